This design comes from an exercise in tuning for small area, a short achievable clock period and few clock cycles on the open sky130 flow, not from production work.
RTL that was checked went through simulation tests only; none was proved equivalent to the original.
Order is by start time. A run may have started before the one above it ended, and the first run may already hold edits.
Some runs may be left out. An edit can pass the tests and still lose a function that they never use.
Function not checked in runs 1 to 4: the RTL went through the layout flow alone.

### flow/run.sh
#!/bin/bash
# synth_recipe.tcl (not shown) runs the flow's synth.tcl, then flattens the netlist and writes it again
# the make line also repeats each setting of config.mk as NAME=value (left out here)
make -C /OpenROAD-flow-scripts/flow DESIGN_CONFIG=/design/flow/config.mk WORK_HOME=/design/flow/orfs CLKGATE_MAP_FILE= SYNTH_SCRIPT=/design/flow/synth_recipe.tcl finish
### flow/config.mk
export PLATFORM = sky130hd
export DESIGN_NAME = bf_machine
export DESIGN_NICKNAME = bf_machine
export VERILOG_FILES = /design/flow/design.v
export SDC_FILE = /design/flow/constraint.sdc
export NUM_CORES = 4
export LEC_CHECK = 0
export CAP_MARGIN = 20
export CORE_MARGIN = 2
export CORE_UTILIZATION = 40
export SLEW_MARGIN = 20
### flow/constraint.sdc
create_clock -name core_clock -period 10.0 [get_ports {clk}]
set_input_delay 2.0000 -clock core_clock [delete_from_list [all_inputs] [get_ports {clk}]]
set_output_delay 2.0000 -clock core_clock [all_outputs]
set_load 0.01 [all_outputs]
### flow/design.v
module bf_machine #(
  parameter int PSIZELOG = 8,
  parameter int MSIZELOG = 8,
  parameter int CWIDTH   = 8,
  parameter int NESTLOG  = 5,
  parameter int MPWRAP   = 0
) (
  input  logic       clk,
  input  logic       rst,
  input  logic [7:0] rx_data,
  input  logic       new_rx,
  output logic       rx_ready,
  output logic [7:0] tx_data,
  output logic       tx_send,
  input  logic       tx_busy,
  output logic [2:0] state,
  output logic [4:0] err
);
  typedef enum logic [2:0] {
    S_IDLE  = 3'd0,
    S_LOAD  = 3'd1,
    S_CLEAR = 3'd2,
    S_EXEC  = 3'd3,
    S_SKIPR = 3'd4,
    S_SKIPL = 3'd5
  } state_t;
  localparam logic [2:0] OP_INC   = 3'd0;
  localparam logic [2:0] OP_DEC   = 3'd1;
  localparam logic [2:0] OP_LEFT  = 3'd2;
  localparam logic [2:0] OP_RIGHT = 3'd3;
  localparam logic [2:0] OP_JZ    = 3'd4;
  localparam logic [2:0] OP_JNZ   = 3'd5;
  localparam logic [2:0] OP_OUT   = 3'd6;
  localparam logic [2:0] OP_IN    = 3'd7;
  localparam int E_POVER   = 4;
  localparam int E_MPUNDER = 3;
  localparam int E_MPOVER  = 2;
  localparam int E_NEST    = 1;
  localparam int E_UNM     = 0;
  localparam int PDEPTH_N = 1 << PSIZELOG;
  localparam int MDEPTH_N = 1 << MSIZELOG;
  localparam logic WRAP   = (MPWRAP != 0);
  localparam logic [PSIZELOG:0]   P_ZERO  = {(PSIZELOG+1){1'b0}};
  localparam logic [PSIZELOG:0]   P_ONE   = {{PSIZELOG{1'b0}}, 1'b1};
  localparam logic [PSIZELOG:0]   P_DEPTH = {1'b1, {PSIZELOG{1'b0}}};
  localparam logic [MSIZELOG-1:0] M_ZERO  = {MSIZELOG{1'b0}};
  localparam logic [MSIZELOG-1:0] M_ONE   = {{(MSIZELOG-1){1'b0}}, 1'b1};
  localparam logic [MSIZELOG-1:0] M_MAX   = {MSIZELOG{1'b1}};
  localparam logic [NESTLOG-1:0]  N_ZERO  = {NESTLOG{1'b0}};
  localparam logic [NESTLOG-1:0]  N_ONE   = {{(NESTLOG-1){1'b0}}, 1'b1};
  localparam logic [NESTLOG-1:0]  N_MAX   = {NESTLOG{1'b1}};
  localparam logic [CWIDTH-1:0]   C_ZERO  = {CWIDTH{1'b0}};
  localparam logic [CWIDTH-1:0]   C_ONE   = {{(CWIDTH-1){1'b0}}, 1'b1};
  function automatic logic f_is_cmd(input logic [7:0] b);
    case (b)
      8'h2B, 8'h2D, 8'h3C, 8'h3E, 8'h5B, 8'h5D, 8'h2E, 8'h2C: f_is_cmd = 1'b1;
      default: f_is_cmd = 1'b0;
    endcase
  endfunction
  function automatic logic [2:0] f_encode(input logic [7:0] b);
    case (b)
      8'h2B:   f_encode = OP_INC;
      8'h2D:   f_encode = OP_DEC;
      8'h3C:   f_encode = OP_LEFT;
      8'h3E:   f_encode = OP_RIGHT;
      8'h5B:   f_encode = OP_JZ;
      8'h5D:   f_encode = OP_JNZ;
      8'h2E:   f_encode = OP_OUT;
      8'h2C:   f_encode = OP_IN;
      default: f_encode = OP_INC;
    endcase
  endfunction
  logic [2:0]        r_prog [0:PDEPTH_N-1];
  logic [CWIDTH-1:0] r_mem  [0:MDEPTH_N-1];
  state_t              r_state;
  logic [PSIZELOG:0]   r_pc;
  logic [PSIZELOG:0]   r_plen;
  logic [MSIZELOG-1:0] r_mp;
  logic [NESTLOG-1:0]  r_nest;
  logic [4:0]          r_err;
  logic [2:0]          w_op;
  logic [CWIDTH-1:0]   w_cell;
  logic                w_at_end;
  logic                w_pc_zero;
  logic [PSIZELOG:0]   w_plen_eff;
  logic                w_rx_cmd;
  logic [2:0]          w_rx_op;
  logic                w_prog_we;
  logic                w_mem_we;
  logic [CWIDTH-1:0]   w_mem_wdata;
  assign w_op       = r_prog[r_pc[PSIZELOG-1:0]];
  assign w_cell     = r_mem[r_mp];
  assign w_at_end   = (r_pc == r_plen);
  assign w_pc_zero  = (r_pc == P_ZERO);
  assign w_plen_eff = (r_state == S_IDLE) ? P_ZERO : r_plen;
  assign w_rx_cmd   = f_is_cmd(rx_data);
  assign w_rx_op    = f_encode(rx_data);
  assign w_prog_we  = ((r_state == S_IDLE) || (r_state == S_LOAD)) && new_rx &&
                      w_rx_cmd && (w_plen_eff != P_DEPTH);
  assign tx_data = w_cell[7:0];
  assign tx_send = (r_state == S_EXEC) && !w_at_end && (w_op == OP_OUT) && !tx_busy;
  assign rx_ready = (r_state == S_EXEC) && !w_at_end && (w_op == OP_IN);
  assign state   = r_state;
  assign err     = r_err;
  always_comb begin
    w_mem_we    = 1'b0;
    w_mem_wdata = C_ZERO;
    case (r_state)
      S_CLEAR: w_mem_we = 1'b1;
      S_EXEC: begin
        if (!w_at_end) begin
          case (w_op)
            OP_INC: begin
              w_mem_we    = 1'b1;
              w_mem_wdata = w_cell + C_ONE;
            end
            OP_DEC: begin
              w_mem_we    = 1'b1;
              w_mem_wdata = w_cell - C_ONE;
            end
            OP_IN: begin
              w_mem_we    = new_rx;
              w_mem_wdata = CWIDTH'(rx_data);
            end
            default: w_mem_we = 1'b0;
          endcase
        end else begin
          w_mem_we = 1'b0;
        end
      end
      default: w_mem_we = 1'b0;
    endcase
  end
  always_ff @(posedge clk) begin
    if (w_prog_we) begin
      r_prog[w_plen_eff[PSIZELOG-1:0]] <= w_rx_op;
    end
    if (w_mem_we) begin
      r_mem[r_mp] <= w_mem_wdata;
    end
  end
  always_ff @(posedge clk or posedge rst) begin
    if (rst) begin
      r_state <= S_IDLE;
      r_pc    <= P_ZERO;
      r_plen  <= P_ZERO;
      r_mp    <= M_ZERO;
      r_nest  <= N_ZERO;
      r_err   <= 5'b00000;
    end else begin
      case (r_state)
        S_IDLE, S_LOAD: begin
          if (new_rx) begin
            if (r_state == S_IDLE) begin
              r_err <= 5'b00000;
            end
            if (rx_data == 8'h21) begin
              r_plen  <= w_plen_eff;
              r_mp    <= M_ZERO;
              r_state <= S_CLEAR;
            end else if (w_rx_cmd) begin
              if (w_plen_eff == P_DEPTH) begin
                r_err[E_POVER] <= 1'b1;
                r_state        <= S_IDLE;
              end else begin
                r_plen  <= w_plen_eff + P_ONE;
                r_state <= S_LOAD;
              end
            end else begin
              r_plen  <= w_plen_eff;
              r_state <= S_LOAD;
            end
          end
        end
        S_CLEAR: begin
          r_mp <= r_mp + M_ONE;
          if (r_mp == M_MAX) begin
            r_pc    <= P_ZERO;
            r_state <= S_EXEC;
          end
        end
        S_EXEC: begin
          if (w_at_end) begin
            r_state <= S_IDLE;
          end else begin
            case (w_op)
              OP_INC, OP_DEC: r_pc <= r_pc + P_ONE;
              OP_LEFT: begin
                if (!WRAP && (r_mp == M_ZERO)) begin
                  r_err[E_MPUNDER] <= 1'b1;
                  r_state          <= S_IDLE;
                end else begin
                  r_mp <= r_mp - M_ONE;
                  r_pc <= r_pc + P_ONE;
                end
              end
              OP_RIGHT: begin
                if (!WRAP && (r_mp == M_MAX)) begin
                  r_err[E_MPOVER] <= 1'b1;
                  r_state         <= S_IDLE;
                end else begin
                  r_mp <= r_mp + M_ONE;
                  r_pc <= r_pc + P_ONE;
                end
              end
              OP_JZ: begin
                r_nest <= N_ZERO;
                r_pc   <= r_pc + P_ONE;
                if (w_cell == C_ZERO) begin
                  r_state <= S_SKIPR;
                end
              end
              OP_JNZ: begin
                r_nest <= N_ZERO;
                if (w_cell == C_ZERO) begin
                  r_pc <= r_pc + P_ONE;
                end else if (w_pc_zero) begin
                  r_err[E_UNM] <= 1'b1;
                  r_state      <= S_IDLE;
                end else begin
                  r_pc    <= r_pc - P_ONE;
                  r_state <= S_SKIPL;
                end
              end
              OP_OUT: begin
                if (!tx_busy) begin
                  r_pc <= r_pc + P_ONE;
                end
              end
              OP_IN: begin
                if (new_rx) begin
                  r_pc <= r_pc + P_ONE;
                end
              end
              default: r_state <= S_IDLE;
            endcase
          end
        end
        S_SKIPR: begin
          if (w_at_end) begin
            r_err[E_UNM] <= 1'b1;
            r_state      <= S_IDLE;
          end else begin
            case (w_op)
              OP_JZ: begin
                if (r_nest == N_MAX) begin
                  r_err[E_NEST] <= 1'b1;
                  r_state       <= S_IDLE;
                end else begin
                  r_nest <= r_nest + N_ONE;
                  r_pc   <= r_pc + P_ONE;
                end
              end
              OP_JNZ: begin
                r_pc <= r_pc + P_ONE;
                if (r_nest != N_ZERO) begin
                  r_nest <= r_nest - N_ONE;
                end else begin
                  r_state <= S_EXEC;
                end
              end
              default: r_pc <= r_pc + P_ONE;
            endcase
          end
        end
        S_SKIPL: begin
          case (w_op)
            OP_JNZ: begin
              if (r_nest == N_MAX) begin
                r_err[E_NEST] <= 1'b1;
                r_state       <= S_IDLE;
              end else if (w_pc_zero) begin
                r_err[E_UNM] <= 1'b1;
                r_state      <= S_IDLE;
              end else begin
                r_nest <= r_nest + N_ONE;
                r_pc   <= r_pc - P_ONE;
              end
            end
            OP_JZ: begin
              if (r_nest == N_ZERO) begin
                r_pc    <= r_pc + P_ONE;
                r_state <= S_EXEC;
              end else if (w_pc_zero) begin
                r_err[E_UNM] <= 1'b1;
                r_state      <= S_IDLE;
              end else begin
                r_nest <= r_nest - N_ONE;
                r_pc   <= r_pc - P_ONE;
              end
            end
            default: begin
              if (w_pc_zero) begin
                r_err[E_UNM] <= 1'b1;
                r_state      <= S_IDLE;
              end else begin
                r_pc <= r_pc - P_ONE;
              end
            end
          endcase
        end
        default: r_state <= S_IDLE;
      endcase
    end
  end
endmodule
==> impl_results.md, run 1 <==
* Die Width at 541.0 um
* Max-Slew Margin vs Limit at 0.2216
* IO Count at 30
* Setup CP Type: reg -> out
* Synth warnings at 1
* Family with the most delay on the worst path: simple AND/OR/NAND/NOR gates
* Placed cells at 9,596
* Post-DP HPWL at 208,200 um
* Cell area after synthesis at 115,400 sq um
* Port buffer count at 29
* Largest net degree at the start of global routing at 197
* Seq/Total Area, Yosys at 0.7415
* Clk buf depth at 4
* Drt via density at 6.115
* Top cells by area, synth: edfxtp_1, mux4_2, mux2i_1, nor2_1, a22oi_1
* Post-route setup slack at 1.536 ns
* Initial DRC Count at 8,524
* R2r setup slk at 2.15 ns
* Post-route ant nets at 0
* Core area at 287,400 sq um
* Detailed Routing Iterations Pass 1 at 6
* First-pass GRT wire length at 465,200 um
* Mapped Avg Cell Area at 19.26 sq um
* Synth top area share at 0.7330
* Layout filler cell count at 24,150
* Post-synth cell types at 117
* Worst Path Required at 8.00 ns
* Post-route setup TNS at 0 ns
* Status: finished clean
* Flops & latches, synth at 2,855
* Minimum clock period at 8.464 ns
* Routed WL at 331,600 um
* Endpoint type of the worst setup path: primary output
* Crit-path max cell delay at 0.88 ns
* DRC at 0
* Hold path depth at 1
* Skew final at 0.1062 ns
* CP most frequent cell: buf_12
* Hold Path Class: reg -> reg
* CTS tree: built
* Fin cells at 10,120
* Sink Count at 2,855
* Hold wc startpoint: r_err[2]$_DFFE_PP0P_
* Worst path slowest cell: nand4b_2
* R2r worst-path depth at 15
* Utilization after layout at 0.4494
* Worst Setup Start Kind: flip-flop
* CP arrival at 6.46 ns
* Final setup violation count at 0
* Number of global-route vias before repair at 60,050
* Routed wire per std cell at 32.78 um
* # nets final at 6,144
* Max FO, Critical Path at 36
* Critical Path Source: r_mp[0]$_DFFE_PP0P_
* H-tree levels at 5
* Worst skew pair latency at 0.88 ns
* CP Cell Sequence: buf_12 -> buf_12 -> mux4_2 -> a22oi_1 -> o22ai_1 -> nor4_1 -> nand4b_2 -> clkdlybuf4s50_1
* Critical path depth at 8
* # rows at 197
* Number of maximum-capacitance violations at 0
* Die footprint at 292,700 sq um
* GR Util All Layers at 0.2221
* EDFF count, synth at 2,816
* Dpl ws at 2.557 ns
* Worst flop-to-flop path startpoint: r_mp[0]$_DFFE_PP0P_
* # Post-CTS Setup Buffers at 0
* Most frequent cell after synthesis: edfxtp_1
* Initial antenna violation count at 16
* RSZ-0062 raised after global routing: false
* Starting Density at 0.4014
* Placer Congestion at 0.9252
* FMAX at 0.1181 GHz
* Synth async-reset ratio at 0.01366
* Die H at 541.0 um
* Period Utilization, post-route at 0.8464
* Post-synth top flop: edfxtp_1
* R2r endpoint: r_mem[142][7]$_DFFE_PP_
* Slew @ Worst Pin at 1.163 ns
* Largest area contributor in the netlist: edfxtp_1
* Mapped Cells at 5,990
* Clock Tree Root: clkbuf_16
* Commonest cells in the netlist: edfxtp_1, nor2_1, mux4_2
* CTS Buf Count at 291
* Buf/Inv on CP at 3
* CTS resizes at 0
* Hold Fails Final Rpt at 0
* Via Count at 61,860
* CTS Hold Bufs at 0
* Post-Syn Nets at 6,025
* Slew Limit Fails at 0
* Worst setup path end: tx_data[6]
* Share of layout cells above drive strength 1 at 0.2059
* Syn-to-layout area delta at 11.96%
* GRT Residual Overflow at 0
* Clk slew on worst S/H paths at 0.06 ns
## metal layers
layer,up-vias,GRT usage,part of all wire,wire (um)
met5,-,0,0.00016,52
met4,8,0.06574,0.030,9923
met3,514,0.05468,0.11,35460
met2,3483,0.3338,0.45,150400
met1,33060,0.3203,0.41,135800
li1,24800,-,-,-
## worst min path at each step
stage,endpoint,slack (ns)
3_5_place_dp,r_err[4]$_DFFE_PP0P_,0.48
4_1_cts,r_err[4]$_DFFE_PP0P_,0.50
5_1_grt,r_err[0]$_DFFE_PP0P_,0.53
3_3_place_gp,r_err[4]$_DFFE_PP0P_,0.48
2_1_floorplan,r_nest[3]$_DFFE_PP0P_,0.50
6_report,r_err[2]$_DFFE_PP0P_,0.50
## state kept, by name (all words and copies together), names as in the netlist
| signal | count |
|---|---|
| r_nest | 5 |
| r_plen | 9 |
| r_pc | 9 |
| r_err | 5 |
| r_state | 3 |
| r_mp | 8 |
| r_mem | 2048 |
| r_prog | 768 |
## area by class of cell
class / instances / area [sq um] / area share
multi-input cells: 2726 / 27650 / 0.2141
clock buffers: 345 / 7655 / 0.05927
repair buffers: 204 / 2003 / 0.01551
inverters: 31 / 123.9 / 0.0009591
clock inverters: 167 / 1409 / 0.01091
flip-flops and latches: 2855 / 85570 / 0.6625
diodes: 7 / 17.52 / 0.0001356
well taps: 3781 / 4731 / 0.03663
## layout by cell type (no fill, tap or decap), types with 32 or more instances in the layout
master,synthesis,routed
edfxtp_1,2816,2816
nor2_1,596,593
mux4_2,574,574
clkbuf_16,0,299
mux2i_1,242,242
nand2_1,189,189
a22oi_1,169,169
buf_4,51,143
nand3_1,131,115
a21oi_1,89,89
clkinv_1,4,74
o21ai_0,65,59
mux2_2,47,47
clkinv_2,0,47
clkbuf_1,140,46
mux4_1,44,44
nor3_1,36,35
a221oi_1,32,32
## cells by family (layout without fill, tap and decap cells)
kind of cell	Yosys count	after routing	synth area share
xor gates and xnor gates	31	31	0.002354
other	0	7	0
adders and majority gates	23	23	0.002495
AOI/OAI and AO/OA	585	585	0.03655
DFF	2855	2855	0.7415
and+or+nand+nor	1176	1176	0.04757
muxes	911	911	0.1482
buffers and inverters	409	747	0.02133
## per-stage QoR
step | instance area (sq um) | hold slack [ns]
floorplan | 115400 | 0.4994
global placement | 120000 | 0.4818
detailed placement | 120000 | 0.4828
CTS | 129100 | 0.4966
global route | 129100 | 0.5334
finish | 129200 | 0.4963
Power of run 1 is not shown: the default activity estimate is doubtful for this run.
==> run 2, diff against run 1 <==
==> flow/design.v (replaced) <==
module bf_machine (
  input  logic       clk,
  input  logic       rst,
  input  logic [7:0] rx_data,
  input  logic       new_rx,
  output logic       rx_ready,
  output logic [7:0] tx_data,
  output logic       tx_send,
  input  logic       tx_busy,
  output logic [2:0] state,
  output logic [4:0] err
);
  localparam logic [2:0] S_IDLE  = 3'd0;
  localparam logic [2:0] S_LOAD  = 3'd1;
  localparam logic [2:0] S_EXEC  = 3'd2;
  localparam logic [2:0] S_OUT   = 3'd3;
  localparam logic [2:0] S_IN    = 3'd4;
  localparam logic [2:0] S_SKIPR = 3'd5;
  localparam logic [2:0] S_SKIPL = 3'd6;
  localparam logic [2:0] OP_INC   = 3'd0;
  localparam logic [2:0] OP_DEC   = 3'd1;
  localparam logic [2:0] OP_LEFT  = 3'd2;
  localparam logic [2:0] OP_RIGHT = 3'd3;
  localparam logic [2:0] OP_JZ    = 3'd4;
  localparam logic [2:0] OP_JNZ   = 3'd5;
  localparam logic [2:0] OP_OUT   = 3'd6;
  localparam logic [2:0] OP_IN    = 3'd7;
  localparam int SDEPTH = 4;
  function automatic logic f_is_cmd(input logic [7:0] b);
    case (b)
      8'h2B, 8'h2D, 8'h3C, 8'h3E, 8'h5B, 8'h5D, 8'h2E, 8'h2C: f_is_cmd = 1'b1;
      default: f_is_cmd = 1'b0;
    endcase
  endfunction
  function automatic logic [2:0] f_encode(input logic [7:0] b);
    case (b)
      8'h2B:   f_encode = OP_INC;
      8'h2D:   f_encode = OP_DEC;
      8'h3C:   f_encode = OP_LEFT;
      8'h3E:   f_encode = OP_RIGHT;
      8'h5B:   f_encode = OP_JZ;
      8'h5D:   f_encode = OP_JNZ;
      8'h2E:   f_encode = OP_OUT;
      8'h2C:   f_encode = OP_IN;
      default: f_encode = OP_INC;
    endcase
  endfunction
  logic [2:0] r_prog0 [0:63];
  logic [2:0] r_prog1 [0:63];
  logic [2:0] r_prog2 [0:63];
  logic [2:0] r_prog3 [0:63];
  logic [7:0] r_mem   [0:255];
  logic [2:0] r_state;
  logic [8:0] r_pc;
  logic [8:0] r_plen;
  logic [7:0] r_mp;
  logic [8:0] r_hw;       
  logic [4:0] r_nest;
  logic [4:0] r_err;
  logic [5:0] r_depth;    
  logic       r_deep;     
  logic [7:0] r_stk [0:SDEPTH-1];    
  logic [2:0] r_scnt;
  logic [7:0] r_tx;
  logic [5:0] w_q, w_q1;
  logic [5:0] w_a [0:3];
  logic [2:0] w_b [0:3];
  logic [2:0] w_op [0:3];
  logic [3:0] w_v;        
  logic [8:0] w_rem;
  assign w_q  = r_pc[7:2];
  assign w_q1 = r_pc[7:2] + 6'd1;
  always_comb begin
    for (int b = 0; b < 4; b++) w_a[b] = (2'(b) < r_pc[1:0]) ? w_q1 : w_q;
  end
  assign w_b[0] = r_prog0[w_a[0]];
  assign w_b[1] = r_prog1[w_a[1]];
  assign w_b[2] = r_prog2[w_a[2]];
  assign w_b[3] = r_prog3[w_a[3]];
  always_comb begin
    for (int i = 0; i < 4; i++) w_op[i] = w_b[2'(r_pc[1:0] + 2'(i))];
  end
  assign w_rem = r_plen - r_pc;
  always_comb begin
    for (int i = 0; i < 4; i++) w_v[i] = (w_rem > 9'(i));
  end
  logic       w_fresh;
  logic [7:0] w_cell;
  logic       w_cz;
  assign w_fresh = ({1'b0, r_mp} == r_hw);
  assign w_cell  = w_fresh ? 8'd0 : r_mem[r_mp];
  assign w_cz    = (w_cell == 8'd0);
  logic       w_rx_cmd;
  logic [2:0] w_rx_op;
  logic [8:0] w_plen_eff;
  logic       w_prog_we;
  assign w_rx_cmd   = f_is_cmd(rx_data);
  assign w_rx_op    = f_encode(rx_data);
  assign w_plen_eff = (r_state == S_IDLE) ? 9'd0 : r_plen;
  assign w_prog_we  = ((r_state == S_IDLE) || (r_state == S_LOAD)) && new_rx &&
                      w_rx_cmd && !w_plen_eff[8];
  assign tx_data  = r_tx;
  assign tx_send  = (r_state == S_OUT) && !tx_busy;
  assign rx_ready = (r_state == S_IN);
  assign state    = r_state;
  assign err      = r_err;
  logic [2:0] n_state;
  logic [8:0] n_pc;
  logic [8:0] n_plen;
  logic [7:0] n_mp;
  logic [8:0] n_hw;
  logic [4:0] n_nest;
  logic [4:0] n_err;
  logic [5:0] n_depth;
  logic       n_deep;
  logic [7:0] n_tx;
  logic       s_push, s_pop;
  logic [7:0] s_pushv;
  logic       m_we;
  logic [7:0] m_wd;
  logic [2:0] w_run;
  logic [8:0] w_mpk;       
  logic       w_stk_ok;
  logic [7:0] w_newv;
  logic       w_brk;       
  logic [4:0] w_sn;
  logic       w_sfound;
  logic [2:0] w_sidx;
  logic       w_send;
  logic [2:0] w_slim;
  always_comb begin
    w_run = 3'd1;
    if (w_v[1] && w_op[1] == w_op[0]) begin
      w_run = 3'd2;
      if (w_v[2] && w_op[2] == w_op[0]) begin
        w_run = 3'd3;
        if (w_v[3] && w_op[3] == w_op[0]) w_run = 3'd4;
      end
    end
  end
  assign w_stk_ok = (r_scnt != 3'd0) && !r_deep;
  assign w_mpk    = {1'b0, r_mp} + 9'(w_run);
  assign w_newv   = (w_op[0] == OP_INC) ? (w_cell + 8'(w_run)) : (w_cell - 8'(w_run));
  always_comb begin
    w_brk = 1'b0;
    case (w_run)
      3'd1: w_brk = w_v[1] && (w_op[1] == OP_JNZ);
      3'd2: w_brk = w_v[2] && (w_op[2] == OP_JNZ);
      3'd3: w_brk = w_v[3] && (w_op[3] == OP_JNZ);
      default: w_brk = 1'b0;
    endcase
    w_brk = w_brk && w_stk_ok;
  end
  always_comb begin
    w_sn     = r_nest;
    w_sfound = 1'b0;
    w_send   = 1'b0;
    w_sidx   = 3'd0;
    w_slim   = r_deep ? 3'd1 : 3'd4;
    for (int i = 0; i < 4; i++) begin
      if (!w_sfound && !w_send && 3'(i) < w_slim) begin
        if (!w_v[i]) begin
          w_send = 1'b1;
        end else if (w_op[i] == OP_JNZ) begin
          if (w_sn == 5'd0) begin
            w_sfound = 1'b1;
            w_sidx   = 3'(i);
          end else begin
            w_sn = w_sn - 5'd1;
          end
        end else if (w_op[i] == OP_JZ) begin
          w_sn = w_sn + 5'd1;
        end
      end
    end
  end
  always_comb begin
    n_state = r_state;
    n_pc    = r_pc;
    n_plen  = r_plen;
    n_mp    = r_mp;
    n_hw    = r_hw;
    n_nest  = r_nest;
    n_err   = r_err;
    n_depth = r_depth;
    n_deep  = r_deep;
    n_tx    = r_tx;
    s_push  = 1'b0;
    s_pop   = 1'b0;
    s_pushv = r_pc[7:0] + 8'd1;
    m_we    = 1'b0;
    m_wd    = 8'd0;
    case (r_state)
      S_IDLE, S_LOAD: begin
        if (new_rx) begin
          if (r_state == S_IDLE) begin
            n_err   = 5'd0;
            n_depth = 6'd0;
            n_deep  = 1'b0;
          end
          if (rx_data == 8'h21) begin
            n_plen  = w_plen_eff;
            n_state = S_EXEC;
            n_pc    = 9'd0;
            n_mp    = 8'd0;
            n_hw    = 9'd0;
          end else if (w_rx_cmd) begin
            if (w_plen_eff[8]) begin
              n_err[4] = 1'b1;
              n_state  = S_IDLE;
            end else begin
              n_plen  = w_plen_eff + 9'd1;
              n_state = S_LOAD;
              if (rx_data == 8'h5B) begin
                if (n_depth == 6'd31) n_deep = 1'b1;
                if (!n_depth[5]) n_depth = n_depth + 6'd1;
              end else if (rx_data == 8'h5D) begin
                if (n_depth != 6'd0) n_depth = n_depth - 6'd1;
              end
            end
          end else begin
            n_plen  = w_plen_eff;
            n_state = S_LOAD;
          end
        end
      end
      S_EXEC: begin
        if (!w_v[0]) begin
          n_state = S_IDLE;
        end else begin
          case (w_op[0])
            OP_INC, OP_DEC: begin
              m_we = 1'b1;
              m_wd = w_newv;
              if (w_brk) begin
                if (w_newv != 8'd0) begin
                  n_pc = {1'b0, r_stk[0]};
                end else begin
                  n_pc  = r_pc + 9'(w_run) + 9'd1;
                  s_pop = 1'b1;
                end
              end else begin
                n_pc = r_pc + 9'(w_run);
              end
            end
            OP_RIGHT: begin
              if (w_mpk[8]) begin
                n_err[2] = 1'b1;
                n_state  = S_IDLE;
              end else if (w_mpk <= r_hw) begin
                n_mp = w_mpk[7:0];
                n_pc = r_pc + 9'(w_run);
              end else begin
                if (w_fresh) m_we = 1'b1;
                n_mp = r_mp + 8'd1;
                n_pc = r_pc + 9'd1;
              end
            end
            OP_LEFT: begin
              if ({1'b0, r_mp} < 9'(w_run)) begin
                n_err[3] = 1'b1;
                n_state  = S_IDLE;
              end else begin
                n_mp = r_mp - 8'(w_run);
                n_pc = r_pc + 9'(w_run);
              end
            end
            OP_JZ: begin
              if (w_v[2] && (w_op[1] == OP_INC || w_op[1] == OP_DEC) && w_op[2] == OP_JNZ) begin
                m_we = 1'b1;
                m_wd = 8'd0;
                n_pc = r_pc + 9'd3;
              end else if (w_cz) begin
                n_nest  = 5'd0;
                n_pc    = r_pc + 9'd1;
                n_state = S_SKIPR;
              end else begin
                n_pc   = r_pc + 9'd1;
                s_push = !r_deep;
              end
            end
            OP_JNZ: begin
              if (w_cz) begin
                n_pc  = r_pc + 9'd1;
                s_pop = (r_scnt != 3'd0);
              end else if (w_stk_ok) begin
                n_pc = {1'b0, r_stk[0]};
              end else if (r_pc == 9'd0) begin
                n_err[0] = 1'b1;
                n_state  = S_IDLE;
              end else begin
                n_nest  = 5'd0;
                n_pc    = r_pc - 9'd1;
                n_state = S_SKIPL;
              end
            end
            OP_OUT: begin
              n_tx    = w_cell;
              n_state = S_OUT;
            end
            default: begin  
              n_state = S_IN;
            end
          endcase
        end
      end
      S_OUT: begin
        if (!tx_busy) begin
          n_pc    = r_pc + 9'd1;
          n_state = S_EXEC;
        end
      end
      S_IN: begin
        if (new_rx) begin
          m_we    = 1'b1;
          m_wd    = rx_data;
          n_pc    = r_pc + 9'd1;
          n_state = S_EXEC;
        end
      end
      S_SKIPR: begin
        if (w_send) begin
          n_err[0] = 1'b1;
          n_state  = S_IDLE;
        end else if (w_sfound) begin
          n_pc    = r_pc + 9'(w_sidx) + 9'd1;
          n_state = S_EXEC;
        end else if (r_deep && w_op[0] == OP_JZ && r_nest == 5'd31) begin
          n_err[1] = 1'b1;
          n_state  = S_IDLE;
        end else begin
          n_nest = w_sn;
          n_pc   = r_pc + 9'(w_slim);
        end
      end
      S_SKIPL: begin
        case (w_op[0])
          OP_JNZ: begin
            if (r_nest == 5'd31) begin
              n_err[1] = 1'b1;
              n_state  = S_IDLE;
            end else if (r_pc == 9'd0) begin
              n_err[0] = 1'b1;
              n_state  = S_IDLE;
            end else begin
              n_nest = r_nest + 5'd1;
              n_pc   = r_pc - 9'd1;
            end
          end
          OP_JZ: begin
            if (r_nest == 5'd0) begin
              n_pc    = r_pc + 9'd1;
              n_state = S_EXEC;
              s_push  = !r_deep;
            end else if (r_pc == 9'd0) begin
              n_err[0] = 1'b1;
              n_state  = S_IDLE;
            end else begin
              n_nest = r_nest - 5'd1;
              n_pc   = r_pc - 9'd1;
            end
          end
          default: begin
            if (r_pc == 9'd0) begin
              n_err[0] = 1'b1;
              n_state  = S_IDLE;
            end else begin
              n_pc = r_pc - 9'd1;
            end
          end
        endcase
      end
      default: n_state = S_IDLE;
    endcase
    if (m_we && w_fresh) n_hw = r_hw + 9'd1;
  end
  always_ff @(posedge clk) begin
    if (w_prog_we) begin
      case (w_plen_eff[1:0])
        2'd0: r_prog0[w_plen_eff[7:2]] <= w_rx_op;
        2'd1: r_prog1[w_plen_eff[7:2]] <= w_rx_op;
        2'd2: r_prog2[w_plen_eff[7:2]] <= w_rx_op;
        default: r_prog3[w_plen_eff[7:2]] <= w_rx_op;
      endcase
    end
    if (m_we) r_mem[r_mp] <= m_wd;
    if (s_push) begin
      r_stk[0] <= s_pushv;
      for (int i = 1; i < SDEPTH; i++) r_stk[i] <= r_stk[i-1];
    end else if (s_pop) begin
      for (int i = 0; i < SDEPTH-1; i++) r_stk[i] <= r_stk[i+1];
    end
    r_tx <= n_tx;
  end
  always_ff @(posedge clk or posedge rst) begin
    if (rst) begin
      r_state <= S_IDLE;
      r_pc    <= 9'd0;
      r_plen  <= 9'd0;
      r_mp    <= 8'd0;
      r_hw    <= 9'd0;
      r_nest  <= 5'd0;
      r_err   <= 5'd0;
      r_depth <= 6'd0;
      r_deep  <= 1'b0;
      r_scnt  <= 3'd0;
    end else begin
      r_state <= n_state;
      r_pc    <= n_pc;
      r_plen  <= n_plen;
      r_mp    <= n_mp;
      r_hw    <= n_hw;
      r_nest  <= n_nest;
      r_err   <= n_err;
      r_depth <= n_depth;
      r_deep  <= n_deep;
      if (r_state == S_IDLE || r_state == S_LOAD) begin
        r_scnt <= 3'd0;
      end else if (s_push) begin
        if (r_scnt != 3'(SDEPTH)) r_scnt <= r_scnt + 3'd1;
      end else if (s_pop) begin
        r_scnt <= r_scnt - 3'd1;
      end
    end
  end
endmodule
==> run 2 against run 1 <==
  * Wire length grew 4.4%
  * Hold slack got worse by 0.046 ns
  * Still clean on timing, DRC and antenna
  * Highest routed layer unchanged
  * Setup slack worse by 1.1 ns
  * Clock-buffer cell count rose by 16
  * Synthesized cell count up 15%
  * Via count up 11%
  * Maximum frequency down 12%
  * Sequential cell count up 59
  * Critical path depth rose by 28
==> impl_results.md, run 2 <==
* Simple-Gate Fraction of Synth Area at 0.05164 (was 0.04757)
* Synth top area share at 0.6896 (was 0.7330)
* Port buffer count at 29 (unchanged)
* CTS Hold Bufs at 0 (unchanged)
* Seq/Total Area, Yosys at 0.7013 (was 0.7415)
* Flops & latches, synth at 2,914 (was 2,855)
* Most frequent cells in the layout: edfxtp_1, mux4_2, nor2_1, clkbuf_16, nand2_1 (was edfxtp_1, nor2_1, mux4_2, clkbuf_16, mux2i_1)
* Core area at 309,100 sq um (was 287,400 sq um)
* Clock Tree Root: clkbuf_16 (unchanged)
* Die H at 561.6 um (was 541.0 um)
* Sink Count at 2,914 (was 2,855)
* Worst skew pair latency at 0.88 ns (about the same)
* Max-Slew Margin vs Limit at 0.2105 (was 0.2216)
* Fin cells at 11,420 (was 10,120)
* DRC at 0 (unchanged)
* Layout filler cell count at 25,730 (was 24,150)
* Placed cells at 10,860 (was 9,596)
* Final hold slack at 0.4502 ns (was 0.4963 ns)
* Max FO, Critical Path at 21 (was 36)
* # rows at 204 (was 197)
* Share of layout cells above drive strength 1 at 0.2485 (was 0.2059)
* Syn-to-layout area delta at 13.57% (was 11.96%)
* Post-synth cell types at 118 (was 117)
* Initial DRC Count at 8,570 (was 8,524)
* Post-Syn Nets at 6,971 (was 6,025)
* Worst flop-to-flop path startpoint: r_pc[4]$_DFFE_PP0P_ (was r_mp[0]$_DFFE_PP0P_)
* CP arrival at 10.07 ns (was 6.46 ns)
* Clk buf depth at 4 (unchanged)
* # nets final at 7,155 (was 6,144)
* IO Count at 30 (unchanged)
* GR Util All Layers at 0.2160 (was 0.2221)
* Compound-Gate Fraction of Synth Area at 0.04189 (was 0.03655)
* Top cells by area, synth: edfxtp_1, mux4_2, mux2i_1, nor2_1, dfrtp_1 (was edfxtp_1, mux4_2, mux2i_1, nor2_1, a22oi_1)
* FMAX at 0.1045 GHz (was 0.1181 GHz)
* Max reg flops at 2,048 (unchanged)
* Dpl cell area at 130,800 sq um (was 120,000 sq um)
* Die Width at 561.6 um (was 541.0 um)
* Drt via density at 6.006 (was 6.115)
* Hold Fails Final Rpt at 0 (unchanged)
* Clk slew on worst S/H paths at 0.07 ns (was 0.06 ns)
* Hold wc startpoint: r_stk[2][1]$_DFFE_PP_ (was r_err[2]$_DFFE_PP0P_)
* Multi-input logic area at 35,400 sq um (was 27,650 sq um)
* Skew final at 0.09046 ns (was 0.1062 ns)
* Placer Congestion at 0.9315 (was 0.9252)
* Mapped Avg Cell Area at 18.10 sq um (was 19.26 sq um)
* Post-route cell area at 141,200 sq um (was 129,200 sq um)
* Minimum clock period at 9.571 ns (was 8.464 ns)
* Detailed Routing Iterations Pass 1 at 8 (was 6)
* CTS Buf Count at 303 (was 291)
* H-tree levels at 5 (unchanged)
* CP most frequent cell: a21oi_1 (was buf_12)
* Slew @ Worst Pin at 1.181 ns (was 1.163 ns)
* GRT Residual Overflow at 0 (unchanged)
* Hold Path Class: reg -> reg (unchanged)
* Crit-path max cell delay at 0.80 ns (was 0.88 ns)
* Starting Density at 0.4023 (was 0.4014)
* Initial antenna violation count at 7 (was 16)
* Die footprint at 315,400 sq um (was 292,700 sq um)
* Routed WL at 346,200 um (was 331,600 um)
* Synth async-reset ratio at 0.01990 (was 0.01366)
* Largest net degree at the start of global routing at 185 (was 197)
* Endpoint type of the worst setup path: flip-flop (was primary output)
* Number of maximum-capacitance violations at 0 (unchanged)
* Largest area contributor in the netlist: edfxtp_1 (unchanged)
* Top reg by flops: r_mem (unchanged)
* Worst Path Required at 10.50 ns (was 8.00 ns)
* Cell area after synthesis at 124,400 sq um (was 115,400 sq um)
* Status: finished clean (unchanged)
* Via Count at 68,570 (was 61,860)
* Slew Limit Fails at 0 (unchanged)
* Commonest cells in the netlist: edfxtp_1, mux4_2, nor2_1 (was edfxtp_1, nor2_1, mux4_2)
* Utilization after layout at 0.4569 (was 0.4494)
* Period Utilization, post-route at 0.9571 (was 0.8464)
* First-pass GRT wire length at 499,600 um (was 465,200 um)
* Setup CP Type: reg -> reg (was reg -> out)
* RSZ-0062 raised after global routing: false (unchanged)
* Worst Setup Start Kind: flip-flop (unchanged)
* Most frequent cell after synthesis: edfxtp_1 (unchanged)
* Commonest non-fill, non-tap cell in the layout: edfxtp_1 (unchanged)
* Post-DP HPWL at 222,600 um (was 208,200 um)
* Adder-cell area share of the yosys netlist at 0.009276 (was 0.002495)
* Post-synth top flop: edfxtp_1 (unchanged)
* Worst path slowest cell: nor2b_2 (was nand4b_2)
* Synth warnings at 5 (was 1)
* EDFF count, synth at 2,856 (was 2,816)
* Critical Path Source: r_pc[4]$_DFFE_PP0P_ (was r_mp[0]$_DFFE_PP0P_)
* Mux cell area share after synthesis at 0.1697 (was 0.1482)
* Routed wire per std cell at 30.32 um (was 32.78 um)
* Post-synthesis xor/xnor area fraction at 0.007314 (was 0.002354)
* Post-route ant nets at 0 (unchanged)
* FF/Latch Area at 87,240 sq um (was 85,570 sq um)
* Final setup violation count at 0 (unchanged)
* Number of global-route vias before repair at 68,140 (was 60,050)
* CTS tree: built (unchanged)
* Largest family of logic cells by synthesized area: multiplexers (unchanged)
* Mapped Cells at 6,871 (was 5,990)
## run 2: changes by cell type in the layout (fill, tap and decap cells not counted), sizes merged, moves of 40 or more
cell    previous run  this run
inv               40        88
ha                23        81
buf              175       276
xnor2             18        86
a22oi            169        94
a21oi             92       132
mux4             618       799
nor3              37       152
o21ai             69       143
nand2            190       283
edfxtp          2816      2856
## run 2: final timing paths
| kind | end | slack (ns) | depth (start not counted) |
|---|---|---|---|
| max in group asynchronous | r_mp[3]$_DFFE_PP0P_ | 7.56 | 3 |
| worst max-delay path | r_mem[45][5]$_DFFE_PP_ | 0.43 | 36 |
| worst max register to register | r_mem[45][5]$_DFFE_PP_ | 0.43 | 36 |
| worst min-delay path | r_stk[3][1]$_DFFE_PP_ | 0.45 | 0 |
| min in group asynchronous | r_state[0]$_DFFE_PP0P_ | 1.74 | 3 |
| worst min register to register | r_stk[3][1]$_DFFE_PP_ | 0.45 | 0 |
## run 2: layout make-up
cell class,count,area share
Clock buffer,361,0.05672
Tap cell,4120,0.03650
Sequential cell,2914,0.6177
Multi-Input combinational cell,3446,0.2507
Timing Repair Buffer,305,0.02218
Antenna cell,6,0.0001063
Inverter,85,0.002321
Clock inverter,180,0.01381
## run 2: critical path: cells and delay by family (launching register included)
family | cells | cell delay (ns)
multiplexers | 2 | 0.85
buffers and inverters | 4 | 0.80
adder cells (fa/ha/maj) | 3 | 0.97
AO/OA/AOI/OAI | 10 | 1.73
XOR/XNOR | 2 | 0.32
flip-flops | 1 | 0.75
AND/OR/NAND/NOR | 15 | 3.72
## run 2: cell families (layout without fill, tap and decap cells)
logic type	after synthesis	count (layout)
buffers and inverters	511	931
xor gates and xnor gates	103	103
DFF	2914	2914
AOI/OAI and AO/OA	744	744
and+or+nand+nor	1409	1409
muxes	1102	1102
other	0	6
adders and majority gates	88	88
## run 2: timing repair
| action | CTS | global route |
|---|---|---|
| resized for setup | 13 | 115 |
| pin swaps | 0 | 2 |
| setup buffers | 0 | 11 |
| endpoints found under the setup margin | 120 | 2084 |
## run 2: stage by stage
step	setup slack, ns	TNS [ns]
2_1_floorplan	-0.1812	-76.39
3_5_place_dp	-0.1634	-12.04
4_1_cts	-0.04881	-0.7818
6_report	0.4291	0
3_3_place_gp	-0.3128	-36.74
5_1_grt	0.002508	0
## run 2: layer usage
metal  GRT usage  part of all wire
met3     0.03348             0.077
met5           0           0.00020
met2      0.3461              0.48
met4     0.08135             0.041
met1      0.2987              0.41
Power of run 2 is not shown: the default activity estimate is doubtful for this run.
==> run 3, diff against run 2 <==
==> flow/design.v (replaced) <==
module bf_machine (
  input  logic       clk,
  input  logic       rst,
  input  logic [7:0] rx_data,
  input  logic       new_rx,
  output logic       rx_ready,
  output logic [7:0] tx_data,
  output logic       tx_send,
  input  logic       tx_busy,
  output logic [2:0] state,
  output logic [4:0] err
);
  localparam logic [2:0] S_IDLE  = 3'd0;
  localparam logic [2:0] S_LOAD  = 3'd1;
  localparam logic [2:0] S_EXEC  = 3'd2;
  localparam logic [2:0] S_OUT   = 3'd3;
  localparam logic [2:0] S_IN    = 3'd4;
  localparam logic [2:0] S_SKIPR = 3'd5;
  localparam logic [2:0] S_SKIPL = 3'd6;
  localparam logic [2:0] OP_INC   = 3'd0;
  localparam logic [2:0] OP_DEC   = 3'd1;
  localparam logic [2:0] OP_LEFT  = 3'd2;
  localparam logic [2:0] OP_RIGHT = 3'd3;
  localparam logic [2:0] OP_JZ    = 3'd4;
  localparam logic [2:0] OP_JNZ   = 3'd5;
  localparam logic [2:0] OP_OUT   = 3'd6;
  localparam logic [2:0] OP_IN    = 3'd7;
  localparam int SDEPTH = 4;
  function automatic logic f_is_cmd(input logic [7:0] b);
    case (b)
      8'h2B, 8'h2D, 8'h3C, 8'h3E, 8'h5B, 8'h5D, 8'h2E, 8'h2C: f_is_cmd = 1'b1;
      default: f_is_cmd = 1'b0;
    endcase
  endfunction
  function automatic logic [2:0] f_encode(input logic [7:0] b);
    case (b)
      8'h2B:   f_encode = OP_INC;
      8'h2D:   f_encode = OP_DEC;
      8'h3C:   f_encode = OP_LEFT;
      8'h3E:   f_encode = OP_RIGHT;
      8'h5B:   f_encode = OP_JZ;
      8'h5D:   f_encode = OP_JNZ;
      8'h2E:   f_encode = OP_OUT;
      8'h2C:   f_encode = OP_IN;
      default: f_encode = OP_INC;
    endcase
  endfunction
  logic [2:0] r_prog0 [0:63];
  logic [2:0] r_prog1 [0:63];
  logic [2:0] r_prog2 [0:63];
  logic [2:0] r_prog3 [0:63];
  logic [7:0] r_mem   [0:255];
  logic [2:0] r_state;
  logic [8:0] r_pc;
  logic [5:0] r_pcq1;     
  logic [8:0] r_plen;
  logic [7:0] r_mp;
  logic [8:0] r_hw;       
  logic [4:0] r_nest;
  logic [4:0] r_err;
  logic [5:0] r_depth;    
  logic       r_deep;     
  logic [7:0] r_stk [0:SDEPTH-1];    
  logic [2:0] r_scnt;
  logic [7:0] r_tx;
  logic       r_wpend;    
  logic [7:0] r_waddr;
  logic [7:0] r_wdata;
  logic       st_idle, st_load, st_exec, st_out, st_in, st_skipr, st_skipl;
  assign st_idle  = (r_state == S_IDLE);
  assign st_load  = (r_state == S_LOAD);
  assign st_exec  = (r_state == S_EXEC);
  assign st_out   = (r_state == S_OUT);
  assign st_in    = (r_state == S_IN);
  assign st_skipr = (r_state == S_SKIPR);
  assign st_skipl = (r_state == S_SKIPL);
  logic [8:0] w_rem;
  logic [3:0] w_v;        
  assign w_rem = r_plen - r_pc;
  assign w_v[0] = (w_rem != 9'd0);
  assign w_v[1] = (w_rem > 9'd1);
  assign w_v[2] = (w_rem > 9'd2);
  assign w_v[3] = (w_rem > 9'd3);
  logic       w_pc0;
  assign w_pc0 = (r_pc == 9'd0);
  logic       w_stk_ok;
  assign w_stk_ok = (r_scnt != 3'd0) && !r_deep;
  logic [8:0] w_pcp [1:5];
  logic [5:0] w_pcq [1:5];
  logic [8:0] w_pcm1;
  logic [5:0] w_pcqm1, w_stkq;
  always_comb begin
    for (int k = 1; k <= 5; k++) begin
      w_pcp[k] = r_pc + 9'(k);
      w_pcq[k] = 6'((r_pc[7:0] + 8'(k + 4)) >> 2);
    end
    w_pcm1  = r_pc - 9'd1;
    w_pcqm1 = 6'((r_pc[7:0] + 8'd3) >> 2);
    w_stkq  = 6'((r_stk[0] + 8'd4) >> 2);
  end
  logic [7:0] w_mpp [1:4];
  logic [7:0] w_mpm [1:4];
  logic [4:1] w_lok;      
  logic [4:1] w_rok;      
  logic [4:1] w_hok;      
  logic [8:0] w_room;
  logic       w_fresh;
  assign w_room  = r_hw - {1'b0, r_mp};
  assign w_fresh = (w_room == 9'd0);
  always_comb begin
    for (int k = 1; k <= 4; k++) begin
      w_mpp[k] = r_mp + 8'(k);
      w_mpm[k] = r_mp - 8'(k);
      w_lok[k] = (r_mp >= 8'(k));
      w_rok[k] = (r_mp <= 8'(255 - k));
      w_hok[k] = (w_room >= 9'(k));
    end
  end
  logic [4:0] w_nk [0:8];    
  always_comb begin
    for (int k = 0; k <= 8; k++) w_nk[k] = r_nest + 5'(k) - 5'd4;
  end
  logic [3:0] w_nq;       
  assign w_nq[0] = (r_nest == 5'd0);
  assign w_nq[1] = (r_nest == 5'd1);
  assign w_nq[2] = (r_nest == 5'd2);
  assign w_nq[3] = (r_nest == 5'd3);
  logic [5:0] w_a [0:3];
  logic [2:0] w_b [0:3];
  logic [2:0] w_op [0:3];
  always_comb begin
    for (int b = 0; b < 4; b++) w_a[b] = (2'(b) < r_pc[1:0]) ? r_pcq1 : r_pc[7:2];
  end
  assign w_b[0] = r_prog0[w_a[0]];
  assign w_b[1] = r_prog1[w_a[1]];
  assign w_b[2] = r_prog2[w_a[2]];
  assign w_b[3] = r_prog3[w_a[3]];
  always_comb begin
    case (r_pc[1:0])
      2'd0: begin w_op[0] = w_b[0]; w_op[1] = w_b[1]; w_op[2] = w_b[2]; w_op[3] = w_b[3]; end
      2'd1: begin w_op[0] = w_b[1]; w_op[1] = w_b[2]; w_op[2] = w_b[3]; w_op[3] = w_b[0]; end
      2'd2: begin w_op[0] = w_b[2]; w_op[1] = w_b[3]; w_op[2] = w_b[0]; w_op[3] = w_b[1]; end
      default: begin w_op[0] = w_b[3]; w_op[1] = w_b[0]; w_op[2] = w_b[1]; w_op[3] = w_b[2]; end
    endcase
  end
  logic [3:0] d_inc, d_dec, d_left, d_right, d_jz, d_jnz, d_out, d_in;
  always_comb begin
    for (int i = 0; i < 4; i++) begin
      d_inc[i]   = w_v[i] && (w_op[i] == OP_INC);
      d_dec[i]   = w_v[i] && (w_op[i] == OP_DEC);
      d_left[i]  = w_v[i] && (w_op[i] == OP_LEFT);
      d_right[i] = w_v[i] && (w_op[i] == OP_RIGHT);
      d_jz[i]    = w_v[i] && (w_op[i] == OP_JZ);
      d_jnz[i]   = w_v[i] && (w_op[i] == OP_JNZ);
      d_out[i]   = w_v[i] && (w_op[i] == OP_OUT);
      d_in[i]    = w_v[i] && (w_op[i] == OP_IN);
    end
  end
  logic e1, e2, e3;
  logic [4:1] run;
  assign e1 = w_v[1] && (w_op[1] == w_op[0]);
  assign e2 = e1 && w_v[2] && (w_op[2] == w_op[0]);
  assign e3 = e2 && w_v[3] && (w_op[3] == w_op[0]);
  assign run[1] = !e1;
  assign run[2] = e1 && !e2;
  assign run[3] = e2 && !e3;
  assign run[4] = e3;
  logic w_brk;
  assign w_brk = w_stk_ok &&
                 ((run[1] && d_jnz[1]) || (run[2] && d_jnz[2]) || (run[3] && d_jnz[3]));
  logic w_clr;            
  assign w_clr = (d_inc[1] || d_dec[1]) && d_jnz[2];
  logic [7:0] w_cell;
  logic       w_cz;
  assign w_cell = w_fresh ? 8'd0 :
                  (r_wpend && (r_waddr == r_mp)) ? r_wdata : r_mem[r_mp];
  assign w_cz   = (w_cell == 8'd0);
  logic [7:0] w_newv;
  logic       w_newnz;
  logic [7:0] w_cp [1:4];
  logic [7:0] w_cm [1:4];
  logic [4:1] w_cpz, w_cmz;
  logic       w_isinc;
  always_comb begin
    for (int k = 1; k <= 4; k++) begin
      w_cp[k]  = w_cell + 8'(k);
      w_cm[k]  = w_cell - 8'(k);
      w_cpz[k] = (w_cell == 8'(256 - k));
      w_cmz[k] = (w_cell == 8'(k));
    end
  end
  assign w_isinc = (w_op[0] == OP_INC);
  always_comb begin
    w_newv  = 8'd0;
    w_newnz = 1'b0;
    for (int k = 1; k <= 4; k++) begin
      w_newv  = w_newv | ({8{run[k] && w_isinc}} & w_cp[k]) | ({8{run[k] && !w_isinc}} & w_cm[k]);
      w_newnz = w_newnz | (run[k] && w_isinc && !w_cpz[k]) | (run[k] && !w_isinc && !w_cmz[k]);
    end
  end
  logic [4:0] dep [0:4];
  logic [3:0] w_hit;
  logic       w_sfound;
  logic [1:0] w_sidx;
  logic       w_send;
  logic [4:0] w_snest;
  logic [2:0] w_nopen, w_nclose;
  always_comb begin
    dep[0] = {(r_nest > 5'd3), w_nq[3], w_nq[2], w_nq[1], w_nq[0]};
    for (int i = 0; i < 4; i++) begin
      if (d_jz[i])       dep[i+1] = {dep[i][4] | dep[i][3], dep[i][2:0], 1'b0};
      else if (d_jnz[i]) dep[i+1] = {dep[i][4], dep[i][4:1]};
      else               dep[i+1] = dep[i];
      w_hit[i] = d_jnz[i] && dep[i][0];
    end
    w_sfound = 1'b0;
    w_send   = 1'b0;
    w_sidx   = 2'd0;
    for (int i = 3; i >= 0; i--) begin
      if (w_hit[i]) begin
        w_sfound = 1'b1;
        w_send   = 1'b0;
        w_sidx   = 2'(i);
      end else if (!w_v[i]) begin
        w_sfound = 1'b0;
        w_send   = 1'b1;
      end
    end
    w_nopen  = 3'(d_jz[0]) + 3'(d_jz[1]) + 3'(d_jz[2]) + 3'(d_jz[3]);
    w_nclose = 3'(d_jnz[0]) + 3'(d_jnz[1]) + 3'(d_jnz[2]) + 3'(d_jnz[3]);
    w_snest = 5'd0;
    for (int k = -4; k <= 4; k++)
      w_snest = w_snest | ({5{(4'(w_nopen) - 4'(w_nclose)) == 4'(k)}} & w_nk[k+4]);
  end
  logic       w_rx_cmd;
  logic [2:0] w_rx_op;
  logic [8:0] w_plen_eff;
  logic       w_prog_we;
  assign w_rx_cmd   = f_is_cmd(rx_data);
  assign w_rx_op    = f_encode(rx_data);
  assign w_plen_eff = st_idle ? 9'd0 : r_plen;
  assign w_prog_we  = (st_idle || st_load) && new_rx && w_rx_cmd && !w_plen_eff[8];
  assign tx_data  = r_tx;
  assign tx_send  = st_out && !tx_busy;
  assign rx_ready = st_in;
  assign state    = r_state;
  assign err      = r_err;
  localparam logic [3:0] PC_HOLD = 4'd0, PC_P1 = 4'd1, PC_P2 = 4'd2, PC_P3 = 4'd3,
                         PC_P4 = 4'd4, PC_P5 = 4'd5, PC_M1 = 4'd6, PC_STK = 4'd7,
                         PC_ZERO = 4'd8;
  logic [2:0] n_state;
  logic [3:0] pcsel;
  logic [8:0] n_pc;
  logic [5:0] n_pcq1;
  logic [8:0] n_plen;
  logic [7:0] n_mp;
  logic [8:0] n_hw;
  logic [4:0] n_nest;
  logic [4:0] n_err;
  logic [5:0] n_depth;
  logic       n_deep;
  logic       n_txe;
  logic       s_push, s_pop;
  logic       m_we;
  logic [7:0] m_wd;
  always_comb begin
    n_state = r_state;
    pcsel   = PC_HOLD;
    n_plen  = r_plen;
    n_mp    = r_mp;
    n_nest  = r_nest;
    n_err   = r_err;
    n_depth = r_depth;
    n_deep  = r_deep;
    n_txe   = 1'b0;
    s_push  = 1'b0;
    s_pop   = 1'b0;
    m_we    = 1'b0;
    m_wd    = 8'd0;
    case (r_state)
      S_IDLE, S_LOAD: begin
        if (new_rx) begin
          if (st_idle) begin
            n_err   = 5'd0;
            n_depth = 6'd0;
            n_deep  = 1'b0;
          end
          if (rx_data == 8'h21) begin
            n_plen  = w_plen_eff;
            n_state = S_EXEC;
            pcsel   = PC_ZERO;
            n_mp    = 8'd0;
          end else if (w_rx_cmd) begin
            if (w_plen_eff[8]) begin
              n_err[4] = 1'b1;
              n_state  = S_IDLE;
            end else begin
              n_plen  = w_plen_eff + 9'd1;
              n_state = S_LOAD;
              if (rx_data == 8'h5B) begin
                if (n_depth == 6'd31) n_deep = 1'b1;
                if (!n_depth[5]) n_depth = n_depth + 6'd1;
              end else if (rx_data == 8'h5D) begin
                if (n_depth != 6'd0) n_depth = n_depth - 6'd1;
              end
            end
          end else begin
            n_plen  = w_plen_eff;
            n_state = S_LOAD;
          end
        end
      end
      S_EXEC: begin
        if (!w_v[0]) begin
          n_state = S_IDLE;
        end else if (d_inc[0] || d_dec[0]) begin
          m_we = 1'b1;
          m_wd = w_newv;
          if (w_brk && w_newnz) begin
            pcsel = PC_STK;
          end else if (w_brk) begin
            s_pop = 1'b1;
            pcsel = run[1] ? PC_P2 : run[2] ? PC_P3 : PC_P4;
          end else begin
            pcsel = run[1] ? PC_P1 : run[2] ? PC_P2 : run[3] ? PC_P3 : PC_P4;
          end
        end else if (d_right[0]) begin
          if ((run[1] && !w_rok[1]) || (run[2] && !w_rok[2]) ||
              (run[3] && !w_rok[3]) || (run[4] && !w_rok[4])) begin
            n_err[2] = 1'b1;
            n_state  = S_IDLE;
          end else if ((run[1] && w_hok[1]) || (run[2] && w_hok[2]) ||
                       (run[3] && w_hok[3]) || (run[4] && w_hok[4])) begin
            n_mp  = ({8{run[1]}} & w_mpp[1]) | ({8{run[2]}} & w_mpp[2]) | ({8{run[3]}} & w_mpp[3]) | ({8{run[4]}} & w_mpp[4]);
            pcsel = run[1] ? PC_P1 : run[2] ? PC_P2 : run[3] ? PC_P3 : PC_P4;
          end else begin
            m_we  = w_fresh;
            n_mp  = w_mpp[1];
            pcsel = PC_P1;
          end
        end else if (d_left[0]) begin
          if ((run[1] && !w_lok[1]) || (run[2] && !w_lok[2]) ||
              (run[3] && !w_lok[3]) || (run[4] && !w_lok[4])) begin
            n_err[3] = 1'b1;
            n_state  = S_IDLE;
          end else begin
            n_mp  = ({8{run[1]}} & w_mpm[1]) | ({8{run[2]}} & w_mpm[2]) | ({8{run[3]}} & w_mpm[3]) | ({8{run[4]}} & w_mpm[4]);
            pcsel = run[1] ? PC_P1 : run[2] ? PC_P2 : run[3] ? PC_P3 : PC_P4;
          end
        end else if (d_jz[0]) begin
          if (w_clr) begin
            m_we  = 1'b1;
            pcsel = PC_P3;
          end else if (w_cz) begin
            n_nest  = 5'd0;
            pcsel   = PC_P1;
            n_state = S_SKIPR;
          end else begin
            pcsel  = PC_P1;
            s_push = !r_deep;
          end
        end else if (d_jnz[0]) begin
          if (w_cz) begin
            pcsel = PC_P1;
            s_pop = (r_scnt != 3'd0);
          end else if (w_stk_ok) begin
            pcsel = PC_STK;
          end else if (w_pc0) begin
            n_err[0] = 1'b1;
            n_state  = S_IDLE;
          end else begin
            n_nest  = 5'd0;
            pcsel   = PC_M1;
            n_state = S_SKIPL;
          end
        end else if (d_out[0]) begin
          n_txe   = 1'b1;
          n_state = S_OUT;
        end else begin
          n_state = S_IN;
        end
      end
      S_OUT: begin
        if (!tx_busy) begin
          pcsel   = PC_P1;
          n_state = S_EXEC;
        end
      end
      S_IN: begin
        if (new_rx) begin
          m_we    = 1'b1;
          m_wd    = rx_data;
          pcsel   = PC_P1;
          n_state = S_EXEC;
        end
      end
      S_SKIPR: begin
        if (r_deep) begin
          if (!w_v[0]) begin
            n_err[0] = 1'b1;
            n_state  = S_IDLE;
          end else if (d_jz[0]) begin
            if (r_nest == 5'd31) begin
              n_err[1] = 1'b1;
              n_state  = S_IDLE;
            end else begin
              n_nest = r_nest + 5'd1;
              pcsel  = PC_P1;
            end
          end else if (d_jnz[0]) begin
            pcsel = PC_P1;
            if (w_nq[0]) n_state = S_EXEC;
            else n_nest = r_nest - 5'd1;
          end else begin
            pcsel = PC_P1;
          end
        end else if (w_sfound) begin
          pcsel   = (w_sidx == 2'd0) ? PC_P1 : (w_sidx == 2'd1) ? PC_P2 :
                    (w_sidx == 2'd2) ? PC_P3 : PC_P4;
          n_state = S_EXEC;
        end else if (w_send) begin
          n_err[0] = 1'b1;
          n_state  = S_IDLE;
        end else begin
          n_nest = w_snest;
          pcsel  = PC_P4;
        end
      end
      S_SKIPL: begin
        if (d_jnz[0]) begin
          if (r_nest == 5'd31) begin
            n_err[1] = 1'b1;
            n_state  = S_IDLE;
          end else if (w_pc0) begin
            n_err[0] = 1'b1;
            n_state  = S_IDLE;
          end else begin
            n_nest = r_nest + 5'd1;
            pcsel  = PC_M1;
          end
        end else if (d_jz[0]) begin
          if (w_nq[0]) begin
            pcsel   = PC_P1;
            n_state = S_EXEC;
            s_push  = !r_deep;
          end else if (w_pc0) begin
            n_err[0] = 1'b1;
            n_state  = S_IDLE;
          end else begin
            n_nest = r_nest - 5'd1;
            pcsel  = PC_M1;
          end
        end else begin
          if (w_pc0) begin
            n_err[0] = 1'b1;
            n_state  = S_IDLE;
          end else begin
            pcsel = PC_M1;
          end
        end
      end
      default: n_state = S_IDLE;
    endcase
  end
  always_comb begin
    n_pc   = ({9{pcsel == PC_P1}}   & w_pcp[1]) | ({9{pcsel == PC_P2}} & w_pcp[2]) |
             ({9{pcsel == PC_P3}}   & w_pcp[3]) | ({9{pcsel == PC_P4}} & w_pcp[4]) |
             ({9{pcsel == PC_P5}}   & w_pcp[5]) | ({9{pcsel == PC_M1}} & w_pcm1) |
             ({9{pcsel == PC_STK}}  & {1'b0, r_stk[0]}) |
             ({9{pcsel == PC_HOLD}} & r_pc);
    n_pcq1 = ({6{pcsel == PC_P1}}   & w_pcq[1]) | ({6{pcsel == PC_P2}} & w_pcq[2]) |
             ({6{pcsel == PC_P3}}   & w_pcq[3]) | ({6{pcsel == PC_P4}} & w_pcq[4]) |
             ({6{pcsel == PC_P5}}   & w_pcq[5]) | ({6{pcsel == PC_M1}} & w_pcqm1) |
             ({6{pcsel == PC_STK}}  & w_stkq) |
             ({6{pcsel == PC_ZERO}} & 6'd1) |
             ({6{pcsel == PC_HOLD}} & r_pcq1);
  end
  always_comb begin
    n_hw = r_hw;
    if (st_idle || st_load) n_hw = 9'd0;
    else if (m_we && w_fresh) n_hw = r_hw + 9'd1;
  end
  always_ff @(posedge clk) begin
    if (w_prog_we) begin
      case (w_plen_eff[1:0])
        2'd0: r_prog0[w_plen_eff[7:2]] <= w_rx_op;
        2'd1: r_prog1[w_plen_eff[7:2]] <= w_rx_op;
        2'd2: r_prog2[w_plen_eff[7:2]] <= w_rx_op;
        default: r_prog3[w_plen_eff[7:2]] <= w_rx_op;
      endcase
    end
    if (r_wpend) r_mem[r_waddr] <= r_wdata;
    r_waddr <= r_mp;
    r_wdata <= m_wd;
    if (s_push) begin
      r_stk[0] <= w_pcp[1][7:0];
      for (int i = 1; i < SDEPTH; i++) r_stk[i] <= r_stk[i-1];
    end else if (s_pop) begin
      for (int i = 0; i < SDEPTH-1; i++) r_stk[i] <= r_stk[i+1];
    end
    if (n_txe) r_tx <= w_cell;
  end
  always_ff @(posedge clk or posedge rst) begin
    if (rst) begin
      r_state <= S_IDLE;
      r_pc    <= 9'd0;
      r_pcq1  <= 6'd1;
      r_plen  <= 9'd0;
      r_mp    <= 8'd0;
      r_hw    <= 9'd0;
      r_nest  <= 5'd0;
      r_err   <= 5'd0;
      r_depth <= 6'd0;
      r_deep  <= 1'b0;
      r_scnt  <= 3'd0;
      r_wpend <= 1'b0;
    end else begin
      r_state <= n_state;
      r_pc    <= n_pc;
      r_pcq1  <= n_pcq1;
      r_plen  <= n_plen;
      r_mp    <= n_mp;
      r_hw    <= n_hw;
      r_nest  <= n_nest;
      r_err   <= n_err;
      r_depth <= n_depth;
      r_deep  <= n_deep;
      r_wpend <= m_we;
      if (st_idle || st_load) begin
        r_scnt <= 3'd0;
      end else if (s_push) begin
        if (r_scnt != 3'(SDEPTH)) r_scnt <= r_scnt + 3'd1;
      end else if (s_pop) begin
        r_scnt <= r_scnt - 3'd1;
      end
    end
  end
endmodule
--- a/flow/config.mk
+++ b/flow/config.mk
@@ -8,4 +8,5 @@
 export CAP_MARGIN = 20
 export CORE_MARGIN = 2
 export CORE_UTILIZATION = 40
+export SETUP_SLACK_MARGIN = 4
 export SLEW_MARGIN = 20
==> run 3 against run 2 <==
  * Sequential cell count grew 23
  * Maximum frequency grew 40%
  * Utilization increased by 1.5 points
  * Critical path depth fell by 11
  * Hold slack worse by 0.0040 ns
  * Die area increased by 4.0%
  * Largest cell class unchanged
  * Global-route usage up 4.3 points
==> impl_results.md, run 3 <==
* IO Count at 30 (unchanged)
* CP arrival at 7.59 ns (was 10.07 ns)
* FMAX at 0.1465 GHz (was 0.1045 GHz)
* Top cells by area, synth: edfxtp_1, mux4_2, mux2i_1, nor2_1, o22ai_1 (was edfxtp_1, mux4_2, mux2i_1, nor2_1, dfrtp_1)
* Initial antenna violation count at 15 (was 7)
* Utilization after layout at 0.4717 (was 0.4569)
* Slew Limit Fails at 0 (unchanged)
* Clk slew on worst S/H paths at 0.06 ns (was 0.07 ns)
* Clk buf depth at 4 (unchanged)
* Number of global-route vias before repair at 81,680 (was 68,140)
* Setup CP Type: reg -> reg (unchanged)
* CTS Buf Count at 304 (was 303)
* Sink Count at 2,937 (was 2,914)
* Worst Path Required at 10.76 ns (was 10.50 ns)
* Status: finished clean (unchanged)
* Core area at 321,400 sq um (was 309,100 sq um)
* GRT Residual Overflow at 0 (unchanged)
* Worst Setup Start Kind: flip-flop (unchanged)
* Commonest cells in the netlist: edfxtp_1, nor2_1, nand2_1 (was edfxtp_1, mux4_2, nor2_1)
* Skew final at 0.06972 ns (was 0.09046 ns)
* Most frequent cell after synthesis: edfxtp_1 (unchanged)
* Flops & latches, synth at 2,937 (was 2,914)
* Number of maximum-capacitance violations at 0 (unchanged)
* Slew @ Worst Pin at 1.267 ns (was 1.181 ns)
* Mapped Cells at 8,658 (was 6,871)
* Minimum clock period at 6.825 ns (was 9.571 ns)
* Hold EP: r_stk[3][4]$_DFFE_PP_ (was r_stk[3][1]$_DFFE_PP_)
* Routed WL at 436,400 um (was 346,200 um)
* Largest net degree at the start of global routing at 233 (was 185)
* Synth warnings at 13 (was 5)
* Routed wire per std cell at 32.06 um (was 30.32 um)
* Dpl ws at 1.286 ns (was -0.1634 ns)
* Period Utilization, post-route at 0.6825 (was 0.9571)
* Mapped Avg Cell Area at 14.94 sq um (was 18.10 sq um)
* Cell area after synthesis at 129,300 sq um (was 124,400 sq um)
* R2r setup slk at 3.17 ns (was 0.43 ns)
* Die Width at 572.7 um (was 561.6 um)
* Port buffer count at 29 (unchanged)
* H-tree levels at 5 (unchanged)
* Hold path depth at 0 (unchanged)
* Most frequent cells in the layout: edfxtp_1, nor2_1, nand2_1, mux4_2, buf_4 (was edfxtp_1, mux4_2, nor2_1, clkbuf_16, nand2_1)
* Starting Density at 0.4024 (was 0.4023)
* Worst flop-to-flop path startpoint: r_pc[0]$_DFF_PP0_ (was r_pc[4]$_DFFE_PP0P_)
* Worst skew pair latency at 0.91 ns (was 0.88 ns)
* Post-Syn Nets at 8,766 (was 6,971)
* Die H at 572.7 um (was 561.6 um)
* Initial DRC Count at 11,930 (was 8,570)
* Synth top area share at 0.6630 (was 0.6896)
* R2r worst-path depth at 25 (was 36)
* First-pass GRT wire length at 612,100 um (was 499,600 um)
* RSZ-0062 raised after global routing: true (was false)
* DRC at 0 (unchanged)
* Top reg by flops: r_mem (unchanged)
* Post-route setup TNS at 0 ns (unchanged)
* Syn-to-layout area delta at 17.21% (was 13.57%)
* # nets final at 9,162 (was 7,155)
* GR Util All Layers at 0.2594 (was 0.2160)
* Drt via density at 6.234 (was 6.006)
* Hold wc startpoint: r_stk[2][4]$_DFFE_PP_ (was r_stk[2][1]$_DFFE_PP_)
* Die footprint at 327,900 sq um (was 315,400 sq um)
* Post-route ant nets at 0 (unchanged)
* Detailed Routing Iterations Pass 1 at 7 (was 8)
* Hold Path Class: reg -> reg (unchanged)
* Synth async-reset ratio at 0.02213 (was 0.01990)
* Hold Fails Final Rpt at 0 (unchanged)
* Max reg flops at 2,048 (unchanged)
* Clock Tree Root: clkbuf_16 (unchanged)
* Post-DP HPWL at 262,600 um (was 222,600 um)
* Via Count at 84,860 (was 68,570)
* Commonest non-fill, non-tap cell in the layout: edfxtp_1 (unchanged)
* Largest area contributor in the netlist: edfxtp_1 (unchanged)
* Seq/Total Area, Yosys at 0.6781 (was 0.7013)
* CTS Hold Bufs at 0 (unchanged)
* EDFF count, synth at 2,856 (unchanged)
* Post-synth top flop: edfxtp_1 (unchanged)
* Max FO, Critical Path at 12 (was 21)
* Post-synth cell types at 112 (was 118)
* CTS tree: built (unchanged)
* Post-route setup slack at 3.175 ns (was 0.4291 ns)
* # rows at 208 (was 204)
* Max-Slew Margin vs Limit at 0.1551 (was 0.2105)
* R2r endpoint: r_pcq1[1]$_DFF_PP0_ (was r_mem[45][5]$_DFFE_PP_)
* Placer Congestion at 0.9399 (was 0.9315)
* Final setup violation count at 0 (unchanged)
* Endpoint type of the worst setup path: flip-flop (unchanged)
* Share of layout cells above drive strength 1 at 0.2145 (was 0.2485)
-- run 3: through the flow --
stage,hold WS [ns],std cells,instance area (sq um)
2_1_floorplan,0.3454,8658,130200
3_3_place_gp,0.4377,12700,135100
3_5_place_dp,0.4413,12700,135100
4_1_cts,0.4411,13530,150100
5_1_grt,0.4516,13600,151600
6_report,0.4462,13610,151600
-- run 3: kinds of logic after synthesis --
| group | count (synthesis) | share of synthesized area |
|---|---|---|
| XOR/XNOR | 100 | 0.006771 |
| adder cells (fa/ha/maj) | 96 | 0.009751 |
| AND/OR/NAND/NOR | 2387 | 0.08722 |
| AO/OA/AOI/OAI | 1588 | 0.08123 |
| buffers and inverters | 685 | 0.02644 |
| flip-flops | 2937 | 0.6781 |
| multiplexers | 865 | 0.1105 |
-- run 3: per-layer routing --
| metal | GRT usage | wire length (um) | up-vias |
|---|---|---|---|
| met3 | 0.05008 | 42310 | 1274 |
| met2 | 0.4063 | 199400 | 5350 |
| met5 | 0 | 50 | - |
| met4 | 0.1522 | 31000 | 8 |
| met1 | 0.3368 | 163700 | 43320 |
| li1 | - | - | 34910 |
-- run 3: cell type report --
| class | instances | area (sq um) |
|---|---|---|
| clock inverter | 178 | 1808 |
| sequential | 2937 | 87790 |
| tap | 4305 | 5386 |
| timing repair inverter | 2 | 18.77 |
| inverter | 106 | 483.0 |
| timing repair buffer | 650 | 7318 |
| multi-input combinational | 5053 | 40710 |
| fill | 27420 | 169800 |
| antenna | 12 | 30.03 |
| clock buffer | 371 | 8059 |
-- run 3: worst max-delay path by stage --
stage	start	to	cells after the start
floorplan	rx_data[4]	r_prog0[0][0]$_DFFE_PP_	4
global placement	r_pc[0]$_DFF_PP0_	r_nest[2]$_DFFE_PP0P_	27
detailed placement	r_pc[0]$_DFF_PP0_	r_nest[2]$_DFFE_PP0P_	27
CTS	r_mp[0]$_DFFE_PP0P_	r_pc[5]$_DFF_PP0_	23
global route	r_pc[0]$_DFF_PP0_	r_nest[2]$_DFFE_PP0P_	32
finish	r_pc[0]$_DFF_PP0_	r_pcq1[1]$_DFF_PP0_	25
-- run 3: critical path, stage by stage, from the launching register on --
cell	delay, ns
dfrtp_4	0.54
clkinvlp_4	0.12
ha_4	0.24
nand2b_2	0.46
o22ai_1	0.22
a22oi_1	0.26
nand3_1	0.13
a221o_1	0.46
a32o_1	0.35
a31oi_4	0.25
nand4_4	0.20
buf_4	0.21
nor2_4	0.19
mux2_2	0.40
a22oi_2	0.28
a221oi_1	0.20
nor2b_1	0.17
o21a_1	0.18
ha_1	0.19
o21ai_1	0.49
nand4_1	0.19
buf_6	0.18
buf_6	0.11
or3_4	0.36
o211a_1	0.15
o2111ai_2	0.18
-- run 3: timing repair --
action                                  CTS  global route
endpoints found under the hold margin     0             0
gates resized for setup                 447           156
pin swaps                                95            73
setup buffers                           239            61
endpoints found under the setup margin  120            72
gates cloned                             40            10
Power of run 3 is not shown: the default activity estimate is doubtful for this run.
==> run 4, diff against run 3 <==
--- a/flow/design.v
+++ b/flow/design.v
@@ -17,6 +17,7 @@
   localparam logic [2:0] S_IN    = 3'd4;
   localparam logic [2:0] S_SKIPR = 3'd5;
   localparam logic [2:0] S_SKIPL = 3'd6;
+  localparam logic [2:0] S_FETCH = 3'd7;
   localparam logic [2:0] OP_INC   = 3'd0;
   localparam logic [2:0] OP_DEC   = 3'd1;
   localparam logic [2:0] OP_LEFT  = 3'd2;
@@ -53,6 +54,9 @@
   logic [2:0] r_state;
   logic [8:0] r_pc;
   logic [5:0] r_pcq1;     
+  logic [5:0] r_pcq2;     
+  logic [2:0] r_w [0:3];  
+  logic [11:0] r_stkw [0:SDEPTH-1];      
   logic [8:0] r_plen;
   logic [7:0] r_mp;
   logic [8:0] r_hw;       
@@ -66,7 +70,7 @@
   logic       r_wpend;    
   logic [7:0] r_waddr;
   logic [7:0] r_wdata;
-  logic       st_idle, st_load, st_exec, st_out, st_in, st_skipr, st_skipl;
+  logic       st_idle, st_load, st_exec, st_out, st_in, st_skipr, st_skipl, st_fetch;
   assign st_idle  = (r_state == S_IDLE);
   assign st_load  = (r_state == S_LOAD);
   assign st_exec  = (r_state == S_EXEC);
@@ -74,6 +78,7 @@
   assign st_in    = (r_state == S_IN);
   assign st_skipr = (r_state == S_SKIPR);
   assign st_skipl = (r_state == S_SKIPL);
+  assign st_fetch = (r_state == S_FETCH);
   logic [8:0] w_rem;
   logic [3:0] w_v;        
   assign w_rem = r_plen - r_pc;
@@ -89,14 +94,19 @@
   logic [5:0] w_pcq [1:5];
   logic [8:0] w_pcm1;
   logic [5:0] w_pcqm1, w_stkq;
+  logic [5:0] w_pcr [1:5];
+  logic [5:0] w_pcrm1, w_stkr;
   always_comb begin
     for (int k = 1; k <= 5; k++) begin
       w_pcp[k] = r_pc + 9'(k);
       w_pcq[k] = 6'((r_pc[7:0] + 8'(k + 4)) >> 2);
+      w_pcr[k] = 6'((r_pc[7:0] + 8'(k + 8)) >> 2);
     end
     w_pcm1  = r_pc - 9'd1;
     w_pcqm1 = 6'((r_pc[7:0] + 8'd3) >> 2);
+    w_pcrm1 = 6'((r_pc[7:0] + 8'd7) >> 2);
     w_stkq  = 6'((r_stk[0] + 8'd4) >> 2);
+    w_stkr  = 6'((r_stk[0] + 8'd8) >> 2);
   end
   logic [7:0] w_mpp [1:4];
   logic [7:0] w_mpm [1:4];
@@ -125,11 +135,17 @@
   assign w_nq[1] = (r_nest == 5'd1);
   assign w_nq[2] = (r_nest == 5'd2);
   assign w_nq[3] = (r_nest == 5'd3);
+  logic       w_direct;
   logic [5:0] w_a [0:3];
   logic [2:0] w_b [0:3];
+  logic [2:0] w_rd [0:3];
   logic [2:0] w_op [0:3];
+  assign w_direct = st_idle || st_load || st_fetch;
   always_comb begin
-    for (int b = 0; b < 4; b++) w_a[b] = (2'(b) < r_pc[1:0]) ? r_pcq1 : r_pc[7:2];
+    for (int b = 0; b < 4; b++) begin
+      if (w_direct) w_a[b] = (2'(b) < r_pc[1:0]) ? r_pcq1 : r_pc[7:2];
+      else          w_a[b] = (2'(b) < r_pc[1:0]) ? r_pcq2 : r_pcq1;
+    end
   end
   assign w_b[0] = r_prog0[w_a[0]];
   assign w_b[1] = r_prog1[w_a[1]];
@@ -137,12 +153,22 @@
   assign w_b[3] = r_prog3[w_a[3]];
   always_comb begin
     case (r_pc[1:0])
-      2'd0: begin w_op[0] = w_b[0]; w_op[1] = w_b[1]; w_op[2] = w_b[2]; w_op[3] = w_b[3]; end
-      2'd1: begin w_op[0] = w_b[1]; w_op[1] = w_b[2]; w_op[2] = w_b[3]; w_op[3] = w_b[0]; end
-      2'd2: begin w_op[0] = w_b[2]; w_op[1] = w_b[3]; w_op[2] = w_b[0]; w_op[3] = w_b[1]; end
-      default: begin w_op[0] = w_b[3]; w_op[1] = w_b[0]; w_op[2] = w_b[1]; w_op[3] = w_b[2]; end
+      2'd0: begin w_rd[0] = w_b[0]; w_rd[1] = w_b[1]; w_rd[2] = w_b[2]; w_rd[3] = w_b[3]; end
+      2'd1: begin w_rd[0] = w_b[1]; w_rd[1] = w_b[2]; w_rd[2] = w_b[3]; w_rd[3] = w_b[0]; end
+      2'd2: begin w_rd[0] = w_b[2]; w_rd[1] = w_b[3]; w_rd[2] = w_b[0]; w_rd[3] = w_b[1]; end
+      default: begin w_rd[0] = w_b[3]; w_rd[1] = w_b[0]; w_rd[2] = w_b[1]; w_rd[3] = w_b[2]; end
     endcase
   end
+  always_comb begin
+    for (int i = 0; i < 4; i++) w_op[i] = r_w[i];
+  end
+  logic [2:0] w_ext [0:7];
+  always_comb begin
+    for (int i = 0; i < 4; i++) begin
+      w_ext[i]   = r_w[i];
+      w_ext[i+4] = w_rd[i];
+    end
+  end
   logic [3:0] d_inc, d_dec, d_left, d_right, d_jz, d_jnz, d_out, d_in;
   always_comb begin
     for (int i = 0; i < 4; i++) begin
@@ -168,8 +194,6 @@
   logic w_brk;
   assign w_brk = w_stk_ok &&
                  ((run[1] && d_jnz[1]) || (run[2] && d_jnz[2]) || (run[3] && d_jnz[3]));
-  logic w_clr;            
-  assign w_clr = (d_inc[1] || d_dec[1]) && d_jnz[2];
   logic [7:0] w_cell;
   logic       w_cz;
   assign w_cell = w_fresh ? 8'd0 :
@@ -198,6 +222,9 @@
       w_newnz = w_newnz | (run[k] && w_isinc && !w_cpz[k]) | (run[k] && !w_isinc && !w_cmz[k]);
     end
   end
+  logic w_clr, w_clr_done;
+  assign w_clr      = (d_inc[1] || d_dec[1]) && d_jnz[2];
+  assign w_clr_done = d_dec[1] ? (w_cell <= 8'd4) : (w_cz || w_cell >= 8'd252);
   logic [4:0] dep [0:4];
   logic [3:0] w_hit;
   logic       w_sfound;
@@ -252,6 +279,8 @@
   logic [3:0] pcsel;
   logic [8:0] n_pc;
   logic [5:0] n_pcq1;
+  logic [5:0] n_pcq2;
+  logic [2:0] n_w [0:3];
   logic [8:0] n_plen;
   logic [7:0] n_mp;
   logic [8:0] n_hw;
@@ -279,6 +308,7 @@
     m_wd    = 8'd0;
     case (r_state)
       S_IDLE, S_LOAD: begin
+        pcsel = PC_ZERO;
         if (new_rx) begin
           if (st_idle) begin
             n_err   = 5'd0;
@@ -288,7 +318,6 @@
           if (rx_data == 8'h21) begin
             n_plen  = w_plen_eff;
             n_state = S_EXEC;
-            pcsel   = PC_ZERO;
             n_mp    = 8'd0;
           end else if (w_rx_cmd) begin
             if (w_plen_eff[8]) begin
@@ -349,8 +378,12 @@
           end
         end else if (d_jz[0]) begin
           if (w_clr) begin
-            m_we  = 1'b1;
-            pcsel = PC_P3;
+            m_we = 1'b1;
+            if (w_clr_done) begin
+              pcsel = PC_P3;
+            end else begin
+              m_wd = d_dec[1] ? w_cm[4] : w_cp[4];
+            end
           end else if (w_cz) begin
             n_nest  = 5'd0;
             pcsel   = PC_P1;
@@ -371,7 +404,7 @@
           end else begin
             n_nest  = 5'd0;
             pcsel   = PC_M1;
-            n_state = S_SKIPL;
+            n_state = S_FETCH;
           end
         end else if (d_out[0]) begin
           n_txe   = 1'b1;
@@ -435,8 +468,9 @@
             n_err[0] = 1'b1;
             n_state  = S_IDLE;
           end else begin
-            n_nest = r_nest + 5'd1;
-            pcsel  = PC_M1;
+            n_nest  = r_nest + 5'd1;
+            pcsel   = PC_M1;
+            n_state = S_FETCH;
           end
         end else if (d_jz[0]) begin
           if (w_nq[0]) begin
@@ -447,22 +481,38 @@
             n_err[0] = 1'b1;
             n_state  = S_IDLE;
           end else begin
-            n_nest = r_nest - 5'd1;
-            pcsel  = PC_M1;
+            n_nest  = r_nest - 5'd1;
+            pcsel   = PC_M1;
+            n_state = S_FETCH;
           end
         end else begin
           if (w_pc0) begin
             n_err[0] = 1'b1;
             n_state  = S_IDLE;
           end else begin
-            pcsel = PC_M1;
+            pcsel   = PC_M1;
+            n_state = S_FETCH;
           end
         end
       end
+      S_FETCH: n_state = S_SKIPL;
       default: n_state = S_IDLE;
     endcase
   end
   always_comb begin
+    n_pcq2 = ({6{pcsel == PC_P1}}   & w_pcr[1]) | ({6{pcsel == PC_P2}} & w_pcr[2]) |
+             ({6{pcsel == PC_P3}}   & w_pcr[3]) | ({6{pcsel == PC_P4}} & w_pcr[4]) |
+             ({6{pcsel == PC_P5}}   & w_pcr[5]) | ({6{pcsel == PC_M1}} & w_pcrm1) |
+             ({6{pcsel == PC_STK}}  & w_stkr) |
+             ({6{pcsel == PC_ZERO}} & 6'd2) |
+             ({6{pcsel == PC_HOLD}} & r_pcq2);
+    for (int i = 0; i < 4; i++) begin
+      n_w[i] = ({3{pcsel == PC_P1}}   & w_ext[i+1]) | ({3{pcsel == PC_P2}} & w_ext[i+2]) |
+               ({3{pcsel == PC_P3}}   & w_ext[i+3]) | ({3{pcsel == PC_P4}} & w_ext[i+4]) |
+               ({3{pcsel == PC_STK}}  & r_stkw[0][3*i +: 3]) |
+               ({3{pcsel == PC_HOLD && !w_direct}} & r_w[i]) |
+               ({3{w_direct}} & w_rd[i]);
+    end
     n_pc   = ({9{pcsel == PC_P1}}   & w_pcp[1]) | ({9{pcsel == PC_P2}} & w_pcp[2]) |
              ({9{pcsel == PC_P3}}   & w_pcp[3]) | ({9{pcsel == PC_P4}} & w_pcp[4]) |
              ({9{pcsel == PC_P5}}   & w_pcp[5]) | ({9{pcsel == PC_M1}} & w_pcm1) |
@@ -494,10 +544,18 @@
     r_wdata <= m_wd;
     if (s_push) begin
       r_stk[0] <= w_pcp[1][7:0];
-      for (int i = 1; i < SDEPTH; i++) r_stk[i] <= r_stk[i-1];
+      r_stkw[0] <= {w_ext[4], w_ext[3], w_ext[2], w_ext[1]};
+      for (int i = 1; i < SDEPTH; i++) begin
+        r_stk[i]  <= r_stk[i-1];
+        r_stkw[i] <= r_stkw[i-1];
+      end
     end else if (s_pop) begin
-      for (int i = 0; i < SDEPTH-1; i++) r_stk[i] <= r_stk[i+1];
+      for (int i = 0; i < SDEPTH-1; i++) begin
+        r_stk[i]  <= r_stk[i+1];
+        r_stkw[i] <= r_stkw[i+1];
+      end
     end
+    for (int i = 0; i < 4; i++) r_w[i] <= n_w[i];
     if (n_txe) r_tx <= w_cell;
   end
   always_ff @(posedge clk or posedge rst) begin
@@ -505,6 +563,7 @@
       r_state <= S_IDLE;
       r_pc    <= 9'd0;
       r_pcq1  <= 6'd1;
+      r_pcq2  <= 6'd2;
       r_plen  <= 9'd0;
       r_mp    <= 8'd0;
       r_hw    <= 9'd0;
@@ -518,6 +577,7 @@
       r_state <= n_state;
       r_pc    <= n_pc;
       r_pcq1  <= n_pcq1;
+      r_pcq2  <= n_pcq2;
       r_plen  <= n_plen;
       r_mp    <= n_mp;
       r_hw    <= n_hw;
--- a/flow/config.mk
+++ b/flow/config.mk
@@ -8,5 +8,5 @@
 export CAP_MARGIN = 20
 export CORE_MARGIN = 2
 export CORE_UTILIZATION = 40
-export SETUP_SLACK_MARGIN = 4
+export SETUP_SLACK_MARGIN = 5
 export SLEW_MARGIN = 20
==> run 4 against run 3 <==
  * Utilization increased by 0.44 points
  * Still clean on timing, DRC and antenna
  * Hold slack worse by 0.019 ns
  * Setup slack better by 0.55 ns
  * Critical path type unchanged
  * Non-clock buffer count down 64
  * Global-route usage shrank 2.0 points
  * Cell count shrank 8.7%
  * Critical path depth fell by 3
==> impl_results.md, run 4 <==
* Status: finished clean (unchanged)
* Commonest non-fill, non-tap cell in the layout: edfxtp_1 (unchanged)
* Busiest grt layer: met2 (unchanged)
* Post-route ant nets at 0 (unchanged)
* RSZ-0062 raised after global routing: true (unchanged)
* Synth top area share at 0.6799 (was 0.6630)
* Most frequent cell after synthesis: edfxtp_1 (unchanged)
* Mapped Cells at 7,595 (was 8,658)
* Post-DP HPWL at 238,500 um (was 262,600 um)
* Routed wire per std cell at 32.24 um (was 32.06 um)
* Hold Path Class: reg -> reg (unchanged)
* Worst skew pair latency at 0.90 ns (was 0.91 ns)
* Max-Slew Margin vs Limit at 0.1833 (was 0.1551)
* Period Utilization, post-route at 0.6274 (was 0.6825)
* Top reg by flops: r_mem (unchanged)
* Grt met1 use at 0.3369 (was 0.3368)
* Setup CP Type: reg -> reg (unchanged)
* Core area at 318,600 sq um (was 321,400 sq um)
* Placer Congestion at 0.9124 (was 0.9399)
* Syn-to-layout area delta at 18.25% (was 17.21%)
* Most frequent cells in the layout: edfxtp_1, mux4_2, nor2_1, nand2_1, buf_4 (was edfxtp_1, nor2_1, nand2_1, mux4_2, buf_4)
* Mapped Avg Cell Area at 16.89 sq um (was 14.94 sq um)
* GRT Residual Overflow at 0 (unchanged)
* Utilization after layout at 0.4761 (was 0.4717)
* CP Cell Sequence: buf_8 -> nor2_4 -> buf_4 -> a32o_2 -> o31ai_1 -> a311o_1 -> nand4_1 -> a31o_4 -> inv_2 -> ha_2 -> inv_2 -> a211o_1 -> o31ai_4 -> a21bo_4 -> or4_4 -> a21bo_4 -> buf_6 -> nor4_4 -> buf_4 -> buf_6 -> a2111oi_4 -> o21ai_1
* Worst path slowest cell: dfrtp_4 (unchanged)
* CTS tree: built (unchanged)
* Endpoint type of the worst setup path: flip-flop (unchanged)
* IO Count at 30 (unchanged)
* Post-Syn Nets at 7,703 (was 8,766)
* Detailed Routing Iterations Pass 1 at 11 (was 7)
* FMAX at 0.1594 GHz (was 0.1465 GHz)
* Post-route setup TNS at 0 ns (unchanged)
* Drt via density at 6.225 (was 6.234)
* Cell area after synthesis at 128,300 sq um (was 129,300 sq um)
* Clk slew on worst S/H paths at 0.07 ns (was 0.06 ns)
* Share of layout cells above drive strength 1 at 0.2766 (was 0.2145)
* Worst Setup Start Kind: flip-flop (unchanged)
* Skew final at 0.08235 ns (was 0.06972 ns)
* Final hold slack at 0.4268 ns (was 0.4462 ns)
* Slew @ Worst Pin at 1.220 ns (was 1.267 ns)
* Initial DRC Count at 11,040 (was 11,930)
* DRC at 0 (unchanged)
* Hold Fails Final Rpt at 0 (unchanged)
* Number of maximum-capacitance violations at 0 (unchanged)
* # nets final at 8,111 (was 9,162)
* Sink Count at 3,003 (was 2,937)
* GR Util All Layers at 0.2390 (was 0.2594)
* Port buffer count at 29 (unchanged)
* Flops & latches, synth at 3,003 (was 2,937)
* H-tree levels at 5 (unchanged)
* Max FO, Critical Path at 23 (was 12)
* Worst Path Required at 10.76 ns (about the same)
* Seq/Total Area, Yosys at 0.6981 (was 0.6781)
* Crit-path max cell delay at 0.68 ns (was 0.54 ns)
* Die Width at 570.3 um (was 572.7 um)
* EDFF count, synth at 2,904 (was 2,856)
* Synth warnings at 19 (was 13)
* Slew Limit Fails at 0 (unchanged)
* Minimum clock period at 6.274 ns (was 6.825 ns)
* Final setup violation count at 0 (unchanged)
* CP arrival at 7.03 ns (was 7.59 ns)
* CTS Buf Count at 308 (was 304)
* Number of global-route vias before repair at 75,080 (was 81,680)
* Post-synth top flop: edfxtp_1 (unchanged)
* Post-synth cell types at 109 (was 112)
* Routed WL at 400,600 um (was 436,400 um)
* Die H at 570.3 um (was 572.7 um)
* Largest area contributor in the netlist: edfxtp_1 (unchanged)
* Max reg flops at 2,048 (unchanged)
* Via Count at 77,340 (was 84,860)
* Placed cells at 11,510 (was 12,700)
* Initial antenna violation count at 13 (was 15)
* Clk buf depth at 4 (unchanged)
* Synth async-reset ratio at 0.02364 (was 0.02213)
* Met2 usage at 0.3647 (was 0.4063)
* # rows at 207 (was 208)
* First-pass GRT wire length at 560,900 um (was 612,100 um)
* Starting Density at 0.4026 (was 0.4024)
* Fin cells at 12,420 (was 13,610)
* Die footprint at 325,200 sq um (was 327,900 sq um)
* Top cells by area, synth: edfxtp_1, mux4_2, mux2i_1, nor2_1, dfrtp_1 (was edfxtp_1, mux4_2, mux2i_1, nor2_1, o22ai_1)
* Clock Tree Root: clkbuf_16 (unchanged)
* Commonest cells in the netlist: edfxtp_1, nor2_1, mux4_2 (was edfxtp_1, nor2_1, nand2_1)
* Met3 usage at 0.05688 (was 0.05008)
* Largest net degree at the start of global routing at 181 (was 233)
[run 4: changes by cell type after synthesis, sizes merged, moves of 58 or more]
cell and change:
a211oi +58, buf -100, mux4 +201, nor2 -165, nor2b -275, nor3 -76, o21ai -143, o22ai -349
[run 4: final cells by class]
type | instances | area, sq um
fill | 26410 | 166900
sequential | 3003 | 89620
multi-input combinational | 4025 | 39540
clock buffer | 372 | 8043
timing repair buffer | 586 | 6993
tap | 4180 | 5230
clock inverter | 174 | 1843
inverter | 79 | 396.6
antenna | 5 | 12.51
[run 4: final timing paths]
| check | from | end | slack, ns | cells after the start |
|---|---|---|---|---|
| min in group asynchronous | rst | r_pcq2[3]$_DFF_PP0_ | 1.60 | 2 |
| max | r_mp[4]$_DFFE_PP0P_ | r_pcq1[1]$_DFF_PP0_ | 3.73 | 22 |
| min reg2reg | r_stkw[2][5]$_DFFE_PP_ | r_stkw[3][5]$_DFFE_PP_ | 0.43 | 0 |
| min | r_stkw[2][5]$_DFFE_PP_ | r_stkw[3][5]$_DFFE_PP_ | 0.43 | 0 |
| max reg2reg | r_mp[4]$_DFFE_PP0P_ | r_pcq1[1]$_DFF_PP0_ | 3.73 | 22 |
| max in group asynchronous | rst | r_mp[0]$_DFFE_PP0P_ | 7.08 | 3 |
[run 4: worst max-delay path, delay by kind of cell (launching register included)]
family / cells / cell delay (ns)
AO/OA/AOI/OAI: 10 / 2.73
adder cells (fa/ha/maj): 1 / 0.24
AND/OR/NAND/NOR: 4 / 1.15
buffers and inverters: 7 / 1.26
flip-flops: 1 / 0.68
[run 4: cell families after synthesis]
group,share of synthesized area
AOI/OAI and AO/OA,0.05585
xor gates and xnor gates,0.007784
adders and majority gates,0.009833
buffers and inverters,0.02204
DFF,0.6981
muxes,0.1462
and+or+nand+nor,0.06019
[run 4: layer usage]
layer	share of wire	up-vias
met1	0.40	40320
met3	0.11	872
met5	0.000075	-
met4	0.039	4
met2	0.45	4822
li1	-	31330
[run 4: repair_timing]
action	4_1_cts	5_1_grt
setup buffers	212	89
gates resized for setup	555	216
pin swaps	144	122
cloned	40	16
hold buffers	0	0
endpoints found under the setup margin	758	480
[run 4: through the flow]
| step | setup WS (ns) | area, sq um |
|---|---|---|
| 3_3_place_gp | 1.428 | 134300 |
| 6_report | 3.726 | 151700 |
| 4_1_cts | 3.911 | 149600 |
| 5_1_grt | 3.723 | 151700 |
| 2_1_floorplan | 2.475 | 129500 |
| 3_5_place_dp | 1.433 | 134400 |
Power of run 4 is not shown: the default activity estimate is doubtful for this run.
==> run 5, diff against run 4 <==
==> flow/design.v (replaced) <==
module bf_machine (
  input  logic       clk,
  input  logic       rst,
  input  logic [7:0] rx_data,
  input  logic       new_rx,
  output logic       rx_ready,
  output logic [7:0] tx_data,
  output logic       tx_send,
  input  logic       tx_busy,
  output logic [2:0] state,
  output logic [4:0] err
);
  localparam logic [2:0] S_IDLE  = 3'd0;
  localparam logic [2:0] S_LOAD  = 3'd1;
  localparam logic [2:0] S_EXEC  = 3'd2;
  localparam logic [2:0] S_OUT   = 3'd3;
  localparam logic [2:0] S_IN    = 3'd4;
  localparam logic [2:0] S_SKIPR = 3'd5;
  localparam logic [2:0] S_SKIPL = 3'd6;
  localparam logic [2:0] S_FETCH = 3'd7;
  localparam logic [2:0] OP_INC   = 3'd0;
  localparam logic [2:0] OP_DEC   = 3'd1;
  localparam logic [2:0] OP_LEFT  = 3'd2;
  localparam logic [2:0] OP_RIGHT = 3'd3;
  localparam logic [2:0] OP_JZ    = 3'd4;
  localparam logic [2:0] OP_JNZ   = 3'd5;
  localparam logic [2:0] OP_OUT   = 3'd6;
  localparam logic [2:0] OP_IN    = 3'd7;
  localparam int SDEPTH = 4;
  function automatic logic f_is_cmd(input logic [7:0] b);
    case (b)
      8'h2B, 8'h2D, 8'h3C, 8'h3E, 8'h5B, 8'h5D, 8'h2E, 8'h2C: f_is_cmd = 1'b1;
      default: f_is_cmd = 1'b0;
    endcase
  endfunction
  function automatic logic [2:0] f_encode(input logic [7:0] b);
    case (b)
      8'h2B:   f_encode = OP_INC;
      8'h2D:   f_encode = OP_DEC;
      8'h3C:   f_encode = OP_LEFT;
      8'h3E:   f_encode = OP_RIGHT;
      8'h5B:   f_encode = OP_JZ;
      8'h5D:   f_encode = OP_JNZ;
      8'h2E:   f_encode = OP_OUT;
      8'h2C:   f_encode = OP_IN;
      default: f_encode = OP_INC;
    endcase
  endfunction
  logic [2:0] r_prog0 [0:63];
  logic [2:0] r_prog1 [0:63];
  logic [2:0] r_prog2 [0:63];
  logic [2:0] r_prog3 [0:63];
  logic [7:0] r_mem   [0:255];
  logic [2:0] r_state;
  logic [8:0] r_pc;
  logic [5:0] r_pcq1;     
  logic [5:0] r_pcq2;     
  logic [2:0] r_w [0:3];  
  logic [11:0] r_stkw [0:SDEPTH-1];      
  logic [8:0] r_plen;
  logic [8:0] r_left;     
  logic [7:0] r_mp;
  logic [8:0] r_hw;       
  logic [4:0] r_nest;
  logic [4:0] r_err;
  logic [5:0] r_depth;    
  logic       r_deep;     
  logic [7:0] r_stk [0:SDEPTH-1];    
  logic [2:0] r_scnt;
  logic [7:0] r_cell;     
  logic       st_idle, st_load, st_exec, st_out, st_in, st_skipr, st_skipl, st_fetch;
  assign st_idle  = (r_state == S_IDLE);
  assign st_load  = (r_state == S_LOAD);
  assign st_exec  = (r_state == S_EXEC);
  assign st_out   = (r_state == S_OUT);
  assign st_in    = (r_state == S_IN);
  assign st_skipr = (r_state == S_SKIPR);
  assign st_skipl = (r_state == S_SKIPL);
  assign st_fetch = (r_state == S_FETCH);
  logic [3:0] w_v;        
  assign w_v[0] = (r_left != 9'd0);
  assign w_v[1] = (r_left > 9'd1);
  assign w_v[2] = (r_left > 9'd2);
  assign w_v[3] = (r_left > 9'd3);
  logic       w_pc0;
  assign w_pc0 = (r_pc == 9'd0);
  logic       w_stk_ok;
  assign w_stk_ok = (r_scnt != 3'd0) && !r_deep;
  logic [8:0] w_pcp [1:4];
  logic [5:0] w_pcq [1:4];
  logic [8:0] w_pcm1;
  logic [5:0] w_pcqm1, w_stkq;
  logic [5:0] w_pcr [1:4];
  logic [5:0] w_pcrm1, w_stkr;
  logic [8:0] w_lm [1:4];
  logic [8:0] w_lp1, w_lstk;
  always_comb begin
    for (int k = 1; k <= 4; k++) begin
      w_pcp[k] = r_pc + 9'(k);
      w_pcq[k] = 6'((r_pc[7:0] + 8'(k + 4)) >> 2);
      w_pcr[k] = 6'((r_pc[7:0] + 8'(k + 8)) >> 2);
    end
    for (int k = 1; k <= 4; k++) w_lm[k] = r_left - 9'(k);
    w_lp1   = r_left + 9'd1;
    w_lstk  = r_plen - {1'b0, r_stk[0]};
    w_pcm1  = r_pc - 9'd1;
    w_pcqm1 = 6'((r_pc[7:0] + 8'd3) >> 2);
    w_pcrm1 = 6'((r_pc[7:0] + 8'd7) >> 2);
    w_stkq  = 6'((r_stk[0] + 8'd4) >> 2);
    w_stkr  = 6'((r_stk[0] + 8'd8) >> 2);
  end
  logic [7:0] w_mpp [1:4];
  logic [7:0] w_mpm [1:4];
  logic [4:1] w_lok;      
  logic [4:1] w_rok;      
  logic [4:1] w_hok;      
  logic [4:1] w_hgt;      
  logic [3:1] w_room1;    
  logic [8:0] w_room;
  logic       w_fresh;
  assign w_room  = r_hw - {1'b0, r_mp};
  assign w_fresh = (w_room == 9'd0);
  always_comb begin
    for (int k = 1; k <= 4; k++) begin
      w_mpp[k] = r_mp + 8'(k);
      w_mpm[k] = r_mp - 8'(k);
      w_lok[k] = (r_mp >= 8'(k));
      w_rok[k] = (r_mp <= 8'(255 - k));
      w_hok[k] = (w_room >= 9'(k));
      w_hgt[k] = (w_room > 9'(k));
      if (k < 4) w_room1[k] = (w_room == 9'(k));
    end
  end
  logic [4:0] w_nk [0:8];    
  always_comb begin
    for (int k = 0; k <= 8; k++) w_nk[k] = r_nest + 5'(k) - 5'd4;
  end
  logic [3:0] w_nq;       
  assign w_nq[0] = (r_nest == 5'd0);
  assign w_nq[1] = (r_nest == 5'd1);
  assign w_nq[2] = (r_nest == 5'd2);
  assign w_nq[3] = (r_nest == 5'd3);
  logic       w_direct;
  logic [5:0] w_a [0:3];
  logic [2:0] w_b [0:3];
  logic [2:0] w_rd [0:3];
  logic [2:0] w_op [0:3];
  assign w_direct = st_idle || st_load || st_fetch;
  always_comb begin
    for (int b = 0; b < 4; b++) begin
      if (w_direct) w_a[b] = (2'(b) < r_pc[1:0]) ? r_pcq1 : r_pc[7:2];
      else          w_a[b] = (2'(b) < r_pc[1:0]) ? r_pcq2 : r_pcq1;
    end
  end
  assign w_b[0] = r_prog0[w_a[0]];
  assign w_b[1] = r_prog1[w_a[1]];
  assign w_b[2] = r_prog2[w_a[2]];
  assign w_b[3] = r_prog3[w_a[3]];
  always_comb begin
    case (r_pc[1:0])
      2'd0: begin w_rd[0] = w_b[0]; w_rd[1] = w_b[1]; w_rd[2] = w_b[2]; w_rd[3] = w_b[3]; end
      2'd1: begin w_rd[0] = w_b[1]; w_rd[1] = w_b[2]; w_rd[2] = w_b[3]; w_rd[3] = w_b[0]; end
      2'd2: begin w_rd[0] = w_b[2]; w_rd[1] = w_b[3]; w_rd[2] = w_b[0]; w_rd[3] = w_b[1]; end
      default: begin w_rd[0] = w_b[3]; w_rd[1] = w_b[0]; w_rd[2] = w_b[1]; w_rd[3] = w_b[2]; end
    endcase
  end
  always_comb begin
    for (int i = 0; i < 4; i++) w_op[i] = r_w[i];
  end
  logic [2:0] w_ext [0:7];
  always_comb begin
    for (int i = 0; i < 4; i++) begin
      w_ext[i]   = r_w[i];
      w_ext[i+4] = w_rd[i];
    end
  end
  logic [3:0] d_inc, d_dec, d_left, d_right, d_jz, d_jnz, d_out, d_in;
  always_comb begin
    for (int i = 0; i < 4; i++) begin
      d_inc[i]   = w_v[i] && (w_op[i] == OP_INC);
      d_dec[i]   = w_v[i] && (w_op[i] == OP_DEC);
      d_left[i]  = w_v[i] && (w_op[i] == OP_LEFT);
      d_right[i] = w_v[i] && (w_op[i] == OP_RIGHT);
      d_jz[i]    = w_v[i] && (w_op[i] == OP_JZ);
      d_jnz[i]   = w_v[i] && (w_op[i] == OP_JNZ);
      d_out[i]   = w_v[i] && (w_op[i] == OP_OUT);
      d_in[i]    = w_v[i] && (w_op[i] == OP_IN);
    end
  end
  logic e1, e2, e3;
  logic [4:1] run;
  assign e1 = w_v[1] && (w_op[1] == w_op[0]);
  assign e2 = e1 && w_v[2] && (w_op[2] == w_op[0]);
  assign e3 = e2 && w_v[3] && (w_op[3] == w_op[0]);
  assign run[1] = !e1;
  assign run[2] = e1 && !e2;
  assign run[3] = e2 && !e3;
  assign run[4] = e3;
  logic w_brk;
  assign w_brk = w_stk_ok &&
                 ((run[1] && d_jnz[1]) || (run[2] && d_jnz[2]) || (run[3] && d_jnz[3]));
  logic [7:0] w_cell;
  logic       w_cz;
  assign w_cell = r_cell;
  assign w_cz   = (w_cell == 8'd0);
  logic [7:0] w_newv;
  logic       w_newnz;
  logic [7:0] w_cp [1:4];
  logic [7:0] w_cm [1:4];
  logic [4:1] w_cpz, w_cmz;
  logic       w_isinc;
  always_comb begin
    for (int k = 1; k <= 4; k++) begin
      w_cp[k]  = w_cell + 8'(k);
      w_cm[k]  = w_cell - 8'(k);
      w_cpz[k] = (w_cell == 8'(256 - k));
      w_cmz[k] = (w_cell == 8'(k));
    end
  end
  assign w_isinc = (w_op[0] == OP_INC);
  always_comb begin
    w_newv  = 8'd0;
    w_newnz = 1'b0;
    for (int k = 1; k <= 4; k++) begin
      w_newv  = w_newv | ({8{run[k] && w_isinc}} & w_cp[k]) | ({8{run[k] && !w_isinc}} & w_cm[k]);
      w_newnz = w_newnz | (run[k] && w_isinc && !w_cpz[k]) | (run[k] && !w_isinc && !w_cmz[k]);
    end
  end
  logic w_clr, w_clr_done;
  assign w_clr      = (d_inc[1] || d_dec[1]) && d_jnz[2];
  assign w_clr_done = d_dec[1] ? (w_cell <= 8'd4) : (w_cz || w_cell >= 8'd252);
  logic [4:0] dep [0:4];
  logic [3:0] w_hit;
  logic       w_sfound;
  logic [1:0] w_sidx;
  logic       w_send;
  logic [4:0] w_snest;
  logic [8:0] dl [0:4];   
  always_comb begin
    dep[0] = {(r_nest > 5'd3), w_nq[3], w_nq[2], w_nq[1], w_nq[0]};
    for (int i = 0; i < 4; i++) begin
      if (d_jz[i])       dep[i+1] = {dep[i][4] | dep[i][3], dep[i][2:0], 1'b0};
      else if (d_jnz[i]) dep[i+1] = {dep[i][4], dep[i][4:1]};
      else               dep[i+1] = dep[i];
      w_hit[i] = d_jnz[i] && dep[i][0];
    end
    w_sfound = 1'b0;
    w_send   = 1'b0;
    w_sidx   = 2'd0;
    for (int i = 3; i >= 0; i--) begin
      if (w_hit[i]) begin
        w_sfound = 1'b1;
        w_send   = 1'b0;
        w_sidx   = 2'(i);
      end else if (!w_v[i]) begin
        w_sfound = 1'b0;
        w_send   = 1'b1;
      end
    end
    dl[0] = 9'b000010000;
    for (int i = 0; i < 4; i++) begin
      if (d_jz[i])       dl[i+1] = {dl[i][7:0], 1'b0};
      else if (d_jnz[i]) dl[i+1] = {1'b0, dl[i][8:1]};
      else               dl[i+1] = dl[i];
    end
    w_snest = 5'd0;
    for (int k = 0; k <= 8; k++)
      w_snest = w_snest | ({5{dl[4][k]}} & w_nk[k]);
  end
  logic       w_rx_cmd;
  logic [2:0] w_rx_op;
  logic [8:0] w_plen_eff;
  logic       w_prog_we;
  assign w_rx_cmd   = f_is_cmd(rx_data);
  assign w_rx_op    = f_encode(rx_data);
  assign w_plen_eff = st_idle ? 9'd0 : r_plen;
  assign w_prog_we  = (st_idle || st_load) && new_rx && w_rx_cmd && !w_plen_eff[8];
  assign tx_data  = r_cell;
  assign tx_send  = st_out && !tx_busy;
  assign rx_ready = st_in;
  assign state    = r_state;
  assign err      = r_err;
  localparam logic [3:0] PC_HOLD = 4'd0, PC_P1 = 4'd1, PC_P2 = 4'd2, PC_P3 = 4'd3,
                         PC_P4 = 4'd4, PC_P5 = 4'd5, PC_M1 = 4'd6, PC_STK = 4'd7,
                         PC_ZERO = 4'd8;
  logic [2:0] p_state [0:1];
  logic [3:0] p_pcsel [0:1];
  logic [8:0] p_plen  [0:1];
  logic [7:0] p_mp    [0:1];
  logic [4:0] p_nest  [0:1];
  logic [4:0] p_err   [0:1];
  logic [5:0] p_depth [0:1];
  logic       p_deep  [0:1];
  logic       p_txe   [0:1];
  logic       p_push  [0:1];
  logic       p_pop   [0:1];
  logic       p_we    [0:1];
  logic [8:0] p_pc    [0:1];
  logic [5:0] p_pcq1  [0:1];
  logic [5:0] p_pcq2  [0:1];
  logic [8:0] p_left  [0:1];
  logic [2:0] p_w     [0:1][0:3];
  logic       w_late;
  logic [2:0] n_state;
  logic [8:0] n_pc;
  logic [5:0] n_pcq1;
  logic [5:0] n_pcq2;
  logic [8:0] n_left;
  logic [2:0] n_w [0:3];
  logic [8:0] n_plen;
  logic [7:0] n_mp;
  logic [8:0] n_hw;
  logic [4:0] n_nest;
  logic [4:0] n_err;
  logic [5:0] n_depth;
  logic       n_deep;
  logic       n_txe;
  logic       s_push, s_pop;
  logic       m_we;
  logic [7:0] m_wd;
  always_comb begin
    for (int L = 0; L < 2; L++) begin
      p_state[L] = r_state;
      p_pcsel[L]   = PC_HOLD;
      p_plen[L]  = r_plen;
      p_mp[L]    = r_mp;
      p_nest[L]  = r_nest;
      p_err[L]   = r_err;
      p_depth[L] = r_depth;
      p_deep[L]  = r_deep;
      p_txe[L]   = 1'b0;
      p_push[L]  = 1'b0;
      p_pop[L]   = 1'b0;
      p_we[L]    = 1'b0;
      case (r_state)
        S_IDLE, S_LOAD: begin
          p_pcsel[L] = PC_ZERO;
          p_mp[L]    = 8'd0;
          if (new_rx) begin
            if (st_idle) begin
              p_err[L]   = 5'd0;
              p_depth[L] = 6'd0;
              p_deep[L]  = 1'b0;
            end
            if (rx_data == 8'h21) begin
              p_plen[L]  = w_plen_eff;
              p_state[L] = S_EXEC;
            end else if (w_rx_cmd) begin
              if (w_plen_eff[8]) begin
                p_err[L][4] = 1'b1;
                p_state[L]  = S_IDLE;
              end else begin
                p_plen[L]  = w_plen_eff + 9'd1;
                p_state[L] = S_LOAD;
                if (rx_data == 8'h5B) begin
                  if (p_depth[L] == 6'd31) p_deep[L] = 1'b1;
                  if (!p_depth[L][5]) p_depth[L] = p_depth[L] + 6'd1;
                end else if (rx_data == 8'h5D) begin
                  if (p_depth[L] != 6'd0) p_depth[L] = p_depth[L] - 6'd1;
                end
              end
            end else begin
              p_plen[L]  = w_plen_eff;
              p_state[L] = S_LOAD;
            end
          end
        end
        S_EXEC: begin
          if (!w_v[0]) begin
            p_state[L] = S_IDLE;
          end else if (d_inc[0] || d_dec[0]) begin
            p_we[L] = 1'b1;
            if (w_brk && L[0]) begin
              p_pcsel[L] = PC_STK;
            end else if (w_brk) begin
              p_pop[L] = 1'b1;
              p_pcsel[L] = run[1] ? PC_P2 : run[2] ? PC_P3 : PC_P4;
            end else begin
              p_pcsel[L] = run[1] ? PC_P1 : run[2] ? PC_P2 : run[3] ? PC_P3 : PC_P4;
            end
          end else if (d_right[0]) begin
            if ((run[1] && !w_rok[1]) || (run[2] && !w_rok[2]) ||
                (run[3] && !w_rok[3]) || (run[4] && !w_rok[4])) begin
              p_err[L][2] = 1'b1;
              p_state[L]  = S_IDLE;
            end else if ((run[1] && w_hok[1]) || (run[2] && w_hok[2]) ||
                         (run[3] && w_hok[3]) || (run[4] && w_hok[4])) begin
              p_mp[L]  = ({8{run[1]}} & w_mpp[1]) | ({8{run[2]}} & w_mpp[2]) | ({8{run[3]}} & w_mpp[3]) | ({8{run[4]}} & w_mpp[4]);
              p_pcsel[L] = run[1] ? PC_P1 : run[2] ? PC_P2 : run[3] ? PC_P3 : PC_P4;
            end else if (w_fresh) begin
              p_we[L]  = 1'b1;
              p_mp[L]  = w_mpp[1];
              p_pcsel[L] = PC_P1;
            end else begin
              p_mp[L]  = r_hw[7:0];
              p_pcsel[L] = w_room1[1] ? PC_P1 : w_room1[2] ? PC_P2 : PC_P3;
            end
          end else if (d_left[0]) begin
            if ((run[1] && !w_lok[1]) || (run[2] && !w_lok[2]) ||
                (run[3] && !w_lok[3]) || (run[4] && !w_lok[4])) begin
              p_err[L][3] = 1'b1;
              p_state[L]  = S_IDLE;
            end else begin
              p_mp[L]  = ({8{run[1]}} & w_mpm[1]) | ({8{run[2]}} & w_mpm[2]) | ({8{run[3]}} & w_mpm[3]) | ({8{run[4]}} & w_mpm[4]);
              p_pcsel[L] = run[1] ? PC_P1 : run[2] ? PC_P2 : run[3] ? PC_P3 : PC_P4;
            end
          end else if (d_jz[0]) begin
            if (w_clr) begin
              p_we[L] = 1'b1;
              if (L[0]) begin
                p_pcsel[L] = PC_P3;
              end else begin
              end
            end else if (L[0]) begin
              p_nest[L]  = 5'd0;
              p_pcsel[L]   = PC_P1;
              p_state[L] = S_SKIPR;
            end else begin
              p_pcsel[L]  = PC_P1;
              p_push[L] = !r_deep;
            end
          end else if (d_jnz[0]) begin
            if (L[0]) begin
              p_pcsel[L] = PC_P1;
              p_pop[L] = (r_scnt != 3'd0);
            end else if (w_stk_ok) begin
              p_pcsel[L] = PC_STK;
            end else if (w_pc0) begin
              p_err[L][0] = 1'b1;
              p_state[L]  = S_IDLE;
            end else begin
              p_nest[L]  = 5'd0;
              p_pcsel[L]   = PC_M1;
              p_state[L] = S_FETCH;
            end
          end else if (d_out[0]) begin
            p_txe[L]   = 1'b1;
            p_state[L] = S_OUT;
          end else begin
            p_state[L] = S_IN;
          end
        end
        S_OUT: begin
          if (!tx_busy) begin
            p_pcsel[L]   = PC_P1;
            p_state[L] = S_EXEC;
          end
        end
        S_IN: begin
          if (new_rx) begin
            p_we[L]    = 1'b1;
            p_pcsel[L]   = PC_P1;
            p_state[L] = S_EXEC;
          end
        end
        S_SKIPR: begin
          if (r_deep) begin
            if (!w_v[0]) begin
              p_err[L][0] = 1'b1;
              p_state[L]  = S_IDLE;
            end else if (d_jz[0]) begin
              if (r_nest == 5'd31) begin
                p_err[L][1] = 1'b1;
                p_state[L]  = S_IDLE;
              end else begin
                p_nest[L] = r_nest + 5'd1;
                p_pcsel[L]  = PC_P1;
              end
            end else if (d_jnz[0]) begin
              p_pcsel[L] = PC_P1;
              if (w_nq[0]) p_state[L] = S_EXEC;
              else p_nest[L] = r_nest - 5'd1;
            end else begin
              p_pcsel[L] = PC_P1;
            end
          end else if (w_sfound) begin
            p_pcsel[L]   = (w_sidx == 2'd0) ? PC_P1 : (w_sidx == 2'd1) ? PC_P2 :
                      (w_sidx == 2'd2) ? PC_P3 : PC_P4;
            p_state[L] = S_EXEC;
          end else if (w_send) begin
            p_err[L][0] = 1'b1;
            p_state[L]  = S_IDLE;
          end else begin
            p_nest[L] = w_snest;
            p_pcsel[L]  = PC_P4;
          end
        end
        S_SKIPL: begin
          if (d_jnz[0]) begin
            if (r_nest == 5'd31) begin
              p_err[L][1] = 1'b1;
              p_state[L]  = S_IDLE;
            end else if (w_pc0) begin
              p_err[L][0] = 1'b1;
              p_state[L]  = S_IDLE;
            end else begin
              p_nest[L]  = r_nest + 5'd1;
              p_pcsel[L]   = PC_M1;
              p_state[L] = S_FETCH;
            end
          end else if (d_jz[0]) begin
            if (w_nq[0]) begin
              p_pcsel[L]   = PC_P1;
              p_state[L] = S_EXEC;
              p_push[L]  = !r_deep;
            end else if (w_pc0) begin
              p_err[L][0] = 1'b1;
              p_state[L]  = S_IDLE;
            end else begin
              p_nest[L]  = r_nest - 5'd1;
              p_pcsel[L]   = PC_M1;
              p_state[L] = S_FETCH;
            end
          end else begin
            if (w_pc0) begin
              p_err[L][0] = 1'b1;
              p_state[L]  = S_IDLE;
            end else begin
              p_pcsel[L]   = PC_M1;
              p_state[L] = S_FETCH;
            end
          end
        end
        S_FETCH: p_state[L] = S_SKIPL;
        default: p_state[L] = S_IDLE;
      endcase
    end
  end
  always_comb begin
    for (int L = 0; L < 2; L++) begin
      p_pcq2[L] = ({6{p_pcsel[L] == PC_P1}}   & w_pcr[1]) | ({6{p_pcsel[L] == PC_P2}} & w_pcr[2]) |
             ({6{p_pcsel[L] == PC_P3}}   & w_pcr[3]) | ({6{p_pcsel[L] == PC_P4}} & w_pcr[4]) |
             ({6{p_pcsel[L] == PC_M1}} & w_pcrm1) |
             ({6{p_pcsel[L] == PC_STK}}  & w_stkr) |
             ({6{p_pcsel[L] == PC_ZERO}} & 6'd2) |
             ({6{p_pcsel[L] == PC_HOLD}} & r_pcq2);
    for (int i = 0; i < 4; i++) begin
      p_w[L][i] = ({3{p_pcsel[L] == PC_P1}}   & w_ext[i+1]) | ({3{p_pcsel[L] == PC_P2}} & w_ext[i+2]) |
               ({3{p_pcsel[L] == PC_P3}}   & w_ext[i+3]) | ({3{p_pcsel[L] == PC_P4}} & w_ext[i+4]) |
               ({3{p_pcsel[L] == PC_STK}}  & r_stkw[0][3*i +: 3]) |
               ({3{p_pcsel[L] == PC_HOLD && !w_direct}} & r_w[i]) |
               ({3{w_direct}} & w_rd[i]);
    end
    p_left[L] = ({9{p_pcsel[L] == PC_P1}}   & w_lm[1]) | ({9{p_pcsel[L] == PC_P2}} & w_lm[2]) |
                ({9{p_pcsel[L] == PC_P3}}   & w_lm[3]) | ({9{p_pcsel[L] == PC_P4}} & w_lm[4]) |
                ({9{p_pcsel[L] == PC_M1}}   & w_lp1) |
                ({9{p_pcsel[L] == PC_STK}}  & w_lstk) |
                ({9{p_pcsel[L] == PC_ZERO}} & w_plen_eff) |
                ({9{p_pcsel[L] == PC_HOLD}} & r_left);
    p_pc[L]   = ({9{p_pcsel[L] == PC_P1}}   & w_pcp[1]) | ({9{p_pcsel[L] == PC_P2}} & w_pcp[2]) |
             ({9{p_pcsel[L] == PC_P3}}   & w_pcp[3]) | ({9{p_pcsel[L] == PC_P4}} & w_pcp[4]) |
             ({9{p_pcsel[L] == PC_M1}} & w_pcm1) |
             ({9{p_pcsel[L] == PC_STK}}  & {1'b0, r_stk[0]}) |
             ({9{p_pcsel[L] == PC_HOLD}} & r_pc);
    p_pcq1[L] = ({6{p_pcsel[L] == PC_P1}}   & w_pcq[1]) | ({6{p_pcsel[L] == PC_P2}} & w_pcq[2]) |
             ({6{p_pcsel[L] == PC_P3}}   & w_pcq[3]) | ({6{p_pcsel[L] == PC_P4}} & w_pcq[4]) |
             ({6{p_pcsel[L] == PC_M1}} & w_pcqm1) |
             ({6{p_pcsel[L] == PC_STK}}  & w_stkq) |
             ({6{p_pcsel[L] == PC_ZERO}} & 6'd1) |
             ({6{p_pcsel[L] == PC_HOLD}} & r_pcq1);
  end
  end
  assign w_late = ((d_inc[0] || d_dec[0]) && w_brk && w_newnz) ||
                  (d_jz[0] && w_clr && w_clr_done) ||
                  (((d_jz[0] && !w_clr) || d_jnz[0]) && w_cz);
  always_comb begin
    n_state = w_late ? p_state[1] : p_state[0];
    n_plen  = w_late ? p_plen[1]  : p_plen[0];
    n_mp    = w_late ? p_mp[1]    : p_mp[0];
    n_nest  = w_late ? p_nest[1]  : p_nest[0];
    n_err   = w_late ? p_err[1]   : p_err[0];
    n_depth = w_late ? p_depth[1] : p_depth[0];
    n_deep  = w_late ? p_deep[1]  : p_deep[0];
    n_txe   = w_late ? p_txe[1]   : p_txe[0];
    s_push  = w_late ? p_push[1]  : p_push[0];
    s_pop   = w_late ? p_pop[1]   : p_pop[0];
    m_we    = w_late ? p_we[1]    : p_we[0];
    n_pc    = w_late ? p_pc[1]    : p_pc[0];
    n_pcq1  = w_late ? p_pcq1[1]  : p_pcq1[0];
    n_pcq2  = w_late ? p_pcq2[1]  : p_pcq2[0];
    n_left  = w_late ? p_left[1]  : p_left[0];
    for (int i = 0; i < 4; i++) n_w[i] = w_late ? p_w[1][i] : p_w[0][i];
  end
  always_comb begin
    if (st_in)
      m_wd = rx_data;
    else if (d_inc[0] || d_dec[0])
      m_wd = w_newv;
    else if (d_jz[0] && w_clr && !w_clr_done)
      m_wd = d_dec[1] ? w_cm[4] : w_cp[4];
    else
      m_wd = 8'd0;
  end
  always_comb begin
    n_hw = r_hw;
    if (st_idle || st_load) n_hw = 9'd0;
    else if (m_we && w_fresh) n_hw = r_hw + 9'd1;
  end
  logic       w_mvr, w_mvl;
  logic [7:0] w_rdaddr;
  logic [7:0] w_rdcell;
  logic [7:0] n_cell;
  logic       w_rgt;
  assign w_mvr = st_exec && d_right[0];
  assign w_mvl = st_exec && d_left[0];
  always_comb begin
    w_rdaddr = {8{!w_mvr && !w_mvl}} & r_mp;
    w_rgt    = 1'b0;
    for (int k = 1; k <= 4; k++) begin
      w_rdaddr = w_rdaddr | ({8{w_mvr && run[k]}} & w_mpp[k]) | ({8{w_mvl && run[k]}} & w_mpm[k]);
      w_rgt    = w_rgt | (run[k] && w_hgt[k]);
    end
  end
  assign w_rdcell = r_mem[w_rdaddr];
  always_comb begin
    if (st_idle || st_load)
      n_cell = 8'd0;
    else if (w_mvr)
      n_cell = w_rgt ? w_rdcell : 8'd0;
    else if (w_mvl)
      n_cell = w_rdcell;
    else if (m_we)
      n_cell = m_wd;
    else
      n_cell = r_cell;
  end
  always_ff @(posedge clk) begin
    if (w_prog_we) begin
      case (w_plen_eff[1:0])
        2'd0: r_prog0[w_plen_eff[7:2]] <= w_rx_op;
        2'd1: r_prog1[w_plen_eff[7:2]] <= w_rx_op;
        2'd2: r_prog2[w_plen_eff[7:2]] <= w_rx_op;
        default: r_prog3[w_plen_eff[7:2]] <= w_rx_op;
      endcase
    end
    if (m_we) r_mem[r_mp] <= m_wd;
    r_cell <= n_cell;
    if (s_push) begin
      r_stk[0] <= w_pcp[1][7:0];
      r_stkw[0] <= {w_ext[4], w_ext[3], w_ext[2], w_ext[1]};
      for (int i = 1; i < SDEPTH; i++) begin
        r_stk[i]  <= r_stk[i-1];
        r_stkw[i] <= r_stkw[i-1];
      end
    end else if (s_pop) begin
      for (int i = 0; i < SDEPTH-1; i++) begin
        r_stk[i]  <= r_stk[i+1];
        r_stkw[i] <= r_stkw[i+1];
      end
    end
    for (int i = 0; i < 4; i++) r_w[i] <= n_w[i];
  end
  always_ff @(posedge clk or posedge rst) begin
    if (rst) begin
      r_state <= S_IDLE;
      r_pc    <= 9'd0;
      r_pcq1  <= 6'd1;
      r_pcq2  <= 6'd2;
      r_left  <= 9'd0;
      r_plen  <= 9'd0;
      r_mp    <= 8'd0;
      r_hw    <= 9'd0;
      r_nest  <= 5'd0;
      r_err   <= 5'd0;
      r_depth <= 6'd0;
      r_deep  <= 1'b0;
      r_scnt  <= 3'd0;
    end else begin
      r_state <= n_state;
      r_pc    <= n_pc;
      r_pcq1  <= n_pcq1;
      r_pcq2  <= n_pcq2;
      r_left  <= n_left;
      r_plen  <= n_plen;
      r_mp    <= n_mp;
      r_hw    <= n_hw;
      r_nest  <= n_nest;
      r_err   <= n_err;
      r_depth <= n_depth;
      r_deep  <= n_deep;
      if (st_idle || st_load) begin
        r_scnt <= 3'd0;
      end else if (s_push) begin
        if (r_scnt != 3'(SDEPTH)) r_scnt <= r_scnt + 3'd1;
      end else if (s_pop) begin
        r_scnt <= r_scnt - 3'd1;
      end
    end
  end
endmodule
==> run 5 against run 4 <==
  * Via count increased by 22%
  * Still clean
  * First-iteration DRC count increased by 24%
  * Global-route usage rose by 2.1 points
  * Design area up 4.0%
  * Hold slack better by 0.016 ns
  * Sequential share of layout area is 2.4 points lower
==> impl_results.md, run 5 <==
* Top cells by area, synth: edfxtp_1, mux4_2, nand2_1, nor2_1, mux2i_1 (was edfxtp_1, mux4_2, mux2i_1, nor2_1, dfrtp_1)
* Initial DRC Count at 13,690 (was 11,040)
* Number of global-route vias before repair at 89,420 (was 75,080)
* Top reg by flops: r_mem (unchanged)
* Routed WL at 463,200 um (was 400,600 um)
* Drt via density at 6.323 (was 6.225)
* Layout filler cell count at 28,740 (was 26,410)
* Post-route ant nets at 0 (unchanged)
* Port buffer count at 29 (unchanged)
* R2r worst-path depth at 13 (was 22)
* Number of maximum-capacitance violations at 0 (unchanged)
* Clk slew on worst S/H paths at 0.06 ns (was 0.07 ns)
* Endpoint type of the worst setup path: flip-flop (unchanged)
* Worst Path Required at 10.78 ns (was 10.76 ns)
* CTS Buf Count at 311 (was 308)
* Final hold slack at 0.4428 ns (was 0.4268 ns)
* R2r setup slk at 4.91 ns (was 3.73 ns)
* Hold Path Class: reg -> reg (unchanged)
* Synth async-reset ratio at 0.02638 (was 0.02364)
* Die H at 583.3 um (was 570.3 um)
* DRC at 0 (unchanged)
* Setup CP Type: reg -> reg (unchanged)
* Flops & latches, synth at 2,995 (was 3,003)
* Share of layout cells above drive strength 1 at 0.2023 (was 0.2766)
* Hold Fails Final Rpt at 0 (unchanged)
* Post-DP HPWL at 263,000 um (was 238,500 um)
* CTS tree: built (unchanged)
* Largest net degree at the start of global routing at 218 (was 181)
* Largest area contributor in the netlist: edfxtp_1 (unchanged)
* Clock Tree Root: clkbuf_16 (unchanged)
* Skew final at 0.08452 ns (was 0.08235 ns)
* Syn-to-layout area delta at 17.48% (was 18.25%)
* IO Count at 30 (unchanged)
* # nets final at 10,420 (was 8,111)
* Commonest non-fill, non-tap cell in the layout: edfxtp_1 (unchanged)
* FF/Latch Area at 89,370 sq um (was 89,620 sq um)
* Slew @ Worst Pin at 1.314 ns (was 1.220 ns)
* Commonest cells in the netlist: edfxtp_1, nand2_1, nor2_1 (was edfxtp_1, nor2_1, mux4_2)
* Max reg flops at 2,048 (unchanged)
* Seq/Total Area, Yosys at 0.6657 (was 0.6981)
* Die Width at 583.3 um (was 570.3 um)
* Worst Setup Start Kind: flip-flop (unchanged)
* GR Util All Layers at 0.2598 (was 0.2390)
* Worst setup path end: r_w[3][1]$_DFF_P_ (was r_pcq1[1]$_DFF_PP0_)
* Mapped Cells at 10,100 (was 7,595)
* Worst flop-to-flop path startpoint: r_pcq1[3]$_DFF_PP0_ (was r_mp[4]$_DFFE_PP0P_)
* Max-Slew Margin vs Limit at 0.1220 (was 0.1833)
* H-tree levels at 5 (unchanged)
* Synth top area share at 0.6480 (was 0.6799)
* Status: finished clean (unchanged)
* Critical Path Source: r_pcq1[3]$_DFF_PP0_ (was r_mp[4]$_DFFE_PP0P_)
* Mapped Avg Cell Area at 13.29 sq um (was 16.89 sq um)
* Final setup violation count at 0 (unchanged)
* R2r endpoint: r_w[3][1]$_DFF_P_ (was r_pcq1[1]$_DFF_PP0_)
* Via Count at 94,540 (was 77,340)
* # rows at 212 (was 207)
* FMAX at 0.1965 GHz (was 0.1594 GHz)
* Detailed Routing Iterations Pass 1 at 6 (was 11)
* Max FO, Critical Path at 10 (was 23)
* RSZ-0062 raised after global routing: true (unchanged)
* Die footprint at 340,200 sq um (was 325,200 sq um)
* Synth warnings at 38 (was 19)
* Post-Syn Nets at 10,210 (was 7,703)
* EDFF count, synth at 2,896 (was 2,904)
* Routed wire per std cell at 30.98 um (was 32.24 um)
* Sink Count at 2,995 (was 3,003)
* Most frequent cells in the layout: edfxtp_1, nand2_1, nor2_1, nand3_1, a21oi_1 (was edfxtp_1, mux4_2, nor2_1, nand2_1, buf_4)
* Most frequent cell after synthesis: edfxtp_1 (unchanged)
* First-pass GRT wire length at 649,800 um (was 560,900 um)
* Post-route setup TNS at 0 ns (unchanged)
* Worst skew pair latency at 0.98 ns (was 0.90 ns)
* Core area at 333,700 sq um (was 318,600 sq um)
* CP arrival at 5.86 ns (was 7.03 ns)
* Multi-input logic area at 45,350 sq um (was 39,540 sq um)
* Placer Congestion at 0.9766 (was 0.9124)
* GRT Residual Overflow at 0 (unchanged)
* Starting Density at 0.4022 (was 0.4026)
* Post-synth cell types at 119 (was 109)
* Clk buf depth at 4 (unchanged)
* Slew Limit Fails at 0 (unchanged)
* Period Utilization, post-route at 0.5088 (was 0.6274)
* Cell area after synthesis at 134,200 sq um (was 128,300 sq um)
* Minimum clock period at 5.088 ns (was 6.274 ns)
* Post-synth top flop: edfxtp_1 (unchanged)
* Initial antenna violation count at 5 (was 13)
## run 5: changes by cell type after synthesis, sizes merged, moves of 93 or more
cell   previous run  this run
nand3           100       484
buf             201       371
mux4            646       271
a21oi           237       473
nand2           456      1522
o21ai           147       285
a31oi            49       142
and3             27       155
## run 5: layout make-up
class	count	area share
repair buffers	599	0.04517
well taps	4387	0.03481
clock inverters	175	0.01001
diodes	2	0.00003174
clock buffers	389	0.05265
flip-flops and latches	2995	0.5668
multi-input cells	6296	0.2876
inverters	107	0.002857
## run 5: kinds of logic (layout without fill, tap and decap cells)
| logic type | Yosys count | after routing | share of synthesized area |
|---|---|---|---|
| other | 0 | 2 | 0 |
| DFF | 2995 | 2995 | 0.6657 |
| and+or+nand+nor | 3418 | 3429 | 0.1126 |
| muxes | 644 | 644 | 0.07424 |
| buffers and inverters | 826 | 1270 | 0.02755 |
| adders and majority gates | 99 | 99 | 0.009397 |
| xor gates and xnor gates | 161 | 161 | 0.01051 |
| AOI/OAI and AO/OA | 1954 | 1963 | 0.1001 |
## run 5: worst max-delay path, stage by stage, from the launching register on
cell	delay (ns)
dfrtp_1	0.93
mux2i_1	0.19
o21ai_0	0.76
o22ai_1	0.52
mux2i_1	0.34
mux2i_1	0.11
o22ai_1	0.23
o31ai_1	0.14
and4_1	0.39
a221oi_1	0.45
a21oi_1	0.20
a221o_1	0.35
nor3b_1	0.19
o22ai_1	0.10
## run 5: worst min path at each step
stage	start	end	slack [ns]	cells after the start
floorplan	r_stk[2][0]$_DFFE_PP_	r_stk[3][0]$_DFFE_PP_	0.42	0
global route	r_stkw[2][5]$_DFFE_PP_	r_stkw[3][5]$_DFFE_PP_	0.46	0
finish	r_stk[2][1]$_DFFE_PP_	r_stk[3][1]$_DFFE_PP_	0.44	0
detailed placement	r_stk[2][1]$_DFFE_PP_	r_stk[3][1]$_DFFE_PP_	0.43	0
global placement	r_stkw[2][5]$_DFFE_PP_	r_stkw[3][5]$_DFFE_PP_	0.43	0
CTS	r_stk[2][1]$_DFFE_PP_	r_stk[3][1]$_DFFE_PP_	0.44	0
## run 5: timing repair
item	in CTS	in global routing
resized for setup	751	297
cloned	42	18
pin swaps	95	59
endpoints found under the setup margin	3863	3200
setup buffers	177	108
hold buffers	0	0
## run 5: per-layer routing
metal / wire length [um] / GRT usage / vias to the layer above
met1: 179800 / 0.3528 / 47850
met2: 207100 / 0.3953 / 5945
met5: 12 / 0 / -
li1: - / - / 39540
met4: 26720 / 0.1331 / 2
met3: 49650 / 0.05321 / 1196
## run 5: metrics by stage
stage	instance area [sq um]	std cells	worst slack [ns]	utilization
2_1_floorplan	134500	10100	3.304	-
3_3_place_gp	139400	14030	2.777	0.4177
3_5_place_dp	139500	14030	3.074	0.4181
4_1_cts	154800	14820	4.896	0.4640
5_1_grt	157700	14950	4.863	0.4725
6_report	157700	14950	4.912	0.4725
Testbench counts for the RTL of run 5, summed over its fixed seeds: cycles 47,899.
Power of run 5 is not shown: the default activity estimate is doubtful for this run.
==> run 6, diff against run 5 <==
--- a/flow/config.mk
+++ b/flow/config.mk
@@ -8,5 +8,5 @@
 export CAP_MARGIN = 20
 export CORE_MARGIN = 2
 export CORE_UTILIZATION = 40
-export SETUP_SLACK_MARGIN = 5
+export SETUP_SLACK_MARGIN = 4
 export SLEW_MARGIN = 20
==> run 6 against run 5 <==
  * Design area shrank 4.2%
  * Cell count shrank 2.0%
  * Wire length fell by 3.1%
==> impl_results.md, run 6 <==
* Status: finished clean (unchanged)
* H-tree levels at 5 (unchanged)
* Most frequent cell after synthesis: edfxtp_1 (unchanged)
* Flops & latches, synth at 2,995 (unchanged)
* Synth async-reset ratio at 0.02638 (unchanged)
* Worst Path Required at 10.74 ns (was 10.78 ns)
* Die Width at 583.3 um (unchanged)
* Share of layout cells above drive strength 1 at 0.1388 (was 0.2023)
* Seq/Total Area, Yosys at 0.6657 (unchanged)
* Port buffer count at 29 (unchanged)
* Busiest grt layer: met2 (unchanged)
* # rows at 212 (unchanged)
* Final setup violation count at 0 (unchanged)
* Routed WL at 448,600 um (was 463,200 um)
* Top reg by flops: r_mem (unchanged)
* Synth top area share at 0.6480 (unchanged)
* Sink Count at 2,995 (unchanged)
* Worst skew pair latency at 0.90 ns (was 0.98 ns)
* Post-DP HPWL at 268,200 um (was 263,000 um)
* Post-route ant nets at 0 (unchanged)
* Worst Setup Start Kind: flip-flop (unchanged)
* FMAX at 0.1664 GHz (was 0.1965 GHz)
* DRC at 0 (unchanged)
* Endpoint type of the worst setup path: flip-flop (unchanged)
* Synth warnings at 38 (unchanged)
* Detailed Routing Iterations Pass 1 at 8 (was 6)
* Hold Path Class: reg -> reg (unchanged)
* Minimum clock period at 6.008 ns (was 5.088 ns)
* Hold Fails Final Rpt at 0 (unchanged)
* IO Count at 30 (unchanged)
* Core area at 333,700 sq um (unchanged)
* Post-synth top flop: edfxtp_1 (unchanged)
* Starting Density at 0.4022 (unchanged)
* CTS Hold Bufs at 0 (unchanged)
* Most frequent cells in the layout: edfxtp_1, nand2_1, nor2_1, nand3_1, a21oi_1 (unchanged)
* Setup CP Type: reg -> reg (unchanged)
* Post-route setup TNS at 0 ns (unchanged)
* Post-Syn Nets at 10,210 (unchanged)
* CTS tree: built (unchanged)
* Met3 usage at 0.04580 (was 0.05321)
* Max-Slew Margin vs Limit at 0.1777 (was 0.1220)
* Number of global-route vias before repair at 88,350 (was 89,420)
* # nets final at 10,150 (was 10,420)
* Grt met1 use at 0.3490 (was 0.3528)
* Clk slew on worst S/H paths at 0.06 ns (about the same)
* Largest net degree at the start of global routing at 219 (was 218)
* Post-synth cell types at 119 (unchanged)
* Die H at 583.3 um (unchanged)
* CTS Buf Count at 310 (was 311)
* Routed wire per std cell at 30.61 um (was 30.98 um)
* Syn-to-layout area delta at 12.59% (was 17.48%)
* Initial antenna violation count at 13 (was 5)
* Number of maximum-capacitance violations at 0 (unchanged)
* Placer Congestion at 1.004 (was 0.9766)
* Slew Limit Fails at 0 (unchanged)
* Met2 usage at 0.3923 (was 0.3953)
* Max FO, Critical Path at 54 (was 10)
* Mapped Cells at 10,100 (unchanged)
* Via Count at 92,270 (was 94,540)
* Clock Tree Root: clkbuf_16 (unchanged)
* GR Util All Layers at 0.2546 (was 0.2598)
* Max reg flops at 2,048 (unchanged)
* Clk buf depth at 4 (unchanged)
* Slew @ Worst Pin at 1.233 ns (was 1.314 ns)
* Cell area after synthesis at 134,200 sq um (unchanged)
* Initial DRC Count at 12,900 (was 13,690)
* CP arrival at 6.75 ns (was 5.86 ns)
* Drt via density at 6.295 (was 6.323)
* Skew final at 0.08485 ns (was 0.08452 ns)
* Largest area contributor in the netlist: edfxtp_1 (unchanged)
* Commonest cells in the netlist: edfxtp_1, nand2_1, nor2_1 (unchanged)
* RSZ-0062 raised after global routing: true (unchanged)
* EDFF count, synth at 2,896 (unchanged)
* Top cells by area, synth: edfxtp_1, mux4_2, nand2_1, nor2_1, mux2i_1 (unchanged)
* First-pass GRT wire length at 637,700 um (was 649,800 um)
* Commonest non-fill, non-tap cell in the layout: edfxtp_1 (unchanged)
* Die footprint at 340,200 sq um (unchanged)
* Period Utilization, post-route at 0.6008 (was 0.5088)
* Mapped Avg Cell Area at 13.29 sq um (unchanged)
* GRT Residual Overflow at 0 (unchanged)
==> run 6: cell counts after synthesis <==
No cell type changed its count.
==> run 6: what timing repair did <==
item / CTS / global route
setup buffers: 30 / 10
resized for setup: 152 / 105
gates cloned: 19 / 5
pin swaps: 16 / 4
setup endpoints to repair: 1999 / 1608
==> run 6: layout make-up <==
cell class	count	area, sq um
fillers	29400	182600
flip-flops and latches	2995	89350
multi-input cells	6286	42490
clock buffers	371	8188
well taps	4387	5489
repair buffers	334	3520
clock inverters	173	1654
inverters	107	411.6
diodes	5	12.51
==> run 6: worst paths after layout <==
path	startpoint	end	slack [ns]	cells after the start
worst max-delay path	r_state[0]$_DFFE_PP0P_	r_w[3][0]$_DFF_P_	3.99	14
worst min-delay path	r_stk[2][4]$_DFFE_PP_	r_stk[3][4]$_DFFE_PP_	0.45	0
worst max register to register	r_state[0]$_DFFE_PP0P_	r_w[3][0]$_DFF_P_	3.99	14
worst min register to register	r_stk[2][4]$_DFFE_PP_	r_stk[3][4]$_DFFE_PP_	0.45	0
max in group asynchronous	rst	r_state[1]$_DFFE_PP0P_	7.01	3
min in group asynchronous	rst	r_err[2]$_DFFE_PP0P_	1.50	2
==> run 6: cell families after synthesis <==
| family | Yosys count | share of synthesized area |
|---|---|---|
| flip-flops | 2995 | 0.6657 |
| buffers and inverters | 826 | 0.02755 |
| adder cells (fa/ha/maj) | 99 | 0.009397 |
| AO/OA/AOI/OAI | 1954 | 0.1001 |
| multiplexers | 644 | 0.07424 |
| AND/OR/NAND/NOR | 3418 | 0.1126 |
| XOR/XNOR | 161 | 0.01051 |
==> run 6: per-layer routing <==
layer	wire length (um)	up-vias
met2	202500	5664
met3	43640	1133
li1	-	38890
met5	15	-
met1	177800	46580
met4	24600	2
==> run 6: critical path, cell delays in order, from the launching register on <==
cell and delay (ns):
dfrtp_1 0.77, and2_1 0.62, o221a_4 0.72, buf_6 0.53, mux2i_1 0.26, a311oi_1 0.12, nand4_1 0.14, o31ai_1 0.09
nor4_2 0.78, o311ai_0 0.35, a221oi_2 0.62, nor2_1 0.23, a221oi_1 0.29, nand3_1 0.11, a22o_1 0.18
==> run 6: per-stage QoR <==
step           instance area, sq um    util  std cells  setup WS (ns)  hold slack [ns]
3_3_place_gp                 139300  0.4175      14040          2.816           0.4344
2_1_floorplan                134400       -      10100          2.332           0.4222
5_1_grt                      151100  0.4528      14660          3.978           0.4515
6_report                     151100  0.4529      14660          3.992           0.4461
4_1_cts                      150500  0.4509      14630          3.918           0.4476
3_5_place_dp                 139400  0.4177      14040          2.934           0.4326
Power of run 6 is not shown: the default activity estimate is doubtful for this run.
==> run 7, diff against run 6 <==
--- a/flow/design.v
+++ b/flow/design.v
@@ -13,8 +13,6 @@
   localparam logic [2:0] S_IDLE  = 3'd0;
   localparam logic [2:0] S_LOAD  = 3'd1;
   localparam logic [2:0] S_EXEC  = 3'd2;
-  localparam logic [2:0] S_OUT   = 3'd3;
-  localparam logic [2:0] S_IN    = 3'd4;
   localparam logic [2:0] S_SKIPR = 3'd5;
   localparam logic [2:0] S_SKIPL = 3'd6;
   localparam logic [2:0] S_FETCH = 3'd7;
@@ -26,7 +24,7 @@
   localparam logic [2:0] OP_JNZ   = 3'd5;
   localparam logic [2:0] OP_OUT   = 3'd6;
   localparam logic [2:0] OP_IN    = 3'd7;
-  localparam int SDEPTH = 4;
+  localparam int SDEPTH = 2;
   function automatic logic f_is_cmd(input logic [7:0] b);
     case (b)
       8'h2B, 8'h2D, 8'h3C, 8'h3E, 8'h5B, 8'h5D, 8'h2E, 8'h2C: f_is_cmd = 1'b1;
@@ -68,12 +66,10 @@
   logic [7:0] r_stk [0:SDEPTH-1];    
   logic [2:0] r_scnt;
   logic [7:0] r_cell;     
-  logic       st_idle, st_load, st_exec, st_out, st_in, st_skipr, st_skipl, st_fetch;
+  logic       st_idle, st_load, st_exec, st_skipr, st_skipl, st_fetch;
   assign st_idle  = (r_state == S_IDLE);
   assign st_load  = (r_state == S_LOAD);
   assign st_exec  = (r_state == S_EXEC);
-  assign st_out   = (r_state == S_OUT);
-  assign st_in    = (r_state == S_IN);
   assign st_skipr = (r_state == S_SKIPR);
   assign st_skipl = (r_state == S_SKIPL);
   assign st_fetch = (r_state == S_FETCH);
@@ -164,6 +160,11 @@
       default: begin w_rd[0] = w_b[3]; w_rd[1] = w_b[0]; w_rd[2] = w_b[1]; w_rd[3] = w_b[2]; end
     endcase
   end
+  logic [2:0] w_rdb [0:3];
+  always_comb begin
+    for (int i = 0; i < 4; i++)
+      w_rdb[i] = (r_ld_we && r_ld_addr == 8'(i)) ? r_ld_op : w_rd[i];
+  end
   always_comb begin
     for (int i = 0; i < 4; i++) w_op[i] = r_w[i];
   end
@@ -275,9 +276,12 @@
   assign w_rx_op    = f_encode(rx_data);
   assign w_plen_eff = st_idle ? 9'd0 : r_plen;
   assign w_prog_we  = (st_idle || st_load) && new_rx && w_rx_cmd && !w_plen_eff[8];
+  logic       r_ld_we;
+  logic [2:0] r_ld_op;
+  logic [7:0] r_ld_addr;
   assign tx_data  = r_cell;
-  assign tx_send  = st_out && !tx_busy;
-  assign rx_ready = st_in;
+  assign tx_send  = st_exec && d_out[0] && !tx_busy;
+  assign rx_ready = st_exec && d_in[0];
   assign state    = r_state;
   assign err      = r_err;
   localparam logic [3:0] PC_HOLD = 4'd0, PC_P1 = 4'd1, PC_P2 = 4'd2, PC_P3 = 4'd3,
@@ -291,7 +295,6 @@
   logic [4:0] p_err   [0:1];
   logic [5:0] p_depth [0:1];
   logic       p_deep  [0:1];
-  logic       p_txe   [0:1];
   logic       p_push  [0:1];
   logic       p_pop   [0:1];
   logic       p_we    [0:1];
@@ -314,7 +317,6 @@
   logic [4:0] n_err;
   logic [5:0] n_depth;
   logic       n_deep;
-  logic       n_txe;
   logic       s_push, s_pop;
   logic       m_we;
   logic [7:0] m_wd;
@@ -328,7 +330,6 @@
       p_err[L]   = r_err;
       p_depth[L] = r_depth;
       p_deep[L]  = r_deep;
-      p_txe[L]   = 1'b0;
       p_push[L]  = 1'b0;
       p_pop[L]   = 1'b0;
       p_we[L]    = 1'b0;
@@ -434,23 +435,12 @@
               p_state[L] = S_FETCH;
             end
           end else if (d_out[0]) begin
-            p_txe[L]   = 1'b1;
-            p_state[L] = S_OUT;
+            if (!tx_busy) p_pcsel[L] = PC_P1;
           end else begin
-            p_state[L] = S_IN;
-          end
-        end
-        S_OUT: begin
-          if (!tx_busy) begin
-            p_pcsel[L]   = PC_P1;
-            p_state[L] = S_EXEC;
-          end
-        end
-        S_IN: begin
-          if (new_rx) begin
-            p_we[L]    = 1'b1;
-            p_pcsel[L]   = PC_P1;
-            p_state[L] = S_EXEC;
+            if (new_rx) begin
+              p_we[L]    = 1'b1;
+              p_pcsel[L] = PC_P1;
+            end
           end
         end
         S_SKIPR: begin
@@ -539,7 +529,7 @@
                ({3{p_pcsel[L] == PC_P3}}   & w_ext[i+3]) | ({3{p_pcsel[L] == PC_P4}} & w_ext[i+4]) |
                ({3{p_pcsel[L] == PC_STK}}  & r_stkw[0][3*i +: 3]) |
                ({3{p_pcsel[L] == PC_HOLD && !w_direct}} & r_w[i]) |
-               ({3{w_direct}} & w_rd[i]);
+               ({3{w_direct}} & w_rdb[i]);
     end
     p_left[L] = ({9{p_pcsel[L] == PC_P1}}   & w_lm[1]) | ({9{p_pcsel[L] == PC_P2}} & w_lm[2]) |
                 ({9{p_pcsel[L] == PC_P3}}   & w_lm[3]) | ({9{p_pcsel[L] == PC_P4}} & w_lm[4]) |
@@ -571,7 +561,6 @@
     n_err   = w_late ? p_err[1]   : p_err[0];
     n_depth = w_late ? p_depth[1] : p_depth[0];
     n_deep  = w_late ? p_deep[1]  : p_deep[0];
-    n_txe   = w_late ? p_txe[1]   : p_txe[0];
     s_push  = w_late ? p_push[1]  : p_push[0];
     s_pop   = w_late ? p_pop[1]   : p_pop[0];
     m_we    = w_late ? p_we[1]    : p_we[0];
@@ -582,7 +571,7 @@
     for (int i = 0; i < 4; i++) n_w[i] = w_late ? p_w[1][i] : p_w[0][i];
   end
   always_comb begin
-    if (st_in)
+    if (d_in[0])
       m_wd = rx_data;
     else if (d_inc[0] || d_dec[0])
       m_wd = w_newv;
@@ -625,14 +614,16 @@
       n_cell = r_cell;
   end
   always_ff @(posedge clk) begin
-    if (w_prog_we) begin
-      case (w_plen_eff[1:0])
-        2'd0: r_prog0[w_plen_eff[7:2]] <= w_rx_op;
-        2'd1: r_prog1[w_plen_eff[7:2]] <= w_rx_op;
-        2'd2: r_prog2[w_plen_eff[7:2]] <= w_rx_op;
-        default: r_prog3[w_plen_eff[7:2]] <= w_rx_op;
+    if (r_ld_we) begin
+      case (r_ld_addr[1:0])
+        2'd0: r_prog0[r_ld_addr[7:2]] <= r_ld_op;
+        2'd1: r_prog1[r_ld_addr[7:2]] <= r_ld_op;
+        2'd2: r_prog2[r_ld_addr[7:2]] <= r_ld_op;
+        default: r_prog3[r_ld_addr[7:2]] <= r_ld_op;
       endcase
     end
+    r_ld_op   <= w_rx_op;
+    r_ld_addr <= w_plen_eff[7:0];
     if (m_we) r_mem[r_mp] <= m_wd;
     r_cell <= n_cell;
     if (s_push) begin
@@ -657,6 +648,7 @@
       r_pcq1  <= 6'd1;
       r_pcq2  <= 6'd2;
       r_left  <= 9'd0;
+      r_ld_we <= 1'b0;
       r_plen  <= 9'd0;
       r_mp    <= 8'd0;
       r_hw    <= 9'd0;
@@ -671,6 +663,7 @@
       r_pcq1  <= n_pcq1;
       r_pcq2  <= n_pcq2;
       r_left  <= n_left;
+      r_ld_we <= w_prog_we;
       r_plen  <= n_plen;
       r_mp    <= n_mp;
       r_hw    <= n_hw;
--- a/flow/config.mk
+++ b/flow/config.mk
@@ -8,5 +8,5 @@
 export CAP_MARGIN = 20
 export CORE_MARGIN = 2
 export CORE_UTILIZATION = 40
-export SETUP_SLACK_MARGIN = 4
+export SETUP_SLACK_MARGIN = 5
 export SLEW_MARGIN = 20
==> run 7 against run 6 <==
  * Sequential share of layout area down 2.7 points
  * Critical path depth is 4 higher
  * Utilization is 2.6 points higher
  * Via count decreased by 2.7%
  * First-iteration DRC count down 1.6%
  * Wire length up 3.6%
  * Critical endpoint is now r_cell[5]$_SDFFE_PN0P_
  * Largest cell class unchanged
==> impl_results.md, run 7 <==
* CP most frequent cell: buf_12
* Skew final at 0.06679 ns (was 0.08485 ns)
* Slew @ Worst Pin at 1.194 ns (was 1.233 ns)
* Post-synth cell types at 118 (was 119)
* Syn-to-layout area delta at 18.82% (was 12.59%)
* Largest area contributor in the netlist: edfxtp_1 (unchanged)
* Max reg flops at 2,048 (unchanged)
* Synth top area share at 0.6499 (was 0.6480)
* Routed WL at 464,700 um (was 448,600 um)
* Number of global-route vias before repair at 86,070 (was 88,350)
* CTS tree: built (unchanged)
* CP Cell Sequence: inv_4 -> ha_4 -> a221o_2 -> a211o_4 -> buf_12 -> buf_12 -> nand3_1 -> mux2i_4 -> or4_4 -> buf_12 -> nor2_4 -> buf_8 -> a22oi_1 -> nand3_1 -> a31oi_4 -> or4_1 -> o31a_1 -> a22oi_2 (was and2_1 -> o221a_4 -> buf_6 -> mux2i_1 -> a311oi_1 -> nand4_1 -> o31ai_1 -> nor4_2 -> o311ai_0 -> a221oi_2 -> nor2_1 -> a221oi_1 -> nand3_1 -> a22o_1)
* Routed wire per std cell at 33.27 um (was 30.61 um)
* Setup CP Type: reg -> reg (unchanged)
* Share of layout cells above drive strength 1 at 0.2454 (was 0.1388)
* Clock Tree Root: clkbuf_16 (unchanged)
* Initial DRC Count at 12,690 (was 12,900)
* Mapped Cells at 8,987 (was 10,100)
* Crit-path max cell delay at 0.68 ns (was 0.78 ns)
* Clk buf depth at 4 (unchanged)
* Initial antenna violation count at 32 (was 13)
* Commonest cells in the netlist: edfxtp_1, nand2_1, nor2_1 (unchanged)
* Post-route ant nets at 0 (unchanged)
* Worst Setup Start Kind: flip-flop (unchanged)
* Synth warnings at 38 (unchanged)
* GR Util All Layers at 0.2686 (was 0.2546)
* Max-Slew Margin vs Limit at 0.2041 (was 0.1777)
* DR top layer: met5 (unchanged)
* Synth async-reset ratio at 0.02696 (was 0.02638)
* Simple-Gate Fraction of Synth Area at 0.09070 (was 0.1126)
* DRC at 0 (unchanged)
* Final setup violation count at 0 (unchanged)
* Mapped Avg Cell Area at 14.68 sq um (was 13.29 sq um)
* Most frequent cell after synthesis: edfxtp_1 (unchanged)
* Most frequent cells in the layout: edfxtp_1, nand2_1, mux4_2, nor2_1, buf_4 (was edfxtp_1, nand2_1, nor2_1, nand3_1, a21oi_1)
* Slew Limit Fails at 0 (unchanged)
* Metal2 WL at 207,300 um (was 202,500 um)
* Post-route setup TNS at 0 ns (unchanged)
* Top reg by flops: r_mem (unchanged)
* Starting Density at 0.4027 (was 0.4022)
* Placer Congestion at 0.9666 (was 1.004)
* Die H at 578.4 um (was 583.3 um)
* Flops & latches, synth at 2,967 (was 2,995)
* Worst Path Required at 10.84 ns (was 10.74 ns)
* Die Width at 578.4 um (was 583.3 um)
* Port buffer count at 29 (unchanged)
* Status: finished clean (unchanged)
* Hold Fails Final Rpt at 0 (unchanged)
* Hold Path Class: reg -> reg (unchanged)
* Post-synth top flop: edfxtp_1 (unchanged)
* Sink Count at 2,967 (was 2,995)
* Met3 wire len at 53,660 um (was 43,640 um)
* Number of maximum-capacitance violations at 0 (unchanged)
* Commonest non-fill, non-tap cell in the layout: edfxtp_1 (unchanged)
* Via Count at 89,760 (was 92,270)
* CTS Buf Count at 316 (was 310)
* # rows at 210 (was 212)
* Cell area after synthesis at 132,000 sq um (was 134,200 sq um)
* Post-synthesis xor/xnor area fraction at 0.008353 (was 0.01051)
* CP arrival at 5.89 ns (was 6.75 ns)
* Drt via density at 6.426 (was 6.295)
* Endpoint type of the worst setup path: flip-flop (unchanged)
* Layout filler cell count at 27,600 (was 29,400)
* Adder-cell area share of the yosys netlist at 0.009178 (was 0.009397)
* Worst path slowest cell: or4_4 (was nor4_2)
* Detailed Routing Iterations Pass 1 at 10 (was 8)
* Compound-Gate Fraction of Synth Area at 0.08385 (was 0.1001)
* Die footprint at 334,500 sq um (was 340,200 sq um)
* Clk slew on worst S/H paths at 0.06 ns (about the same)
* Minimum clock period at 5.054 ns (was 6.008 ns)
* Largest family of logic cells by synthesized area: multiplexers (was simple AND/OR/NAND/NOR gates)
* H-tree levels at 5 (unchanged)
* Post-Syn Nets at 9,094 (was 10,210)
* Worst skew pair latency at 0.94 ns (was 0.90 ns)
* EDFF count, synth at 2,856 (was 2,896)
* FMAX at 0.1979 GHz (was 0.1664 GHz)
* Post-DP HPWL at 278,300 um (was 268,200 um)
* Max FO, Critical Path at 11 (was 54)
* RSZ-0062 raised after global routing: true (unchanged)
* Family with the most delay on the worst path: compound AO/OA/AOI/OAI gates (unchanged)
* First-pass GRT wire length at 646,200 um (was 637,700 um)
* Mux cell area share after synthesis at 0.1138 (was 0.07424)
* Top cells by area, synth: edfxtp_1, mux4_2, nand2_1, nor2_1, mux2i_1 (unchanged)
* WL met1 at 176,100 um (was 177,800 um)
* GRT Residual Overflow at 0 (unchanged)
* IO Count at 30 (unchanged)
* Core area at 327,700 sq um (was 333,700 sq um)
* Buf/Inv on CP at 5 (was 1)
* Period Utilization, post-route at 0.5054 (was 0.6008)
* Largest net degree at the start of global routing at 215 (was 219)
* Seq/Total Area, Yosys at 0.6698 (was 0.6657)
* # nets final at 9,464 (was 10,150)
## run 7: cell types whose count changed after synthesis, moves of 62 or more
cell	delta
nand2_1	-511
nand3_1	-117
mux4_2	+265
a22oi_1	-62
and3_1	-104
nor2_1	+65
a21oi_1	-204
## run 7: logic make-up after synthesis
group           after synthesis
compound gates             1557
xor+xnor                    125
fa+ha+maj                    95
buf+inv                     723
flops                      2967
mux                         822
simple gates               2698
## run 7: path summary, 6_finish.rpt
| path | start | endpoint | slack, ns | cells past startpoint |
|---|---|---|---|---|
| max in group asynchronous | rst | r_pc[0]$_DFF_PP0_ | 6.98 | 3 |
| min in group asynchronous | rst | r_mp[4]$_DFFE_PP0P_ | 1.47 | 2 |
| max | r_left[1]$_DFF_PP0_ | r_cell[5]$_SDFFE_PN0P_ | 4.95 | 18 |
| min | r_stkw[0][7]$_DFFE_PP_ | r_stkw[1][7]$_DFFE_PP_ | 0.51 | 0 |
| max reg2reg | r_left[1]$_DFF_PP0_ | r_cell[5]$_SDFFE_PN0P_ | 4.95 | 18 |
| min reg2reg | r_stkw[0][7]$_DFFE_PP_ | r_stkw[1][7]$_DFFE_PP_ | 0.51 | 0 |
## run 7: layout make-up
cell class	instances	area (sq um)	share of cell area
clock inverters	171	1708	0.01089
multi-input cells	5310	44760	0.2855
repair inverters	1	5.005	0.00003192
diodes	21	52.55	0.0003352
well taps	4346	5438	0.03468
repair buffers	657	7644	0.04875
inverters	104	429.2	0.002737
flip-flops and latches	2967	88440	0.5640
clock buffers	390	8322	0.05307
## run 7: per-layer routing
layer	up-vias	global-route usage
li1	36410	-
met1	45860	0.3632
met2	6077	0.4069
met3	1388	0.06272
met4	16	0.1351
met5	-	0
## run 7: per-stage QoR
stage | cells | util | worst slack, ns | area, sq um | hold WS, ns
3_3_place_gp | 13000 | 0.4197 | 2.527 | 137500 | 0.4801
3_5_place_dp | 13000 | 0.4198 | 2.485 | 137600 | 0.4841
2_1_floorplan | 8987 | - | 4.432 | 132100 | 0.4454
6_report | 13970 | 0.4785 | 4.946 | 156800 | 0.5054
4_1_cts | 13780 | 0.4687 | 4.825 | 153600 | 0.4984
5_1_grt | 13960 | 0.4785 | 4.898 | 156800 | 0.5175
## run 7: what timing repair did
action | CTS | global route
gates cloned | 29 | 13
pin swaps | 86 | 107
setup buffers | 191 | 151
resized for setup | 890 | 284
setup endpoints to repair | 3383 | 2467
hold buffers | 0 | 0
Testbench counts for the RTL of run 7, summed over its fixed seeds: cycles 45,962.
Power of run 7 is not shown: the default activity estimate is doubtful for this run.
==> run 8, diff against run 7 <==
--- a/flow/design.v
+++ b/flow/design.v
@@ -13,6 +13,8 @@
   localparam logic [2:0] S_IDLE  = 3'd0;
   localparam logic [2:0] S_LOAD  = 3'd1;
   localparam logic [2:0] S_EXEC  = 3'd2;
+  localparam logic [2:0] S_START = 3'd3;
+  localparam logic [2:0] S_REFILL = 3'd4;
   localparam logic [2:0] S_SKIPR = 3'd5;
   localparam logic [2:0] S_SKIPL = 3'd6;
   localparam logic [2:0] S_FETCH = 3'd7;
@@ -66,13 +68,22 @@
   logic [7:0] r_stk [0:SDEPTH-1];    
   logic [2:0] r_scnt;
   logic [7:0] r_cell;     
-  logic       st_idle, st_load, st_exec, st_skipr, st_skipl, st_fetch;
+  logic       st_idle, st_load, st_exec, st_skipr, st_skipl, st_fetch, st_start, st_refill;
   assign st_idle  = (r_state == S_IDLE);
   assign st_load  = (r_state == S_LOAD);
   assign st_exec  = (r_state == S_EXEC);
   assign st_skipr = (r_state == S_SKIPR);
   assign st_skipl = (r_state == S_SKIPL);
   assign st_fetch = (r_state == S_FETCH);
+  assign st_start = (r_state == S_START);
+  assign st_refill = (r_state == S_REFILL);
+  logic       r_ph;       
+  logic       r_lskip;    
+  logic [2:0] r_fcnt;     
+  logic [7:0] r_fifo [0:3];
+  logic [SDEPTH-1:0] r_stkv;    
+  logic       w_exe;
+  assign w_exe = st_exec || (st_load && r_ph);
   logic [3:0] w_v;        
   assign w_v[0] = (r_left != 9'd0);
   assign w_v[1] = (r_left > 9'd1);
@@ -141,7 +152,7 @@
   logic [2:0] w_b [0:3];
   logic [2:0] w_rd [0:3];
   logic [2:0] w_op [0:3];
-  assign w_direct = st_idle || st_load || st_fetch;
+  assign w_direct = st_idle || st_load || st_fetch || st_start || st_refill;
   always_comb begin
     for (int b = 0; b < 4; b++) begin
       if (w_direct) w_a[b] = (2'(b) < r_pc[1:0]) ? r_pcq1 : r_pc[7:2];
@@ -160,11 +171,6 @@
       default: begin w_rd[0] = w_b[3]; w_rd[1] = w_b[0]; w_rd[2] = w_b[1]; w_rd[3] = w_b[2]; end
     endcase
   end
-  logic [2:0] w_rdb [0:3];
-  always_comb begin
-    for (int i = 0; i < 4; i++)
-      w_rdb[i] = (r_ld_we && r_ld_addr == 8'(i)) ? r_ld_op : w_rd[i];
-  end
   always_comb begin
     for (int i = 0; i < 4; i++) w_op[i] = r_w[i];
   end
@@ -197,6 +203,9 @@
   assign run[2] = e1 && !e2;
   assign run[3] = e2 && !e3;
   assign run[4] = e3;
+  logic w_rok_r, w_lok_r;    
+  assign w_rok_r = (run[1] && w_rok[1]) || (run[2] && w_rok[2]) || (run[3] && w_rok[3]) || (run[4] && w_rok[4]);
+  assign w_lok_r = (run[1] && w_lok[1]) || (run[2] && w_lok[2]) || (run[3] && w_lok[3]) || (run[4] && w_lok[4]);
   logic w_brk;
   assign w_brk = w_stk_ok &&
                  ((run[1] && d_jnz[1]) || (run[2] && d_jnz[2]) || (run[3] && d_jnz[3]));
@@ -279,8 +288,10 @@
   logic       r_ld_we;
   logic [2:0] r_ld_op;
   logic [7:0] r_ld_addr;
-  assign tx_data  = r_cell;
-  assign tx_send  = st_exec && d_out[0] && !tx_busy;
+  logic [8:0] w_vis;      
+  assign w_vis = r_plen - 9'(r_ld_we);
+  assign tx_data  = st_start ? r_fifo[0] : r_cell;
+  assign tx_send  = ((st_start && r_fcnt != 3'd0) || (st_exec && d_out[0])) && !tx_busy;
   assign rx_ready = st_exec && d_in[0];
   assign state    = r_state;
   assign err      = r_err;
@@ -298,6 +309,8 @@
   logic       p_push  [0:1];
   logic       p_pop   [0:1];
   logic       p_we    [0:1];
+  logic       p_fpush [0:1];
+  logic       p_lskip [0:1];
   logic [8:0] p_pc    [0:1];
   logic [5:0] p_pcq1  [0:1];
   logic [5:0] p_pcq2  [0:1];
@@ -319,6 +332,8 @@
   logic       n_deep;
   logic       s_push, s_pop;
   logic       m_we;
+  logic       n_fpush;
+  logic       n_lskip;
   logic [7:0] m_wd;
   always_comb begin
     for (int L = 0; L < 2; L++) begin
@@ -333,116 +348,156 @@
       p_push[L]  = 1'b0;
       p_pop[L]   = 1'b0;
       p_we[L]    = 1'b0;
+      p_fpush[L] = 1'b0;
+      p_lskip[L] = r_lskip;
       case (r_state)
-        S_IDLE, S_LOAD: begin
+        S_IDLE: begin
           p_pcsel[L] = PC_ZERO;
           p_mp[L]    = 8'd0;
           if (new_rx) begin
-            if (st_idle) begin
-              p_err[L]   = 5'd0;
-              p_depth[L] = 6'd0;
-              p_deep[L]  = 1'b0;
+            p_err[L]   = 5'd0;
+            p_depth[L] = 6'd0;
+            p_deep[L]  = 1'b0;
+            if (rx_data == 8'h21) begin
+              p_plen[L]  = 9'd0;
+              p_state[L] = S_START;
+            end else if (w_rx_cmd) begin
+              p_plen[L]  = 9'd1;
+              p_state[L] = S_LOAD;
+              if (rx_data == 8'h5B) p_depth[L] = 6'd1;
+            end else begin
+              p_plen[L]  = 9'd0;
+              p_state[L] = S_LOAD;
             end
+          end
+        end
+        S_LOAD, S_EXEC: begin
+          if (st_load && new_rx) begin
             if (rx_data == 8'h21) begin
-              p_plen[L]  = w_plen_eff;
-              p_state[L] = S_EXEC;
+              p_state[L] = S_START;
             end else if (w_rx_cmd) begin
-              if (w_plen_eff[8]) begin
+              if (r_plen[8]) begin
                 p_err[L][4] = 1'b1;
                 p_state[L]  = S_IDLE;
               end else begin
-                p_plen[L]  = w_plen_eff + 9'd1;
-                p_state[L] = S_LOAD;
+                p_plen[L] = r_plen + 9'd1;
                 if (rx_data == 8'h5B) begin
-                  if (p_depth[L] == 6'd31) p_deep[L] = 1'b1;
-                  if (!p_depth[L][5]) p_depth[L] = p_depth[L] + 6'd1;
+                  if (r_depth == 6'd31) p_deep[L] = 1'b1;
+                  if (!r_depth[5]) p_depth[L] = r_depth + 6'd1;
                 end else if (rx_data == 8'h5D) begin
-                  if (p_depth[L] != 6'd0) p_depth[L] = p_depth[L] - 6'd1;
+                  if (r_depth != 6'd0) p_depth[L] = r_depth - 6'd1;
                 end
               end
-            end else begin
-              p_plen[L]  = w_plen_eff;
-              p_state[L] = S_LOAD;
             end
           end
-        end
-        S_EXEC: begin
-          if (!w_v[0]) begin
-            p_state[L] = S_IDLE;
-          end else if (d_inc[0] || d_dec[0]) begin
-            p_we[L] = 1'b1;
-            if (w_brk && L[0]) begin
-              p_pcsel[L] = PC_STK;
-            end else if (w_brk) begin
-              p_pop[L] = 1'b1;
-              p_pcsel[L] = run[1] ? PC_P2 : run[2] ? PC_P3 : PC_P4;
-            end else begin
-              p_pcsel[L] = run[1] ? PC_P1 : run[2] ? PC_P2 : run[3] ? PC_P3 : PC_P4;
+          if (w_exe && r_lskip) begin
+            if (r_deep) begin
+            end else if (w_sfound) begin
+              p_pcsel[L] = (w_sidx == 2'd0) ? PC_P1 : (w_sidx == 2'd1) ? PC_P2 :
+                           (w_sidx == 2'd2) ? PC_P3 : PC_P4;
+              p_lskip[L] = 1'b0;
+            end else if (!w_send) begin
+              p_nest[L]  = w_snest;
+              p_pcsel[L] = PC_P4;
             end
-          end else if (d_right[0]) begin
-            if ((run[1] && !w_rok[1]) || (run[2] && !w_rok[2]) ||
-                (run[3] && !w_rok[3]) || (run[4] && !w_rok[4])) begin
-              p_err[L][2] = 1'b1;
-              p_state[L]  = S_IDLE;
-            end else if ((run[1] && w_hok[1]) || (run[2] && w_hok[2]) ||
-                         (run[3] && w_hok[3]) || (run[4] && w_hok[4])) begin
-              p_mp[L]  = ({8{run[1]}} & w_mpp[1]) | ({8{run[2]}} & w_mpp[2]) | ({8{run[3]}} & w_mpp[3]) | ({8{run[4]}} & w_mpp[4]);
-              p_pcsel[L] = run[1] ? PC_P1 : run[2] ? PC_P2 : run[3] ? PC_P3 : PC_P4;
-            end else if (w_fresh) begin
-              p_we[L]  = 1'b1;
-              p_mp[L]  = w_mpp[1];
-              p_pcsel[L] = PC_P1;
-            end else begin
-              p_mp[L]  = r_hw[7:0];
-              p_pcsel[L] = w_room1[1] ? PC_P1 : w_room1[2] ? PC_P2 : PC_P3;
-            end
-          end else if (d_left[0]) begin
-            if ((run[1] && !w_lok[1]) || (run[2] && !w_lok[2]) ||
-                (run[3] && !w_lok[3]) || (run[4] && !w_lok[4])) begin
-              p_err[L][3] = 1'b1;
-              p_state[L]  = S_IDLE;
-            end else begin
-              p_mp[L]  = ({8{run[1]}} & w_mpm[1]) | ({8{run[2]}} & w_mpm[2]) | ({8{run[3]}} & w_mpm[3]) | ({8{run[4]}} & w_mpm[4]);
-              p_pcsel[L] = run[1] ? PC_P1 : run[2] ? PC_P2 : run[3] ? PC_P3 : PC_P4;
-            end
-          end else if (d_jz[0]) begin
-            if (w_clr) begin
+          end else if (w_exe) begin
+            if (!w_v[0]) begin
+              if (!st_load) p_state[L] = S_IDLE;
+            end else if (d_inc[0] || d_dec[0]) begin
               p_we[L] = 1'b1;
-              if (L[0]) begin
-                p_pcsel[L] = PC_P3;
+              if (w_brk && L[0]) begin
+                p_pcsel[L] = PC_STK;
+                if (!st_load && !r_stkv[0]) p_state[L] = S_REFILL;
+              end else if (w_brk) begin
+                p_pop[L] = 1'b1;
+                p_pcsel[L] = run[1] ? PC_P2 : run[2] ? PC_P3 : PC_P4;
               end else begin
+                p_pcsel[L] = run[1] ? PC_P1 : run[2] ? PC_P2 : run[3] ? PC_P3 : PC_P4;
+              end
+            end else if (d_right[0]) begin
+              if (!w_rok_r) begin
+                if (!st_load) begin
+                  p_err[L][2] = 1'b1;
+                  p_state[L]  = S_IDLE;
+                end
+              end else if ((run[1] && w_hok[1]) || (run[2] && w_hok[2]) ||
+                           (run[3] && w_hok[3]) || (run[4] && w_hok[4])) begin
+                p_mp[L]  = ({8{run[1]}} & w_mpp[1]) | ({8{run[2]}} & w_mpp[2]) | ({8{run[3]}} & w_mpp[3]) | ({8{run[4]}} & w_mpp[4]);
+                p_pcsel[L] = run[1] ? PC_P1 : run[2] ? PC_P2 : run[3] ? PC_P3 : PC_P4;
+              end else if (w_fresh) begin
+                p_we[L]  = 1'b1;
+                p_mp[L]  = w_mpp[1];
+                p_pcsel[L] = PC_P1;
+              end else begin
+                p_mp[L]  = r_hw[7:0];
+                p_pcsel[L] = w_room1[1] ? PC_P1 : w_room1[2] ? PC_P2 : PC_P3;
+              end
+            end else if (d_left[0]) begin
+              if (!w_lok_r) begin
+                if (!st_load) begin
+                  p_err[L][3] = 1'b1;
+                  p_state[L]  = S_IDLE;
+                end
+              end else begin
+                p_mp[L]  = ({8{run[1]}} & w_mpm[1]) | ({8{run[2]}} & w_mpm[2]) | ({8{run[3]}} & w_mpm[3]) | ({8{run[4]}} & w_mpm[4]);
+                p_pcsel[L] = run[1] ? PC_P1 : run[2] ? PC_P2 : run[3] ? PC_P3 : PC_P4;
+              end
+            end else if (d_jz[0]) begin
+              if (w_clr) begin
+                p_we[L] = 1'b1;
+                if (L[0]) p_pcsel[L] = PC_P3;
+              end else if (L[0]) begin
+                if (!st_load || !r_deep) begin
+                  p_nest[L]  = 5'd0;
+                  p_pcsel[L] = PC_P1;
+                end
+                if (!st_load) p_state[L] = S_SKIPR;
+                else if (!r_deep) p_lskip[L] = 1'b1;
+              end else begin
+                p_pcsel[L] = PC_P1;
+                p_push[L]  = !r_deep;
+              end
+            end else if (d_jnz[0]) begin
+              if (L[0]) begin
+                p_pcsel[L] = PC_P1;
+                p_pop[L]   = (r_scnt != 3'd0);
+              end else if (w_stk_ok) begin
+                p_pcsel[L] = PC_STK;
+                if (!st_load && !r_stkv[0]) p_state[L] = S_REFILL;
+              end else if (!st_load) begin
+                if (w_pc0) begin
+                  p_err[L][0] = 1'b1;
+                  p_state[L]  = S_IDLE;
+                end else begin
+                  p_nest[L]  = 5'd0;
+                  p_pcsel[L] = PC_M1;
+                  p_state[L] = S_FETCH;
+                end
+              end
+            end else if (d_out[0]) begin
+              if (st_load) begin
+                if (!r_fcnt[2]) begin
+                  p_fpush[L] = 1'b1;
+                  p_pcsel[L] = PC_P1;
+                end
+              end else if (!tx_busy) begin
+                p_pcsel[L] = PC_P1;
+              end
+            end else if (!st_load) begin
+              if (new_rx) begin
+                p_we[L]    = 1'b1;
+                p_pcsel[L] = PC_P1;
               end
-            end else if (L[0]) begin
-              p_nest[L]  = 5'd0;
-              p_pcsel[L]   = PC_P1;
-              p_state[L] = S_SKIPR;
-            end else begin
-              p_pcsel[L]  = PC_P1;
-              p_push[L] = !r_deep;
-            end
-          end else if (d_jnz[0]) begin
-            if (L[0]) begin
-              p_pcsel[L] = PC_P1;
-              p_pop[L] = (r_scnt != 3'd0);
-            end else if (w_stk_ok) begin
-              p_pcsel[L] = PC_STK;
-            end else if (w_pc0) begin
-              p_err[L][0] = 1'b1;
-              p_state[L]  = S_IDLE;
-            end else begin
-              p_nest[L]  = 5'd0;
-              p_pcsel[L]   = PC_M1;
-              p_state[L] = S_FETCH;
-            end
-          end else if (d_out[0]) begin
-            if (!tx_busy) p_pcsel[L] = PC_P1;
-          end else begin
-            if (new_rx) begin
-              p_we[L]    = 1'b1;
-              p_pcsel[L] = PC_P1;
             end
           end
         end
+        S_START: begin
+          if (r_fcnt == 3'd0 || (r_fcnt == 3'd1 && !tx_busy)) begin
+            p_state[L] = r_lskip ? S_SKIPR : S_EXEC;
+            p_lskip[L] = 1'b0;
+          end
+        end
+        S_REFILL: p_state[L] = S_EXEC;
         S_SKIPR: begin
           if (r_deep) begin
             if (!w_v[0]) begin
@@ -529,7 +584,7 @@
                ({3{p_pcsel[L] == PC_P3}}   & w_ext[i+3]) | ({3{p_pcsel[L] == PC_P4}} & w_ext[i+4]) |
                ({3{p_pcsel[L] == PC_STK}}  & r_stkw[0][3*i +: 3]) |
                ({3{p_pcsel[L] == PC_HOLD && !w_direct}} & r_w[i]) |
-               ({3{w_direct}} & w_rdb[i]);
+               ({3{w_direct}} & w_rd[i]);
     end
     p_left[L] = ({9{p_pcsel[L] == PC_P1}}   & w_lm[1]) | ({9{p_pcsel[L] == PC_P2}} & w_lm[2]) |
                 ({9{p_pcsel[L] == PC_P3}}   & w_lm[3]) | ({9{p_pcsel[L] == PC_P4}} & w_lm[4]) |
@@ -537,6 +592,8 @@
                 ({9{p_pcsel[L] == PC_STK}}  & w_lstk) |
                 ({9{p_pcsel[L] == PC_ZERO}} & w_plen_eff) |
                 ({9{p_pcsel[L] == PC_HOLD}} & r_left);
+      if (st_load && !r_ph) p_left[L] = w_vis - r_pc;
+      if (st_start)         p_left[L] = r_plen - r_pc;
     p_pc[L]   = ({9{p_pcsel[L] == PC_P1}}   & w_pcp[1]) | ({9{p_pcsel[L] == PC_P2}} & w_pcp[2]) |
              ({9{p_pcsel[L] == PC_P3}}   & w_pcp[3]) | ({9{p_pcsel[L] == PC_P4}} & w_pcp[4]) |
              ({9{p_pcsel[L] == PC_M1}} & w_pcm1) |
@@ -564,6 +621,8 @@
     s_push  = w_late ? p_push[1]  : p_push[0];
     s_pop   = w_late ? p_pop[1]   : p_pop[0];
     m_we    = w_late ? p_we[1]    : p_we[0];
+    n_fpush = w_late ? p_fpush[1] : p_fpush[0];
+    n_lskip = w_late ? p_lskip[1] : p_lskip[0];
     n_pc    = w_late ? p_pc[1]    : p_pc[0];
     n_pcq1  = w_late ? p_pcq1[1]  : p_pcq1[0];
     n_pcq2  = w_late ? p_pcq2[1]  : p_pcq2[0];
@@ -582,7 +641,7 @@
   end
   always_comb begin
     n_hw = r_hw;
-    if (st_idle || st_load) n_hw = 9'd0;
+    if (st_idle) n_hw = 9'd0;
     else if (m_we && w_fresh) n_hw = r_hw + 9'd1;
   end
   logic       w_mvr, w_mvl;
@@ -590,8 +649,8 @@
   logic [7:0] w_rdcell;
   logic [7:0] n_cell;
   logic       w_rgt;
-  assign w_mvr = st_exec && d_right[0];
-  assign w_mvl = st_exec && d_left[0];
+  assign w_mvr = w_exe && !r_lskip && d_right[0];
+  assign w_mvl = w_exe && !r_lskip && d_left[0];
   always_comb begin
     w_rdaddr = {8{!w_mvr && !w_mvl}} & r_mp;
     w_rgt    = 1'b0;
@@ -602,11 +661,11 @@
   end
   assign w_rdcell = r_mem[w_rdaddr];
   always_comb begin
-    if (st_idle || st_load)
+    if (st_idle)
       n_cell = 8'd0;
-    else if (w_mvr)
+    else if (w_mvr && w_rok_r)
       n_cell = w_rgt ? w_rdcell : 8'd0;
-    else if (w_mvl)
+    else if (w_mvl && w_lok_r)
       n_cell = w_rdcell;
     else if (m_we)
       n_cell = m_wd;
@@ -622,11 +681,17 @@
         default: r_prog3[r_ld_addr[7:2]] <= r_ld_op;
       endcase
     end
+    if (n_fpush) r_fifo[r_fcnt[1:0]] <= r_cell;
+    else if (st_start && r_fcnt != 3'd0 && !tx_busy) begin
+      for (int i = 0; i < 3; i++) r_fifo[i] <= r_fifo[i+1];
+    end
     r_ld_op   <= w_rx_op;
     r_ld_addr <= w_plen_eff[7:0];
     if (m_we) r_mem[r_mp] <= m_wd;
     r_cell <= n_cell;
-    if (s_push) begin
+    if (st_refill) begin
+      r_stkw[0] <= {w_rd[3], w_rd[2], w_rd[1], w_rd[0]};
+    end else if (s_push) begin
       r_stk[0] <= w_pcp[1][7:0];
       r_stkw[0] <= {w_ext[4], w_ext[3], w_ext[2], w_ext[1]};
       for (int i = 1; i < SDEPTH; i++) begin
@@ -649,6 +714,10 @@
       r_pcq2  <= 6'd2;
       r_left  <= 9'd0;
       r_ld_we <= 1'b0;
+      r_ph    <= 1'b0;
+      r_lskip <= 1'b0;
+      r_fcnt  <= 3'd0;
+      r_stkv  <= '0;
       r_plen  <= 9'd0;
       r_mp    <= 8'd0;
       r_hw    <= 9'd0;
@@ -664,6 +733,20 @@
       r_pcq2  <= n_pcq2;
       r_left  <= n_left;
       r_ld_we <= w_prog_we;
+      r_ph    <= st_load && !r_ph;
+      r_lskip <= !st_idle && n_lskip;
+      if (st_idle)
+        r_fcnt <= 3'd0;
+      else if (n_fpush)
+        r_fcnt <= r_fcnt + 3'd1;
+      else if (st_start && r_fcnt != 3'd0 && !tx_busy)
+        r_fcnt <= r_fcnt - 3'd1;
+      if (st_refill)
+        r_stkv[0] <= 1'b1;
+      else if (s_push)
+        r_stkv <= {r_stkv[SDEPTH-2:0], !st_load};
+      else if (s_pop)
+        r_stkv <= {1'b0, r_stkv[SDEPTH-1:1]};
       r_plen  <= n_plen;
       r_mp    <= n_mp;
       r_hw    <= n_hw;
@@ -671,7 +754,7 @@
       r_err   <= n_err;
       r_depth <= n_depth;
       r_deep  <= n_deep;
-      if (st_idle || st_load) begin
+      if (st_idle) begin
         r_scnt <= 3'd0;
       end else if (s_push) begin
         if (r_scnt != 3'(SDEPTH)) r_scnt <= r_scnt + 3'd1;
==> run 8 against run 7 <==
  * Clock-buffer cell count up 18
  * Hold slack worse by 0.011 ns
  * Non-clock buffer count up 149
  * Maximum frequency down 4.5%
  * Clock skew up 0.0074 ns
  * Critical endpoint is now r_cell[6]$_SDFFE_PP0P_
==> impl_results.md, run 8 <==
* GR Util All Layers at 0.2928 (was 0.2686)
* Starting Density at 0.4022 (was 0.4027)
* Placer Congestion at 0.9425 (was 0.9666)
* CP Cell Sequence: buf_6 -> buf_6 -> buf_4 -> buf_4 -> a211o_1 -> a211oi_4 -> buf_6 -> buf_4 -> nor2_4 -> buf_4 -> nor4_1 -> a31oi_1 -> a21oi_2 -> or2_4 -> buf_4 -> mux2i_1 -> o211ai_1 -> nand3_2 -> or4b_4 -> o32ai_2 (was inv_4 -> ha_4 -> a221o_2 -> a211o_4 -> buf_12 -> buf_12 -> nand3_1 -> mux2i_4 -> or4_4 -> buf_12 -> nor2_4 -> buf_8 -> a22oi_1 -> nand3_1 -> a31oi_4 -> or4_1 -> o31a_1 -> a22oi_2)
* Synth top area share at 0.6287 (was 0.6499)
* Largest area contributor in the netlist: edfxtp_1 (unchanged)
* Endpoint type of the worst setup path: flip-flop (unchanged)
* Die H at 591.2 um (was 578.4 um)
* Number of global-route vias before repair at 101,000 (was 86,070)
* Cell area after synthesis at 137,900 sq um (was 132,000 sq um)
* Dpl cell area at 143,400 sq um (was 137,600 sq um)
* RSZ-0062 raised after global routing: true (unchanged)
* Die footprint at 349,600 sq um (was 334,500 sq um)
* Max reg flops at 2,048 (unchanged)
* First-pass GRT wire length at 747,100 um (was 646,200 um)
* CP arrival at 6.08 ns (was 5.89 ns)
* Die Width at 591.2 um (was 578.4 um)
* Syn-to-layout area delta at 20.40% (was 18.82%)
* Drt via density at 6.517 (was 6.426)
* Commonest cells in the netlist: edfxtp_1, nand2_1, nor2_1 (unchanged)
* Buf/Inv on CP at 8 (was 5)
* Core area at 343,000 sq um (was 327,700 sq um)
* Sink Count at 3,006 (was 2,967)
* CP most frequent cell: buf_4 (was buf_12)
* IO Count at 30 (unchanged)
* Initial antenna violation count at 35 (was 32)
* GRT Residual Overflow at 0 (unchanged)
* Port buffer count at 29 (unchanged)
* Synth async-reset ratio at 0.02894 (was 0.02696)
* Most frequent cells in the layout: edfxtp_1, nand2_1, nand3_1, nor2_1, buf_4 (was edfxtp_1, nand2_1, mux4_2, nor2_1, buf_4)
* # rows at 215 (was 210)
* Largest net degree at the start of global routing at 201 (was 215)
* R2r worst-path depth at 20 (was 18)
* Routed wire per std cell at 32.40 um (was 33.27 um)
* Top reg by flops: r_mem (unchanged)
* Skew final at 0.07421 ns (was 0.06679 ns)
* Slew @ Worst Pin at 1.245 ns (was 1.194 ns)
* Mapped Avg Cell Area at 11.84 sq um (was 14.68 sq um)
* Max-Slew Margin vs Limit at 0.1673 (was 0.2041)
* Post-DP HPWL at 297,100 um (was 278,300 um)
* EDFF count, synth at 2,888 (was 2,856)
* Hold Path Class: reg -> reg (unchanged)
* Most frequent cell after synthesis: edfxtp_1 (unchanged)
* Final setup violation count at 0 (unchanged)
* Family with the most delay on the worst path: compound AO/OA/AOI/OAI gates (unchanged)
* Worst skew pair latency at 0.91 ns (was 0.94 ns)
* Post-synth cell types at 115 (was 118)
* Worst flop-to-flop path startpoint: r_left[0]$_DFF_PP0_ (was r_left[1]$_DFF_PP0_)
* Status: finished clean (unchanged)
* Post-route cell area at 166,100 sq um (was 156,800 sq um)
* Crit-path max cell delay at 0.61 ns (was 0.68 ns)
* H-tree levels at 5 (unchanged)
* Hold Fails Final Rpt at 0 (unchanged)
* Clock Tree Root: clkbuf_16 (unchanged)
* Synth warnings at 39 (was 38)
* Clk buf depth at 4 (unchanged)
* Clk slew on worst S/H paths at 0.07 ns (was 0.06 ns)
* Slew Limit Fails at 0 (unchanged)
* DRC at 0 (unchanged)
* FMAX at 0.1890 GHz (was 0.1979 GHz)
* Setup CP Type: reg -> reg (unchanged)
* Placed cells at 15,650 (was 13,000)
* CTS Buf Count at 320 (was 316)
* Post-route setup TNS at 0 ns (unchanged)
* Via Count at 109,100 (was 89,760)
* R2r endpoint: r_cell[6]$_SDFFE_PP0P_ (was r_cell[5]$_SDFFE_PN0P_)
* # nets final at 12,050 (was 9,464)
* Post-synth top flop: edfxtp_1 (unchanged)
* Hold EP: r_stkv[1]$_DFFE_PP0P_ (was r_stkw[1][7]$_DFFE_PP_)
* Worst path slowest cell: or4b_4 (was or4_4)
* Max FO, Critical Path at 12 (was 11)
* Hold wc startpoint: r_stkv[1]$_DFFE_PP0P_ (was r_stkw[0][7]$_DFFE_PP_)
* Flops & latches, synth at 3,006 (was 2,967)
* Post-route ant nets at 0 (unchanged)
* Detailed Routing Iterations Pass 1 at 11 (was 10)
* Worst Setup Start Kind: flip-flop (unchanged)
* Commonest non-fill, non-tap cell in the layout: edfxtp_1 (unchanged)
* R2r setup slk at 4.71 ns (was 4.95 ns)
* Routed WL at 542,500 um (was 464,700 um)
* Seq/Total Area, Yosys at 0.6490 (was 0.6698)
* Number of maximum-capacitance violations at 0 (unchanged)
* Share of layout cells above drive strength 1 at 0.1818 (was 0.2454)
* Mapped Cells at 11,650 (was 8,987)
* Hold path depth at 2 (was 0)
* Post-Syn Nets at 11,790 (was 9,094)
* Fin cells at 16,740 (was 13,970)
* CTS tree: built (unchanged)
* Top cells by area, synth: edfxtp_1, nand2_1, nand3_1, nor2_1, a211oi_1 (was edfxtp_1, mux4_2, nand2_1, nor2_1, mux2i_1)
* Minimum clock period at 5.291 ns (was 5.054 ns)
* Worst Path Required at 10.79 ns (was 10.84 ns)
* Initial DRC Count at 17,920 (was 12,690)
* Period Utilization, post-route at 0.5291 (was 0.5054)
==> run 8: per-stage QoR <==
step,hold WS [ns],setup WS [ns],util
4_1_cts,0.4913,4.643,0.4700
2_1_floorplan,0.4064,4.608,-
5_1_grt,0.5070,4.699,0.4841
3_5_place_dp,0.4770,2.106,0.4181
3_3_place_gp,0.4699,2.152,0.4179
6_report,0.4945,4.709,0.4842
==> run 8: cell families (layout without fill, tap and decap cells) <==
logic type                 after synthesis  after routing  share of synthesized area
and+or+nand+nor                       4760           4770                     0.1523
DFF                                   3006           3006                     0.6490
AOI/OAI and AO/OA                     2322           2323                     0.1224
buffers and inverters                  989           1489                    0.03069
muxes                                  309            310                    0.02506
xor gates and xnor gates               142            142                   0.009070
adders and majority gates              124            124                    0.01157
other                                    0             22                          0
==> run 8: metal layers <==
layer  vias up  GRT usage  wire (um)
met4        12     0.1403      31570
met5         -  0.0006764         84
met2      8145     0.4379     234800
li1      44870          -          -
met3      1629    0.08019      73050
met1     54450     0.3942     202900
==> run 8: what timing repair did <==
action	4_1_cts	5_1_grt
cloned	66	33
hold buffers	0	0
gates resized for setup	885	574
endpoints found under the setup margin	3616	2012
pin swaps	114	161
setup buffers	222	178
==> run 8: cell type report <==
cell class              instances  area (sq um)
well taps                    4557          5702
diodes                         22         55.05
repair buffers                806         10510
inverters                     114         481.7
multi-input cells            7669         49300
clock buffers                 408          8641
clock inverters               161          1818
fillers                     29680        176900
flip-flops and latches       3006         89580
==> run 8: worst reg2reg max path, cell delays in order (launching register included) <==
cell and delay (ns):
dfrtp_4 0.48, buf_6 0.14, buf_6 0.11, buf_4 0.12, buf_4 0.14, a211o_1 0.35, a211oi_4 0.22, buf_6 0.14
buf_4 0.12, nor2_4 0.07, buf_4 0.18, nor4_1 0.28, a31oi_1 0.10, a21oi_2 0.25, or2_4 0.31, buf_4 0.39
mux2i_1 0.19, o211ai_1 0.50, nand3_2 0.32, or4b_4 0.62, o32ai_2 0.21
==> run 8: worst max-delay path by stage <==
stage                               startpoint                     end  slack [ns]  cells past startpoint
after global placement    r_state[1]$_DFF_PP0_  r_cell[3]$_SDFFE_PP0P_        2.15                     15
after detailed placement  r_state[1]$_DFF_PP0_  r_cell[7]$_SDFFE_PP0P_        2.11                     15
after CTS                  r_left[0]$_DFF_PP0_  r_cell[7]$_SDFFE_PP0P_        4.64                     25
after floorplan            r_left[3]$_DFF_PP0_   r_mem[0][4]$_DFFE_PP_        4.61                     16
final                      r_left[0]$_DFF_PP0_  r_cell[6]$_SDFFE_PP0P_        4.71                     20
after global routing       r_left[1]$_DFF_PP0_       r_pc[4]$_DFF_PP0_        4.70                     29
Testbench counts for the RTL of run 8, summed over its fixed seeds: cycles 43,167.
Power of run 8 is not shown: the default activity estimate is doubtful for this run.
==> run 9, diff against run 8 <==
--- a/flow/config.mk
+++ b/flow/config.mk
@@ -7,6 +7,6 @@
 export LEC_CHECK = 0
 export CAP_MARGIN = 20
 export CORE_MARGIN = 2
-export CORE_UTILIZATION = 40
+export CORE_UTILIZATION = 55
 export SETUP_SLACK_MARGIN = 5
 export SLEW_MARGIN = 20
==> run 9 against run 8 <==
  * Still clean on timing, DRC and antenna
  * Die area down 27%
  * Sequential cell count unchanged
  * Via count down 0.15%
  * Setup slack worse by 0.027 ns
  * Design area down 1.4%
  * Maximum frequency down 0.51%
  * Synthesized cell count unchanged
  * Non-clock buffer count up 15
  * Global-route usage up 10 points
  * Wire length down 2.0%
  * Clock skew up 0.019 ns
  * Highest routed layer unchanged
==> impl_results.md, run 9 <==
* Status: finished clean (unchanged)
* Hold Fails Final Rpt at 0 (unchanged)
* Worst Path Required at 10.75 ns (was 10.79 ns)
* CP arrival at 6.07 ns (was 6.08 ns)
* Clk buf depth at 4 (unchanged)
* Synth warnings at 39 (unchanged)
* RSZ-0062 raised after global routing: true (unchanged)
* Placed cells at 14,430 (was 15,650)
* Initial antenna violation count at 32 (was 35)
* Starting Density at 0.5537 (was 0.4022)
* Die Width at 504.8 um (was 591.2 um)
* Largest net degree at the start of global routing at 209 (was 201)
* CTS tree: built (unchanged)
* Slew @ Worst Pin at 1.244 ns (was 1.245 ns)
* Flops & latches, synth at 3,006 (unchanged)
* Initial DRC Count at 18,290 (was 17,920)
* Via Count at 108,900 (was 109,100)
* Worst setup path end: r_cell[3]$_SDFFE_PP0P_ (was r_cell[6]$_SDFFE_PP0P_)
* Clk slew on worst S/H paths at 0.06 ns (was 0.07 ns)
* Cell area after synthesis at 137,900 sq um (unchanged)
* Dpl cell area at 141,900 sq um (was 143,400 sq um)
* Post-route ant nets at 0 (unchanged)
* Commonest non-fill, non-tap cell in the layout: edfxtp_1 (unchanged)
* Worst path slowest cell: or4_4 (was or4b_4)
* Core area at 249,100 sq um (was 343,000 sq um)
* Die footprint at 254,800 sq um (was 349,600 sq um)
* Top reg by flops: r_mem (unchanged)
* Worst flop-to-flop path startpoint: r_left[5]$_DFF_PP0_ (was r_left[0]$_DFF_PP0_)
* H-tree levels at 5 (unchanged)
* Crit-path max cell delay at 0.58 ns (was 0.61 ns)
* Period Utilization, post-route at 0.5318 (was 0.5291)
* R2r setup slk at 4.68 ns (was 4.71 ns)
* Detailed Routing Iterations Pass 1 at 9 (was 11)
* Placer Congestion at 0.9674 (was 0.9425)
* Most frequent cells in the layout: edfxtp_1, nand2_1, nand3_1, nor2_1, buf_4 (unchanged)
* Post-Syn Nets at 11,790 (unchanged)
* Synth top area share at 0.6287 (unchanged)
* Post-synth cell types at 115 (unchanged)
* # rows at 183 (was 215)
* GR Util All Layers at 0.3965 (was 0.2928)
* Layout filler cell count at 18,770 (was 29,680)
* FMAX at 0.1880 GHz (was 0.1890 GHz)
* Mapped Cells at 11,650 (unchanged)
* Synth async-reset ratio at 0.02894 (unchanged)
* Sink Count at 3,006 (unchanged)
* CP Cell Sequence: or4_4 -> buf_6 -> a211oi_4 -> buf_6 -> buf_12 -> nor2_4 -> nor2_4 -> a32oi_4 -> buf_12 -> and2_4 -> buf_12 -> buf_12 -> buf_16 -> buf_12 -> buf_12 -> clkbuf_16 -> nand2_1 -> a31oi_1 -> a22oi_2 -> nand4_1 -> a21oi_4 -> or4_1 -> o22ai_2 (was buf_6 -> buf_6 -> buf_4 -> buf_4 -> a211o_1 -> a211oi_4 -> buf_6 -> buf_4 -> nor2_4 -> buf_4 -> nor4_1 -> a31oi_1 -> a21oi_2 -> or2_4 -> buf_4 -> mux2i_1 -> o211ai_1 -> nand3_2 -> or4b_4 -> o32ai_2)
* Port buffer count at 29 (unchanged)
* Number of global-route vias before repair at 100,200 (was 101,000)
* Slew Limit Fails at 0 (unchanged)
* DRC at 0 (unchanged)
* Routed WL at 531,500 um (was 542,500 um)
* Max reg flops at 2,048 (unchanged)
* Endpoint type of the worst setup path: flip-flop (unchanged)
* Commonest cells in the netlist: edfxtp_1, nand2_1, nor2_1 (unchanged)
* GRT Residual Overflow at 0 (unchanged)
* Critical Path Source: r_left[5]$_DFF_PP0_ (was r_left[0]$_DFF_PP0_)
* Hold Path Class: reg -> reg (unchanged)
* Post-synth top flop: edfxtp_1 (unchanged)
* Worst skew pair latency at 0.99 ns (was 0.91 ns)
* Final setup violation count at 0 (unchanged)
* # nets final at 12,080 (was 12,050)
* Minimum clock period at 5.318 ns (was 5.291 ns)
* Drt via density at 7.017 (was 6.517)
* Share of layout cells above drive strength 1 at 0.1805 (was 0.1818)
* First-pass GRT wire length at 734,100 um (was 747,100 um)
* Setup CP Type: reg -> reg (unchanged)
* Max-Slew Margin vs Limit at 0.1705 (was 0.1673)
* Mapped Avg Cell Area at 11.84 sq um (unchanged)
* Max FO, Critical Path at 20 (was 12)
* Post-route setup TNS at 0 ns (unchanged)
* Syn-to-layout area delta at 18.72% (was 20.40%)
* Most frequent cell after synthesis: edfxtp_1 (unchanged)
* R2r endpoint: r_cell[3]$_SDFFE_PP0P_ (was r_cell[6]$_SDFFE_PP0P_)
* Number of maximum-capacitance violations at 0 (unchanged)
* Die H at 504.8 um (was 591.2 um)
* Fin cells at 15,530 (was 16,740)
* Skew final at 0.09275 ns (was 0.07421 ns)
* Top cells by area, synth: edfxtp_1, nand2_1, nand3_1, nor2_1, a211oi_1 (unchanged)
* Post-DP HPWL at 297,900 um (was 297,100 um)
* Clock Tree Root: clkbuf_16 (unchanged)
* Routed wire per std cell at 34.24 um (was 32.40 um)
* CTS Hold Bufs at 0 (unchanged)
* Seq/Total Area, Yosys at 0.6490 (unchanged)
* EDFF count, synth at 2,888 (unchanged)
* CP most frequent cell: buf_12 (was buf_4)
* IO Count at 30 (unchanged)
* Post-route cell area at 163,800 sq um (was 166,100 sq um)
* CTS Buf Count at 326 (was 320)
* R2r worst-path depth at 23 (was 20)
* Largest area contributor in the netlist: edfxtp_1 (unchanged)
* Worst Setup Start Kind: flip-flop (unchanged)
## run 9: cell counts after synthesis
No cell type changed its count.
## run 9: cell families after synthesis
logic type,count (synthesis),synth area share
and+or+nand+nor,4760,0.1523
DFF,3006,0.6490
AOI/OAI and AO/OA,2322,0.1224
buffers and inverters,989,0.03069
muxes,309,0.02506
xor gates and xnor gates,142,0.009070
adders and majority gates,124,0.01157
## run 9: stage by stage
step | setup slack (ns) | utilization | hold slack [ns]
after global placement | 1.823 | 0.5694 | 0.4710
after detailed placement | 2.662 | 0.5696 | 0.4867
final | 4.682 | 0.6574 | 0.4910
after CTS | 4.728 | 0.6409 | 0.4904
after floorplan | 4.608 | - | 0.4064
after global routing | 4.626 | 0.6572 | 0.5008
## run 9: area by class of cell
class / count / area (sq um) / area share
antenna: 23 / 57.56 / 0.0003514
clock buffer: 419 / 8622 / 0.05265
clock inverter: 143 / 1010 / 0.006166
inverter: 114 / 474.2 / 0.002896
multi-input combinational: 7670 / 49610 / 0.3029
sequential: 3006 / 89580 / 0.5470
tap: 3330 / 4167 / 0.02544
timing repair buffer: 821 / 10240 / 0.06255
## run 9: what timing repair did
action,4_1_cts,5_1_grt
resized for setup,1066,390
gates cloned,61,32
endpoints found under the hold margin,0,0
pin swaps,130,106
setup buffers,244,172
endpoints found under the setup margin,3344,2157
## run 9: worst min path at each step
stage,from,to,cells past startpoint
global placement,r_stkw[0][9]$_DFFE_PP_,r_stkw[1][9]$_DFFE_PP_,0
finish,r_stkw[0][9]$_DFFE_PP_,r_stkw[1][9]$_DFFE_PP_,0
CTS,r_stkw[0][9]$_DFFE_PP_,r_stkw[1][9]$_DFFE_PP_,0
global route,r_stkw[0][9]$_DFFE_PP_,r_stkw[1][9]$_DFFE_PP_,0
detailed placement,r_stkw[0][3]$_DFFE_PP_,r_stkw[1][3]$_DFFE_PP_,0
floorplan,r_cell[4]$_SDFFE_PP0P_,r_fifo[3][4]$_DFFE_PP_,0
## run 9: metal layers
layer,up-vias,global-route usage,part of all wire
met5,-,0.003754,0.00068
met1,54220,0.5524,0.37
met3,1686,0.1147,0.14
li1,44930,-,-
met2,8081,0.5748,0.43
met4,29,0.1847,0.056
## run 9: worst max-delay path: cells and delay by family (launching register included)
family	cells	cell delay, ns
buffers and inverters	10	1.50
and+or+nand+nor	7	1.70
AOI/OAI and AO/OA	6	1.38
DFF	1	0.49
Power of run 9 is not shown: the default activity estimate is doubtful for this run.

-- port drivers added, routing unchanged --
No port has a modelled driver above. Below, the same layouts with a new extraction and two added sets of constraints. Step 1, drivers: a clkbuf_16 drives clk and a buf_2 each remaining input, both assumed. Step 2 moves the port delays by t, midway between the first and last clock arrival at a register: inputs arrive t later, outputs are due t later. That takes back most of the time a late clock gives input paths. Three values: no drivers, after step 1, after step 2; two values: the first two.
| run | shift t [ns] | slack for setup (ns) | hold slack, ns | worst setup path at the end | slew at the worst register clock pin (ns) |
|---|---|---|---|---|---|
| run 1 | 0.928 | 1.536 / 1.440 / 2.150 | 0.496 / 0.496 / 0.496 | register to register | 0.07 / 0.07 |
| run 2 | 0.929 | 0.429 / 0.429 / 0.429 | 0.450 / 0.450 / 0.450 | register to register | 0.07 / 0.07 |
| run 3 | 0.980 | 3.175 / 3.175 / 3.175 | 0.446 / 0.446 / 0.446 | register to register | 0.07 / 0.07 |
| run 4 | 0.965 | 3.726 / 3.726 / 3.726 | 0.427 / 0.427 / 0.427 | register to register | 0.07 / 0.07 |
| run 5 | 1.022 | 4.912 / 4.912 / 4.083 | 0.443 / 0.443 / 0.443 | input to register | 0.08 / 0.08 |
| run 6 | 0.958 | 3.992 / 3.992 / 3.537 | 0.446 / 0.446 / 0.446 | input to register | 0.07 / 0.07 |
| run 7 | 1.010 | 4.946 / 4.946 / 4.279 | 0.505 / 0.505 / 0.505 | input to register | 0.07 / 0.07 |
| run 8 | 0.975 | 4.709 / 4.709 / 4.312 | 0.495 / 0.495 / 0.495 | input to register | 0.07 / 0.07 |
| run 9 | 1.036 | 4.682 / 4.682 / 4.118 | 0.491 / 0.491 / 0.491 | input to register | 0.07 / 0.07 |
After both steps setup and hold are still met in every run listed. The setup slack of run 5, which loses most, moves by 0.000 ns with the drivers and by -0.829 ns with both steps.
